This is an optimization exercise on Yosys and OpenROAD, whose aim is small area, a short achievable clock period and few clock cycles, not a production implementation. Only simulation tests tie the RTL to the original design; equivalence was not proved. Order is by start time. A run may have started before the one above it ended, and the first run may already hold edits. Some runs may be left out. An edit can pass the tests and still lose a function that they never use. Power and IR drop assume default switching activity.

==> design/flow/design.v <==
package mp_pkg;
    typedef logic signed [16-1:0] sample_t;
    typedef logic signed [32-1:0] coef_t;
    typedef logic signed [36-1:0] acc_t;
    typedef logic [3-1:0] signal_addr_t;
    typedef logic [4-1:0] atom_addr_t;
    typedef logic [7-1:0] dict_addr_t;
    typedef enum logic {
        CMD_INNER_PRODUCTS,
        CMD_SUBTRACT_ATOM
    } dict_cmd_t;
endpackage
`timescale 1ns/1ns
module mp_mul16_lo28 (
    input  logic [15:0] a,
    input  logic [15:0] b,
    output logic [27:0] p
);
    wire m_1 = (a[0] & b[0]);
    wire m_2 = (a[0] & b[1]);
    wire m_3 = (a[1] & b[0]);
    wire m_4 = (a[0] & b[2]);
    wire m_5 = (a[1] & b[1]);
    wire m_6 = (a[2] & b[0]);
    wire m_7 = (a[0] & b[3]);
    wire m_8 = (a[1] & b[2]);
    wire m_9 = (a[2] & b[1]);
    wire m_10 = (a[3] & b[0]);
    wire m_11 = (a[0] & b[4]);
    wire m_12 = (a[1] & b[3]);
    wire m_13 = (a[2] & b[2]);
    wire m_14 = (a[3] & b[1]);
    wire m_15 = (a[4] & b[0]);
    wire m_16 = (a[0] & b[5]);
    wire m_17 = (a[1] & b[4]);
    wire m_18 = (a[2] & b[3]);
    wire m_19 = (a[3] & b[2]);
    wire m_20 = (a[4] & b[1]);
    wire m_21 = (a[5] & b[0]);
    wire m_22 = (a[0] & b[6]);
    wire m_23 = (a[1] & b[5]);
    wire m_24 = (a[2] & b[4]);
    wire m_25 = (a[3] & b[3]);
    wire m_26 = (a[4] & b[2]);
    wire m_27 = (a[5] & b[1]);
    wire m_28 = (a[6] & b[0]);
    wire m_29 = (a[0] & b[7]);
    wire m_30 = (a[1] & b[6]);
    wire m_31 = (a[2] & b[5]);
    wire m_32 = (a[3] & b[4]);
    wire m_33 = (a[4] & b[3]);
    wire m_34 = (a[5] & b[2]);
    wire m_35 = (a[6] & b[1]);
    wire m_36 = (a[7] & b[0]);
    wire m_37 = (a[0] & b[8]);
    wire m_38 = (a[1] & b[7]);
    wire m_39 = (a[2] & b[6]);
    wire m_40 = (a[3] & b[5]);
    wire m_41 = (a[4] & b[4]);
    wire m_42 = (a[5] & b[3]);
    wire m_43 = (a[6] & b[2]);
    wire m_44 = (a[7] & b[1]);
    wire m_45 = (a[8] & b[0]);
    wire m_46 = (a[0] & b[9]);
    wire m_47 = (a[1] & b[8]);
    wire m_48 = (a[2] & b[7]);
    wire m_49 = (a[3] & b[6]);
    wire m_50 = (a[4] & b[5]);
    wire m_51 = (a[5] & b[4]);
    wire m_52 = (a[6] & b[3]);
    wire m_53 = (a[7] & b[2]);
    wire m_54 = (a[8] & b[1]);
    wire m_55 = (a[9] & b[0]);
    wire m_56 = (a[0] & b[10]);
    wire m_57 = (a[1] & b[9]);
    wire m_58 = (a[2] & b[8]);
    wire m_59 = (a[3] & b[7]);
    wire m_60 = (a[4] & b[6]);
    wire m_61 = (a[5] & b[5]);
    wire m_62 = (a[6] & b[4]);
    wire m_63 = (a[7] & b[3]);
    wire m_64 = (a[8] & b[2]);
    wire m_65 = (a[9] & b[1]);
    wire m_66 = (a[10] & b[0]);
    wire m_67 = (a[0] & b[11]);
    wire m_68 = (a[1] & b[10]);
    wire m_69 = (a[2] & b[9]);
    wire m_70 = (a[3] & b[8]);
    wire m_71 = (a[4] & b[7]);
    wire m_72 = (a[5] & b[6]);
    wire m_73 = (a[6] & b[5]);
    wire m_74 = (a[7] & b[4]);
    wire m_75 = (a[8] & b[3]);
    wire m_76 = (a[9] & b[2]);
    wire m_77 = (a[10] & b[1]);
    wire m_78 = (a[11] & b[0]);
    wire m_79 = (a[0] & b[12]);
    wire m_80 = (a[1] & b[11]);
    wire m_81 = (a[2] & b[10]);
    wire m_82 = (a[3] & b[9]);
    wire m_83 = (a[4] & b[8]);
    wire m_84 = (a[5] & b[7]);
    wire m_85 = (a[6] & b[6]);
    wire m_86 = (a[7] & b[5]);
    wire m_87 = (a[8] & b[4]);
    wire m_88 = (a[9] & b[3]);
    wire m_89 = (a[10] & b[2]);
    wire m_90 = (a[11] & b[1]);
    wire m_91 = (a[12] & b[0]);
    wire m_92 = (a[0] & b[13]);
    wire m_93 = (a[1] & b[12]);
    wire m_94 = (a[2] & b[11]);
    wire m_95 = (a[3] & b[10]);
    wire m_96 = (a[4] & b[9]);
    wire m_97 = (a[5] & b[8]);
    wire m_98 = (a[6] & b[7]);
    wire m_99 = (a[7] & b[6]);
    wire m_100 = (a[8] & b[5]);
    wire m_101 = (a[9] & b[4]);
    wire m_102 = (a[10] & b[3]);
    wire m_103 = (a[11] & b[2]);
    wire m_104 = (a[12] & b[1]);
    wire m_105 = (a[13] & b[0]);
    wire m_106 = (a[0] & b[14]);
    wire m_107 = (a[1] & b[13]);
    wire m_108 = (a[2] & b[12]);
    wire m_109 = (a[3] & b[11]);
    wire m_110 = (a[4] & b[10]);
    wire m_111 = (a[5] & b[9]);
    wire m_112 = (a[6] & b[8]);
    wire m_113 = (a[7] & b[7]);
    wire m_114 = (a[8] & b[6]);
    wire m_115 = (a[9] & b[5]);
    wire m_116 = (a[10] & b[4]);
    wire m_117 = (a[11] & b[3]);
    wire m_118 = (a[12] & b[2]);
    wire m_119 = (a[13] & b[1]);
    wire m_120 = (a[14] & b[0]);
    wire m_121 = ~(a[0] & b[15]);
    wire m_122 = (a[1] & b[14]);
    wire m_123 = (a[2] & b[13]);
    wire m_124 = (a[3] & b[12]);
    wire m_125 = (a[4] & b[11]);
    wire m_126 = (a[5] & b[10]);
    wire m_127 = (a[6] & b[9]);
    wire m_128 = (a[7] & b[8]);
    wire m_129 = (a[8] & b[7]);
    wire m_130 = (a[9] & b[6]);
    wire m_131 = (a[10] & b[5]);
    wire m_132 = (a[11] & b[4]);
    wire m_133 = (a[12] & b[3]);
    wire m_134 = (a[13] & b[2]);
    wire m_135 = (a[14] & b[1]);
    wire m_136 = ~(a[15] & b[0]);
    wire m_137 = ~(a[1] & b[15]);
    wire m_138 = (a[2] & b[14]);
    wire m_139 = (a[3] & b[13]);
    wire m_140 = (a[4] & b[12]);
    wire m_141 = (a[5] & b[11]);
    wire m_142 = (a[6] & b[10]);
    wire m_143 = (a[7] & b[9]);
    wire m_144 = (a[8] & b[8]);
    wire m_145 = (a[9] & b[7]);
    wire m_146 = (a[10] & b[6]);
    wire m_147 = (a[11] & b[5]);
    wire m_148 = (a[12] & b[4]);
    wire m_149 = (a[13] & b[3]);
    wire m_150 = (a[14] & b[2]);
    wire m_151 = ~(a[15] & b[1]);
    wire m_152 = ~(a[2] & b[15]);
    wire m_153 = (a[3] & b[14]);
    wire m_154 = (a[4] & b[13]);
    wire m_155 = (a[5] & b[12]);
    wire m_156 = (a[6] & b[11]);
    wire m_157 = (a[7] & b[10]);
    wire m_158 = (a[8] & b[9]);
    wire m_159 = (a[9] & b[8]);
    wire m_160 = (a[10] & b[7]);
    wire m_161 = (a[11] & b[6]);
    wire m_162 = (a[12] & b[5]);
    wire m_163 = (a[13] & b[4]);
    wire m_164 = (a[14] & b[3]);
    wire m_165 = ~(a[15] & b[2]);
    wire m_166 = ~(a[3] & b[15]);
    wire m_167 = (a[4] & b[14]);
    wire m_168 = (a[5] & b[13]);
    wire m_169 = (a[6] & b[12]);
    wire m_170 = (a[7] & b[11]);
    wire m_171 = (a[8] & b[10]);
    wire m_172 = (a[9] & b[9]);
    wire m_173 = (a[10] & b[8]);
    wire m_174 = (a[11] & b[7]);
    wire m_175 = (a[12] & b[6]);
    wire m_176 = (a[13] & b[5]);
    wire m_177 = (a[14] & b[4]);
    wire m_178 = ~(a[15] & b[3]);
    wire m_179 = ~(a[4] & b[15]);
    wire m_180 = (a[5] & b[14]);
    wire m_181 = (a[6] & b[13]);
    wire m_182 = (a[7] & b[12]);
    wire m_183 = (a[8] & b[11]);
    wire m_184 = (a[9] & b[10]);
    wire m_185 = (a[10] & b[9]);
    wire m_186 = (a[11] & b[8]);
    wire m_187 = (a[12] & b[7]);
    wire m_188 = (a[13] & b[6]);
    wire m_189 = (a[14] & b[5]);
    wire m_190 = ~(a[15] & b[4]);
    wire m_191 = ~(a[5] & b[15]);
    wire m_192 = (a[6] & b[14]);
    wire m_193 = (a[7] & b[13]);
    wire m_194 = (a[8] & b[12]);
    wire m_195 = (a[9] & b[11]);
    wire m_196 = (a[10] & b[10]);
    wire m_197 = (a[11] & b[9]);
    wire m_198 = (a[12] & b[8]);
    wire m_199 = (a[13] & b[7]);
    wire m_200 = (a[14] & b[6]);
    wire m_201 = ~(a[15] & b[5]);
    wire m_202 = ~(a[6] & b[15]);
    wire m_203 = (a[7] & b[14]);
    wire m_204 = (a[8] & b[13]);
    wire m_205 = (a[9] & b[12]);
    wire m_206 = (a[10] & b[11]);
    wire m_207 = (a[11] & b[10]);
    wire m_208 = (a[12] & b[9]);
    wire m_209 = (a[13] & b[8]);
    wire m_210 = (a[14] & b[7]);
    wire m_211 = ~(a[15] & b[6]);
    wire m_212 = ~(a[7] & b[15]);
    wire m_213 = (a[8] & b[14]);
    wire m_214 = (a[9] & b[13]);
    wire m_215 = (a[10] & b[12]);
    wire m_216 = (a[11] & b[11]);
    wire m_217 = (a[12] & b[10]);
    wire m_218 = (a[13] & b[9]);
    wire m_219 = (a[14] & b[8]);
    wire m_220 = ~(a[15] & b[7]);
    wire m_221 = ~(a[8] & b[15]);
    wire m_222 = (a[9] & b[14]);
    wire m_223 = (a[10] & b[13]);
    wire m_224 = (a[11] & b[12]);
    wire m_225 = (a[12] & b[11]);
    wire m_226 = (a[13] & b[10]);
    wire m_227 = (a[14] & b[9]);
    wire m_228 = ~(a[15] & b[8]);
    wire m_229 = ~(a[9] & b[15]);
    wire m_230 = (a[10] & b[14]);
    wire m_231 = (a[11] & b[13]);
    wire m_232 = (a[12] & b[12]);
    wire m_233 = (a[13] & b[11]);
    wire m_234 = (a[14] & b[10]);
    wire m_235 = ~(a[15] & b[9]);
    wire m_236 = ~(a[10] & b[15]);
    wire m_237 = (a[11] & b[14]);
    wire m_238 = (a[12] & b[13]);
    wire m_239 = (a[13] & b[12]);
    wire m_240 = (a[14] & b[11]);
    wire m_241 = ~(a[15] & b[10]);
    wire m_242 = ~(a[11] & b[15]);
    wire m_243 = (a[12] & b[14]);
    wire m_244 = (a[13] & b[13]);
    wire m_245 = (a[14] & b[12]);
    wire m_246 = ~(a[15] & b[11]);
    wire m_247 = ~(a[12] & b[15]);
    wire m_248 = (a[13] & b[14]);
    wire m_249 = (a[14] & b[13]);
    wire m_250 = ~(a[15] & b[12]);
    wire m_251 = m_92 ^ m_93;
    wire m_252 = m_92 & m_93;
    wire m_253 = m_106 ^ m_107 ^ m_108;
    wire m_254 = (m_106 & m_107) | (m_106 & m_108) | (m_107 & m_108);
    wire m_255 = m_109 ^ m_110;
    wire m_256 = m_109 & m_110;
    wire m_257 = m_121 ^ m_122 ^ m_123;
    wire m_258 = (m_121 & m_122) | (m_121 & m_123) | (m_122 & m_123);
    wire m_259 = m_124 ^ m_125 ^ m_126;
    wire m_260 = (m_124 & m_125) | (m_124 & m_126) | (m_125 & m_126);
    wire m_261 = m_127 ^ m_128;
    wire m_262 = m_127 & m_128;
    wire m_263 = m_137 ^ m_138 ^ m_139;
    wire m_264 = (m_137 & m_138) | (m_137 & m_139) | (m_138 & m_139);
    wire m_265 = m_140 ^ m_141 ^ m_142;
    wire m_266 = (m_140 & m_141) | (m_140 & m_142) | (m_141 & m_142);
    wire m_267 = m_143 ^ m_144 ^ m_145;
    wire m_268 = (m_143 & m_144) | (m_143 & m_145) | (m_144 & m_145);
    wire m_269 = m_152 ^ m_153 ^ m_154;
    wire m_270 = (m_152 & m_153) | (m_152 & m_154) | (m_153 & m_154);
    wire m_271 = m_155 ^ m_156 ^ m_157;
    wire m_272 = (m_155 & m_156) | (m_155 & m_157) | (m_156 & m_157);
    wire m_273 = m_166 ^ m_167 ^ m_168;
    wire m_274 = (m_166 & m_167) | (m_166 & m_168) | (m_167 & m_168);
    wire m_275 = m_46 ^ m_47;
    wire m_276 = m_46 & m_47;
    wire m_277 = m_56 ^ m_57 ^ m_58;
    wire m_278 = (m_56 & m_57) | (m_56 & m_58) | (m_57 & m_58);
    wire m_279 = m_59 ^ m_60;
    wire m_280 = m_59 & m_60;
    wire m_281 = m_67 ^ m_68 ^ m_69;
    wire m_282 = (m_67 & m_68) | (m_67 & m_69) | (m_68 & m_69);
    wire m_283 = m_70 ^ m_71 ^ m_72;
    wire m_284 = (m_70 & m_71) | (m_70 & m_72) | (m_71 & m_72);
    wire m_285 = m_73 ^ m_74;
    wire m_286 = m_73 & m_74;
    wire m_287 = m_79 ^ m_80 ^ m_81;
    wire m_288 = (m_79 & m_80) | (m_79 & m_81) | (m_80 & m_81);
    wire m_289 = m_82 ^ m_83 ^ m_84;
    wire m_290 = (m_82 & m_83) | (m_82 & m_84) | (m_83 & m_84);
    wire m_291 = m_85 ^ m_86 ^ m_87;
    wire m_292 = (m_85 & m_86) | (m_85 & m_87) | (m_86 & m_87);
    wire m_293 = m_88 ^ m_89;
    wire m_294 = m_88 & m_89;
    wire m_295 = m_251 ^ m_94 ^ m_95;
    wire m_296 = (m_251 & m_94) | (m_251 & m_95) | (m_94 & m_95);
    wire m_297 = m_96 ^ m_97 ^ m_98;
    wire m_298 = (m_96 & m_97) | (m_96 & m_98) | (m_97 & m_98);
    wire m_299 = m_99 ^ m_100 ^ m_101;
    wire m_300 = (m_99 & m_100) | (m_99 & m_101) | (m_100 & m_101);
    wire m_301 = m_102 ^ m_103 ^ m_104;
    wire m_302 = (m_102 & m_103) | (m_102 & m_104) | (m_103 & m_104);
    wire m_303 = m_252 ^ m_253 ^ m_255;
    wire m_304 = (m_252 & m_253) | (m_252 & m_255) | (m_253 & m_255);
    wire m_305 = m_111 ^ m_112 ^ m_113;
    wire m_306 = (m_111 & m_112) | (m_111 & m_113) | (m_112 & m_113);
    wire m_307 = m_114 ^ m_115 ^ m_116;
    wire m_308 = (m_114 & m_115) | (m_114 & m_116) | (m_115 & m_116);
    wire m_309 = m_117 ^ m_118 ^ m_119;
    wire m_310 = (m_117 & m_118) | (m_117 & m_119) | (m_118 & m_119);
    wire m_311 = m_254 ^ m_256 ^ m_257;
    wire m_312 = (m_254 & m_256) | (m_254 & m_257) | (m_256 & m_257);
    wire m_313 = m_259 ^ m_261 ^ m_129;
    wire m_314 = (m_259 & m_261) | (m_259 & m_129) | (m_261 & m_129);
    wire m_315 = m_130 ^ m_131 ^ m_132;
    wire m_316 = (m_130 & m_131) | (m_130 & m_132) | (m_131 & m_132);
    wire m_317 = m_133 ^ m_134 ^ m_135;
    wire m_318 = (m_133 & m_134) | (m_133 & m_135) | (m_134 & m_135);
    wire m_319 = m_258 ^ m_260 ^ m_262;
    wire m_320 = (m_258 & m_260) | (m_258 & m_262) | (m_260 & m_262);
    wire m_321 = m_263 ^ m_265 ^ m_267;
    wire m_322 = (m_263 & m_265) | (m_263 & m_267) | (m_265 & m_267);
    wire m_323 = m_146 ^ m_147 ^ m_148;
    wire m_324 = (m_146 & m_147) | (m_146 & m_148) | (m_147 & m_148);
    wire m_325 = m_149 ^ m_150 ^ m_151;
    wire m_326 = (m_149 & m_150) | (m_149 & m_151) | (m_150 & m_151);
    wire m_327 = m_264 ^ m_266 ^ m_268;
    wire m_328 = (m_264 & m_266) | (m_264 & m_268) | (m_266 & m_268);
    wire m_329 = m_269 ^ m_271 ^ m_158;
    wire m_330 = (m_269 & m_271) | (m_269 & m_158) | (m_271 & m_158);
    wire m_331 = m_159 ^ m_160 ^ m_161;
    wire m_332 = (m_159 & m_160) | (m_159 & m_161) | (m_160 & m_161);
    wire m_333 = m_162 ^ m_163 ^ m_164;
    wire m_334 = (m_162 & m_163) | (m_162 & m_164) | (m_163 & m_164);
    wire m_335 = m_270 ^ m_272 ^ m_273;
    wire m_336 = (m_270 & m_272) | (m_270 & m_273) | (m_272 & m_273);
    wire m_337 = m_169 ^ m_170 ^ m_171;
    wire m_338 = (m_169 & m_170) | (m_169 & m_171) | (m_170 & m_171);
    wire m_339 = m_172 ^ m_173 ^ m_174;
    wire m_340 = (m_172 & m_173) | (m_172 & m_174) | (m_173 & m_174);
    wire m_341 = m_175 ^ m_176 ^ m_177;
    wire m_342 = (m_175 & m_176) | (m_175 & m_177) | (m_176 & m_177);
    wire m_343 = m_274 ^ m_179 ^ m_180;
    wire m_344 = (m_274 & m_179) | (m_274 & m_180) | (m_179 & m_180);
    wire m_345 = m_181 ^ m_182 ^ m_183;
    wire m_346 = (m_181 & m_182) | (m_181 & m_183) | (m_182 & m_183);
    wire m_347 = m_184 ^ m_185 ^ m_186;
    wire m_348 = (m_184 & m_185) | (m_184 & m_186) | (m_185 & m_186);
    wire m_349 = m_187 ^ m_188 ^ m_189;
    wire m_350 = (m_187 & m_188) | (m_187 & m_189) | (m_188 & m_189);
    wire m_351 = m_191 ^ m_192 ^ m_193;
    wire m_352 = (m_191 & m_192) | (m_191 & m_193) | (m_192 & m_193);
    wire m_353 = m_194 ^ m_195 ^ m_196;
    wire m_354 = (m_194 & m_195) | (m_194 & m_196) | (m_195 & m_196);
    wire m_355 = m_197 ^ m_198 ^ m_199;
    wire m_356 = (m_197 & m_198) | (m_197 & m_199) | (m_198 & m_199);
    wire m_357 = m_202 ^ m_203 ^ m_204;
    wire m_358 = (m_202 & m_203) | (m_202 & m_204) | (m_203 & m_204);
    wire m_359 = m_205 ^ m_206 ^ m_207;
    wire m_360 = (m_205 & m_206) | (m_205 & m_207) | (m_206 & m_207);
    wire m_361 = m_212 ^ m_213 ^ m_214;
    wire m_362 = (m_212 & m_213) | (m_212 & m_214) | (m_213 & m_214);
    wire m_363 = m_22 ^ m_23;
    wire m_364 = m_22 & m_23;
    wire m_365 = m_29 ^ m_30 ^ m_31;
    wire m_366 = (m_29 & m_30) | (m_29 & m_31) | (m_30 & m_31);
    wire m_367 = m_32 ^ m_33;
    wire m_368 = m_32 & m_33;
    wire m_369 = m_37 ^ m_38 ^ m_39;
    wire m_370 = (m_37 & m_38) | (m_37 & m_39) | (m_38 & m_39);
    wire m_371 = m_40 ^ m_41 ^ m_42;
    wire m_372 = (m_40 & m_41) | (m_40 & m_42) | (m_41 & m_42);
    wire m_373 = m_43 ^ m_44;
    wire m_374 = m_43 & m_44;
    wire m_375 = m_275 ^ m_48 ^ m_49;
    wire m_376 = (m_275 & m_48) | (m_275 & m_49) | (m_48 & m_49);
    wire m_377 = m_50 ^ m_51 ^ m_52;
    wire m_378 = (m_50 & m_51) | (m_50 & m_52) | (m_51 & m_52);
    wire m_379 = m_53 ^ m_54 ^ m_55;
    wire m_380 = (m_53 & m_54) | (m_53 & m_55) | (m_54 & m_55);
    wire m_381 = m_276 ^ m_277 ^ m_279;
    wire m_382 = (m_276 & m_277) | (m_276 & m_279) | (m_277 & m_279);
    wire m_383 = m_61 ^ m_62 ^ m_63;
    wire m_384 = (m_61 & m_62) | (m_61 & m_63) | (m_62 & m_63);
    wire m_385 = m_64 ^ m_65 ^ m_66;
    wire m_386 = (m_64 & m_65) | (m_64 & m_66) | (m_65 & m_66);
    wire m_387 = m_278 ^ m_280 ^ m_281;
    wire m_388 = (m_278 & m_280) | (m_278 & m_281) | (m_280 & m_281);
    wire m_389 = m_283 ^ m_285 ^ m_75;
    wire m_390 = (m_283 & m_285) | (m_283 & m_75) | (m_285 & m_75);
    wire m_391 = m_76 ^ m_77 ^ m_78;
    wire m_392 = (m_76 & m_77) | (m_76 & m_78) | (m_77 & m_78);
    wire m_393 = m_282 ^ m_284 ^ m_286;
    wire m_394 = (m_282 & m_284) | (m_282 & m_286) | (m_284 & m_286);
    wire m_395 = m_287 ^ m_289 ^ m_291;
    wire m_396 = (m_287 & m_289) | (m_287 & m_291) | (m_289 & m_291);
    wire m_397 = m_293 ^ m_90 ^ m_91;
    wire m_398 = (m_293 & m_90) | (m_293 & m_91) | (m_90 & m_91);
    wire m_399 = m_288 ^ m_290 ^ m_292;
    wire m_400 = (m_288 & m_290) | (m_288 & m_292) | (m_290 & m_292);
    wire m_401 = m_294 ^ m_295 ^ m_297;
    wire m_402 = (m_294 & m_295) | (m_294 & m_297) | (m_295 & m_297);
    wire m_403 = m_299 ^ m_301 ^ m_105;
    wire m_404 = (m_299 & m_301) | (m_299 & m_105) | (m_301 & m_105);
    wire m_405 = m_296 ^ m_298 ^ m_300;
    wire m_406 = (m_296 & m_298) | (m_296 & m_300) | (m_298 & m_300);
    wire m_407 = m_302 ^ m_303 ^ m_305;
    wire m_408 = (m_302 & m_303) | (m_302 & m_305) | (m_303 & m_305);
    wire m_409 = m_307 ^ m_309 ^ m_120;
    wire m_410 = (m_307 & m_309) | (m_307 & m_120) | (m_309 & m_120);
    wire m_411 = m_304 ^ m_306 ^ m_308;
    wire m_412 = (m_304 & m_306) | (m_304 & m_308) | (m_306 & m_308);
    wire m_413 = m_310 ^ m_311 ^ m_313;
    wire m_414 = (m_310 & m_311) | (m_310 & m_313) | (m_311 & m_313);
    wire m_415 = m_315 ^ m_317 ^ m_136;
    wire m_416 = (m_315 & m_317) | (m_315 & m_136) | (m_317 & m_136);
    wire m_417 = m_312 ^ m_314 ^ m_316;
    wire m_418 = (m_312 & m_314) | (m_312 & m_316) | (m_314 & m_316);
    wire m_419 = m_318 ^ m_319 ^ m_321;
    wire m_420 = (m_318 & m_319) | (m_318 & m_321) | (m_319 & m_321);
    wire m_421 = m_323 ^ m_325 ^ 1'b1;
    wire m_422 = (m_323 & m_325) | (m_323 & 1'b1) | (m_325 & 1'b1);
    wire m_423 = m_320 ^ m_322 ^ m_324;
    wire m_424 = (m_320 & m_322) | (m_320 & m_324) | (m_322 & m_324);
    wire m_425 = m_326 ^ m_327 ^ m_329;
    wire m_426 = (m_326 & m_327) | (m_326 & m_329) | (m_327 & m_329);
    wire m_427 = m_331 ^ m_333 ^ m_165;
    wire m_428 = (m_331 & m_333) | (m_331 & m_165) | (m_333 & m_165);
    wire m_429 = m_328 ^ m_330 ^ m_332;
    wire m_430 = (m_328 & m_330) | (m_328 & m_332) | (m_330 & m_332);
    wire m_431 = m_334 ^ m_335 ^ m_337;
    wire m_432 = (m_334 & m_335) | (m_334 & m_337) | (m_335 & m_337);
    wire m_433 = m_339 ^ m_341 ^ m_178;
    wire m_434 = (m_339 & m_341) | (m_339 & m_178) | (m_341 & m_178);
    wire m_435 = m_336 ^ m_338 ^ m_340;
    wire m_436 = (m_336 & m_338) | (m_336 & m_340) | (m_338 & m_340);
    wire m_437 = m_342 ^ m_343 ^ m_345;
    wire m_438 = (m_342 & m_343) | (m_342 & m_345) | (m_343 & m_345);
    wire m_439 = m_347 ^ m_349 ^ m_190;
    wire m_440 = (m_347 & m_349) | (m_347 & m_190) | (m_349 & m_190);
    wire m_441 = m_344 ^ m_346 ^ m_348;
    wire m_442 = (m_344 & m_346) | (m_344 & m_348) | (m_346 & m_348);
    wire m_443 = m_350 ^ m_351 ^ m_353;
    wire m_444 = (m_350 & m_351) | (m_350 & m_353) | (m_351 & m_353);
    wire m_445 = m_355 ^ m_200 ^ m_201;
    wire m_446 = (m_355 & m_200) | (m_355 & m_201) | (m_200 & m_201);
    wire m_447 = m_352 ^ m_354 ^ m_356;
    wire m_448 = (m_352 & m_354) | (m_352 & m_356) | (m_354 & m_356);
    wire m_449 = m_357 ^ m_359 ^ m_208;
    wire m_450 = (m_357 & m_359) | (m_357 & m_208) | (m_359 & m_208);
    wire m_451 = m_209 ^ m_210 ^ m_211;
    wire m_452 = (m_209 & m_210) | (m_209 & m_211) | (m_210 & m_211);
    wire m_453 = m_358 ^ m_360 ^ m_361;
    wire m_454 = (m_358 & m_360) | (m_358 & m_361) | (m_360 & m_361);
    wire m_455 = m_215 ^ m_216 ^ m_217;
    wire m_456 = (m_215 & m_216) | (m_215 & m_217) | (m_216 & m_217);
    wire m_457 = m_218 ^ m_219 ^ m_220;
    wire m_458 = (m_218 & m_219) | (m_218 & m_220) | (m_219 & m_220);
    wire m_459 = m_362 ^ m_221 ^ m_222;
    wire m_460 = (m_362 & m_221) | (m_362 & m_222) | (m_221 & m_222);
    wire m_461 = m_223 ^ m_224 ^ m_225;
    wire m_462 = (m_223 & m_224) | (m_223 & m_225) | (m_224 & m_225);
    wire m_463 = m_226 ^ m_227 ^ m_228;
    wire m_464 = (m_226 & m_227) | (m_226 & m_228) | (m_227 & m_228);
    wire m_465 = m_229 ^ m_230 ^ m_231;
    wire m_466 = (m_229 & m_230) | (m_229 & m_231) | (m_230 & m_231);
    wire m_467 = m_232 ^ m_233 ^ m_234;
    wire m_468 = (m_232 & m_233) | (m_232 & m_234) | (m_233 & m_234);
    wire m_469 = m_236 ^ m_237 ^ m_238;
    wire m_470 = (m_236 & m_237) | (m_236 & m_238) | (m_237 & m_238);
    wire m_471 = m_11 ^ m_12;
    wire m_472 = m_11 & m_12;
    wire m_473 = m_16 ^ m_17 ^ m_18;
    wire m_474 = (m_16 & m_17) | (m_16 & m_18) | (m_17 & m_18);
    wire m_475 = m_19 ^ m_20;
    wire m_476 = m_19 & m_20;
    wire m_477 = m_363 ^ m_24 ^ m_25;
    wire m_478 = (m_363 & m_24) | (m_363 & m_25) | (m_24 & m_25);
    wire m_479 = m_26 ^ m_27 ^ m_28;
    wire m_480 = (m_26 & m_27) | (m_26 & m_28) | (m_27 & m_28);
    wire m_481 = m_364 ^ m_365 ^ m_367;
    wire m_482 = (m_364 & m_365) | (m_364 & m_367) | (m_365 & m_367);
    wire m_483 = m_34 ^ m_35 ^ m_36;
    wire m_484 = (m_34 & m_35) | (m_34 & m_36) | (m_35 & m_36);
    wire m_485 = m_366 ^ m_368 ^ m_369;
    wire m_486 = (m_366 & m_368) | (m_366 & m_369) | (m_368 & m_369);
    wire m_487 = m_371 ^ m_373 ^ m_45;
    wire m_488 = (m_371 & m_373) | (m_371 & m_45) | (m_373 & m_45);
    wire m_489 = m_370 ^ m_372 ^ m_374;
    wire m_490 = (m_370 & m_372) | (m_370 & m_374) | (m_372 & m_374);
    wire m_491 = m_375 ^ m_377 ^ m_379;
    wire m_492 = (m_375 & m_377) | (m_375 & m_379) | (m_377 & m_379);
    wire m_493 = m_376 ^ m_378 ^ m_380;
    wire m_494 = (m_376 & m_378) | (m_376 & m_380) | (m_378 & m_380);
    wire m_495 = m_381 ^ m_383 ^ m_385;
    wire m_496 = (m_381 & m_383) | (m_381 & m_385) | (m_383 & m_385);
    wire m_497 = m_382 ^ m_384 ^ m_386;
    wire m_498 = (m_382 & m_384) | (m_382 & m_386) | (m_384 & m_386);
    wire m_499 = m_387 ^ m_389 ^ m_391;
    wire m_500 = (m_387 & m_389) | (m_387 & m_391) | (m_389 & m_391);
    wire m_501 = m_388 ^ m_390 ^ m_392;
    wire m_502 = (m_388 & m_390) | (m_388 & m_392) | (m_390 & m_392);
    wire m_503 = m_393 ^ m_395 ^ m_397;
    wire m_504 = (m_393 & m_395) | (m_393 & m_397) | (m_395 & m_397);
    wire m_505 = m_394 ^ m_396 ^ m_398;
    wire m_506 = (m_394 & m_396) | (m_394 & m_398) | (m_396 & m_398);
    wire m_507 = m_399 ^ m_401 ^ m_403;
    wire m_508 = (m_399 & m_401) | (m_399 & m_403) | (m_401 & m_403);
    wire m_509 = m_400 ^ m_402 ^ m_404;
    wire m_510 = (m_400 & m_402) | (m_400 & m_404) | (m_402 & m_404);
    wire m_511 = m_405 ^ m_407 ^ m_409;
    wire m_512 = (m_405 & m_407) | (m_405 & m_409) | (m_407 & m_409);
    wire m_513 = m_406 ^ m_408 ^ m_410;
    wire m_514 = (m_406 & m_408) | (m_406 & m_410) | (m_408 & m_410);
    wire m_515 = m_411 ^ m_413 ^ m_415;
    wire m_516 = (m_411 & m_413) | (m_411 & m_415) | (m_413 & m_415);
    wire m_517 = m_412 ^ m_414 ^ m_416;
    wire m_518 = (m_412 & m_414) | (m_412 & m_416) | (m_414 & m_416);
    wire m_519 = m_417 ^ m_419 ^ m_421;
    wire m_520 = (m_417 & m_419) | (m_417 & m_421) | (m_419 & m_421);
    wire m_521 = m_418 ^ m_420 ^ m_422;
    wire m_522 = (m_418 & m_420) | (m_418 & m_422) | (m_420 & m_422);
    wire m_523 = m_423 ^ m_425 ^ m_427;
    wire m_524 = (m_423 & m_425) | (m_423 & m_427) | (m_425 & m_427);
    wire m_525 = m_424 ^ m_426 ^ m_428;
    wire m_526 = (m_424 & m_426) | (m_424 & m_428) | (m_426 & m_428);
    wire m_527 = m_429 ^ m_431 ^ m_433;
    wire m_528 = (m_429 & m_431) | (m_429 & m_433) | (m_431 & m_433);
    wire m_529 = m_430 ^ m_432 ^ m_434;
    wire m_530 = (m_430 & m_432) | (m_430 & m_434) | (m_432 & m_434);
    wire m_531 = m_435 ^ m_437 ^ m_439;
    wire m_532 = (m_435 & m_437) | (m_435 & m_439) | (m_437 & m_439);
    wire m_533 = m_436 ^ m_438 ^ m_440;
    wire m_534 = (m_436 & m_438) | (m_436 & m_440) | (m_438 & m_440);
    wire m_535 = m_441 ^ m_443 ^ m_445;
    wire m_536 = (m_441 & m_443) | (m_441 & m_445) | (m_443 & m_445);
    wire m_537 = m_442 ^ m_444 ^ m_446;
    wire m_538 = (m_442 & m_444) | (m_442 & m_446) | (m_444 & m_446);
    wire m_539 = m_447 ^ m_449 ^ m_451;
    wire m_540 = (m_447 & m_449) | (m_447 & m_451) | (m_449 & m_451);
    wire m_541 = m_448 ^ m_450 ^ m_452;
    wire m_542 = (m_448 & m_450) | (m_448 & m_452) | (m_450 & m_452);
    wire m_543 = m_453 ^ m_455 ^ m_457;
    wire m_544 = (m_453 & m_455) | (m_453 & m_457) | (m_455 & m_457);
    wire m_545 = m_454 ^ m_456 ^ m_458;
    wire m_546 = (m_454 & m_456) | (m_454 & m_458) | (m_456 & m_458);
    wire m_547 = m_459 ^ m_461 ^ m_463;
    wire m_548 = (m_459 & m_461) | (m_459 & m_463) | (m_461 & m_463);
    wire m_549 = m_460 ^ m_462 ^ m_464;
    wire m_550 = (m_460 & m_462) | (m_460 & m_464) | (m_462 & m_464);
    wire m_551 = m_465 ^ m_467 ^ m_235;
    wire m_552 = (m_465 & m_467) | (m_465 & m_235) | (m_467 & m_235);
    wire m_553 = m_466 ^ m_468 ^ m_469;
    wire m_554 = (m_466 & m_468) | (m_466 & m_469) | (m_468 & m_469);
    wire m_555 = m_239 ^ m_240 ^ m_241;
    wire m_556 = (m_239 & m_240) | (m_239 & m_241) | (m_240 & m_241);
    wire m_557 = m_470 ^ m_242 ^ m_243;
    wire m_558 = (m_470 & m_242) | (m_470 & m_243) | (m_242 & m_243);
    wire m_559 = m_244 ^ m_245 ^ m_246;
    wire m_560 = (m_244 & m_245) | (m_244 & m_246) | (m_245 & m_246);
    wire m_561 = m_247 ^ m_248 ^ m_249;
    wire m_562 = (m_247 & m_248) | (m_247 & m_249) | (m_248 & m_249);
    wire m_563 = m_7 ^ m_8;
    wire m_564 = m_7 & m_8;
    wire m_565 = m_471 ^ m_13 ^ m_14;
    wire m_566 = (m_471 & m_13) | (m_471 & m_14) | (m_13 & m_14);
    wire m_567 = m_472 ^ m_473 ^ m_475;
    wire m_568 = (m_472 & m_473) | (m_472 & m_475) | (m_473 & m_475);
    wire m_569 = m_474 ^ m_476 ^ m_477;
    wire m_570 = (m_474 & m_476) | (m_474 & m_477) | (m_476 & m_477);
    wire m_571 = m_478 ^ m_480 ^ m_481;
    wire m_572 = (m_478 & m_480) | (m_478 & m_481) | (m_480 & m_481);
    wire m_573 = m_482 ^ m_484 ^ m_485;
    wire m_574 = (m_482 & m_484) | (m_482 & m_485) | (m_484 & m_485);
    wire m_575 = m_486 ^ m_488 ^ m_489;
    wire m_576 = (m_486 & m_488) | (m_486 & m_489) | (m_488 & m_489);
    wire m_577 = m_490 ^ m_492 ^ m_493;
    wire m_578 = (m_490 & m_492) | (m_490 & m_493) | (m_492 & m_493);
    wire m_579 = m_494 ^ m_496 ^ m_497;
    wire m_580 = (m_494 & m_496) | (m_494 & m_497) | (m_496 & m_497);
    wire m_581 = m_498 ^ m_500 ^ m_501;
    wire m_582 = (m_498 & m_500) | (m_498 & m_501) | (m_500 & m_501);
    wire m_583 = m_502 ^ m_504 ^ m_505;
    wire m_584 = (m_502 & m_504) | (m_502 & m_505) | (m_504 & m_505);
    wire m_585 = m_506 ^ m_508 ^ m_509;
    wire m_586 = (m_506 & m_508) | (m_506 & m_509) | (m_508 & m_509);
    wire m_587 = m_510 ^ m_512 ^ m_513;
    wire m_588 = (m_510 & m_512) | (m_510 & m_513) | (m_512 & m_513);
    wire m_589 = m_514 ^ m_516 ^ m_517;
    wire m_590 = (m_514 & m_516) | (m_514 & m_517) | (m_516 & m_517);
    wire m_591 = m_518 ^ m_520 ^ m_521;
    wire m_592 = (m_518 & m_520) | (m_518 & m_521) | (m_520 & m_521);
    wire m_593 = m_522 ^ m_524 ^ m_525;
    wire m_594 = (m_522 & m_524) | (m_522 & m_525) | (m_524 & m_525);
    wire m_595 = m_526 ^ m_528 ^ m_529;
    wire m_596 = (m_526 & m_528) | (m_526 & m_529) | (m_528 & m_529);
    wire m_597 = m_530 ^ m_532 ^ m_533;
    wire m_598 = (m_530 & m_532) | (m_530 & m_533) | (m_532 & m_533);
    wire m_599 = m_534 ^ m_536 ^ m_537;
    wire m_600 = (m_534 & m_536) | (m_534 & m_537) | (m_536 & m_537);
    wire m_601 = m_538 ^ m_540 ^ m_541;
    wire m_602 = (m_538 & m_540) | (m_538 & m_541) | (m_540 & m_541);
    wire m_603 = m_542 ^ m_544 ^ m_545;
    wire m_604 = (m_542 & m_544) | (m_542 & m_545) | (m_544 & m_545);
    wire m_605 = m_546 ^ m_548 ^ m_549;
    wire m_606 = (m_546 & m_548) | (m_546 & m_549) | (m_548 & m_549);
    wire m_607 = m_550 ^ m_552 ^ m_553;
    wire m_608 = (m_550 & m_552) | (m_550 & m_553) | (m_552 & m_553);
    wire m_609 = m_554 ^ m_556 ^ m_557;
    wire m_610 = (m_554 & m_556) | (m_554 & m_557) | (m_556 & m_557);
    wire m_611 = m_558 ^ m_560 ^ m_561;
    wire m_612 = (m_558 & m_560) | (m_558 & m_561) | (m_560 & m_561);
    wire m_613 = m_4 ^ m_5;
    wire m_614 = m_4 & m_5;
    wire m_615 = m_563 ^ m_9 ^ m_10;
    wire m_616 = (m_563 & m_9) | (m_563 & m_10) | (m_9 & m_10);
    wire m_617 = m_564 ^ m_565 ^ m_15;
    wire m_618 = (m_564 & m_565) | (m_564 & m_15) | (m_565 & m_15);
    wire m_619 = m_566 ^ m_567 ^ m_21;
    wire m_620 = (m_566 & m_567) | (m_566 & m_21) | (m_567 & m_21);
    wire m_621 = m_568 ^ m_569 ^ m_479;
    wire m_622 = (m_568 & m_569) | (m_568 & m_479) | (m_569 & m_479);
    wire m_623 = m_570 ^ m_571 ^ m_483;
    wire m_624 = (m_570 & m_571) | (m_570 & m_483) | (m_571 & m_483);
    wire m_625 = m_572 ^ m_573 ^ m_487;
    wire m_626 = (m_572 & m_573) | (m_572 & m_487) | (m_573 & m_487);
    wire m_627 = m_574 ^ m_575 ^ m_491;
    wire m_628 = (m_574 & m_575) | (m_574 & m_491) | (m_575 & m_491);
    wire m_629 = m_576 ^ m_577 ^ m_495;
    wire m_630 = (m_576 & m_577) | (m_576 & m_495) | (m_577 & m_495);
    wire m_631 = m_578 ^ m_579 ^ m_499;
    wire m_632 = (m_578 & m_579) | (m_578 & m_499) | (m_579 & m_499);
    wire m_633 = m_580 ^ m_581 ^ m_503;
    wire m_634 = (m_580 & m_581) | (m_580 & m_503) | (m_581 & m_503);
    wire m_635 = m_582 ^ m_583 ^ m_507;
    wire m_636 = (m_582 & m_583) | (m_582 & m_507) | (m_583 & m_507);
    wire m_637 = m_584 ^ m_585 ^ m_511;
    wire m_638 = (m_584 & m_585) | (m_584 & m_511) | (m_585 & m_511);
    wire m_639 = m_586 ^ m_587 ^ m_515;
    wire m_640 = (m_586 & m_587) | (m_586 & m_515) | (m_587 & m_515);
    wire m_641 = m_588 ^ m_589 ^ m_519;
    wire m_642 = (m_588 & m_589) | (m_588 & m_519) | (m_589 & m_519);
    wire m_643 = m_590 ^ m_591 ^ m_523;
    wire m_644 = (m_590 & m_591) | (m_590 & m_523) | (m_591 & m_523);
    wire m_645 = m_592 ^ m_593 ^ m_527;
    wire m_646 = (m_592 & m_593) | (m_592 & m_527) | (m_593 & m_527);
    wire m_647 = m_594 ^ m_595 ^ m_531;
    wire m_648 = (m_594 & m_595) | (m_594 & m_531) | (m_595 & m_531);
    wire m_649 = m_596 ^ m_597 ^ m_535;
    wire m_650 = (m_596 & m_597) | (m_596 & m_535) | (m_597 & m_535);
    wire m_651 = m_598 ^ m_599 ^ m_539;
    wire m_652 = (m_598 & m_599) | (m_598 & m_539) | (m_599 & m_539);
    wire m_653 = m_600 ^ m_601 ^ m_543;
    wire m_654 = (m_600 & m_601) | (m_600 & m_543) | (m_601 & m_543);
    wire m_655 = m_602 ^ m_603 ^ m_547;
    wire m_656 = (m_602 & m_603) | (m_602 & m_547) | (m_603 & m_547);
    wire m_657 = m_604 ^ m_605 ^ m_551;
    wire m_658 = (m_604 & m_605) | (m_604 & m_551) | (m_605 & m_551);
    wire m_659 = m_606 ^ m_607 ^ m_555;
    wire m_660 = (m_606 & m_607) | (m_606 & m_555) | (m_607 & m_555);
    wire m_661 = m_608 ^ m_609 ^ m_559;
    wire m_662 = (m_608 & m_609) | (m_608 & m_559) | (m_609 & m_559);
    wire m_663 = m_610 ^ m_611 ^ m_250;
    wire m_664 = (m_610 & m_611) | (m_610 & m_250) | (m_611 & m_250);
    wire [27:0] m_x = {m_662, m_660, m_658, m_656, m_654, m_652, m_650, m_648, m_646, m_644, m_642, m_640, m_638, m_636, m_634, m_632, m_630, m_628, m_626, m_624, m_622, m_620, m_618, m_616, m_614, m_613, m_2, m_1};
    wire [27:0] m_y = {m_663, m_661, m_659, m_657, m_655, m_653, m_651, m_649, m_647, m_645, m_643, m_641, m_639, m_637, m_635, m_633, m_631, m_629, m_627, m_625, m_623, m_621, m_619, m_617, m_615, m_6, m_3, 1'b0};
    assign p = m_x + m_y;
endmodule
module mp_sum8_28 (
    input  logic [223:0] v,
    output logic [27:0] s
);
    wire s_1 = v[0] ^ v[28] ^ v[56];
    wire s_2 = (v[0] & v[28]) | (v[0] & v[56]) | (v[28] & v[56]);
    wire s_3 = v[1] ^ v[29] ^ v[57];
    wire s_4 = (v[1] & v[29]) | (v[1] & v[57]) | (v[29] & v[57]);
    wire s_5 = v[85] ^ v[113];
    wire s_6 = v[85] & v[113];
    wire s_7 = v[2] ^ v[30] ^ v[58];
    wire s_8 = (v[2] & v[30]) | (v[2] & v[58]) | (v[30] & v[58]);
    wire s_9 = v[86] ^ v[114] ^ v[142];
    wire s_10 = (v[86] & v[114]) | (v[86] & v[142]) | (v[114] & v[142]);
    wire s_11 = v[3] ^ v[31] ^ v[59];
    wire s_12 = (v[3] & v[31]) | (v[3] & v[59]) | (v[31] & v[59]);
    wire s_13 = v[87] ^ v[115] ^ v[143];
    wire s_14 = (v[87] & v[115]) | (v[87] & v[143]) | (v[115] & v[143]);
    wire s_15 = v[4] ^ v[32] ^ v[60];
    wire s_16 = (v[4] & v[32]) | (v[4] & v[60]) | (v[32] & v[60]);
    wire s_17 = v[88] ^ v[116] ^ v[144];
    wire s_18 = (v[88] & v[116]) | (v[88] & v[144]) | (v[116] & v[144]);
    wire s_19 = v[5] ^ v[33] ^ v[61];
    wire s_20 = (v[5] & v[33]) | (v[5] & v[61]) | (v[33] & v[61]);
    wire s_21 = v[89] ^ v[117] ^ v[145];
    wire s_22 = (v[89] & v[117]) | (v[89] & v[145]) | (v[117] & v[145]);
    wire s_23 = v[6] ^ v[34] ^ v[62];
    wire s_24 = (v[6] & v[34]) | (v[6] & v[62]) | (v[34] & v[62]);
    wire s_25 = v[90] ^ v[118] ^ v[146];
    wire s_26 = (v[90] & v[118]) | (v[90] & v[146]) | (v[118] & v[146]);
    wire s_27 = v[7] ^ v[35] ^ v[63];
    wire s_28 = (v[7] & v[35]) | (v[7] & v[63]) | (v[35] & v[63]);
    wire s_29 = v[91] ^ v[119] ^ v[147];
    wire s_30 = (v[91] & v[119]) | (v[91] & v[147]) | (v[119] & v[147]);
    wire s_31 = v[8] ^ v[36] ^ v[64];
    wire s_32 = (v[8] & v[36]) | (v[8] & v[64]) | (v[36] & v[64]);
    wire s_33 = v[92] ^ v[120] ^ v[148];
    wire s_34 = (v[92] & v[120]) | (v[92] & v[148]) | (v[120] & v[148]);
    wire s_35 = v[9] ^ v[37] ^ v[65];
    wire s_36 = (v[9] & v[37]) | (v[9] & v[65]) | (v[37] & v[65]);
    wire s_37 = v[93] ^ v[121] ^ v[149];
    wire s_38 = (v[93] & v[121]) | (v[93] & v[149]) | (v[121] & v[149]);
    wire s_39 = v[10] ^ v[38] ^ v[66];
    wire s_40 = (v[10] & v[38]) | (v[10] & v[66]) | (v[38] & v[66]);
    wire s_41 = v[94] ^ v[122] ^ v[150];
    wire s_42 = (v[94] & v[122]) | (v[94] & v[150]) | (v[122] & v[150]);
    wire s_43 = v[11] ^ v[39] ^ v[67];
    wire s_44 = (v[11] & v[39]) | (v[11] & v[67]) | (v[39] & v[67]);
    wire s_45 = v[95] ^ v[123] ^ v[151];
    wire s_46 = (v[95] & v[123]) | (v[95] & v[151]) | (v[123] & v[151]);
    wire s_47 = v[12] ^ v[40] ^ v[68];
    wire s_48 = (v[12] & v[40]) | (v[12] & v[68]) | (v[40] & v[68]);
    wire s_49 = v[96] ^ v[124] ^ v[152];
    wire s_50 = (v[96] & v[124]) | (v[96] & v[152]) | (v[124] & v[152]);
    wire s_51 = v[13] ^ v[41] ^ v[69];
    wire s_52 = (v[13] & v[41]) | (v[13] & v[69]) | (v[41] & v[69]);
    wire s_53 = v[97] ^ v[125] ^ v[153];
    wire s_54 = (v[97] & v[125]) | (v[97] & v[153]) | (v[125] & v[153]);
    wire s_55 = v[14] ^ v[42] ^ v[70];
    wire s_56 = (v[14] & v[42]) | (v[14] & v[70]) | (v[42] & v[70]);
    wire s_57 = v[98] ^ v[126] ^ v[154];
    wire s_58 = (v[98] & v[126]) | (v[98] & v[154]) | (v[126] & v[154]);
    wire s_59 = v[15] ^ v[43] ^ v[71];
    wire s_60 = (v[15] & v[43]) | (v[15] & v[71]) | (v[43] & v[71]);
    wire s_61 = v[99] ^ v[127] ^ v[155];
    wire s_62 = (v[99] & v[127]) | (v[99] & v[155]) | (v[127] & v[155]);
    wire s_63 = v[16] ^ v[44] ^ v[72];
    wire s_64 = (v[16] & v[44]) | (v[16] & v[72]) | (v[44] & v[72]);
    wire s_65 = v[100] ^ v[128] ^ v[156];
    wire s_66 = (v[100] & v[128]) | (v[100] & v[156]) | (v[128] & v[156]);
    wire s_67 = v[17] ^ v[45] ^ v[73];
    wire s_68 = (v[17] & v[45]) | (v[17] & v[73]) | (v[45] & v[73]);
    wire s_69 = v[101] ^ v[129] ^ v[157];
    wire s_70 = (v[101] & v[129]) | (v[101] & v[157]) | (v[129] & v[157]);
    wire s_71 = v[18] ^ v[46] ^ v[74];
    wire s_72 = (v[18] & v[46]) | (v[18] & v[74]) | (v[46] & v[74]);
    wire s_73 = v[102] ^ v[130] ^ v[158];
    wire s_74 = (v[102] & v[130]) | (v[102] & v[158]) | (v[130] & v[158]);
    wire s_75 = v[19] ^ v[47] ^ v[75];
    wire s_76 = (v[19] & v[47]) | (v[19] & v[75]) | (v[47] & v[75]);
    wire s_77 = v[103] ^ v[131] ^ v[159];
    wire s_78 = (v[103] & v[131]) | (v[103] & v[159]) | (v[131] & v[159]);
    wire s_79 = v[20] ^ v[48] ^ v[76];
    wire s_80 = (v[20] & v[48]) | (v[20] & v[76]) | (v[48] & v[76]);
    wire s_81 = v[104] ^ v[132] ^ v[160];
    wire s_82 = (v[104] & v[132]) | (v[104] & v[160]) | (v[132] & v[160]);
    wire s_83 = v[21] ^ v[49] ^ v[77];
    wire s_84 = (v[21] & v[49]) | (v[21] & v[77]) | (v[49] & v[77]);
    wire s_85 = v[105] ^ v[133] ^ v[161];
    wire s_86 = (v[105] & v[133]) | (v[105] & v[161]) | (v[133] & v[161]);
    wire s_87 = v[22] ^ v[50] ^ v[78];
    wire s_88 = (v[22] & v[50]) | (v[22] & v[78]) | (v[50] & v[78]);
    wire s_89 = v[106] ^ v[134] ^ v[162];
    wire s_90 = (v[106] & v[134]) | (v[106] & v[162]) | (v[134] & v[162]);
    wire s_91 = v[23] ^ v[51] ^ v[79];
    wire s_92 = (v[23] & v[51]) | (v[23] & v[79]) | (v[51] & v[79]);
    wire s_93 = v[107] ^ v[135] ^ v[163];
    wire s_94 = (v[107] & v[135]) | (v[107] & v[163]) | (v[135] & v[163]);
    wire s_95 = v[24] ^ v[52] ^ v[80];
    wire s_96 = (v[24] & v[52]) | (v[24] & v[80]) | (v[52] & v[80]);
    wire s_97 = v[108] ^ v[136] ^ v[164];
    wire s_98 = (v[108] & v[136]) | (v[108] & v[164]) | (v[136] & v[164]);
    wire s_99 = v[25] ^ v[53] ^ v[81];
    wire s_100 = (v[25] & v[53]) | (v[25] & v[81]) | (v[53] & v[81]);
    wire s_101 = v[109] ^ v[137] ^ v[165];
    wire s_102 = (v[109] & v[137]) | (v[109] & v[165]) | (v[137] & v[165]);
    wire s_103 = v[26] ^ v[54] ^ v[82];
    wire s_104 = (v[26] & v[54]) | (v[26] & v[82]) | (v[54] & v[82]);
    wire s_105 = v[110] ^ v[138] ^ v[166];
    wire s_106 = (v[110] & v[138]) | (v[110] & v[166]) | (v[138] & v[166]);
    wire s_107 = v[27] ^ v[55] ^ v[83];
    wire s_108 = (v[27] & v[55]) | (v[27] & v[83]) | (v[55] & v[83]);
    wire s_109 = v[111] ^ v[139] ^ v[167];
    wire s_110 = (v[111] & v[139]) | (v[111] & v[167]) | (v[139] & v[167]);
    wire s_111 = s_1 ^ v[84] ^ v[112];
    wire s_112 = (s_1 & v[84]) | (s_1 & v[112]) | (v[84] & v[112]);
    wire s_113 = s_2 ^ s_3 ^ s_5;
    wire s_114 = (s_2 & s_3) | (s_2 & s_5) | (s_3 & s_5);
    wire s_115 = v[141] ^ v[169];
    wire s_116 = v[141] & v[169];
    wire s_117 = s_4 ^ s_6 ^ s_7;
    wire s_118 = (s_4 & s_6) | (s_4 & s_7) | (s_6 & s_7);
    wire s_119 = s_9 ^ v[170] ^ v[198];
    wire s_120 = (s_9 & v[170]) | (s_9 & v[198]) | (v[170] & v[198]);
    wire s_121 = s_8 ^ s_10 ^ s_11;
    wire s_122 = (s_8 & s_10) | (s_8 & s_11) | (s_10 & s_11);
    wire s_123 = s_13 ^ v[171] ^ v[199];
    wire s_124 = (s_13 & v[171]) | (s_13 & v[199]) | (v[171] & v[199]);
    wire s_125 = s_12 ^ s_14 ^ s_15;
    wire s_126 = (s_12 & s_14) | (s_12 & s_15) | (s_14 & s_15);
    wire s_127 = s_17 ^ v[172] ^ v[200];
    wire s_128 = (s_17 & v[172]) | (s_17 & v[200]) | (v[172] & v[200]);
    wire s_129 = s_16 ^ s_18 ^ s_19;
    wire s_130 = (s_16 & s_18) | (s_16 & s_19) | (s_18 & s_19);
    wire s_131 = s_21 ^ v[173] ^ v[201];
    wire s_132 = (s_21 & v[173]) | (s_21 & v[201]) | (v[173] & v[201]);
    wire s_133 = s_20 ^ s_22 ^ s_23;
    wire s_134 = (s_20 & s_22) | (s_20 & s_23) | (s_22 & s_23);
    wire s_135 = s_25 ^ v[174] ^ v[202];
    wire s_136 = (s_25 & v[174]) | (s_25 & v[202]) | (v[174] & v[202]);
    wire s_137 = s_24 ^ s_26 ^ s_27;
    wire s_138 = (s_24 & s_26) | (s_24 & s_27) | (s_26 & s_27);
    wire s_139 = s_29 ^ v[175] ^ v[203];
    wire s_140 = (s_29 & v[175]) | (s_29 & v[203]) | (v[175] & v[203]);
    wire s_141 = s_28 ^ s_30 ^ s_31;
    wire s_142 = (s_28 & s_30) | (s_28 & s_31) | (s_30 & s_31);
    wire s_143 = s_33 ^ v[176] ^ v[204];
    wire s_144 = (s_33 & v[176]) | (s_33 & v[204]) | (v[176] & v[204]);
    wire s_145 = s_32 ^ s_34 ^ s_35;
    wire s_146 = (s_32 & s_34) | (s_32 & s_35) | (s_34 & s_35);
    wire s_147 = s_37 ^ v[177] ^ v[205];
    wire s_148 = (s_37 & v[177]) | (s_37 & v[205]) | (v[177] & v[205]);
    wire s_149 = s_36 ^ s_38 ^ s_39;
    wire s_150 = (s_36 & s_38) | (s_36 & s_39) | (s_38 & s_39);
    wire s_151 = s_41 ^ v[178] ^ v[206];
    wire s_152 = (s_41 & v[178]) | (s_41 & v[206]) | (v[178] & v[206]);
    wire s_153 = s_40 ^ s_42 ^ s_43;
    wire s_154 = (s_40 & s_42) | (s_40 & s_43) | (s_42 & s_43);
    wire s_155 = s_45 ^ v[179] ^ v[207];
    wire s_156 = (s_45 & v[179]) | (s_45 & v[207]) | (v[179] & v[207]);
    wire s_157 = s_44 ^ s_46 ^ s_47;
    wire s_158 = (s_44 & s_46) | (s_44 & s_47) | (s_46 & s_47);
    wire s_159 = s_49 ^ v[180] ^ v[208];
    wire s_160 = (s_49 & v[180]) | (s_49 & v[208]) | (v[180] & v[208]);
    wire s_161 = s_48 ^ s_50 ^ s_51;
    wire s_162 = (s_48 & s_50) | (s_48 & s_51) | (s_50 & s_51);
    wire s_163 = s_53 ^ v[181] ^ v[209];
    wire s_164 = (s_53 & v[181]) | (s_53 & v[209]) | (v[181] & v[209]);
    wire s_165 = s_52 ^ s_54 ^ s_55;
    wire s_166 = (s_52 & s_54) | (s_52 & s_55) | (s_54 & s_55);
    wire s_167 = s_57 ^ v[182] ^ v[210];
    wire s_168 = (s_57 & v[182]) | (s_57 & v[210]) | (v[182] & v[210]);
    wire s_169 = s_56 ^ s_58 ^ s_59;
    wire s_170 = (s_56 & s_58) | (s_56 & s_59) | (s_58 & s_59);
    wire s_171 = s_61 ^ v[183] ^ v[211];
    wire s_172 = (s_61 & v[183]) | (s_61 & v[211]) | (v[183] & v[211]);
    wire s_173 = s_60 ^ s_62 ^ s_63;
    wire s_174 = (s_60 & s_62) | (s_60 & s_63) | (s_62 & s_63);
    wire s_175 = s_65 ^ v[184] ^ v[212];
    wire s_176 = (s_65 & v[184]) | (s_65 & v[212]) | (v[184] & v[212]);
    wire s_177 = s_64 ^ s_66 ^ s_67;
    wire s_178 = (s_64 & s_66) | (s_64 & s_67) | (s_66 & s_67);
    wire s_179 = s_69 ^ v[185] ^ v[213];
    wire s_180 = (s_69 & v[185]) | (s_69 & v[213]) | (v[185] & v[213]);
    wire s_181 = s_68 ^ s_70 ^ s_71;
    wire s_182 = (s_68 & s_70) | (s_68 & s_71) | (s_70 & s_71);
    wire s_183 = s_73 ^ v[186] ^ v[214];
    wire s_184 = (s_73 & v[186]) | (s_73 & v[214]) | (v[186] & v[214]);
    wire s_185 = s_72 ^ s_74 ^ s_75;
    wire s_186 = (s_72 & s_74) | (s_72 & s_75) | (s_74 & s_75);
    wire s_187 = s_77 ^ v[187] ^ v[215];
    wire s_188 = (s_77 & v[187]) | (s_77 & v[215]) | (v[187] & v[215]);
    wire s_189 = s_76 ^ s_78 ^ s_79;
    wire s_190 = (s_76 & s_78) | (s_76 & s_79) | (s_78 & s_79);
    wire s_191 = s_81 ^ v[188] ^ v[216];
    wire s_192 = (s_81 & v[188]) | (s_81 & v[216]) | (v[188] & v[216]);
    wire s_193 = s_80 ^ s_82 ^ s_83;
    wire s_194 = (s_80 & s_82) | (s_80 & s_83) | (s_82 & s_83);
    wire s_195 = s_85 ^ v[189] ^ v[217];
    wire s_196 = (s_85 & v[189]) | (s_85 & v[217]) | (v[189] & v[217]);
    wire s_197 = s_84 ^ s_86 ^ s_87;
    wire s_198 = (s_84 & s_86) | (s_84 & s_87) | (s_86 & s_87);
    wire s_199 = s_89 ^ v[190] ^ v[218];
    wire s_200 = (s_89 & v[190]) | (s_89 & v[218]) | (v[190] & v[218]);
    wire s_201 = s_88 ^ s_90 ^ s_91;
    wire s_202 = (s_88 & s_90) | (s_88 & s_91) | (s_90 & s_91);
    wire s_203 = s_93 ^ v[191] ^ v[219];
    wire s_204 = (s_93 & v[191]) | (s_93 & v[219]) | (v[191] & v[219]);
    wire s_205 = s_92 ^ s_94 ^ s_95;
    wire s_206 = (s_92 & s_94) | (s_92 & s_95) | (s_94 & s_95);
    wire s_207 = s_97 ^ v[192] ^ v[220];
    wire s_208 = (s_97 & v[192]) | (s_97 & v[220]) | (v[192] & v[220]);
    wire s_209 = s_96 ^ s_98 ^ s_99;
    wire s_210 = (s_96 & s_98) | (s_96 & s_99) | (s_98 & s_99);
    wire s_211 = s_101 ^ v[193] ^ v[221];
    wire s_212 = (s_101 & v[193]) | (s_101 & v[221]) | (v[193] & v[221]);
    wire s_213 = s_100 ^ s_102 ^ s_103;
    wire s_214 = (s_100 & s_102) | (s_100 & s_103) | (s_102 & s_103);
    wire s_215 = s_105 ^ v[194] ^ v[222];
    wire s_216 = (s_105 & v[194]) | (s_105 & v[222]) | (v[194] & v[222]);
    wire s_217 = s_104 ^ s_106 ^ s_107;
    wire s_218 = (s_104 & s_106) | (s_104 & s_107) | (s_106 & s_107);
    wire s_219 = s_109 ^ v[195] ^ v[223];
    wire s_220 = (s_109 & v[195]) | (s_109 & v[223]) | (v[195] & v[223]);
    wire s_221 = s_111 ^ v[140];
    wire s_222 = s_111 & v[140];
    wire s_223 = s_112 ^ s_113 ^ s_115;
    wire s_224 = (s_112 & s_113) | (s_112 & s_115) | (s_113 & s_115);
    wire s_225 = s_114 ^ s_116 ^ s_117;
    wire s_226 = (s_114 & s_116) | (s_114 & s_117) | (s_116 & s_117);
    wire s_227 = s_118 ^ s_120 ^ s_121;
    wire s_228 = (s_118 & s_120) | (s_118 & s_121) | (s_120 & s_121);
    wire s_229 = s_122 ^ s_124 ^ s_125;
    wire s_230 = (s_122 & s_124) | (s_122 & s_125) | (s_124 & s_125);
    wire s_231 = s_126 ^ s_128 ^ s_129;
    wire s_232 = (s_126 & s_128) | (s_126 & s_129) | (s_128 & s_129);
    wire s_233 = s_130 ^ s_132 ^ s_133;
    wire s_234 = (s_130 & s_132) | (s_130 & s_133) | (s_132 & s_133);
    wire s_235 = s_134 ^ s_136 ^ s_137;
    wire s_236 = (s_134 & s_136) | (s_134 & s_137) | (s_136 & s_137);
    wire s_237 = s_138 ^ s_140 ^ s_141;
    wire s_238 = (s_138 & s_140) | (s_138 & s_141) | (s_140 & s_141);
    wire s_239 = s_142 ^ s_144 ^ s_145;
    wire s_240 = (s_142 & s_144) | (s_142 & s_145) | (s_144 & s_145);
    wire s_241 = s_146 ^ s_148 ^ s_149;
    wire s_242 = (s_146 & s_148) | (s_146 & s_149) | (s_148 & s_149);
    wire s_243 = s_150 ^ s_152 ^ s_153;
    wire s_244 = (s_150 & s_152) | (s_150 & s_153) | (s_152 & s_153);
    wire s_245 = s_154 ^ s_156 ^ s_157;
    wire s_246 = (s_154 & s_156) | (s_154 & s_157) | (s_156 & s_157);
    wire s_247 = s_158 ^ s_160 ^ s_161;
    wire s_248 = (s_158 & s_160) | (s_158 & s_161) | (s_160 & s_161);
    wire s_249 = s_162 ^ s_164 ^ s_165;
    wire s_250 = (s_162 & s_164) | (s_162 & s_165) | (s_164 & s_165);
    wire s_251 = s_166 ^ s_168 ^ s_169;
    wire s_252 = (s_166 & s_168) | (s_166 & s_169) | (s_168 & s_169);
    wire s_253 = s_170 ^ s_172 ^ s_173;
    wire s_254 = (s_170 & s_172) | (s_170 & s_173) | (s_172 & s_173);
    wire s_255 = s_174 ^ s_176 ^ s_177;
    wire s_256 = (s_174 & s_176) | (s_174 & s_177) | (s_176 & s_177);
    wire s_257 = s_178 ^ s_180 ^ s_181;
    wire s_258 = (s_178 & s_180) | (s_178 & s_181) | (s_180 & s_181);
    wire s_259 = s_182 ^ s_184 ^ s_185;
    wire s_260 = (s_182 & s_184) | (s_182 & s_185) | (s_184 & s_185);
    wire s_261 = s_186 ^ s_188 ^ s_189;
    wire s_262 = (s_186 & s_188) | (s_186 & s_189) | (s_188 & s_189);
    wire s_263 = s_190 ^ s_192 ^ s_193;
    wire s_264 = (s_190 & s_192) | (s_190 & s_193) | (s_192 & s_193);
    wire s_265 = s_194 ^ s_196 ^ s_197;
    wire s_266 = (s_194 & s_196) | (s_194 & s_197) | (s_196 & s_197);
    wire s_267 = s_198 ^ s_200 ^ s_201;
    wire s_268 = (s_198 & s_200) | (s_198 & s_201) | (s_200 & s_201);
    wire s_269 = s_202 ^ s_204 ^ s_205;
    wire s_270 = (s_202 & s_204) | (s_202 & s_205) | (s_204 & s_205);
    wire s_271 = s_206 ^ s_208 ^ s_209;
    wire s_272 = (s_206 & s_208) | (s_206 & s_209) | (s_208 & s_209);
    wire s_273 = s_210 ^ s_212 ^ s_213;
    wire s_274 = (s_210 & s_212) | (s_210 & s_213) | (s_212 & s_213);
    wire s_275 = s_214 ^ s_216 ^ s_217;
    wire s_276 = (s_214 & s_216) | (s_214 & s_217) | (s_216 & s_217);
    wire s_277 = s_221 ^ v[168];
    wire s_278 = s_221 & v[168];
    wire s_279 = s_222 ^ s_223 ^ v[197];
    wire s_280 = (s_222 & s_223) | (s_222 & v[197]) | (s_223 & v[197]);
    wire s_281 = s_224 ^ s_225 ^ s_119;
    wire s_282 = (s_224 & s_225) | (s_224 & s_119) | (s_225 & s_119);
    wire s_283 = s_226 ^ s_227 ^ s_123;
    wire s_284 = (s_226 & s_227) | (s_226 & s_123) | (s_227 & s_123);
    wire s_285 = s_228 ^ s_229 ^ s_127;
    wire s_286 = (s_228 & s_229) | (s_228 & s_127) | (s_229 & s_127);
    wire s_287 = s_230 ^ s_231 ^ s_131;
    wire s_288 = (s_230 & s_231) | (s_230 & s_131) | (s_231 & s_131);
    wire s_289 = s_232 ^ s_233 ^ s_135;
    wire s_290 = (s_232 & s_233) | (s_232 & s_135) | (s_233 & s_135);
    wire s_291 = s_234 ^ s_235 ^ s_139;
    wire s_292 = (s_234 & s_235) | (s_234 & s_139) | (s_235 & s_139);
    wire s_293 = s_236 ^ s_237 ^ s_143;
    wire s_294 = (s_236 & s_237) | (s_236 & s_143) | (s_237 & s_143);
    wire s_295 = s_238 ^ s_239 ^ s_147;
    wire s_296 = (s_238 & s_239) | (s_238 & s_147) | (s_239 & s_147);
    wire s_297 = s_240 ^ s_241 ^ s_151;
    wire s_298 = (s_240 & s_241) | (s_240 & s_151) | (s_241 & s_151);
    wire s_299 = s_242 ^ s_243 ^ s_155;
    wire s_300 = (s_242 & s_243) | (s_242 & s_155) | (s_243 & s_155);
    wire s_301 = s_244 ^ s_245 ^ s_159;
    wire s_302 = (s_244 & s_245) | (s_244 & s_159) | (s_245 & s_159);
    wire s_303 = s_246 ^ s_247 ^ s_163;
    wire s_304 = (s_246 & s_247) | (s_246 & s_163) | (s_247 & s_163);
    wire s_305 = s_248 ^ s_249 ^ s_167;
    wire s_306 = (s_248 & s_249) | (s_248 & s_167) | (s_249 & s_167);
    wire s_307 = s_250 ^ s_251 ^ s_171;
    wire s_308 = (s_250 & s_251) | (s_250 & s_171) | (s_251 & s_171);
    wire s_309 = s_252 ^ s_253 ^ s_175;
    wire s_310 = (s_252 & s_253) | (s_252 & s_175) | (s_253 & s_175);
    wire s_311 = s_254 ^ s_255 ^ s_179;
    wire s_312 = (s_254 & s_255) | (s_254 & s_179) | (s_255 & s_179);
    wire s_313 = s_256 ^ s_257 ^ s_183;
    wire s_314 = (s_256 & s_257) | (s_256 & s_183) | (s_257 & s_183);
    wire s_315 = s_258 ^ s_259 ^ s_187;
    wire s_316 = (s_258 & s_259) | (s_258 & s_187) | (s_259 & s_187);
    wire s_317 = s_260 ^ s_261 ^ s_191;
    wire s_318 = (s_260 & s_261) | (s_260 & s_191) | (s_261 & s_191);
    wire s_319 = s_262 ^ s_263 ^ s_195;
    wire s_320 = (s_262 & s_263) | (s_262 & s_195) | (s_263 & s_195);
    wire s_321 = s_264 ^ s_265 ^ s_199;
    wire s_322 = (s_264 & s_265) | (s_264 & s_199) | (s_265 & s_199);
    wire s_323 = s_266 ^ s_267 ^ s_203;
    wire s_324 = (s_266 & s_267) | (s_266 & s_203) | (s_267 & s_203);
    wire s_325 = s_268 ^ s_269 ^ s_207;
    wire s_326 = (s_268 & s_269) | (s_268 & s_207) | (s_269 & s_207);
    wire s_327 = s_270 ^ s_271 ^ s_211;
    wire s_328 = (s_270 & s_271) | (s_270 & s_211) | (s_271 & s_211);
    wire s_329 = s_272 ^ s_273 ^ s_215;
    wire s_330 = (s_272 & s_273) | (s_272 & s_215) | (s_273 & s_215);
    wire s_331 = s_274 ^ s_275 ^ s_219;
    wire s_332 = (s_274 & s_275) | (s_274 & s_219) | (s_275 & s_219);
    wire [27:0] s_x = {s_330, s_328, s_326, s_324, s_322, s_320, s_318, s_316, s_314, s_312, s_310, s_308, s_306, s_304, s_302, s_300, s_298, s_296, s_294, s_292, s_290, s_288, s_286, s_284, s_282, s_280, s_278, s_277};
    wire [27:0] s_y = {s_331, s_329, s_327, s_325, s_323, s_321, s_319, s_317, s_315, s_313, s_311, s_309, s_307, s_305, s_303, s_301, s_299, s_297, s_295, s_293, s_291, s_289, s_287, s_285, s_283, s_281, s_279, v[196]};
    assign s = s_x + s_y;
endmodule
`timescale 1ns/1ns
module mp_engine (
    input  logic               clock,
    input  logic               reset_n,
    input  logic               load_write,
    input  logic               load_target,
    input  mp_pkg::dict_addr_t load_addr,
    input  mp_pkg::sample_t    load_data,
    input  logic               start,
    output logic               done,
    input  mp_pkg::atom_addr_t x_read_addr,
    output mp_pkg::coef_t      x_read_data
);
    logic [3:0] ph;
    always_ff @(posedge clock) begin
        if (!reset_n) ph <= '0;
        else          ph <= ph + 4'd1;
    end
    logic        lw_q;
    logic        lt_q;
    logic [3:0]  lrow_q;
    logic [2:0]  lsamp_q;
    logic [15:0] ld_q;
    always_ff @(posedge clock) begin
        lw_q    <= reset_n && load_write;
        lt_q    <= load_target;
        lrow_q  <= load_addr[6:3] - ph - 4'd2;
        lsamp_q <= load_addr[2:0];
        ld_q    <= load_data;
    end
    wire kill = lw_q;
    logic [15:0] dict [16][8];
    logic [15:0] y [8];
    always_ff @(posedge clock) begin
        for (int p = 0; p < 16; p++) begin
            for (int s = 0; s < 8; s++) begin
                if (lw_q && lt_q && lrow_q == 4'(p) && lsamp_q == 3'(s))
                    dict[p][s] <= ld_q;
                else
                    dict[p][s] <= dict[(p + 1) % 16][s];
            end
        end
        for (int s = 0; s < 8; s++) begin
            if (lw_q && !lt_q && lsamp_q == 3'(s)) y[s] <= ld_q;
        end
    end
    logic [4:0]  cnt;        
    logic        hold;       
    logic        busy;
    logic [1:0]  iter;       
    logic        win_rdy;    
    logic        fin;
    logic               iv;
    logic               upd_issue;
    logic               consume;
    logic signed [15:0] r [8];
    logic        [15:0] dw [8];
    logic        [20:0] best_key;
    logic signed [15:0] best_p;
    logic        [3:0]  best_atom;
    assign iv        = !cnt[4] && !hold && !kill;
    assign consume   = busy && win_rdy && !kill;
    assign upd_issue = consume && iter != 2'd2;
    always_ff @(posedge clock) begin
        if (!reset_n) begin
            cnt  <= '0;
            hold <= 1'b0;
            busy <= 1'b0;
            iter <= '0;
            fin  <= 1'b0;
            done <= 1'b0;
        end else begin
            hold <= 1'b0;
            fin  <= 1'b0;
            done <= fin;
            if (kill) begin
                cnt <= '0;
            end else if (consume) begin
                cnt  <= '0;
                hold <= upd_issue;
                iter <= (iter == 2'd2) ? 2'd0 : iter + 2'd1;
                fin  <= (iter == 2'd2);
            end else if (iv) begin
                cnt <= cnt + 5'd1;
            end
            if (fin) busy <= 1'b0;
            else if (start && !busy) busy <= 1'b1;
        end
    end
    logic [27:0] prod [8];
    logic [27:0] prod_q [8];
    logic        iv_m, first_m, last_m, upd_m, upd_y_m;
    logic [3:0]  atom_m;
    for (genvar i = 0; i < 8; i++) begin : g_lane
        wire [15:0] opa = upd_issue ? best_p : ((iter == 2'd0) ? y[i] : r[i]);
        wire [15:0] opb = upd_issue ? dw[i] : dict[2][i];
        mp_mul16_lo28 mul_i (.a(opa), .b(opb), .p(prod[i]));
    end
    always_ff @(posedge clock) begin
        for (int i = 0; i < 8; i++) prod_q[i] <= prod[i];
        atom_m  <= ph + 4'd2;
        first_m <= cnt == 5'd0;
        last_m  <= cnt == 5'd15;
        upd_m   <= upd_issue;
        upd_y_m <= iter == 2'd0;
        if (!reset_n) iv_m <= 1'b0;
        else          iv_m <= iv;
    end
    logic [27:0] sum;
    logic signed [15:0] p_a;
    logic        iv_a, first_a, last_a;
    logic [3:0]  atom_a;
    mp_sum8_28 sum_i (
        .v({prod_q[7], prod_q[6], prod_q[5], prod_q[4],
            prod_q[3], prod_q[2], prod_q[1], prod_q[0]}),
        .s(sum)
    );
    always_ff @(posedge clock) begin
        p_a     <= sum[27:12];
        atom_a  <= atom_m;
        first_a <= first_m;
        last_a  <= last_m;
        if (!reset_n) iv_a <= 1'b0;
        else          iv_a <= iv_m && !kill;
        if (upd_m) begin
            for (int i = 0; i < 8; i++)
                r[i] <= (upd_y_m ? y[i] : r[i]) - prod_q[i][27:12];
        end
    end
    logic [16:0] mag;
    logic [20:0] key;
    logic        take;
    always_comb begin
        mag  = p_a[15] ? 17'(-{p_a[15], p_a}) : {1'b0, p_a};
        key  = {mag, ~atom_a};
        take = iv_a && !kill && (first_a || key > best_key);
    end
    always_ff @(posedge clock) begin
        if (take) begin
            best_key  <= key;
            best_p    <= p_a;
            best_atom <= atom_a;
            for (int i = 0; i < 8; i++) dw[i] <= dict[0][i];
        end
        if (!reset_n || kill || consume) win_rdy <= 1'b0;
        else if (iv_a && last_a)         win_rdy <= 1'b1;
    end
    logic [3:0]  xa [3];
    logic [17:0] xv [3];
    logic        xval1, xval2;
    logic [17:0] pv;
    logic [17:0] x_q;
    assign pv = 18'(best_p);
    always_ff @(posedge clock) begin
        if (consume) begin
            case (iter)
                2'd0: begin
                    xa[0] <= best_atom;
                    xv[0] <= pv;
                    xval1 <= 1'b0;
                    xval2 <= 1'b0;
                end
                2'd1: begin
                    if (xa[0] == best_atom) begin
                        xv[0] <= xv[0] + pv;
                    end else begin
                        xa[1] <= best_atom;
                        xv[1] <= pv;
                        xval1 <= 1'b1;
                    end
                end
                default: begin
                    if (xa[0] == best_atom) begin
                        xv[0] <= xv[0] + pv;
                    end else if (xval1 && xa[1] == best_atom) begin
                        xv[1] <= xv[1] + pv;
                    end else begin
                        xa[2] <= best_atom;
                        xv[2] <= pv;
                        xval2 <= 1'b1;
                    end
                end
            endcase
        end
        x_q <= ((xa[0] == x_read_addr) ? xv[0] : 18'd0)
             | ((xval1 && xa[1] == x_read_addr) ? xv[1] : 18'd0)
             | ((xval2 && xa[2] == x_read_addr) ? xv[2] : 18'd0);
    end
    assign x_read_data = {{14{x_q[17]}}, x_q};
endmodule
==> design/flow/run.sh <==
#!/bin/bash
# synth_recipe.tcl (not shown) runs the flow's synth.tcl, then flattens the netlist and writes it again
# the make line also repeats each setting of config.mk as NAME=value (left out here)
make -C /OpenROAD-flow-scripts/flow DESIGN_CONFIG=/design/flow/config.mk WORK_HOME=/design/flow/orfs CLKGATE_MAP_FILE= SYNTH_SCRIPT=/design/flow/synth_recipe.tcl finish
==> design/flow/config.mk <==
export PLATFORM = sky130hd
export DESIGN_NAME = mp_engine
export DESIGN_NICKNAME = mp_engine
export VERILOG_FILES = /design/flow/design.v
export SDC_FILE = /design/flow/constraint.sdc
export NUM_CORES = 4
export LEC_CHECK = 0
export CAP_MARGIN = 20
export CORE_MARGIN = 2
export CORE_UTILIZATION = 40
export SLEW_MARGIN = 20
==> design/flow/constraint.sdc <==
create_clock -name core_clock -period 10.0 [get_ports {clock}]
set_input_delay 2.0000 -clock core_clock [delete_from_list [all_inputs] [get_ports {clock}]]
set_output_delay 2.0000 -clock core_clock [all_outputs]
set_load 0.01 [all_outputs]
==> results of run 1 <==
-- per-stage QoR --
| stage | cells | hold slack, ps | util [%] |
|---|---|---|---|
| detailed placement | 20770 | 314.7 | 41.87 |
| global placement | 20770 | 311.1 | 41.87 |
| CTS | 21330 | 329.7 | 44.33 |
| floorplan | 15550 | 309.6 | - |
| global route | 21340 | 336.8 | 44.34 |
| finish | 21350 | 329.4 | 44.35 |
-- flip-flops by register name, indices dropped and copies added, names as in the netlist, 12 cells and up --
name and cells:
dict 2048, prod_q 224, dw 128, r 128
y 128, xv 52, best_key 21, x_q 18
ld_q 16, p_a 16, best_p 15, xa 12
-- worst max-delay path, delay by kind of cell, from the launching register on --
kind / cells / cell delay, ps
adder cells (fa/ha/maj): 7 / 3340
AND/OR/NAND/NOR: 6 / 1920
buffers and inverters: 6 / 1230
multiplexers: 1 / 800
AO/OA/AOI/OAI: 3 / 770
flip-flops: 1 / 300
XOR/XNOR: 1 / 120
-- cell usage after synthesis, types with 30 or more instances --
cell type / number
clkbuf_1: 446
fa_1: 1687
a211oi_1: 45
nor2_1: 1509
nor2b_1: 45
a21oi_1: 345
o21bai_1: 32
and2_1: 54
a31oi_1: 31
nand3_1: 86
nand2_1: 1410
xnor2_1: 290
or3_1: 32
dfxtp_1: 2363
o21a_1: 49
edfxtp_1: 490
mux2i_1: 256
o21ai_0: 152
nor3_1: 86
a21o_1: 211
buf_4: 30
mux2_2: 2153
inv_1: 2427
o31ai_1: 30
nand2b_1: 78
and3_1: 35
buf_2: 153
ha_1: 543
xor2_1: 113
-- layout make-up --
cell class / instances / area, um^2 / share of cell area, %
flip-flops and latches: 2853 / 62090 / 33.68
well taps: 5497 / 6878 / 3.730
clock buffers: 453 / 9025 / 4.895
inverters: 2429 / 9135 / 4.955
multi-input cells: 9613 / 92900 / 50.38
repair buffers: 380 / 3105 / 1.684
clock inverters: 110 / 1216 / 0.6596
diodes: 12 / 30.03 / 0.01629
-- path summary, 6_finish.rpt --
path,endpoint,slack (ps)
setup / recovery,prod_q[5][26],1190
hold / removal,atom_a[3],330
setup reg to reg,prod_q[5][26],1190
hold reg to reg,atom_a[3],330
-- logic make-up after synthesis --
| family | Yosys count | synth area share [%] |
|---|---|---|
| AND/OR/NAND/NOR | 3447 | 8.523 |
| buffers and inverters | 3080 | 7.167 |
| flip-flops | 2853 | 37.22 |
| multiplexers | 2421 | 16.19 |
| adder cells (fa/ha/maj) | 2230 | 24.35 |
| AO/OA/AOI/OAI | 1109 | 4.418 |
| XOR/XNOR | 404 | 2.132 |
| other | 1 | 0.002251 |
-- per-layer routing --
layer,track usage (%),wire length (um)
met1,33.41,227500
met2,35.79,218200
met3,3.953,34740
met4,8.451,20490
met5,0,358
-- where the power goes --
part	total, uW	internal, uW	leakage (uW)	switching [uW]
registers	14000	13100	0.0236	904
logic	19300	7910	0.0543	11300
clock network	11500	6590	0.00501	4880
==> results by group, run 1 <==
Place
  • PortBufs: 64
  • Post-DP HPWL: 370100 um
  • Worst slack, placed: 1324 ps
  • Placed Area: 0.1741 mm^2
  • GPL Wtd Cong: 0.9675

Hold path
  • Hold WC Path Type: reg -> reg
  • Hold path cells: 0
  • Min-delay src: atom_m[3]

Floorplan
  • FP Rows: 237
  • Die area: 0.4217 mm^2
  • I/O pin total: 65
  • Die H: 649.4 um
  • Starting density of the core: about two fifths
  • Core Box Area: 0.4157 mm^2
  • DIE WIDTH: 649.4 um

STA
  • Slew @ Worst Pin: approximately 1200 ps
  • Final hold viol count: 0
  • Max Freq: roughly 110 MHz
  • Clock Skew: 52.24 ps
  • Setup TNS: 0 ps
  • Relative slew slack: 16.66%
  • Period utilization: 88.10%
  • Slew Viols, Final: 0
  • Count of final setup violators: 0
  • Post-route minimum period: 8810 ps
  • RSZ-0062 raised after global routing: false
  • Fin worst setup slack: 1190 ps

Power and ir drop
  • Static leakage: between 0.08 and 0.09 uW
  • Power Total: 44730 uW
  • Max rail drop VDD: 0.9371 mV
  • P per Cell Area: 242.6 mW/mm^2

Synth
  • Synth top area share: 28.39%
  • Average size of a mapped cell: 10.72 um^2
  • Dominant cells by area after synthesis: dfxtp_1 (28%), fa_1 (20%), mux2_2 (15%), edfxtp_1 (8.8%), inv_1 (5.5%)
  • #FFs+latches synth: about 2900
  • Top FF cell, synth: dfxtp_1
  • Unique masters post-synth: 100
  • Async SR Flop Fraction: 0%
  • Sequential area share after synthesis: 37.22%
  • Yosys Warn Count: 16
  • Number of synthesized flops with an enable pin: a little under 500
  • Synthesized area: around 0.17 mm^2
  • Cell count after synthesis: 15550
  • Synth area leader: dfxtp_1

Global route
  • Largest net degree at the start of global routing: about 140
  • Vias in the first global route: between 100k and 150k
  • Grt ovf: 0
  • Gr usage total: 23.44%
  • Initial antenna violation count: 24
  • First-pass GRT wire length: between 700000 and 800000 um

Drt
  • Via count: 109500
  • Avg WL per Cell: between 20 and 25 um
  • DRC Markers: 0
  • Number of detailed-route iterations in the first pass: 8
  • Routed wire length: 501300 um
  • Initial DRC count: 8753
  • Vias per inst: 5.127
  • Antenna viol nets, final: 0

CTS
  • Root Driver: clkbuf_16
  • TritonCTS Buffers: about 310
  • Max Buffers Root-to-Sink: 4
  • CTS Hold Bufs: 0
  • CTS tree: done
  • Setup bufs post-CTS: 0
  • Post-CTS sizing: 0
  • Skew-Pair Late Insertion Delay: around 970 ps
  • Clk sinks: 2853
  • H-tree depth: 5
  • Clock slew at reported path FFs: 60 ps

Worst setup path
  • Crit Path Max Fanout: 88
  • Critical Path Slowest Stage Cell: mux2i_1
  • R2R Path Start: lw_q
  • Critical Path RT: 10840 ps
  • Critical Path Start: lw_q
  • CP arrival: between 9000 and 10000 ps
  • WS Path Type: reg -> reg
  • CP Cell Sequence: nand3b_1 > or2_4 > clkinv_8 > buf_4 > mux2i_1 > nor2_1 > fa_1 > inv_1 > fa_1 > inv_1 > fa_1 > inv_1 > fa_1 > fa_1 > inv_1 > fa_1 > ha_1 > nand2_1 > nor3_1 > nand3_1 > o311ai_0 > a31o_2 > a21oi_1 > xnor2_1
  • Most frequent CP cell: fa_1
  • Reg2reg path depth: 24
  • Element type at the critical path end: flop
  • Delay of the slowest cell on the worst path: ~800 ps
  • Startpoint Class: flop

Layout
  • Commonest non-fill, non-tap cell in the layout: inv_1
  • Area growth from synthesis to layout: 10.65%
  • Final Net Count: 17850
  • Share of layout cells above drive strength 1: 19.57%
  • Most frequent cells in the layout: inv_1 (2427), dfxtp_1 (2344), mux2_2 (2153)
  • Post-route cell area: 0.1844 mm^2
  • Fillers: 39000

Job
  • Max-cap violations: 0

Status
  • Run status: timing/DRC/antenna clean
Testbench counts, summed over its fixed seeds: cycles 10,880.
==> run 2, diff against run 1 <==
==> design/flow/design.v (replaced) <==
package mp_pkg;
    typedef logic signed [16-1:0] sample_t;
    typedef logic signed [32-1:0] coef_t;
    typedef logic signed [36-1:0] acc_t;
    typedef logic [3-1:0] signal_addr_t;
    typedef logic [4-1:0] atom_addr_t;
    typedef logic [7-1:0] dict_addr_t;
    typedef enum logic {
        CMD_INNER_PRODUCTS,
        CMD_SUBTRACT_ATOM
    } dict_cmd_t;
endpackage
`timescale 1ns/1ns
module mp_fa (
    input  logic a,
    input  logic b,
    input  logic c,
    output logic s,
    output logic co
);
    assign s  = a ^ b ^ c;
    assign co = (a & b) | (a & c) | (b & c);
endmodule
module mp_mul16_cs (
    input  logic [15:0] a,
    input  logic [15:0] b,
    output logic [27:0] x,
    output logic [27:0] y
);
    wire c_1 = (a[0] & b[0]);
    wire c_2 = (a[0] & b[1]);
    wire c_3 = (a[1] & b[0]);
    wire c_4 = (a[0] & b[2]);
    wire c_5 = (a[1] & b[1]);
    wire c_6 = (a[2] & b[0]);
    wire c_7 = (a[0] & b[3]);
    wire c_8 = (a[1] & b[2]);
    wire c_9 = (a[2] & b[1]);
    wire c_10 = (a[3] & b[0]);
    wire c_11 = (a[0] & b[4]);
    wire c_12 = (a[1] & b[3]);
    wire c_13 = (a[2] & b[2]);
    wire c_14 = (a[3] & b[1]);
    wire c_15 = (a[4] & b[0]);
    wire c_16 = (a[0] & b[5]);
    wire c_17 = (a[1] & b[4]);
    wire c_18 = (a[2] & b[3]);
    wire c_19 = (a[3] & b[2]);
    wire c_20 = (a[4] & b[1]);
    wire c_21 = (a[5] & b[0]);
    wire c_22 = (a[0] & b[6]);
    wire c_23 = (a[1] & b[5]);
    wire c_24 = (a[2] & b[4]);
    wire c_25 = (a[3] & b[3]);
    wire c_26 = (a[4] & b[2]);
    wire c_27 = (a[5] & b[1]);
    wire c_28 = (a[6] & b[0]);
    wire c_29 = (a[0] & b[7]);
    wire c_30 = (a[1] & b[6]);
    wire c_31 = (a[2] & b[5]);
    wire c_32 = (a[3] & b[4]);
    wire c_33 = (a[4] & b[3]);
    wire c_34 = (a[5] & b[2]);
    wire c_35 = (a[6] & b[1]);
    wire c_36 = (a[7] & b[0]);
    wire c_37 = (a[0] & b[8]);
    wire c_38 = (a[1] & b[7]);
    wire c_39 = (a[2] & b[6]);
    wire c_40 = (a[3] & b[5]);
    wire c_41 = (a[4] & b[4]);
    wire c_42 = (a[5] & b[3]);
    wire c_43 = (a[6] & b[2]);
    wire c_44 = (a[7] & b[1]);
    wire c_45 = (a[8] & b[0]);
    wire c_46 = (a[0] & b[9]);
    wire c_47 = (a[1] & b[8]);
    wire c_48 = (a[2] & b[7]);
    wire c_49 = (a[3] & b[6]);
    wire c_50 = (a[4] & b[5]);
    wire c_51 = (a[5] & b[4]);
    wire c_52 = (a[6] & b[3]);
    wire c_53 = (a[7] & b[2]);
    wire c_54 = (a[8] & b[1]);
    wire c_55 = (a[9] & b[0]);
    wire c_56 = (a[0] & b[10]);
    wire c_57 = (a[1] & b[9]);
    wire c_58 = (a[2] & b[8]);
    wire c_59 = (a[3] & b[7]);
    wire c_60 = (a[4] & b[6]);
    wire c_61 = (a[5] & b[5]);
    wire c_62 = (a[6] & b[4]);
    wire c_63 = (a[7] & b[3]);
    wire c_64 = (a[8] & b[2]);
    wire c_65 = (a[9] & b[1]);
    wire c_66 = (a[10] & b[0]);
    wire c_67 = (a[0] & b[11]);
    wire c_68 = (a[1] & b[10]);
    wire c_69 = (a[2] & b[9]);
    wire c_70 = (a[3] & b[8]);
    wire c_71 = (a[4] & b[7]);
    wire c_72 = (a[5] & b[6]);
    wire c_73 = (a[6] & b[5]);
    wire c_74 = (a[7] & b[4]);
    wire c_75 = (a[8] & b[3]);
    wire c_76 = (a[9] & b[2]);
    wire c_77 = (a[10] & b[1]);
    wire c_78 = (a[11] & b[0]);
    wire c_79 = (a[0] & b[12]);
    wire c_80 = (a[1] & b[11]);
    wire c_81 = (a[2] & b[10]);
    wire c_82 = (a[3] & b[9]);
    wire c_83 = (a[4] & b[8]);
    wire c_84 = (a[5] & b[7]);
    wire c_85 = (a[6] & b[6]);
    wire c_86 = (a[7] & b[5]);
    wire c_87 = (a[8] & b[4]);
    wire c_88 = (a[9] & b[3]);
    wire c_89 = (a[10] & b[2]);
    wire c_90 = (a[11] & b[1]);
    wire c_91 = (a[12] & b[0]);
    wire c_92 = (a[0] & b[13]);
    wire c_93 = (a[1] & b[12]);
    wire c_94 = (a[2] & b[11]);
    wire c_95 = (a[3] & b[10]);
    wire c_96 = (a[4] & b[9]);
    wire c_97 = (a[5] & b[8]);
    wire c_98 = (a[6] & b[7]);
    wire c_99 = (a[7] & b[6]);
    wire c_100 = (a[8] & b[5]);
    wire c_101 = (a[9] & b[4]);
    wire c_102 = (a[10] & b[3]);
    wire c_103 = (a[11] & b[2]);
    wire c_104 = (a[12] & b[1]);
    wire c_105 = (a[13] & b[0]);
    wire c_106 = (a[0] & b[14]);
    wire c_107 = (a[1] & b[13]);
    wire c_108 = (a[2] & b[12]);
    wire c_109 = (a[3] & b[11]);
    wire c_110 = (a[4] & b[10]);
    wire c_111 = (a[5] & b[9]);
    wire c_112 = (a[6] & b[8]);
    wire c_113 = (a[7] & b[7]);
    wire c_114 = (a[8] & b[6]);
    wire c_115 = (a[9] & b[5]);
    wire c_116 = (a[10] & b[4]);
    wire c_117 = (a[11] & b[3]);
    wire c_118 = (a[12] & b[2]);
    wire c_119 = (a[13] & b[1]);
    wire c_120 = (a[14] & b[0]);
    wire c_121 = ~(a[0] & b[15]);
    wire c_122 = (a[1] & b[14]);
    wire c_123 = (a[2] & b[13]);
    wire c_124 = (a[3] & b[12]);
    wire c_125 = (a[4] & b[11]);
    wire c_126 = (a[5] & b[10]);
    wire c_127 = (a[6] & b[9]);
    wire c_128 = (a[7] & b[8]);
    wire c_129 = (a[8] & b[7]);
    wire c_130 = (a[9] & b[6]);
    wire c_131 = (a[10] & b[5]);
    wire c_132 = (a[11] & b[4]);
    wire c_133 = (a[12] & b[3]);
    wire c_134 = (a[13] & b[2]);
    wire c_135 = (a[14] & b[1]);
    wire c_136 = ~(a[15] & b[0]);
    wire c_137 = ~(a[1] & b[15]);
    wire c_138 = (a[2] & b[14]);
    wire c_139 = (a[3] & b[13]);
    wire c_140 = (a[4] & b[12]);
    wire c_141 = (a[5] & b[11]);
    wire c_142 = (a[6] & b[10]);
    wire c_143 = (a[7] & b[9]);
    wire c_144 = (a[8] & b[8]);
    wire c_145 = (a[9] & b[7]);
    wire c_146 = (a[10] & b[6]);
    wire c_147 = (a[11] & b[5]);
    wire c_148 = (a[12] & b[4]);
    wire c_149 = (a[13] & b[3]);
    wire c_150 = (a[14] & b[2]);
    wire c_151 = ~(a[15] & b[1]);
    wire c_152 = ~(a[2] & b[15]);
    wire c_153 = (a[3] & b[14]);
    wire c_154 = (a[4] & b[13]);
    wire c_155 = (a[5] & b[12]);
    wire c_156 = (a[6] & b[11]);
    wire c_157 = (a[7] & b[10]);
    wire c_158 = (a[8] & b[9]);
    wire c_159 = (a[9] & b[8]);
    wire c_160 = (a[10] & b[7]);
    wire c_161 = (a[11] & b[6]);
    wire c_162 = (a[12] & b[5]);
    wire c_163 = (a[13] & b[4]);
    wire c_164 = (a[14] & b[3]);
    wire c_165 = ~(a[15] & b[2]);
    wire c_166 = ~(a[3] & b[15]);
    wire c_167 = (a[4] & b[14]);
    wire c_168 = (a[5] & b[13]);
    wire c_169 = (a[6] & b[12]);
    wire c_170 = (a[7] & b[11]);
    wire c_171 = (a[8] & b[10]);
    wire c_172 = (a[9] & b[9]);
    wire c_173 = (a[10] & b[8]);
    wire c_174 = (a[11] & b[7]);
    wire c_175 = (a[12] & b[6]);
    wire c_176 = (a[13] & b[5]);
    wire c_177 = (a[14] & b[4]);
    wire c_178 = ~(a[15] & b[3]);
    wire c_179 = ~(a[4] & b[15]);
    wire c_180 = (a[5] & b[14]);
    wire c_181 = (a[6] & b[13]);
    wire c_182 = (a[7] & b[12]);
    wire c_183 = (a[8] & b[11]);
    wire c_184 = (a[9] & b[10]);
    wire c_185 = (a[10] & b[9]);
    wire c_186 = (a[11] & b[8]);
    wire c_187 = (a[12] & b[7]);
    wire c_188 = (a[13] & b[6]);
    wire c_189 = (a[14] & b[5]);
    wire c_190 = ~(a[15] & b[4]);
    wire c_191 = ~(a[5] & b[15]);
    wire c_192 = (a[6] & b[14]);
    wire c_193 = (a[7] & b[13]);
    wire c_194 = (a[8] & b[12]);
    wire c_195 = (a[9] & b[11]);
    wire c_196 = (a[10] & b[10]);
    wire c_197 = (a[11] & b[9]);
    wire c_198 = (a[12] & b[8]);
    wire c_199 = (a[13] & b[7]);
    wire c_200 = (a[14] & b[6]);
    wire c_201 = ~(a[15] & b[5]);
    wire c_202 = ~(a[6] & b[15]);
    wire c_203 = (a[7] & b[14]);
    wire c_204 = (a[8] & b[13]);
    wire c_205 = (a[9] & b[12]);
    wire c_206 = (a[10] & b[11]);
    wire c_207 = (a[11] & b[10]);
    wire c_208 = (a[12] & b[9]);
    wire c_209 = (a[13] & b[8]);
    wire c_210 = (a[14] & b[7]);
    wire c_211 = ~(a[15] & b[6]);
    wire c_212 = ~(a[7] & b[15]);
    wire c_213 = (a[8] & b[14]);
    wire c_214 = (a[9] & b[13]);
    wire c_215 = (a[10] & b[12]);
    wire c_216 = (a[11] & b[11]);
    wire c_217 = (a[12] & b[10]);
    wire c_218 = (a[13] & b[9]);
    wire c_219 = (a[14] & b[8]);
    wire c_220 = ~(a[15] & b[7]);
    wire c_221 = ~(a[8] & b[15]);
    wire c_222 = (a[9] & b[14]);
    wire c_223 = (a[10] & b[13]);
    wire c_224 = (a[11] & b[12]);
    wire c_225 = (a[12] & b[11]);
    wire c_226 = (a[13] & b[10]);
    wire c_227 = (a[14] & b[9]);
    wire c_228 = ~(a[15] & b[8]);
    wire c_229 = ~(a[9] & b[15]);
    wire c_230 = (a[10] & b[14]);
    wire c_231 = (a[11] & b[13]);
    wire c_232 = (a[12] & b[12]);
    wire c_233 = (a[13] & b[11]);
    wire c_234 = (a[14] & b[10]);
    wire c_235 = ~(a[15] & b[9]);
    wire c_236 = ~(a[10] & b[15]);
    wire c_237 = (a[11] & b[14]);
    wire c_238 = (a[12] & b[13]);
    wire c_239 = (a[13] & b[12]);
    wire c_240 = (a[14] & b[11]);
    wire c_241 = ~(a[15] & b[10]);
    wire c_242 = ~(a[11] & b[15]);
    wire c_243 = (a[12] & b[14]);
    wire c_244 = (a[13] & b[13]);
    wire c_245 = (a[14] & b[12]);
    wire c_246 = ~(a[15] & b[11]);
    wire c_247 = ~(a[12] & b[15]);
    wire c_248 = (a[13] & b[14]);
    wire c_249 = (a[14] & b[13]);
    wire c_250 = ~(a[15] & b[12]);
    wire c_251 = c_92 ^ c_93;
    wire c_252 = c_92 & c_93;
    wire c_253, c_254;
    mp_fa fa_c_253 (.a(c_106), .b(c_107), .c(c_108), .s(c_253), .co(c_254));
    wire c_255 = c_109 ^ c_110;
    wire c_256 = c_109 & c_110;
    wire c_257, c_258;
    mp_fa fa_c_257 (.a(c_121), .b(c_122), .c(c_123), .s(c_257), .co(c_258));
    wire c_259, c_260;
    mp_fa fa_c_259 (.a(c_124), .b(c_125), .c(c_126), .s(c_259), .co(c_260));
    wire c_261 = c_127 ^ c_128;
    wire c_262 = c_127 & c_128;
    wire c_263, c_264;
    mp_fa fa_c_263 (.a(c_137), .b(c_138), .c(c_139), .s(c_263), .co(c_264));
    wire c_265, c_266;
    mp_fa fa_c_265 (.a(c_140), .b(c_141), .c(c_142), .s(c_265), .co(c_266));
    wire c_267, c_268;
    mp_fa fa_c_267 (.a(c_143), .b(c_144), .c(c_145), .s(c_267), .co(c_268));
    wire c_269, c_270;
    mp_fa fa_c_269 (.a(c_152), .b(c_153), .c(c_154), .s(c_269), .co(c_270));
    wire c_271, c_272;
    mp_fa fa_c_271 (.a(c_155), .b(c_156), .c(c_157), .s(c_271), .co(c_272));
    wire c_273, c_274;
    mp_fa fa_c_273 (.a(c_166), .b(c_167), .c(c_168), .s(c_273), .co(c_274));
    wire c_275 = c_46 ^ c_47;
    wire c_276 = c_46 & c_47;
    wire c_277, c_278;
    mp_fa fa_c_277 (.a(c_56), .b(c_57), .c(c_58), .s(c_277), .co(c_278));
    wire c_279 = c_59 ^ c_60;
    wire c_280 = c_59 & c_60;
    wire c_281, c_282;
    mp_fa fa_c_281 (.a(c_67), .b(c_68), .c(c_69), .s(c_281), .co(c_282));
    wire c_283, c_284;
    mp_fa fa_c_283 (.a(c_70), .b(c_71), .c(c_72), .s(c_283), .co(c_284));
    wire c_285 = c_73 ^ c_74;
    wire c_286 = c_73 & c_74;
    wire c_287, c_288;
    mp_fa fa_c_287 (.a(c_79), .b(c_80), .c(c_81), .s(c_287), .co(c_288));
    wire c_289, c_290;
    mp_fa fa_c_289 (.a(c_82), .b(c_83), .c(c_84), .s(c_289), .co(c_290));
    wire c_291, c_292;
    mp_fa fa_c_291 (.a(c_85), .b(c_86), .c(c_87), .s(c_291), .co(c_292));
    wire c_293 = c_88 ^ c_89;
    wire c_294 = c_88 & c_89;
    wire c_295, c_296;
    mp_fa fa_c_295 (.a(c_251), .b(c_94), .c(c_95), .s(c_295), .co(c_296));
    wire c_297, c_298;
    mp_fa fa_c_297 (.a(c_96), .b(c_97), .c(c_98), .s(c_297), .co(c_298));
    wire c_299, c_300;
    mp_fa fa_c_299 (.a(c_99), .b(c_100), .c(c_101), .s(c_299), .co(c_300));
    wire c_301, c_302;
    mp_fa fa_c_301 (.a(c_102), .b(c_103), .c(c_104), .s(c_301), .co(c_302));
    wire c_303, c_304;
    mp_fa fa_c_303 (.a(c_252), .b(c_253), .c(c_255), .s(c_303), .co(c_304));
    wire c_305, c_306;
    mp_fa fa_c_305 (.a(c_111), .b(c_112), .c(c_113), .s(c_305), .co(c_306));
    wire c_307, c_308;
    mp_fa fa_c_307 (.a(c_114), .b(c_115), .c(c_116), .s(c_307), .co(c_308));
    wire c_309, c_310;
    mp_fa fa_c_309 (.a(c_117), .b(c_118), .c(c_119), .s(c_309), .co(c_310));
    wire c_311, c_312;
    mp_fa fa_c_311 (.a(c_254), .b(c_256), .c(c_257), .s(c_311), .co(c_312));
    wire c_313, c_314;
    mp_fa fa_c_313 (.a(c_259), .b(c_261), .c(c_129), .s(c_313), .co(c_314));
    wire c_315, c_316;
    mp_fa fa_c_315 (.a(c_130), .b(c_131), .c(c_132), .s(c_315), .co(c_316));
    wire c_317, c_318;
    mp_fa fa_c_317 (.a(c_133), .b(c_134), .c(c_135), .s(c_317), .co(c_318));
    wire c_319, c_320;
    mp_fa fa_c_319 (.a(c_258), .b(c_260), .c(c_262), .s(c_319), .co(c_320));
    wire c_321, c_322;
    mp_fa fa_c_321 (.a(c_263), .b(c_265), .c(c_267), .s(c_321), .co(c_322));
    wire c_323, c_324;
    mp_fa fa_c_323 (.a(c_146), .b(c_147), .c(c_148), .s(c_323), .co(c_324));
    wire c_325, c_326;
    mp_fa fa_c_325 (.a(c_149), .b(c_150), .c(c_151), .s(c_325), .co(c_326));
    wire c_327, c_328;
    mp_fa fa_c_327 (.a(c_264), .b(c_266), .c(c_268), .s(c_327), .co(c_328));
    wire c_329, c_330;
    mp_fa fa_c_329 (.a(c_269), .b(c_271), .c(c_158), .s(c_329), .co(c_330));
    wire c_331, c_332;
    mp_fa fa_c_331 (.a(c_159), .b(c_160), .c(c_161), .s(c_331), .co(c_332));
    wire c_333, c_334;
    mp_fa fa_c_333 (.a(c_162), .b(c_163), .c(c_164), .s(c_333), .co(c_334));
    wire c_335, c_336;
    mp_fa fa_c_335 (.a(c_270), .b(c_272), .c(c_273), .s(c_335), .co(c_336));
    wire c_337, c_338;
    mp_fa fa_c_337 (.a(c_169), .b(c_170), .c(c_171), .s(c_337), .co(c_338));
    wire c_339, c_340;
    mp_fa fa_c_339 (.a(c_172), .b(c_173), .c(c_174), .s(c_339), .co(c_340));
    wire c_341, c_342;
    mp_fa fa_c_341 (.a(c_175), .b(c_176), .c(c_177), .s(c_341), .co(c_342));
    wire c_343, c_344;
    mp_fa fa_c_343 (.a(c_274), .b(c_179), .c(c_180), .s(c_343), .co(c_344));
    wire c_345, c_346;
    mp_fa fa_c_345 (.a(c_181), .b(c_182), .c(c_183), .s(c_345), .co(c_346));
    wire c_347, c_348;
    mp_fa fa_c_347 (.a(c_184), .b(c_185), .c(c_186), .s(c_347), .co(c_348));
    wire c_349, c_350;
    mp_fa fa_c_349 (.a(c_187), .b(c_188), .c(c_189), .s(c_349), .co(c_350));
    wire c_351, c_352;
    mp_fa fa_c_351 (.a(c_191), .b(c_192), .c(c_193), .s(c_351), .co(c_352));
    wire c_353, c_354;
    mp_fa fa_c_353 (.a(c_194), .b(c_195), .c(c_196), .s(c_353), .co(c_354));
    wire c_355, c_356;
    mp_fa fa_c_355 (.a(c_197), .b(c_198), .c(c_199), .s(c_355), .co(c_356));
    wire c_357, c_358;
    mp_fa fa_c_357 (.a(c_202), .b(c_203), .c(c_204), .s(c_357), .co(c_358));
    wire c_359, c_360;
    mp_fa fa_c_359 (.a(c_205), .b(c_206), .c(c_207), .s(c_359), .co(c_360));
    wire c_361, c_362;
    mp_fa fa_c_361 (.a(c_212), .b(c_213), .c(c_214), .s(c_361), .co(c_362));
    wire c_363 = c_22 ^ c_23;
    wire c_364 = c_22 & c_23;
    wire c_365, c_366;
    mp_fa fa_c_365 (.a(c_29), .b(c_30), .c(c_31), .s(c_365), .co(c_366));
    wire c_367 = c_32 ^ c_33;
    wire c_368 = c_32 & c_33;
    wire c_369, c_370;
    mp_fa fa_c_369 (.a(c_37), .b(c_38), .c(c_39), .s(c_369), .co(c_370));
    wire c_371, c_372;
    mp_fa fa_c_371 (.a(c_40), .b(c_41), .c(c_42), .s(c_371), .co(c_372));
    wire c_373 = c_43 ^ c_44;
    wire c_374 = c_43 & c_44;
    wire c_375, c_376;
    mp_fa fa_c_375 (.a(c_275), .b(c_48), .c(c_49), .s(c_375), .co(c_376));
    wire c_377, c_378;
    mp_fa fa_c_377 (.a(c_50), .b(c_51), .c(c_52), .s(c_377), .co(c_378));
    wire c_379, c_380;
    mp_fa fa_c_379 (.a(c_53), .b(c_54), .c(c_55), .s(c_379), .co(c_380));
    wire c_381, c_382;
    mp_fa fa_c_381 (.a(c_276), .b(c_277), .c(c_279), .s(c_381), .co(c_382));
    wire c_383, c_384;
    mp_fa fa_c_383 (.a(c_61), .b(c_62), .c(c_63), .s(c_383), .co(c_384));
    wire c_385, c_386;
    mp_fa fa_c_385 (.a(c_64), .b(c_65), .c(c_66), .s(c_385), .co(c_386));
    wire c_387, c_388;
    mp_fa fa_c_387 (.a(c_278), .b(c_280), .c(c_281), .s(c_387), .co(c_388));
    wire c_389, c_390;
    mp_fa fa_c_389 (.a(c_283), .b(c_285), .c(c_75), .s(c_389), .co(c_390));
    wire c_391, c_392;
    mp_fa fa_c_391 (.a(c_76), .b(c_77), .c(c_78), .s(c_391), .co(c_392));
    wire c_393, c_394;
    mp_fa fa_c_393 (.a(c_282), .b(c_284), .c(c_286), .s(c_393), .co(c_394));
    wire c_395, c_396;
    mp_fa fa_c_395 (.a(c_287), .b(c_289), .c(c_291), .s(c_395), .co(c_396));
    wire c_397, c_398;
    mp_fa fa_c_397 (.a(c_293), .b(c_90), .c(c_91), .s(c_397), .co(c_398));
    wire c_399, c_400;
    mp_fa fa_c_399 (.a(c_288), .b(c_290), .c(c_292), .s(c_399), .co(c_400));
    wire c_401, c_402;
    mp_fa fa_c_401 (.a(c_294), .b(c_295), .c(c_297), .s(c_401), .co(c_402));
    wire c_403, c_404;
    mp_fa fa_c_403 (.a(c_299), .b(c_301), .c(c_105), .s(c_403), .co(c_404));
    wire c_405, c_406;
    mp_fa fa_c_405 (.a(c_296), .b(c_298), .c(c_300), .s(c_405), .co(c_406));
    wire c_407, c_408;
    mp_fa fa_c_407 (.a(c_302), .b(c_303), .c(c_305), .s(c_407), .co(c_408));
    wire c_409, c_410;
    mp_fa fa_c_409 (.a(c_307), .b(c_309), .c(c_120), .s(c_409), .co(c_410));
    wire c_411, c_412;
    mp_fa fa_c_411 (.a(c_304), .b(c_306), .c(c_308), .s(c_411), .co(c_412));
    wire c_413, c_414;
    mp_fa fa_c_413 (.a(c_310), .b(c_311), .c(c_313), .s(c_413), .co(c_414));
    wire c_415, c_416;
    mp_fa fa_c_415 (.a(c_315), .b(c_317), .c(c_136), .s(c_415), .co(c_416));
    wire c_417, c_418;
    mp_fa fa_c_417 (.a(c_312), .b(c_314), .c(c_316), .s(c_417), .co(c_418));
    wire c_419, c_420;
    mp_fa fa_c_419 (.a(c_318), .b(c_319), .c(c_321), .s(c_419), .co(c_420));
    wire c_421, c_422;
    mp_fa fa_c_421 (.a(c_323), .b(c_325), .c(1'b1), .s(c_421), .co(c_422));
    wire c_423, c_424;
    mp_fa fa_c_423 (.a(c_320), .b(c_322), .c(c_324), .s(c_423), .co(c_424));
    wire c_425, c_426;
    mp_fa fa_c_425 (.a(c_326), .b(c_327), .c(c_329), .s(c_425), .co(c_426));
    wire c_427, c_428;
    mp_fa fa_c_427 (.a(c_331), .b(c_333), .c(c_165), .s(c_427), .co(c_428));
    wire c_429, c_430;
    mp_fa fa_c_429 (.a(c_328), .b(c_330), .c(c_332), .s(c_429), .co(c_430));
    wire c_431, c_432;
    mp_fa fa_c_431 (.a(c_334), .b(c_335), .c(c_337), .s(c_431), .co(c_432));
    wire c_433, c_434;
    mp_fa fa_c_433 (.a(c_339), .b(c_341), .c(c_178), .s(c_433), .co(c_434));
    wire c_435, c_436;
    mp_fa fa_c_435 (.a(c_336), .b(c_338), .c(c_340), .s(c_435), .co(c_436));
    wire c_437, c_438;
    mp_fa fa_c_437 (.a(c_342), .b(c_343), .c(c_345), .s(c_437), .co(c_438));
    wire c_439, c_440;
    mp_fa fa_c_439 (.a(c_347), .b(c_349), .c(c_190), .s(c_439), .co(c_440));
    wire c_441, c_442;
    mp_fa fa_c_441 (.a(c_344), .b(c_346), .c(c_348), .s(c_441), .co(c_442));
    wire c_443, c_444;
    mp_fa fa_c_443 (.a(c_350), .b(c_351), .c(c_353), .s(c_443), .co(c_444));
    wire c_445, c_446;
    mp_fa fa_c_445 (.a(c_355), .b(c_200), .c(c_201), .s(c_445), .co(c_446));
    wire c_447, c_448;
    mp_fa fa_c_447 (.a(c_352), .b(c_354), .c(c_356), .s(c_447), .co(c_448));
    wire c_449, c_450;
    mp_fa fa_c_449 (.a(c_357), .b(c_359), .c(c_208), .s(c_449), .co(c_450));
    wire c_451, c_452;
    mp_fa fa_c_451 (.a(c_209), .b(c_210), .c(c_211), .s(c_451), .co(c_452));
    wire c_453, c_454;
    mp_fa fa_c_453 (.a(c_358), .b(c_360), .c(c_361), .s(c_453), .co(c_454));
    wire c_455, c_456;
    mp_fa fa_c_455 (.a(c_215), .b(c_216), .c(c_217), .s(c_455), .co(c_456));
    wire c_457, c_458;
    mp_fa fa_c_457 (.a(c_218), .b(c_219), .c(c_220), .s(c_457), .co(c_458));
    wire c_459, c_460;
    mp_fa fa_c_459 (.a(c_362), .b(c_221), .c(c_222), .s(c_459), .co(c_460));
    wire c_461, c_462;
    mp_fa fa_c_461 (.a(c_223), .b(c_224), .c(c_225), .s(c_461), .co(c_462));
    wire c_463, c_464;
    mp_fa fa_c_463 (.a(c_226), .b(c_227), .c(c_228), .s(c_463), .co(c_464));
    wire c_465, c_466;
    mp_fa fa_c_465 (.a(c_229), .b(c_230), .c(c_231), .s(c_465), .co(c_466));
    wire c_467, c_468;
    mp_fa fa_c_467 (.a(c_232), .b(c_233), .c(c_234), .s(c_467), .co(c_468));
    wire c_469, c_470;
    mp_fa fa_c_469 (.a(c_236), .b(c_237), .c(c_238), .s(c_469), .co(c_470));
    wire c_471 = c_11 ^ c_12;
    wire c_472 = c_11 & c_12;
    wire c_473, c_474;
    mp_fa fa_c_473 (.a(c_16), .b(c_17), .c(c_18), .s(c_473), .co(c_474));
    wire c_475 = c_19 ^ c_20;
    wire c_476 = c_19 & c_20;
    wire c_477, c_478;
    mp_fa fa_c_477 (.a(c_363), .b(c_24), .c(c_25), .s(c_477), .co(c_478));
    wire c_479, c_480;
    mp_fa fa_c_479 (.a(c_26), .b(c_27), .c(c_28), .s(c_479), .co(c_480));
    wire c_481, c_482;
    mp_fa fa_c_481 (.a(c_364), .b(c_365), .c(c_367), .s(c_481), .co(c_482));
    wire c_483, c_484;
    mp_fa fa_c_483 (.a(c_34), .b(c_35), .c(c_36), .s(c_483), .co(c_484));
    wire c_485, c_486;
    mp_fa fa_c_485 (.a(c_366), .b(c_368), .c(c_369), .s(c_485), .co(c_486));
    wire c_487, c_488;
    mp_fa fa_c_487 (.a(c_371), .b(c_373), .c(c_45), .s(c_487), .co(c_488));
    wire c_489, c_490;
    mp_fa fa_c_489 (.a(c_370), .b(c_372), .c(c_374), .s(c_489), .co(c_490));
    wire c_491, c_492;
    mp_fa fa_c_491 (.a(c_375), .b(c_377), .c(c_379), .s(c_491), .co(c_492));
    wire c_493, c_494;
    mp_fa fa_c_493 (.a(c_376), .b(c_378), .c(c_380), .s(c_493), .co(c_494));
    wire c_495, c_496;
    mp_fa fa_c_495 (.a(c_381), .b(c_383), .c(c_385), .s(c_495), .co(c_496));
    wire c_497, c_498;
    mp_fa fa_c_497 (.a(c_382), .b(c_384), .c(c_386), .s(c_497), .co(c_498));
    wire c_499, c_500;
    mp_fa fa_c_499 (.a(c_387), .b(c_389), .c(c_391), .s(c_499), .co(c_500));
    wire c_501, c_502;
    mp_fa fa_c_501 (.a(c_388), .b(c_390), .c(c_392), .s(c_501), .co(c_502));
    wire c_503, c_504;
    mp_fa fa_c_503 (.a(c_393), .b(c_395), .c(c_397), .s(c_503), .co(c_504));
    wire c_505, c_506;
    mp_fa fa_c_505 (.a(c_394), .b(c_396), .c(c_398), .s(c_505), .co(c_506));
    wire c_507, c_508;
    mp_fa fa_c_507 (.a(c_399), .b(c_401), .c(c_403), .s(c_507), .co(c_508));
    wire c_509, c_510;
    mp_fa fa_c_509 (.a(c_400), .b(c_402), .c(c_404), .s(c_509), .co(c_510));
    wire c_511, c_512;
    mp_fa fa_c_511 (.a(c_405), .b(c_407), .c(c_409), .s(c_511), .co(c_512));
    wire c_513, c_514;
    mp_fa fa_c_513 (.a(c_406), .b(c_408), .c(c_410), .s(c_513), .co(c_514));
    wire c_515, c_516;
    mp_fa fa_c_515 (.a(c_411), .b(c_413), .c(c_415), .s(c_515), .co(c_516));
    wire c_517, c_518;
    mp_fa fa_c_517 (.a(c_412), .b(c_414), .c(c_416), .s(c_517), .co(c_518));
    wire c_519, c_520;
    mp_fa fa_c_519 (.a(c_417), .b(c_419), .c(c_421), .s(c_519), .co(c_520));
    wire c_521, c_522;
    mp_fa fa_c_521 (.a(c_418), .b(c_420), .c(c_422), .s(c_521), .co(c_522));
    wire c_523, c_524;
    mp_fa fa_c_523 (.a(c_423), .b(c_425), .c(c_427), .s(c_523), .co(c_524));
    wire c_525, c_526;
    mp_fa fa_c_525 (.a(c_424), .b(c_426), .c(c_428), .s(c_525), .co(c_526));
    wire c_527, c_528;
    mp_fa fa_c_527 (.a(c_429), .b(c_431), .c(c_433), .s(c_527), .co(c_528));
    wire c_529, c_530;
    mp_fa fa_c_529 (.a(c_430), .b(c_432), .c(c_434), .s(c_529), .co(c_530));
    wire c_531, c_532;
    mp_fa fa_c_531 (.a(c_435), .b(c_437), .c(c_439), .s(c_531), .co(c_532));
    wire c_533, c_534;
    mp_fa fa_c_533 (.a(c_436), .b(c_438), .c(c_440), .s(c_533), .co(c_534));
    wire c_535, c_536;
    mp_fa fa_c_535 (.a(c_441), .b(c_443), .c(c_445), .s(c_535), .co(c_536));
    wire c_537, c_538;
    mp_fa fa_c_537 (.a(c_442), .b(c_444), .c(c_446), .s(c_537), .co(c_538));
    wire c_539, c_540;
    mp_fa fa_c_539 (.a(c_447), .b(c_449), .c(c_451), .s(c_539), .co(c_540));
    wire c_541, c_542;
    mp_fa fa_c_541 (.a(c_448), .b(c_450), .c(c_452), .s(c_541), .co(c_542));
    wire c_543, c_544;
    mp_fa fa_c_543 (.a(c_453), .b(c_455), .c(c_457), .s(c_543), .co(c_544));
    wire c_545, c_546;
    mp_fa fa_c_545 (.a(c_454), .b(c_456), .c(c_458), .s(c_545), .co(c_546));
    wire c_547, c_548;
    mp_fa fa_c_547 (.a(c_459), .b(c_461), .c(c_463), .s(c_547), .co(c_548));
    wire c_549, c_550;
    mp_fa fa_c_549 (.a(c_460), .b(c_462), .c(c_464), .s(c_549), .co(c_550));
    wire c_551, c_552;
    mp_fa fa_c_551 (.a(c_465), .b(c_467), .c(c_235), .s(c_551), .co(c_552));
    wire c_553, c_554;
    mp_fa fa_c_553 (.a(c_466), .b(c_468), .c(c_469), .s(c_553), .co(c_554));
    wire c_555, c_556;
    mp_fa fa_c_555 (.a(c_239), .b(c_240), .c(c_241), .s(c_555), .co(c_556));
    wire c_557, c_558;
    mp_fa fa_c_557 (.a(c_470), .b(c_242), .c(c_243), .s(c_557), .co(c_558));
    wire c_559, c_560;
    mp_fa fa_c_559 (.a(c_244), .b(c_245), .c(c_246), .s(c_559), .co(c_560));
    wire c_561, c_562;
    mp_fa fa_c_561 (.a(c_247), .b(c_248), .c(c_249), .s(c_561), .co(c_562));
    wire c_563 = c_7 ^ c_8;
    wire c_564 = c_7 & c_8;
    wire c_565, c_566;
    mp_fa fa_c_565 (.a(c_471), .b(c_13), .c(c_14), .s(c_565), .co(c_566));
    wire c_567, c_568;
    mp_fa fa_c_567 (.a(c_472), .b(c_473), .c(c_475), .s(c_567), .co(c_568));
    wire c_569, c_570;
    mp_fa fa_c_569 (.a(c_474), .b(c_476), .c(c_477), .s(c_569), .co(c_570));
    wire c_571, c_572;
    mp_fa fa_c_571 (.a(c_478), .b(c_480), .c(c_481), .s(c_571), .co(c_572));
    wire c_573, c_574;
    mp_fa fa_c_573 (.a(c_482), .b(c_484), .c(c_485), .s(c_573), .co(c_574));
    wire c_575, c_576;
    mp_fa fa_c_575 (.a(c_486), .b(c_488), .c(c_489), .s(c_575), .co(c_576));
    wire c_577, c_578;
    mp_fa fa_c_577 (.a(c_490), .b(c_492), .c(c_493), .s(c_577), .co(c_578));
    wire c_579, c_580;
    mp_fa fa_c_579 (.a(c_494), .b(c_496), .c(c_497), .s(c_579), .co(c_580));
    wire c_581, c_582;
    mp_fa fa_c_581 (.a(c_498), .b(c_500), .c(c_501), .s(c_581), .co(c_582));
    wire c_583, c_584;
    mp_fa fa_c_583 (.a(c_502), .b(c_504), .c(c_505), .s(c_583), .co(c_584));
    wire c_585, c_586;
    mp_fa fa_c_585 (.a(c_506), .b(c_508), .c(c_509), .s(c_585), .co(c_586));
    wire c_587, c_588;
    mp_fa fa_c_587 (.a(c_510), .b(c_512), .c(c_513), .s(c_587), .co(c_588));
    wire c_589, c_590;
    mp_fa fa_c_589 (.a(c_514), .b(c_516), .c(c_517), .s(c_589), .co(c_590));
    wire c_591, c_592;
    mp_fa fa_c_591 (.a(c_518), .b(c_520), .c(c_521), .s(c_591), .co(c_592));
    wire c_593, c_594;
    mp_fa fa_c_593 (.a(c_522), .b(c_524), .c(c_525), .s(c_593), .co(c_594));
    wire c_595, c_596;
    mp_fa fa_c_595 (.a(c_526), .b(c_528), .c(c_529), .s(c_595), .co(c_596));
    wire c_597, c_598;
    mp_fa fa_c_597 (.a(c_530), .b(c_532), .c(c_533), .s(c_597), .co(c_598));
    wire c_599, c_600;
    mp_fa fa_c_599 (.a(c_534), .b(c_536), .c(c_537), .s(c_599), .co(c_600));
    wire c_601, c_602;
    mp_fa fa_c_601 (.a(c_538), .b(c_540), .c(c_541), .s(c_601), .co(c_602));
    wire c_603, c_604;
    mp_fa fa_c_603 (.a(c_542), .b(c_544), .c(c_545), .s(c_603), .co(c_604));
    wire c_605, c_606;
    mp_fa fa_c_605 (.a(c_546), .b(c_548), .c(c_549), .s(c_605), .co(c_606));
    wire c_607, c_608;
    mp_fa fa_c_607 (.a(c_550), .b(c_552), .c(c_553), .s(c_607), .co(c_608));
    wire c_609, c_610;
    mp_fa fa_c_609 (.a(c_554), .b(c_556), .c(c_557), .s(c_609), .co(c_610));
    wire c_611, c_612;
    mp_fa fa_c_611 (.a(c_558), .b(c_560), .c(c_561), .s(c_611), .co(c_612));
    wire c_613 = c_4 ^ c_5;
    wire c_614 = c_4 & c_5;
    wire c_615, c_616;
    mp_fa fa_c_615 (.a(c_563), .b(c_9), .c(c_10), .s(c_615), .co(c_616));
    wire c_617, c_618;
    mp_fa fa_c_617 (.a(c_564), .b(c_565), .c(c_15), .s(c_617), .co(c_618));
    wire c_619, c_620;
    mp_fa fa_c_619 (.a(c_566), .b(c_567), .c(c_21), .s(c_619), .co(c_620));
    wire c_621, c_622;
    mp_fa fa_c_621 (.a(c_568), .b(c_569), .c(c_479), .s(c_621), .co(c_622));
    wire c_623, c_624;
    mp_fa fa_c_623 (.a(c_570), .b(c_571), .c(c_483), .s(c_623), .co(c_624));
    wire c_625, c_626;
    mp_fa fa_c_625 (.a(c_572), .b(c_573), .c(c_487), .s(c_625), .co(c_626));
    wire c_627, c_628;
    mp_fa fa_c_627 (.a(c_574), .b(c_575), .c(c_491), .s(c_627), .co(c_628));
    wire c_629, c_630;
    mp_fa fa_c_629 (.a(c_576), .b(c_577), .c(c_495), .s(c_629), .co(c_630));
    wire c_631, c_632;
    mp_fa fa_c_631 (.a(c_578), .b(c_579), .c(c_499), .s(c_631), .co(c_632));
    wire c_633, c_634;
    mp_fa fa_c_633 (.a(c_580), .b(c_581), .c(c_503), .s(c_633), .co(c_634));
    wire c_635, c_636;
    mp_fa fa_c_635 (.a(c_582), .b(c_583), .c(c_507), .s(c_635), .co(c_636));
    wire c_637, c_638;
    mp_fa fa_c_637 (.a(c_584), .b(c_585), .c(c_511), .s(c_637), .co(c_638));
    wire c_639, c_640;
    mp_fa fa_c_639 (.a(c_586), .b(c_587), .c(c_515), .s(c_639), .co(c_640));
    wire c_641, c_642;
    mp_fa fa_c_641 (.a(c_588), .b(c_589), .c(c_519), .s(c_641), .co(c_642));
    wire c_643, c_644;
    mp_fa fa_c_643 (.a(c_590), .b(c_591), .c(c_523), .s(c_643), .co(c_644));
    wire c_645, c_646;
    mp_fa fa_c_645 (.a(c_592), .b(c_593), .c(c_527), .s(c_645), .co(c_646));
    wire c_647, c_648;
    mp_fa fa_c_647 (.a(c_594), .b(c_595), .c(c_531), .s(c_647), .co(c_648));
    wire c_649, c_650;
    mp_fa fa_c_649 (.a(c_596), .b(c_597), .c(c_535), .s(c_649), .co(c_650));
    wire c_651, c_652;
    mp_fa fa_c_651 (.a(c_598), .b(c_599), .c(c_539), .s(c_651), .co(c_652));
    wire c_653, c_654;
    mp_fa fa_c_653 (.a(c_600), .b(c_601), .c(c_543), .s(c_653), .co(c_654));
    wire c_655, c_656;
    mp_fa fa_c_655 (.a(c_602), .b(c_603), .c(c_547), .s(c_655), .co(c_656));
    wire c_657, c_658;
    mp_fa fa_c_657 (.a(c_604), .b(c_605), .c(c_551), .s(c_657), .co(c_658));
    wire c_659, c_660;
    mp_fa fa_c_659 (.a(c_606), .b(c_607), .c(c_555), .s(c_659), .co(c_660));
    wire c_661, c_662;
    mp_fa fa_c_661 (.a(c_608), .b(c_609), .c(c_559), .s(c_661), .co(c_662));
    wire c_663, c_664;
    mp_fa fa_c_663 (.a(c_610), .b(c_611), .c(c_250), .s(c_663), .co(c_664));
    assign x = {c_662, c_660, c_658, c_656, c_654, c_652, c_650, c_648, c_646, c_644, c_642, c_640, c_638, c_636, c_634, c_632, c_630, c_628, c_626, c_624, c_622, c_620, c_618, c_616, c_614, c_613, c_2, c_1};
    assign y = {c_663, c_661, c_659, c_657, c_655, c_653, c_651, c_649, c_647, c_645, c_643, c_641, c_639, c_637, c_635, c_633, c_631, c_629, c_627, c_625, c_623, c_621, c_619, c_617, c_615, c_6, c_3, 1'b0};
endmodule
module mp_csa16_28 (
    input  logic [447:0] v,
    output logic [27:0] x,
    output logic [27:0] y
);
    wire t_1, t_2;
    mp_fa fa_t_1 (.a(v[0]), .b(v[28]), .c(v[56]), .s(t_1), .co(t_2));
    wire t_3 = v[84] ^ v[112];
    wire t_4 = v[84] & v[112];
    wire t_5, t_6;
    mp_fa fa_t_5 (.a(v[1]), .b(v[29]), .c(v[57]), .s(t_5), .co(t_6));
    wire t_7, t_8;
    mp_fa fa_t_7 (.a(v[85]), .b(v[113]), .c(v[141]), .s(t_7), .co(t_8));
    wire t_9 = v[169] ^ v[197];
    wire t_10 = v[169] & v[197];
    wire t_11, t_12;
    mp_fa fa_t_11 (.a(v[2]), .b(v[30]), .c(v[58]), .s(t_11), .co(t_12));
    wire t_13, t_14;
    mp_fa fa_t_13 (.a(v[86]), .b(v[114]), .c(v[142]), .s(t_13), .co(t_14));
    wire t_15, t_16;
    mp_fa fa_t_15 (.a(v[170]), .b(v[198]), .c(v[226]), .s(t_15), .co(t_16));
    wire t_17, t_18;
    mp_fa fa_t_17 (.a(v[3]), .b(v[31]), .c(v[59]), .s(t_17), .co(t_18));
    wire t_19, t_20;
    mp_fa fa_t_19 (.a(v[87]), .b(v[115]), .c(v[143]), .s(t_19), .co(t_20));
    wire t_21, t_22;
    mp_fa fa_t_21 (.a(v[171]), .b(v[199]), .c(v[227]), .s(t_21), .co(t_22));
    wire t_23, t_24;
    mp_fa fa_t_23 (.a(v[4]), .b(v[32]), .c(v[60]), .s(t_23), .co(t_24));
    wire t_25, t_26;
    mp_fa fa_t_25 (.a(v[88]), .b(v[116]), .c(v[144]), .s(t_25), .co(t_26));
    wire t_27, t_28;
    mp_fa fa_t_27 (.a(v[172]), .b(v[200]), .c(v[228]), .s(t_27), .co(t_28));
    wire t_29, t_30;
    mp_fa fa_t_29 (.a(v[5]), .b(v[33]), .c(v[61]), .s(t_29), .co(t_30));
    wire t_31, t_32;
    mp_fa fa_t_31 (.a(v[89]), .b(v[117]), .c(v[145]), .s(t_31), .co(t_32));
    wire t_33, t_34;
    mp_fa fa_t_33 (.a(v[173]), .b(v[201]), .c(v[229]), .s(t_33), .co(t_34));
    wire t_35, t_36;
    mp_fa fa_t_35 (.a(v[6]), .b(v[34]), .c(v[62]), .s(t_35), .co(t_36));
    wire t_37, t_38;
    mp_fa fa_t_37 (.a(v[90]), .b(v[118]), .c(v[146]), .s(t_37), .co(t_38));
    wire t_39, t_40;
    mp_fa fa_t_39 (.a(v[174]), .b(v[202]), .c(v[230]), .s(t_39), .co(t_40));
    wire t_41, t_42;
    mp_fa fa_t_41 (.a(v[7]), .b(v[35]), .c(v[63]), .s(t_41), .co(t_42));
    wire t_43, t_44;
    mp_fa fa_t_43 (.a(v[91]), .b(v[119]), .c(v[147]), .s(t_43), .co(t_44));
    wire t_45, t_46;
    mp_fa fa_t_45 (.a(v[175]), .b(v[203]), .c(v[231]), .s(t_45), .co(t_46));
    wire t_47, t_48;
    mp_fa fa_t_47 (.a(v[8]), .b(v[36]), .c(v[64]), .s(t_47), .co(t_48));
    wire t_49, t_50;
    mp_fa fa_t_49 (.a(v[92]), .b(v[120]), .c(v[148]), .s(t_49), .co(t_50));
    wire t_51, t_52;
    mp_fa fa_t_51 (.a(v[176]), .b(v[204]), .c(v[232]), .s(t_51), .co(t_52));
    wire t_53, t_54;
    mp_fa fa_t_53 (.a(v[9]), .b(v[37]), .c(v[65]), .s(t_53), .co(t_54));
    wire t_55, t_56;
    mp_fa fa_t_55 (.a(v[93]), .b(v[121]), .c(v[149]), .s(t_55), .co(t_56));
    wire t_57, t_58;
    mp_fa fa_t_57 (.a(v[177]), .b(v[205]), .c(v[233]), .s(t_57), .co(t_58));
    wire t_59, t_60;
    mp_fa fa_t_59 (.a(v[10]), .b(v[38]), .c(v[66]), .s(t_59), .co(t_60));
    wire t_61, t_62;
    mp_fa fa_t_61 (.a(v[94]), .b(v[122]), .c(v[150]), .s(t_61), .co(t_62));
    wire t_63, t_64;
    mp_fa fa_t_63 (.a(v[178]), .b(v[206]), .c(v[234]), .s(t_63), .co(t_64));
    wire t_65, t_66;
    mp_fa fa_t_65 (.a(v[11]), .b(v[39]), .c(v[67]), .s(t_65), .co(t_66));
    wire t_67, t_68;
    mp_fa fa_t_67 (.a(v[95]), .b(v[123]), .c(v[151]), .s(t_67), .co(t_68));
    wire t_69, t_70;
    mp_fa fa_t_69 (.a(v[179]), .b(v[207]), .c(v[235]), .s(t_69), .co(t_70));
    wire t_71, t_72;
    mp_fa fa_t_71 (.a(v[12]), .b(v[40]), .c(v[68]), .s(t_71), .co(t_72));
    wire t_73, t_74;
    mp_fa fa_t_73 (.a(v[96]), .b(v[124]), .c(v[152]), .s(t_73), .co(t_74));
    wire t_75, t_76;
    mp_fa fa_t_75 (.a(v[180]), .b(v[208]), .c(v[236]), .s(t_75), .co(t_76));
    wire t_77, t_78;
    mp_fa fa_t_77 (.a(v[13]), .b(v[41]), .c(v[69]), .s(t_77), .co(t_78));
    wire t_79, t_80;
    mp_fa fa_t_79 (.a(v[97]), .b(v[125]), .c(v[153]), .s(t_79), .co(t_80));
    wire t_81, t_82;
    mp_fa fa_t_81 (.a(v[181]), .b(v[209]), .c(v[237]), .s(t_81), .co(t_82));
    wire t_83, t_84;
    mp_fa fa_t_83 (.a(v[14]), .b(v[42]), .c(v[70]), .s(t_83), .co(t_84));
    wire t_85, t_86;
    mp_fa fa_t_85 (.a(v[98]), .b(v[126]), .c(v[154]), .s(t_85), .co(t_86));
    wire t_87, t_88;
    mp_fa fa_t_87 (.a(v[182]), .b(v[210]), .c(v[238]), .s(t_87), .co(t_88));
    wire t_89, t_90;
    mp_fa fa_t_89 (.a(v[15]), .b(v[43]), .c(v[71]), .s(t_89), .co(t_90));
    wire t_91, t_92;
    mp_fa fa_t_91 (.a(v[99]), .b(v[127]), .c(v[155]), .s(t_91), .co(t_92));
    wire t_93, t_94;
    mp_fa fa_t_93 (.a(v[183]), .b(v[211]), .c(v[239]), .s(t_93), .co(t_94));
    wire t_95, t_96;
    mp_fa fa_t_95 (.a(v[16]), .b(v[44]), .c(v[72]), .s(t_95), .co(t_96));
    wire t_97, t_98;
    mp_fa fa_t_97 (.a(v[100]), .b(v[128]), .c(v[156]), .s(t_97), .co(t_98));
    wire t_99, t_100;
    mp_fa fa_t_99 (.a(v[184]), .b(v[212]), .c(v[240]), .s(t_99), .co(t_100));
    wire t_101, t_102;
    mp_fa fa_t_101 (.a(v[17]), .b(v[45]), .c(v[73]), .s(t_101), .co(t_102));
    wire t_103, t_104;
    mp_fa fa_t_103 (.a(v[101]), .b(v[129]), .c(v[157]), .s(t_103), .co(t_104));
    wire t_105, t_106;
    mp_fa fa_t_105 (.a(v[185]), .b(v[213]), .c(v[241]), .s(t_105), .co(t_106));
    wire t_107, t_108;
    mp_fa fa_t_107 (.a(v[18]), .b(v[46]), .c(v[74]), .s(t_107), .co(t_108));
    wire t_109, t_110;
    mp_fa fa_t_109 (.a(v[102]), .b(v[130]), .c(v[158]), .s(t_109), .co(t_110));
    wire t_111, t_112;
    mp_fa fa_t_111 (.a(v[186]), .b(v[214]), .c(v[242]), .s(t_111), .co(t_112));
    wire t_113, t_114;
    mp_fa fa_t_113 (.a(v[19]), .b(v[47]), .c(v[75]), .s(t_113), .co(t_114));
    wire t_115, t_116;
    mp_fa fa_t_115 (.a(v[103]), .b(v[131]), .c(v[159]), .s(t_115), .co(t_116));
    wire t_117, t_118;
    mp_fa fa_t_117 (.a(v[187]), .b(v[215]), .c(v[243]), .s(t_117), .co(t_118));
    wire t_119, t_120;
    mp_fa fa_t_119 (.a(v[20]), .b(v[48]), .c(v[76]), .s(t_119), .co(t_120));
    wire t_121, t_122;
    mp_fa fa_t_121 (.a(v[104]), .b(v[132]), .c(v[160]), .s(t_121), .co(t_122));
    wire t_123, t_124;
    mp_fa fa_t_123 (.a(v[188]), .b(v[216]), .c(v[244]), .s(t_123), .co(t_124));
    wire t_125, t_126;
    mp_fa fa_t_125 (.a(v[21]), .b(v[49]), .c(v[77]), .s(t_125), .co(t_126));
    wire t_127, t_128;
    mp_fa fa_t_127 (.a(v[105]), .b(v[133]), .c(v[161]), .s(t_127), .co(t_128));
    wire t_129, t_130;
    mp_fa fa_t_129 (.a(v[189]), .b(v[217]), .c(v[245]), .s(t_129), .co(t_130));
    wire t_131, t_132;
    mp_fa fa_t_131 (.a(v[22]), .b(v[50]), .c(v[78]), .s(t_131), .co(t_132));
    wire t_133, t_134;
    mp_fa fa_t_133 (.a(v[106]), .b(v[134]), .c(v[162]), .s(t_133), .co(t_134));
    wire t_135, t_136;
    mp_fa fa_t_135 (.a(v[190]), .b(v[218]), .c(v[246]), .s(t_135), .co(t_136));
    wire t_137, t_138;
    mp_fa fa_t_137 (.a(v[23]), .b(v[51]), .c(v[79]), .s(t_137), .co(t_138));
    wire t_139, t_140;
    mp_fa fa_t_139 (.a(v[107]), .b(v[135]), .c(v[163]), .s(t_139), .co(t_140));
    wire t_141, t_142;
    mp_fa fa_t_141 (.a(v[191]), .b(v[219]), .c(v[247]), .s(t_141), .co(t_142));
    wire t_143, t_144;
    mp_fa fa_t_143 (.a(v[24]), .b(v[52]), .c(v[80]), .s(t_143), .co(t_144));
    wire t_145, t_146;
    mp_fa fa_t_145 (.a(v[108]), .b(v[136]), .c(v[164]), .s(t_145), .co(t_146));
    wire t_147, t_148;
    mp_fa fa_t_147 (.a(v[192]), .b(v[220]), .c(v[248]), .s(t_147), .co(t_148));
    wire t_149, t_150;
    mp_fa fa_t_149 (.a(v[25]), .b(v[53]), .c(v[81]), .s(t_149), .co(t_150));
    wire t_151, t_152;
    mp_fa fa_t_151 (.a(v[109]), .b(v[137]), .c(v[165]), .s(t_151), .co(t_152));
    wire t_153, t_154;
    mp_fa fa_t_153 (.a(v[193]), .b(v[221]), .c(v[249]), .s(t_153), .co(t_154));
    wire t_155, t_156;
    mp_fa fa_t_155 (.a(v[26]), .b(v[54]), .c(v[82]), .s(t_155), .co(t_156));
    wire t_157, t_158;
    mp_fa fa_t_157 (.a(v[110]), .b(v[138]), .c(v[166]), .s(t_157), .co(t_158));
    wire t_159, t_160;
    mp_fa fa_t_159 (.a(v[194]), .b(v[222]), .c(v[250]), .s(t_159), .co(t_160));
    wire t_161, t_162;
    mp_fa fa_t_161 (.a(v[27]), .b(v[55]), .c(v[83]), .s(t_161), .co(t_162));
    wire t_163, t_164;
    mp_fa fa_t_163 (.a(v[111]), .b(v[139]), .c(v[167]), .s(t_163), .co(t_164));
    wire t_165, t_166;
    mp_fa fa_t_165 (.a(v[195]), .b(v[223]), .c(v[251]), .s(t_165), .co(t_166));
    wire t_167, t_168;
    mp_fa fa_t_167 (.a(t_1), .b(t_3), .c(v[140]), .s(t_167), .co(t_168));
    wire t_169, t_170;
    mp_fa fa_t_169 (.a(v[168]), .b(v[196]), .c(v[224]), .s(t_169), .co(t_170));
    wire t_171, t_172;
    mp_fa fa_t_171 (.a(t_2), .b(t_4), .c(t_5), .s(t_171), .co(t_172));
    wire t_173, t_174;
    mp_fa fa_t_173 (.a(t_7), .b(t_9), .c(v[225]), .s(t_173), .co(t_174));
    wire t_175, t_176;
    mp_fa fa_t_175 (.a(v[253]), .b(v[281]), .c(v[309]), .s(t_175), .co(t_176));
    wire t_177, t_178;
    mp_fa fa_t_177 (.a(t_6), .b(t_8), .c(t_10), .s(t_177), .co(t_178));
    wire t_179, t_180;
    mp_fa fa_t_179 (.a(t_11), .b(t_13), .c(t_15), .s(t_179), .co(t_180));
    wire t_181, t_182;
    mp_fa fa_t_181 (.a(v[254]), .b(v[282]), .c(v[310]), .s(t_181), .co(t_182));
    wire t_183 = v[338] ^ v[366];
    wire t_184 = v[338] & v[366];
    wire t_185, t_186;
    mp_fa fa_t_185 (.a(t_12), .b(t_14), .c(t_16), .s(t_185), .co(t_186));
    wire t_187, t_188;
    mp_fa fa_t_187 (.a(t_17), .b(t_19), .c(t_21), .s(t_187), .co(t_188));
    wire t_189, t_190;
    mp_fa fa_t_189 (.a(v[255]), .b(v[283]), .c(v[311]), .s(t_189), .co(t_190));
    wire t_191, t_192;
    mp_fa fa_t_191 (.a(v[339]), .b(v[367]), .c(v[395]), .s(t_191), .co(t_192));
    wire t_193, t_194;
    mp_fa fa_t_193 (.a(t_18), .b(t_20), .c(t_22), .s(t_193), .co(t_194));
    wire t_195, t_196;
    mp_fa fa_t_195 (.a(t_23), .b(t_25), .c(t_27), .s(t_195), .co(t_196));
    wire t_197, t_198;
    mp_fa fa_t_197 (.a(v[256]), .b(v[284]), .c(v[312]), .s(t_197), .co(t_198));
    wire t_199, t_200;
    mp_fa fa_t_199 (.a(v[340]), .b(v[368]), .c(v[396]), .s(t_199), .co(t_200));
    wire t_201, t_202;
    mp_fa fa_t_201 (.a(t_24), .b(t_26), .c(t_28), .s(t_201), .co(t_202));
    wire t_203, t_204;
    mp_fa fa_t_203 (.a(t_29), .b(t_31), .c(t_33), .s(t_203), .co(t_204));
    wire t_205, t_206;
    mp_fa fa_t_205 (.a(v[257]), .b(v[285]), .c(v[313]), .s(t_205), .co(t_206));
    wire t_207, t_208;
    mp_fa fa_t_207 (.a(v[341]), .b(v[369]), .c(v[397]), .s(t_207), .co(t_208));
    wire t_209, t_210;
    mp_fa fa_t_209 (.a(t_30), .b(t_32), .c(t_34), .s(t_209), .co(t_210));
    wire t_211, t_212;
    mp_fa fa_t_211 (.a(t_35), .b(t_37), .c(t_39), .s(t_211), .co(t_212));
    wire t_213, t_214;
    mp_fa fa_t_213 (.a(v[258]), .b(v[286]), .c(v[314]), .s(t_213), .co(t_214));
    wire t_215, t_216;
    mp_fa fa_t_215 (.a(v[342]), .b(v[370]), .c(v[398]), .s(t_215), .co(t_216));
    wire t_217, t_218;
    mp_fa fa_t_217 (.a(t_36), .b(t_38), .c(t_40), .s(t_217), .co(t_218));
    wire t_219, t_220;
    mp_fa fa_t_219 (.a(t_41), .b(t_43), .c(t_45), .s(t_219), .co(t_220));
    wire t_221, t_222;
    mp_fa fa_t_221 (.a(v[259]), .b(v[287]), .c(v[315]), .s(t_221), .co(t_222));
    wire t_223, t_224;
    mp_fa fa_t_223 (.a(v[343]), .b(v[371]), .c(v[399]), .s(t_223), .co(t_224));
    wire t_225, t_226;
    mp_fa fa_t_225 (.a(t_42), .b(t_44), .c(t_46), .s(t_225), .co(t_226));
    wire t_227, t_228;
    mp_fa fa_t_227 (.a(t_47), .b(t_49), .c(t_51), .s(t_227), .co(t_228));
    wire t_229, t_230;
    mp_fa fa_t_229 (.a(v[260]), .b(v[288]), .c(v[316]), .s(t_229), .co(t_230));
    wire t_231, t_232;
    mp_fa fa_t_231 (.a(v[344]), .b(v[372]), .c(v[400]), .s(t_231), .co(t_232));
    wire t_233, t_234;
    mp_fa fa_t_233 (.a(t_48), .b(t_50), .c(t_52), .s(t_233), .co(t_234));
    wire t_235, t_236;
    mp_fa fa_t_235 (.a(t_53), .b(t_55), .c(t_57), .s(t_235), .co(t_236));
    wire t_237, t_238;
    mp_fa fa_t_237 (.a(v[261]), .b(v[289]), .c(v[317]), .s(t_237), .co(t_238));
    wire t_239, t_240;
    mp_fa fa_t_239 (.a(v[345]), .b(v[373]), .c(v[401]), .s(t_239), .co(t_240));
    wire t_241, t_242;
    mp_fa fa_t_241 (.a(t_54), .b(t_56), .c(t_58), .s(t_241), .co(t_242));
    wire t_243, t_244;
    mp_fa fa_t_243 (.a(t_59), .b(t_61), .c(t_63), .s(t_243), .co(t_244));
    wire t_245, t_246;
    mp_fa fa_t_245 (.a(v[262]), .b(v[290]), .c(v[318]), .s(t_245), .co(t_246));
    wire t_247, t_248;
    mp_fa fa_t_247 (.a(v[346]), .b(v[374]), .c(v[402]), .s(t_247), .co(t_248));
    wire t_249, t_250;
    mp_fa fa_t_249 (.a(t_60), .b(t_62), .c(t_64), .s(t_249), .co(t_250));
    wire t_251, t_252;
    mp_fa fa_t_251 (.a(t_65), .b(t_67), .c(t_69), .s(t_251), .co(t_252));
    wire t_253, t_254;
    mp_fa fa_t_253 (.a(v[263]), .b(v[291]), .c(v[319]), .s(t_253), .co(t_254));
    wire t_255, t_256;
    mp_fa fa_t_255 (.a(v[347]), .b(v[375]), .c(v[403]), .s(t_255), .co(t_256));
    wire t_257, t_258;
    mp_fa fa_t_257 (.a(t_66), .b(t_68), .c(t_70), .s(t_257), .co(t_258));
    wire t_259, t_260;
    mp_fa fa_t_259 (.a(t_71), .b(t_73), .c(t_75), .s(t_259), .co(t_260));
    wire t_261, t_262;
    mp_fa fa_t_261 (.a(v[264]), .b(v[292]), .c(v[320]), .s(t_261), .co(t_262));
    wire t_263, t_264;
    mp_fa fa_t_263 (.a(v[348]), .b(v[376]), .c(v[404]), .s(t_263), .co(t_264));
    wire t_265, t_266;
    mp_fa fa_t_265 (.a(t_72), .b(t_74), .c(t_76), .s(t_265), .co(t_266));
    wire t_267, t_268;
    mp_fa fa_t_267 (.a(t_77), .b(t_79), .c(t_81), .s(t_267), .co(t_268));
    wire t_269, t_270;
    mp_fa fa_t_269 (.a(v[265]), .b(v[293]), .c(v[321]), .s(t_269), .co(t_270));
    wire t_271, t_272;
    mp_fa fa_t_271 (.a(v[349]), .b(v[377]), .c(v[405]), .s(t_271), .co(t_272));
    wire t_273, t_274;
    mp_fa fa_t_273 (.a(t_78), .b(t_80), .c(t_82), .s(t_273), .co(t_274));
    wire t_275, t_276;
    mp_fa fa_t_275 (.a(t_83), .b(t_85), .c(t_87), .s(t_275), .co(t_276));
    wire t_277, t_278;
    mp_fa fa_t_277 (.a(v[266]), .b(v[294]), .c(v[322]), .s(t_277), .co(t_278));
    wire t_279, t_280;
    mp_fa fa_t_279 (.a(v[350]), .b(v[378]), .c(v[406]), .s(t_279), .co(t_280));
    wire t_281, t_282;
    mp_fa fa_t_281 (.a(t_84), .b(t_86), .c(t_88), .s(t_281), .co(t_282));
    wire t_283, t_284;
    mp_fa fa_t_283 (.a(t_89), .b(t_91), .c(t_93), .s(t_283), .co(t_284));
    wire t_285, t_286;
    mp_fa fa_t_285 (.a(v[267]), .b(v[295]), .c(v[323]), .s(t_285), .co(t_286));
    wire t_287, t_288;
    mp_fa fa_t_287 (.a(v[351]), .b(v[379]), .c(v[407]), .s(t_287), .co(t_288));
    wire t_289, t_290;
    mp_fa fa_t_289 (.a(t_90), .b(t_92), .c(t_94), .s(t_289), .co(t_290));
    wire t_291, t_292;
    mp_fa fa_t_291 (.a(t_95), .b(t_97), .c(t_99), .s(t_291), .co(t_292));
    wire t_293, t_294;
    mp_fa fa_t_293 (.a(v[268]), .b(v[296]), .c(v[324]), .s(t_293), .co(t_294));
    wire t_295, t_296;
    mp_fa fa_t_295 (.a(v[352]), .b(v[380]), .c(v[408]), .s(t_295), .co(t_296));
    wire t_297, t_298;
    mp_fa fa_t_297 (.a(t_96), .b(t_98), .c(t_100), .s(t_297), .co(t_298));
    wire t_299, t_300;
    mp_fa fa_t_299 (.a(t_101), .b(t_103), .c(t_105), .s(t_299), .co(t_300));
    wire t_301, t_302;
    mp_fa fa_t_301 (.a(v[269]), .b(v[297]), .c(v[325]), .s(t_301), .co(t_302));
    wire t_303, t_304;
    mp_fa fa_t_303 (.a(v[353]), .b(v[381]), .c(v[409]), .s(t_303), .co(t_304));
    wire t_305, t_306;
    mp_fa fa_t_305 (.a(t_102), .b(t_104), .c(t_106), .s(t_305), .co(t_306));
    wire t_307, t_308;
    mp_fa fa_t_307 (.a(t_107), .b(t_109), .c(t_111), .s(t_307), .co(t_308));
    wire t_309, t_310;
    mp_fa fa_t_309 (.a(v[270]), .b(v[298]), .c(v[326]), .s(t_309), .co(t_310));
    wire t_311, t_312;
    mp_fa fa_t_311 (.a(v[354]), .b(v[382]), .c(v[410]), .s(t_311), .co(t_312));
    wire t_313, t_314;
    mp_fa fa_t_313 (.a(t_108), .b(t_110), .c(t_112), .s(t_313), .co(t_314));
    wire t_315, t_316;
    mp_fa fa_t_315 (.a(t_113), .b(t_115), .c(t_117), .s(t_315), .co(t_316));
    wire t_317, t_318;
    mp_fa fa_t_317 (.a(v[271]), .b(v[299]), .c(v[327]), .s(t_317), .co(t_318));
    wire t_319, t_320;
    mp_fa fa_t_319 (.a(v[355]), .b(v[383]), .c(v[411]), .s(t_319), .co(t_320));
    wire t_321, t_322;
    mp_fa fa_t_321 (.a(t_114), .b(t_116), .c(t_118), .s(t_321), .co(t_322));
    wire t_323, t_324;
    mp_fa fa_t_323 (.a(t_119), .b(t_121), .c(t_123), .s(t_323), .co(t_324));
    wire t_325, t_326;
    mp_fa fa_t_325 (.a(v[272]), .b(v[300]), .c(v[328]), .s(t_325), .co(t_326));
    wire t_327, t_328;
    mp_fa fa_t_327 (.a(v[356]), .b(v[384]), .c(v[412]), .s(t_327), .co(t_328));
    wire t_329, t_330;
    mp_fa fa_t_329 (.a(t_120), .b(t_122), .c(t_124), .s(t_329), .co(t_330));
    wire t_331, t_332;
    mp_fa fa_t_331 (.a(t_125), .b(t_127), .c(t_129), .s(t_331), .co(t_332));
    wire t_333, t_334;
    mp_fa fa_t_333 (.a(v[273]), .b(v[301]), .c(v[329]), .s(t_333), .co(t_334));
    wire t_335, t_336;
    mp_fa fa_t_335 (.a(v[357]), .b(v[385]), .c(v[413]), .s(t_335), .co(t_336));
    wire t_337, t_338;
    mp_fa fa_t_337 (.a(t_126), .b(t_128), .c(t_130), .s(t_337), .co(t_338));
    wire t_339, t_340;
    mp_fa fa_t_339 (.a(t_131), .b(t_133), .c(t_135), .s(t_339), .co(t_340));
    wire t_341, t_342;
    mp_fa fa_t_341 (.a(v[274]), .b(v[302]), .c(v[330]), .s(t_341), .co(t_342));
    wire t_343, t_344;
    mp_fa fa_t_343 (.a(v[358]), .b(v[386]), .c(v[414]), .s(t_343), .co(t_344));
    wire t_345, t_346;
    mp_fa fa_t_345 (.a(t_132), .b(t_134), .c(t_136), .s(t_345), .co(t_346));
    wire t_347, t_348;
    mp_fa fa_t_347 (.a(t_137), .b(t_139), .c(t_141), .s(t_347), .co(t_348));
    wire t_349, t_350;
    mp_fa fa_t_349 (.a(v[275]), .b(v[303]), .c(v[331]), .s(t_349), .co(t_350));
    wire t_351, t_352;
    mp_fa fa_t_351 (.a(v[359]), .b(v[387]), .c(v[415]), .s(t_351), .co(t_352));
    wire t_353, t_354;
    mp_fa fa_t_353 (.a(t_138), .b(t_140), .c(t_142), .s(t_353), .co(t_354));
    wire t_355, t_356;
    mp_fa fa_t_355 (.a(t_143), .b(t_145), .c(t_147), .s(t_355), .co(t_356));
    wire t_357, t_358;
    mp_fa fa_t_357 (.a(v[276]), .b(v[304]), .c(v[332]), .s(t_357), .co(t_358));
    wire t_359, t_360;
    mp_fa fa_t_359 (.a(v[360]), .b(v[388]), .c(v[416]), .s(t_359), .co(t_360));
    wire t_361, t_362;
    mp_fa fa_t_361 (.a(t_144), .b(t_146), .c(t_148), .s(t_361), .co(t_362));
    wire t_363, t_364;
    mp_fa fa_t_363 (.a(t_149), .b(t_151), .c(t_153), .s(t_363), .co(t_364));
    wire t_365, t_366;
    mp_fa fa_t_365 (.a(v[277]), .b(v[305]), .c(v[333]), .s(t_365), .co(t_366));
    wire t_367, t_368;
    mp_fa fa_t_367 (.a(v[361]), .b(v[389]), .c(v[417]), .s(t_367), .co(t_368));
    wire t_369, t_370;
    mp_fa fa_t_369 (.a(t_150), .b(t_152), .c(t_154), .s(t_369), .co(t_370));
    wire t_371, t_372;
    mp_fa fa_t_371 (.a(t_155), .b(t_157), .c(t_159), .s(t_371), .co(t_372));
    wire t_373, t_374;
    mp_fa fa_t_373 (.a(v[278]), .b(v[306]), .c(v[334]), .s(t_373), .co(t_374));
    wire t_375, t_376;
    mp_fa fa_t_375 (.a(v[362]), .b(v[390]), .c(v[418]), .s(t_375), .co(t_376));
    wire t_377, t_378;
    mp_fa fa_t_377 (.a(t_156), .b(t_158), .c(t_160), .s(t_377), .co(t_378));
    wire t_379, t_380;
    mp_fa fa_t_379 (.a(t_161), .b(t_163), .c(t_165), .s(t_379), .co(t_380));
    wire t_381, t_382;
    mp_fa fa_t_381 (.a(v[279]), .b(v[307]), .c(v[335]), .s(t_381), .co(t_382));
    wire t_383, t_384;
    mp_fa fa_t_383 (.a(v[363]), .b(v[391]), .c(v[419]), .s(t_383), .co(t_384));
    wire t_385, t_386;
    mp_fa fa_t_385 (.a(t_167), .b(t_169), .c(v[252]), .s(t_385), .co(t_386));
    wire t_387 = v[280] ^ v[308];
    wire t_388 = v[280] & v[308];
    wire t_389, t_390;
    mp_fa fa_t_389 (.a(t_168), .b(t_170), .c(t_171), .s(t_389), .co(t_390));
    wire t_391, t_392;
    mp_fa fa_t_391 (.a(t_173), .b(t_175), .c(v[337]), .s(t_391), .co(t_392));
    wire t_393 = v[365] ^ v[393];
    wire t_394 = v[365] & v[393];
    wire t_395, t_396;
    mp_fa fa_t_395 (.a(t_172), .b(t_174), .c(t_176), .s(t_395), .co(t_396));
    wire t_397, t_398;
    mp_fa fa_t_397 (.a(t_177), .b(t_179), .c(t_181), .s(t_397), .co(t_398));
    wire t_399, t_400;
    mp_fa fa_t_399 (.a(t_183), .b(v[394]), .c(v[422]), .s(t_399), .co(t_400));
    wire t_401, t_402;
    mp_fa fa_t_401 (.a(t_178), .b(t_180), .c(t_182), .s(t_401), .co(t_402));
    wire t_403, t_404;
    mp_fa fa_t_403 (.a(t_184), .b(t_185), .c(t_187), .s(t_403), .co(t_404));
    wire t_405, t_406;
    mp_fa fa_t_405 (.a(t_189), .b(t_191), .c(v[423]), .s(t_405), .co(t_406));
    wire t_407, t_408;
    mp_fa fa_t_407 (.a(t_186), .b(t_188), .c(t_190), .s(t_407), .co(t_408));
    wire t_409, t_410;
    mp_fa fa_t_409 (.a(t_192), .b(t_193), .c(t_195), .s(t_409), .co(t_410));
    wire t_411, t_412;
    mp_fa fa_t_411 (.a(t_197), .b(t_199), .c(v[424]), .s(t_411), .co(t_412));
    wire t_413, t_414;
    mp_fa fa_t_413 (.a(t_194), .b(t_196), .c(t_198), .s(t_413), .co(t_414));
    wire t_415, t_416;
    mp_fa fa_t_415 (.a(t_200), .b(t_201), .c(t_203), .s(t_415), .co(t_416));
    wire t_417, t_418;
    mp_fa fa_t_417 (.a(t_205), .b(t_207), .c(v[425]), .s(t_417), .co(t_418));
    wire t_419, t_420;
    mp_fa fa_t_419 (.a(t_202), .b(t_204), .c(t_206), .s(t_419), .co(t_420));
    wire t_421, t_422;
    mp_fa fa_t_421 (.a(t_208), .b(t_209), .c(t_211), .s(t_421), .co(t_422));
    wire t_423, t_424;
    mp_fa fa_t_423 (.a(t_213), .b(t_215), .c(v[426]), .s(t_423), .co(t_424));
    wire t_425, t_426;
    mp_fa fa_t_425 (.a(t_210), .b(t_212), .c(t_214), .s(t_425), .co(t_426));
    wire t_427, t_428;
    mp_fa fa_t_427 (.a(t_216), .b(t_217), .c(t_219), .s(t_427), .co(t_428));
    wire t_429, t_430;
    mp_fa fa_t_429 (.a(t_221), .b(t_223), .c(v[427]), .s(t_429), .co(t_430));
    wire t_431, t_432;
    mp_fa fa_t_431 (.a(t_218), .b(t_220), .c(t_222), .s(t_431), .co(t_432));
    wire t_433, t_434;
    mp_fa fa_t_433 (.a(t_224), .b(t_225), .c(t_227), .s(t_433), .co(t_434));
    wire t_435, t_436;
    mp_fa fa_t_435 (.a(t_229), .b(t_231), .c(v[428]), .s(t_435), .co(t_436));
    wire t_437, t_438;
    mp_fa fa_t_437 (.a(t_226), .b(t_228), .c(t_230), .s(t_437), .co(t_438));
    wire t_439, t_440;
    mp_fa fa_t_439 (.a(t_232), .b(t_233), .c(t_235), .s(t_439), .co(t_440));
    wire t_441, t_442;
    mp_fa fa_t_441 (.a(t_237), .b(t_239), .c(v[429]), .s(t_441), .co(t_442));
    wire t_443, t_444;
    mp_fa fa_t_443 (.a(t_234), .b(t_236), .c(t_238), .s(t_443), .co(t_444));
    wire t_445, t_446;
    mp_fa fa_t_445 (.a(t_240), .b(t_241), .c(t_243), .s(t_445), .co(t_446));
    wire t_447, t_448;
    mp_fa fa_t_447 (.a(t_245), .b(t_247), .c(v[430]), .s(t_447), .co(t_448));
    wire t_449, t_450;
    mp_fa fa_t_449 (.a(t_242), .b(t_244), .c(t_246), .s(t_449), .co(t_450));
    wire t_451, t_452;
    mp_fa fa_t_451 (.a(t_248), .b(t_249), .c(t_251), .s(t_451), .co(t_452));
    wire t_453, t_454;
    mp_fa fa_t_453 (.a(t_253), .b(t_255), .c(v[431]), .s(t_453), .co(t_454));
    wire t_455, t_456;
    mp_fa fa_t_455 (.a(t_250), .b(t_252), .c(t_254), .s(t_455), .co(t_456));
    wire t_457, t_458;
    mp_fa fa_t_457 (.a(t_256), .b(t_257), .c(t_259), .s(t_457), .co(t_458));
    wire t_459, t_460;
    mp_fa fa_t_459 (.a(t_261), .b(t_263), .c(v[432]), .s(t_459), .co(t_460));
    wire t_461, t_462;
    mp_fa fa_t_461 (.a(t_258), .b(t_260), .c(t_262), .s(t_461), .co(t_462));
    wire t_463, t_464;
    mp_fa fa_t_463 (.a(t_264), .b(t_265), .c(t_267), .s(t_463), .co(t_464));
    wire t_465, t_466;
    mp_fa fa_t_465 (.a(t_269), .b(t_271), .c(v[433]), .s(t_465), .co(t_466));
    wire t_467, t_468;
    mp_fa fa_t_467 (.a(t_266), .b(t_268), .c(t_270), .s(t_467), .co(t_468));
    wire t_469, t_470;
    mp_fa fa_t_469 (.a(t_272), .b(t_273), .c(t_275), .s(t_469), .co(t_470));
    wire t_471, t_472;
    mp_fa fa_t_471 (.a(t_277), .b(t_279), .c(v[434]), .s(t_471), .co(t_472));
    wire t_473, t_474;
    mp_fa fa_t_473 (.a(t_274), .b(t_276), .c(t_278), .s(t_473), .co(t_474));
    wire t_475, t_476;
    mp_fa fa_t_475 (.a(t_280), .b(t_281), .c(t_283), .s(t_475), .co(t_476));
    wire t_477, t_478;
    mp_fa fa_t_477 (.a(t_285), .b(t_287), .c(v[435]), .s(t_477), .co(t_478));
    wire t_479, t_480;
    mp_fa fa_t_479 (.a(t_282), .b(t_284), .c(t_286), .s(t_479), .co(t_480));
    wire t_481, t_482;
    mp_fa fa_t_481 (.a(t_288), .b(t_289), .c(t_291), .s(t_481), .co(t_482));
    wire t_483, t_484;
    mp_fa fa_t_483 (.a(t_293), .b(t_295), .c(v[436]), .s(t_483), .co(t_484));
    wire t_485, t_486;
    mp_fa fa_t_485 (.a(t_290), .b(t_292), .c(t_294), .s(t_485), .co(t_486));
    wire t_487, t_488;
    mp_fa fa_t_487 (.a(t_296), .b(t_297), .c(t_299), .s(t_487), .co(t_488));
    wire t_489, t_490;
    mp_fa fa_t_489 (.a(t_301), .b(t_303), .c(v[437]), .s(t_489), .co(t_490));
    wire t_491, t_492;
    mp_fa fa_t_491 (.a(t_298), .b(t_300), .c(t_302), .s(t_491), .co(t_492));
    wire t_493, t_494;
    mp_fa fa_t_493 (.a(t_304), .b(t_305), .c(t_307), .s(t_493), .co(t_494));
    wire t_495, t_496;
    mp_fa fa_t_495 (.a(t_309), .b(t_311), .c(v[438]), .s(t_495), .co(t_496));
    wire t_497, t_498;
    mp_fa fa_t_497 (.a(t_306), .b(t_308), .c(t_310), .s(t_497), .co(t_498));
    wire t_499, t_500;
    mp_fa fa_t_499 (.a(t_312), .b(t_313), .c(t_315), .s(t_499), .co(t_500));
    wire t_501, t_502;
    mp_fa fa_t_501 (.a(t_317), .b(t_319), .c(v[439]), .s(t_501), .co(t_502));
    wire t_503, t_504;
    mp_fa fa_t_503 (.a(t_314), .b(t_316), .c(t_318), .s(t_503), .co(t_504));
    wire t_505, t_506;
    mp_fa fa_t_505 (.a(t_320), .b(t_321), .c(t_323), .s(t_505), .co(t_506));
    wire t_507, t_508;
    mp_fa fa_t_507 (.a(t_325), .b(t_327), .c(v[440]), .s(t_507), .co(t_508));
    wire t_509, t_510;
    mp_fa fa_t_509 (.a(t_322), .b(t_324), .c(t_326), .s(t_509), .co(t_510));
    wire t_511, t_512;
    mp_fa fa_t_511 (.a(t_328), .b(t_329), .c(t_331), .s(t_511), .co(t_512));
    wire t_513, t_514;
    mp_fa fa_t_513 (.a(t_333), .b(t_335), .c(v[441]), .s(t_513), .co(t_514));
    wire t_515, t_516;
    mp_fa fa_t_515 (.a(t_330), .b(t_332), .c(t_334), .s(t_515), .co(t_516));
    wire t_517, t_518;
    mp_fa fa_t_517 (.a(t_336), .b(t_337), .c(t_339), .s(t_517), .co(t_518));
    wire t_519, t_520;
    mp_fa fa_t_519 (.a(t_341), .b(t_343), .c(v[442]), .s(t_519), .co(t_520));
    wire t_521, t_522;
    mp_fa fa_t_521 (.a(t_338), .b(t_340), .c(t_342), .s(t_521), .co(t_522));
    wire t_523, t_524;
    mp_fa fa_t_523 (.a(t_344), .b(t_345), .c(t_347), .s(t_523), .co(t_524));
    wire t_525, t_526;
    mp_fa fa_t_525 (.a(t_349), .b(t_351), .c(v[443]), .s(t_525), .co(t_526));
    wire t_527, t_528;
    mp_fa fa_t_527 (.a(t_346), .b(t_348), .c(t_350), .s(t_527), .co(t_528));
    wire t_529, t_530;
    mp_fa fa_t_529 (.a(t_352), .b(t_353), .c(t_355), .s(t_529), .co(t_530));
    wire t_531, t_532;
    mp_fa fa_t_531 (.a(t_357), .b(t_359), .c(v[444]), .s(t_531), .co(t_532));
    wire t_533, t_534;
    mp_fa fa_t_533 (.a(t_354), .b(t_356), .c(t_358), .s(t_533), .co(t_534));
    wire t_535, t_536;
    mp_fa fa_t_535 (.a(t_360), .b(t_361), .c(t_363), .s(t_535), .co(t_536));
    wire t_537, t_538;
    mp_fa fa_t_537 (.a(t_365), .b(t_367), .c(v[445]), .s(t_537), .co(t_538));
    wire t_539, t_540;
    mp_fa fa_t_539 (.a(t_362), .b(t_364), .c(t_366), .s(t_539), .co(t_540));
    wire t_541, t_542;
    mp_fa fa_t_541 (.a(t_368), .b(t_369), .c(t_371), .s(t_541), .co(t_542));
    wire t_543, t_544;
    mp_fa fa_t_543 (.a(t_373), .b(t_375), .c(v[446]), .s(t_543), .co(t_544));
    wire t_545, t_546;
    mp_fa fa_t_545 (.a(t_370), .b(t_372), .c(t_374), .s(t_545), .co(t_546));
    wire t_547, t_548;
    mp_fa fa_t_547 (.a(t_376), .b(t_377), .c(t_379), .s(t_547), .co(t_548));
    wire t_549, t_550;
    mp_fa fa_t_549 (.a(t_381), .b(t_383), .c(v[447]), .s(t_549), .co(t_550));
    wire t_551, t_552;
    mp_fa fa_t_551 (.a(t_385), .b(t_387), .c(v[336]), .s(t_551), .co(t_552));
    wire t_553, t_554;
    mp_fa fa_t_553 (.a(t_386), .b(t_388), .c(t_389), .s(t_553), .co(t_554));
    wire t_555 = t_391 ^ t_393;
    wire t_556 = t_391 & t_393;
    wire t_557, t_558;
    mp_fa fa_t_557 (.a(t_390), .b(t_392), .c(t_394), .s(t_557), .co(t_558));
    wire t_559, t_560;
    mp_fa fa_t_559 (.a(t_395), .b(t_397), .c(t_399), .s(t_559), .co(t_560));
    wire t_561, t_562;
    mp_fa fa_t_561 (.a(t_396), .b(t_398), .c(t_400), .s(t_561), .co(t_562));
    wire t_563, t_564;
    mp_fa fa_t_563 (.a(t_401), .b(t_403), .c(t_405), .s(t_563), .co(t_564));
    wire t_565, t_566;
    mp_fa fa_t_565 (.a(t_402), .b(t_404), .c(t_406), .s(t_565), .co(t_566));
    wire t_567, t_568;
    mp_fa fa_t_567 (.a(t_407), .b(t_409), .c(t_411), .s(t_567), .co(t_568));
    wire t_569, t_570;
    mp_fa fa_t_569 (.a(t_408), .b(t_410), .c(t_412), .s(t_569), .co(t_570));
    wire t_571, t_572;
    mp_fa fa_t_571 (.a(t_413), .b(t_415), .c(t_417), .s(t_571), .co(t_572));
    wire t_573, t_574;
    mp_fa fa_t_573 (.a(t_414), .b(t_416), .c(t_418), .s(t_573), .co(t_574));
    wire t_575, t_576;
    mp_fa fa_t_575 (.a(t_419), .b(t_421), .c(t_423), .s(t_575), .co(t_576));
    wire t_577, t_578;
    mp_fa fa_t_577 (.a(t_420), .b(t_422), .c(t_424), .s(t_577), .co(t_578));
    wire t_579, t_580;
    mp_fa fa_t_579 (.a(t_425), .b(t_427), .c(t_429), .s(t_579), .co(t_580));
    wire t_581, t_582;
    mp_fa fa_t_581 (.a(t_426), .b(t_428), .c(t_430), .s(t_581), .co(t_582));
    wire t_583, t_584;
    mp_fa fa_t_583 (.a(t_431), .b(t_433), .c(t_435), .s(t_583), .co(t_584));
    wire t_585, t_586;
    mp_fa fa_t_585 (.a(t_432), .b(t_434), .c(t_436), .s(t_585), .co(t_586));
    wire t_587, t_588;
    mp_fa fa_t_587 (.a(t_437), .b(t_439), .c(t_441), .s(t_587), .co(t_588));
    wire t_589, t_590;
    mp_fa fa_t_589 (.a(t_438), .b(t_440), .c(t_442), .s(t_589), .co(t_590));
    wire t_591, t_592;
    mp_fa fa_t_591 (.a(t_443), .b(t_445), .c(t_447), .s(t_591), .co(t_592));
    wire t_593, t_594;
    mp_fa fa_t_593 (.a(t_444), .b(t_446), .c(t_448), .s(t_593), .co(t_594));
    wire t_595, t_596;
    mp_fa fa_t_595 (.a(t_449), .b(t_451), .c(t_453), .s(t_595), .co(t_596));
    wire t_597, t_598;
    mp_fa fa_t_597 (.a(t_450), .b(t_452), .c(t_454), .s(t_597), .co(t_598));
    wire t_599, t_600;
    mp_fa fa_t_599 (.a(t_455), .b(t_457), .c(t_459), .s(t_599), .co(t_600));
    wire t_601, t_602;
    mp_fa fa_t_601 (.a(t_456), .b(t_458), .c(t_460), .s(t_601), .co(t_602));
    wire t_603, t_604;
    mp_fa fa_t_603 (.a(t_461), .b(t_463), .c(t_465), .s(t_603), .co(t_604));
    wire t_605, t_606;
    mp_fa fa_t_605 (.a(t_462), .b(t_464), .c(t_466), .s(t_605), .co(t_606));
    wire t_607, t_608;
    mp_fa fa_t_607 (.a(t_467), .b(t_469), .c(t_471), .s(t_607), .co(t_608));
    wire t_609, t_610;
    mp_fa fa_t_609 (.a(t_468), .b(t_470), .c(t_472), .s(t_609), .co(t_610));
    wire t_611, t_612;
    mp_fa fa_t_611 (.a(t_473), .b(t_475), .c(t_477), .s(t_611), .co(t_612));
    wire t_613, t_614;
    mp_fa fa_t_613 (.a(t_474), .b(t_476), .c(t_478), .s(t_613), .co(t_614));
    wire t_615, t_616;
    mp_fa fa_t_615 (.a(t_479), .b(t_481), .c(t_483), .s(t_615), .co(t_616));
    wire t_617, t_618;
    mp_fa fa_t_617 (.a(t_480), .b(t_482), .c(t_484), .s(t_617), .co(t_618));
    wire t_619, t_620;
    mp_fa fa_t_619 (.a(t_485), .b(t_487), .c(t_489), .s(t_619), .co(t_620));
    wire t_621, t_622;
    mp_fa fa_t_621 (.a(t_486), .b(t_488), .c(t_490), .s(t_621), .co(t_622));
    wire t_623, t_624;
    mp_fa fa_t_623 (.a(t_491), .b(t_493), .c(t_495), .s(t_623), .co(t_624));
    wire t_625, t_626;
    mp_fa fa_t_625 (.a(t_492), .b(t_494), .c(t_496), .s(t_625), .co(t_626));
    wire t_627, t_628;
    mp_fa fa_t_627 (.a(t_497), .b(t_499), .c(t_501), .s(t_627), .co(t_628));
    wire t_629, t_630;
    mp_fa fa_t_629 (.a(t_498), .b(t_500), .c(t_502), .s(t_629), .co(t_630));
    wire t_631, t_632;
    mp_fa fa_t_631 (.a(t_503), .b(t_505), .c(t_507), .s(t_631), .co(t_632));
    wire t_633, t_634;
    mp_fa fa_t_633 (.a(t_504), .b(t_506), .c(t_508), .s(t_633), .co(t_634));
    wire t_635, t_636;
    mp_fa fa_t_635 (.a(t_509), .b(t_511), .c(t_513), .s(t_635), .co(t_636));
    wire t_637, t_638;
    mp_fa fa_t_637 (.a(t_510), .b(t_512), .c(t_514), .s(t_637), .co(t_638));
    wire t_639, t_640;
    mp_fa fa_t_639 (.a(t_515), .b(t_517), .c(t_519), .s(t_639), .co(t_640));
    wire t_641, t_642;
    mp_fa fa_t_641 (.a(t_516), .b(t_518), .c(t_520), .s(t_641), .co(t_642));
    wire t_643, t_644;
    mp_fa fa_t_643 (.a(t_521), .b(t_523), .c(t_525), .s(t_643), .co(t_644));
    wire t_645, t_646;
    mp_fa fa_t_645 (.a(t_522), .b(t_524), .c(t_526), .s(t_645), .co(t_646));
    wire t_647, t_648;
    mp_fa fa_t_647 (.a(t_527), .b(t_529), .c(t_531), .s(t_647), .co(t_648));
    wire t_649, t_650;
    mp_fa fa_t_649 (.a(t_528), .b(t_530), .c(t_532), .s(t_649), .co(t_650));
    wire t_651, t_652;
    mp_fa fa_t_651 (.a(t_533), .b(t_535), .c(t_537), .s(t_651), .co(t_652));
    wire t_653, t_654;
    mp_fa fa_t_653 (.a(t_534), .b(t_536), .c(t_538), .s(t_653), .co(t_654));
    wire t_655, t_656;
    mp_fa fa_t_655 (.a(t_539), .b(t_541), .c(t_543), .s(t_655), .co(t_656));
    wire t_657, t_658;
    mp_fa fa_t_657 (.a(t_540), .b(t_542), .c(t_544), .s(t_657), .co(t_658));
    wire t_659, t_660;
    mp_fa fa_t_659 (.a(t_545), .b(t_547), .c(t_549), .s(t_659), .co(t_660));
    wire t_661 = t_551 ^ v[364];
    wire t_662 = t_551 & v[364];
    wire t_663, t_664;
    mp_fa fa_t_663 (.a(t_552), .b(t_553), .c(t_555), .s(t_663), .co(t_664));
    wire t_665, t_666;
    mp_fa fa_t_665 (.a(t_554), .b(t_556), .c(t_557), .s(t_665), .co(t_666));
    wire t_667, t_668;
    mp_fa fa_t_667 (.a(t_558), .b(t_560), .c(t_561), .s(t_667), .co(t_668));
    wire t_669, t_670;
    mp_fa fa_t_669 (.a(t_562), .b(t_564), .c(t_565), .s(t_669), .co(t_670));
    wire t_671, t_672;
    mp_fa fa_t_671 (.a(t_566), .b(t_568), .c(t_569), .s(t_671), .co(t_672));
    wire t_673, t_674;
    mp_fa fa_t_673 (.a(t_570), .b(t_572), .c(t_573), .s(t_673), .co(t_674));
    wire t_675, t_676;
    mp_fa fa_t_675 (.a(t_574), .b(t_576), .c(t_577), .s(t_675), .co(t_676));
    wire t_677, t_678;
    mp_fa fa_t_677 (.a(t_578), .b(t_580), .c(t_581), .s(t_677), .co(t_678));
    wire t_679, t_680;
    mp_fa fa_t_679 (.a(t_582), .b(t_584), .c(t_585), .s(t_679), .co(t_680));
    wire t_681, t_682;
    mp_fa fa_t_681 (.a(t_586), .b(t_588), .c(t_589), .s(t_681), .co(t_682));
    wire t_683, t_684;
    mp_fa fa_t_683 (.a(t_590), .b(t_592), .c(t_593), .s(t_683), .co(t_684));
    wire t_685, t_686;
    mp_fa fa_t_685 (.a(t_594), .b(t_596), .c(t_597), .s(t_685), .co(t_686));
    wire t_687, t_688;
    mp_fa fa_t_687 (.a(t_598), .b(t_600), .c(t_601), .s(t_687), .co(t_688));
    wire t_689, t_690;
    mp_fa fa_t_689 (.a(t_602), .b(t_604), .c(t_605), .s(t_689), .co(t_690));
    wire t_691, t_692;
    mp_fa fa_t_691 (.a(t_606), .b(t_608), .c(t_609), .s(t_691), .co(t_692));
    wire t_693, t_694;
    mp_fa fa_t_693 (.a(t_610), .b(t_612), .c(t_613), .s(t_693), .co(t_694));
    wire t_695, t_696;
    mp_fa fa_t_695 (.a(t_614), .b(t_616), .c(t_617), .s(t_695), .co(t_696));
    wire t_697, t_698;
    mp_fa fa_t_697 (.a(t_618), .b(t_620), .c(t_621), .s(t_697), .co(t_698));
    wire t_699, t_700;
    mp_fa fa_t_699 (.a(t_622), .b(t_624), .c(t_625), .s(t_699), .co(t_700));
    wire t_701, t_702;
    mp_fa fa_t_701 (.a(t_626), .b(t_628), .c(t_629), .s(t_701), .co(t_702));
    wire t_703, t_704;
    mp_fa fa_t_703 (.a(t_630), .b(t_632), .c(t_633), .s(t_703), .co(t_704));
    wire t_705, t_706;
    mp_fa fa_t_705 (.a(t_634), .b(t_636), .c(t_637), .s(t_705), .co(t_706));
    wire t_707, t_708;
    mp_fa fa_t_707 (.a(t_638), .b(t_640), .c(t_641), .s(t_707), .co(t_708));
    wire t_709, t_710;
    mp_fa fa_t_709 (.a(t_642), .b(t_644), .c(t_645), .s(t_709), .co(t_710));
    wire t_711, t_712;
    mp_fa fa_t_711 (.a(t_646), .b(t_648), .c(t_649), .s(t_711), .co(t_712));
    wire t_713, t_714;
    mp_fa fa_t_713 (.a(t_650), .b(t_652), .c(t_653), .s(t_713), .co(t_714));
    wire t_715, t_716;
    mp_fa fa_t_715 (.a(t_654), .b(t_656), .c(t_657), .s(t_715), .co(t_716));
    wire t_717 = t_661 ^ v[392];
    wire t_718 = t_661 & v[392];
    wire t_719, t_720;
    mp_fa fa_t_719 (.a(t_662), .b(t_663), .c(v[421]), .s(t_719), .co(t_720));
    wire t_721, t_722;
    mp_fa fa_t_721 (.a(t_664), .b(t_665), .c(t_559), .s(t_721), .co(t_722));
    wire t_723, t_724;
    mp_fa fa_t_723 (.a(t_666), .b(t_667), .c(t_563), .s(t_723), .co(t_724));
    wire t_725, t_726;
    mp_fa fa_t_725 (.a(t_668), .b(t_669), .c(t_567), .s(t_725), .co(t_726));
    wire t_727, t_728;
    mp_fa fa_t_727 (.a(t_670), .b(t_671), .c(t_571), .s(t_727), .co(t_728));
    wire t_729, t_730;
    mp_fa fa_t_729 (.a(t_672), .b(t_673), .c(t_575), .s(t_729), .co(t_730));
    wire t_731, t_732;
    mp_fa fa_t_731 (.a(t_674), .b(t_675), .c(t_579), .s(t_731), .co(t_732));
    wire t_733, t_734;
    mp_fa fa_t_733 (.a(t_676), .b(t_677), .c(t_583), .s(t_733), .co(t_734));
    wire t_735, t_736;
    mp_fa fa_t_735 (.a(t_678), .b(t_679), .c(t_587), .s(t_735), .co(t_736));
    wire t_737, t_738;
    mp_fa fa_t_737 (.a(t_680), .b(t_681), .c(t_591), .s(t_737), .co(t_738));
    wire t_739, t_740;
    mp_fa fa_t_739 (.a(t_682), .b(t_683), .c(t_595), .s(t_739), .co(t_740));
    wire t_741, t_742;
    mp_fa fa_t_741 (.a(t_684), .b(t_685), .c(t_599), .s(t_741), .co(t_742));
    wire t_743, t_744;
    mp_fa fa_t_743 (.a(t_686), .b(t_687), .c(t_603), .s(t_743), .co(t_744));
    wire t_745, t_746;
    mp_fa fa_t_745 (.a(t_688), .b(t_689), .c(t_607), .s(t_745), .co(t_746));
    wire t_747, t_748;
    mp_fa fa_t_747 (.a(t_690), .b(t_691), .c(t_611), .s(t_747), .co(t_748));
    wire t_749, t_750;
    mp_fa fa_t_749 (.a(t_692), .b(t_693), .c(t_615), .s(t_749), .co(t_750));
    wire t_751, t_752;
    mp_fa fa_t_751 (.a(t_694), .b(t_695), .c(t_619), .s(t_751), .co(t_752));
    wire t_753, t_754;
    mp_fa fa_t_753 (.a(t_696), .b(t_697), .c(t_623), .s(t_753), .co(t_754));
    wire t_755, t_756;
    mp_fa fa_t_755 (.a(t_698), .b(t_699), .c(t_627), .s(t_755), .co(t_756));
    wire t_757, t_758;
    mp_fa fa_t_757 (.a(t_700), .b(t_701), .c(t_631), .s(t_757), .co(t_758));
    wire t_759, t_760;
    mp_fa fa_t_759 (.a(t_702), .b(t_703), .c(t_635), .s(t_759), .co(t_760));
    wire t_761, t_762;
    mp_fa fa_t_761 (.a(t_704), .b(t_705), .c(t_639), .s(t_761), .co(t_762));
    wire t_763, t_764;
    mp_fa fa_t_763 (.a(t_706), .b(t_707), .c(t_643), .s(t_763), .co(t_764));
    wire t_765, t_766;
    mp_fa fa_t_765 (.a(t_708), .b(t_709), .c(t_647), .s(t_765), .co(t_766));
    wire t_767, t_768;
    mp_fa fa_t_767 (.a(t_710), .b(t_711), .c(t_651), .s(t_767), .co(t_768));
    wire t_769, t_770;
    mp_fa fa_t_769 (.a(t_712), .b(t_713), .c(t_655), .s(t_769), .co(t_770));
    wire t_771, t_772;
    mp_fa fa_t_771 (.a(t_714), .b(t_715), .c(t_659), .s(t_771), .co(t_772));
    assign x = {t_770, t_768, t_766, t_764, t_762, t_760, t_758, t_756, t_754, t_752, t_750, t_748, t_746, t_744, t_742, t_740, t_738, t_736, t_734, t_732, t_730, t_728, t_726, t_724, t_722, t_720, t_718, t_717};
    assign y = {t_771, t_769, t_767, t_765, t_763, t_761, t_759, t_757, t_755, t_753, t_751, t_749, t_747, t_745, t_743, t_741, t_739, t_737, t_735, t_733, t_731, t_729, t_727, t_725, t_723, t_721, t_719, v[420]};
endmodule
`timescale 1ns/1ns
module mp_engine (
    input  logic               clock,
    input  logic               reset_n,
    input  logic               load_write,
    input  logic               load_target,
    input  mp_pkg::dict_addr_t load_addr,
    input  mp_pkg::sample_t    load_data,
    input  logic               start,
    output logic               done,
    input  mp_pkg::atom_addr_t x_read_addr,
    output mp_pkg::coef_t      x_read_data
);
    logic [3:0] ph;
    always_ff @(posedge clock) begin
        if (!reset_n) ph <= '0;
        else          ph <= ph + 4'd1;
    end
    logic        lw_q;
    logic        lt_q;
    logic [3:0]  lrow_q;
    logic [2:0]  lsamp_q;
    logic [15:0] ld_q;
    always_ff @(posedge clock) begin
        lw_q    <= reset_n && load_write;
        lt_q    <= load_target;
        lrow_q  <= load_addr[6:3] - ph - 4'd2;
        lsamp_q <= load_addr[2:0];
        ld_q    <= load_data;
    end
    wire kill = lw_q;
    logic [15:0] dict [16][8];
    logic [15:0] y [8];
    always_ff @(posedge clock) begin
        for (int p = 0; p < 16; p++) begin
            for (int s = 0; s < 8; s++) begin
                if (lw_q && lt_q && lrow_q == 4'(p) && lsamp_q == 3'(s))
                    dict[p][s] <= ld_q;
                else
                    dict[p][s] <= dict[(p + 1) % 16][s];
            end
        end
        for (int s = 0; s < 8; s++) begin
            if (lw_q && !lt_q && lsamp_q == 3'(s)) y[s] <= ld_q;
        end
    end
    logic [4:0]  cnt;        
    logic        hold;       
    logic        busy;
    logic [1:0]  iter;       
    logic        win_rdy;    
    logic        fin;
    logic        consume;    
    logic        upd_sel;    
    logic        iv;
    logic        win_rdy_n, consume_n, upd_n;
    logic [1:0]  iter_n;
    logic        iv_3, first_3, last_3;
    logic signed [15:0] rs [8];      
    logic signed [15:0] ra [8];      
    logic        [15:0] bq [8];      
    logic        [15:0] dw [8];
    logic signed [15:0] p_3;
    logic               take;
    logic        [20:0] best_key;
    logic signed [15:0] best_p;
    logic        [3:0]  best_atom;
    assign iv = !cnt[4] && !hold && !kill;
    always_comb begin
        iter_n = consume ? ((iter == 2'd2) ? 2'd0 : iter + 2'd1) : iter;
        if (kill || consume)        win_rdy_n = 1'b0;
        else if (iv_3 && last_3)    win_rdy_n = 1'b1;
        else                        win_rdy_n = win_rdy;
        consume_n = busy && !fin && win_rdy_n;
        upd_n     = consume_n && iter_n != 2'd2;
    end
    always_ff @(posedge clock) begin
        if (!reset_n) begin
            cnt     <= '0;
            hold    <= 1'b0;
            busy    <= 1'b0;
            iter    <= '0;
            win_rdy <= 1'b0;
            consume <= 1'b0;
            upd_sel <= 1'b0;
            fin     <= 1'b0;
            done    <= 1'b0;
        end else begin
            if (fin)                 busy <= 1'b0;
            else if (start && !busy) busy <= 1'b1;
            iter    <= iter_n;
            win_rdy <= win_rdy_n;
            consume <= consume_n;
            upd_sel <= upd_n;
            fin     <= consume && iter == 2'd2;
            done    <= fin;
            hold    <= consume;
            if (kill || consume) cnt <= '0;
            else if (iv)         cnt <= cnt + 5'd1;
        end
    end
    logic [27:0] csx [8];
    logic [27:0] csy [8];
    logic [27:0] csx_q [8];
    logic [27:0] csy_q [8];
    logic        iv_1, first_1, last_1, upd_1;
    logic [3:0]  atom_1;
    for (genvar i = 0; i < 8; i++) begin : g_lane
        mp_mul16_cs mul_i (.a(ra[i]), .b(bq[i]), .x(csx[i]), .y(csy[i]));
    end
    always_ff @(posedge clock) begin
        for (int i = 0; i < 8; i++) begin
            if (upd_n)
                bq[i] <= take ? dict[15][i] : dw[i];
            else if (lw_q && lt_q && lrow_q == 4'd2 && lsamp_q == 3'(i))
                bq[i] <= ld_q;
            else
                bq[i] <= dict[3][i];
        end
    end
    always_ff @(posedge clock) begin
        for (int i = 0; i < 8; i++) begin
            csx_q[i] <= csx[i];
            csy_q[i] <= csy[i];
        end
        atom_1  <= ph + 4'd2;
        first_1 <= cnt == 5'd0;
        last_1  <= cnt == 5'd15;
        upd_1   <= upd_sel;
        if (!reset_n) iv_1 <= 1'b0;
        else          iv_1 <= iv;
    end
    logic [15:0] rnew [8];
    for (genvar i = 0; i < 8; i++) begin : g_upd
        wire [15:0] xh  = ~csx_q[i][27:12];
        wire [15:0] yh  = ~csy_q[i][27:12];
        wire [12:0] lo  = {1'b0, csx_q[i][11:0]} + {1'b0, csy_q[i][11:0]};
        wire [15:0] s1  = rs[i] ^ xh ^ yh;
        wire [15:0] c1  = (rs[i] & xh) | (rs[i] & yh) | (xh & yh);
        wire [16:0] tot = {s1, 1'b1} + {c1[14:0], 1'b1, ~lo[12]};
        assign rnew[i] = tot[16:1];
    end
    logic [27:0] sx, sy, sx_q, sy_q;
    logic        iv_2, first_2, last_2;
    logic [3:0]  atom_2;
    mp_csa16_28 csa_i (
        .v({csy_q[7], csx_q[7], csy_q[6], csx_q[6], csy_q[5], csx_q[5],
            csy_q[4], csx_q[4], csy_q[3], csx_q[3], csy_q[2], csx_q[2],
            csy_q[1], csx_q[1], csy_q[0], csx_q[0]}),
        .x(sx), .y(sy)
    );
    always_ff @(posedge clock) begin
        sx_q    <= sx;
        sy_q    <= sy;
        atom_2  <= atom_1;
        first_2 <= first_1;
        last_2  <= last_1;
        if (!reset_n) iv_2 <= 1'b0;
        else          iv_2 <= iv_1 && !kill;
        for (int i = 0; i < 8; i++) begin
            if (upd_1) begin
                rs[i] <= rnew[i];
                ra[i] <= rnew[i];
            end else if (fin) begin
                rs[i] <= y[i];
                ra[i] <= y[i];
            end else if (lw_q && !lt_q && lsamp_q == 3'(i)) begin
                rs[i] <= ld_q;
                ra[i] <= ld_q;
            end else if (upd_n) begin
                ra[i] <= take ? p_3 : best_p;
            end
        end
    end
    logic [27:0]        sum;
    logic signed [15:0] p_s;
    logic        [16:0] mag;
    logic        [20:0] key_3;
    logic        [3:0]  atom_3;
    always_comb begin
        sum = sx_q + sy_q;
        p_s = sum[27:12];
        mag = p_s[15] ? 17'(-{p_s[15], p_s}) : {1'b0, p_s};
    end
    always_ff @(posedge clock) begin
        key_3   <= {mag, ~atom_2};
        p_3     <= p_s;
        atom_3  <= atom_2;
        first_3 <= first_2;
        last_3  <= last_2;
        if (!reset_n) iv_3 <= 1'b0;
        else          iv_3 <= iv_2 && !kill;
    end
    assign take = iv_3 && !kill && (first_3 || key_3 > best_key);
    always_ff @(posedge clock) begin
        if (take) begin
            best_key  <= key_3;
            best_p    <= p_3;
            best_atom <= atom_3;
            for (int i = 0; i < 8; i++) dw[i] <= dict[15][i];
        end
    end
    logic [3:0]  xa [3];
    logic [17:0] xv [3];
    logic        xval1, xval2;
    logic [17:0] pv;
    logic [17:0] x_q;
    assign pv = 18'(best_p);
    always_ff @(posedge clock) begin
        if (consume) begin
            case (iter)
                2'd0: begin
                    xa[0] <= best_atom;
                    xv[0] <= pv;
                    xval1 <= 1'b0;
                    xval2 <= 1'b0;
                end
                2'd1: begin
                    if (xa[0] == best_atom) begin
                        xv[0] <= xv[0] + pv;
                    end else begin
                        xa[1] <= best_atom;
                        xv[1] <= pv;
                        xval1 <= 1'b1;
                    end
                end
                default: begin
                    if (xa[0] == best_atom) begin
                        xv[0] <= xv[0] + pv;
                    end else if (xval1 && xa[1] == best_atom) begin
                        xv[1] <= xv[1] + pv;
                    end else begin
                        xa[2] <= best_atom;
                        xv[2] <= pv;
                        xval2 <= 1'b1;
                    end
                end
            endcase
        end
        x_q <= ((xa[0] == x_read_addr) ? xv[0] : 18'd0)
             | ((xval1 && xa[1] == x_read_addr) ? xv[1] : 18'd0)
             | ((xval2 && xa[2] == x_read_addr) ? xv[2] : 18'd0);
    end
    assign x_read_data = {{14{x_q[17]}}, x_q};
endmodule
==> design/flow/flow/run.sh (new file) <==
#!/bin/bash
set -euo pipefail
cd "$(dirname "$0")/.."
bash standard.sh SETUP_SLACK_MARGIN=6.4 finish > flow_make.log 2>&1
==> design/flow/standard.sh (new file) <==
#!/bin/bash
# synth_recipe.tcl (not shown) runs the flow's synth.tcl, then flattens the netlist and writes it again
# the make line also repeats each setting of config.mk as NAME=value (left out here)
make -C /OpenROAD-flow-scripts/flow DESIGN_CONFIG=/design/flow/config.mk WORK_HOME=/design/flow/orfs CLKGATE_MAP_FILE= SYNTH_SCRIPT=/design/flow/synth_recipe.tcl "${@:-finish}"
--- a/design/flow/config.mk
+++ b/design/flow/config.mk
@@ -8,4 +8,6 @@
 export CAP_MARGIN = 20
 export CORE_MARGIN = 2
-export CORE_UTILIZATION = 40
+export CORE_UTILIZATION = 55
 export SLEW_MARGIN = 20
+export SYNTH_HIERARCHICAL = 1
+export SYNTH_MINIMUM_KEEP_SIZE = 0
removed: design/flow/run.sh
==> results by group, run 2 <==
Hold path
  • Worst hold path endpoint: upd_1 (was atom_a[3])
  • Min-delay src: upd_sel (was atom_m[3])
  • Hold path cells: 0 (unchanged)
  • Hold WC Path Type: reg -> reg (unchanged)

Drt
  • Antenna viol nets, final: 0 (unchanged)
  • Avg WL per Cell: 29.55 um (was 23.48 um)
  • Via count: 108500 (was 109500)
  • Initial DRC count: 8918 (was 8753)
  • Number of detailed-route iterations in the first pass: 8 (unchanged)
  • Vias per inst: 5.775 (was 5.127)
  • DRC Markers: 0 (unchanged)
  • Routed wire length: 555000 um (was 501300 um)

Synth
  • Average size of a mapped cell: 12.59 um^2 (was 10.72 um^2)
  • Number of synthesized flops with an enable pin: 475 (was 490)
  • Sequential area share after synthesis: 40.46% (was 37.22%)
  • Most frequent cells after synthesis: dfxtp_1 (2943), mux2_2 (2181), fa_1 (2045), and2_1 (1333), nand2_1 (990) (was inv_1 (2427), dfxtp_1 (2363), mux2_2 (2153), fa_1 (1687), nor2_1 (1509))
  • Most frequent cell after synthesis: dfxtp_1 (was inv_1)
  • Synth top area share: 32.57% (was 28.39%)
  • Mux contribution to synthesized area: 13.72% (was 16.19%)
  • Synth area leader: dfxtp_1 (unchanged)
  • Top FF cell, synth: dfxtp_1 (unchanged)
  • Cell count after synthesis: 14360 (was 15550)
  • Main combinational cell family by area after synthesis: adder cells (unchanged)
  • Async SR Flop Fraction: 0% (unchanged)
  • Simple-gate share of the synthesized area: 10.40% (was 8.523%)
  • Yosys Warn Count: 31 (was 16)
  • Unique masters post-synth: 105 (was 100)
  • Area share of fa/ha/maj cells after synthesis: 25.53% (was 24.35%)
  • XOR/XNOR share of the synthesized area: 0.9290% (was 2.132%)
  • Dominant cells by area after synthesis: dfxtp_1 (33%), fa_1 (23%), mux2_2 (14%), edfxtp_1 (7.9%), and2_1 (4.6%) (was dfxtp_1 (28%), fa_1 (20%), mux2_2 (15%), edfxtp_1 (8.8%), inv_1 (5.5%))
  • Post-synthesis compound-gate area fraction: 3.438% (was 4.418%)
  • Synthesized area: 0.1809 mm^2 (was 0.1666 mm^2)
  • #FFs+latches synth: 3418 (was 2853)

Worst setup path
  • Buf+Inv Stages, Crit Path: 0 (was 6)
  • CP Cell Sequence: and2_4 > fa_2 > fa_1 > fa_2 > fa_2 > fa_2 > fa_2 (was nand3b_1 > or2_4 > clkinv_8 > buf_4 > mux2i_1 > nor2_1 > fa_1 > inv_1 > fa_1 > inv_1 > fa_1 > inv_1 > fa_1 > fa_1 > inv_1 > fa_1 > ha_1 > nand2_1 > nor3_1 > nand3_1 > o311ai_0 > a31o_2 > a21oi_1 > xnor2_1)
  • WS Path Type: reg -> reg (unchanged)
  • Reg2reg path depth: 7 (was 24)
  • R2R Setup Slk: 6180 ps (was 1190 ps)
  • Most frequent CP cell: fa_2 (was fa_1)
  • Startpoint Class: flop (unchanged)
  • Element type at the critical path end: flop (unchanged)
  • Critical Path RT: 10880 ps (was 10840 ps)
  • CP arrival: 4700 ps (was 9650 ps)
  • Critical Path Slowest Stage Cell: fa_2 (was mux2i_1)
  • Worst r2r dst: csy_q[1][18] (was prod_q[5][26])
  • Top delay family on crit path: adder cells (unchanged)
  • R2R Path Start: ra[1][6] (was lw_q)
  • Delay of the slowest cell on the worst path: 600 ps (was 800 ps)
  • Crit Path Max Fanout: 4 (was 88)

Power and ir drop
  • Switching portion of total power: 36.83% (was 38.31%)
  • NetSw: 19130 uW (was 17140 uW)
  • Reg power frac: 33.0% (was 31.3%)
  • P per Cell Area: 258.3 mW/mm^2 (was 242.6 mW/mm^2)
  • Combinational share of power: 40.5% (was 43.1%)
  • Clock power share: 26.5% (was 25.7%)
  • Power Internal: 32820 uW (was 27590 uW)
  • Max rail drop VDD: 1.080 mV (was 0.9371 mV)
  • Static leakage: 0.08799 uW (was 0.08296 uW)

STA
  • Period utilization: 38.19% (was 88.10%)
  • Setup TNS: 0 ps (unchanged)
  • Slew @ Worst Pin: 1275 ps (was 1246 ps)
  • Final hold viol count: 0 (unchanged)
  • Count of final setup violators: 0 (unchanged)
  • RSZ-0062 raised after global routing: true (was false)
  • Hold Slack: 324.7 ps (was 329.4 ps)
  • Post-route minimum period: 3819 ps (was 8810 ps)
  • Clock Skew: 80.59 ps (was 52.24 ps)
  • Relative slew slack: 14.81% (was 16.66%)
  • Max Freq: 261.9 MHz (was 113.5 MHz)
  • Slew Viols, Final: 0 (unchanged)
  • Fin worst setup slack: 6181 ps (was 1190 ps)

Layout
  • Largest register FFs: 2048 (unchanged)
  • Share of layout cells above drive strength 1: 35.70% (was 19.57%)
  • Multi-input logic area: 0.1012 mm^2 (was 0.09290 mm^2)
  • Layout Cells excl Fill: 18780 (was 21350)
  • Final Net Count: 16590 (was 17850)
  • FF+latch area: 0.07385 mm^2 (was 0.06209 mm^2)
  • Top Registers: dict (2048), csx_q (224), csy_q (224) (was dict (2048), prod_q (224))
  • Commonest non-fill, non-tap cell in the layout: dfxtp_1 (was inv_1)
  • Area growth from synthesis to layout: 11.18% (was 10.65%)
  • Fillers: 25710 (was 39000)
  • Most frequent cells in the layout: dfxtp_1 (2654), mux2_2 (2178), fa_1 (1451) (was inv_1 (2427), dfxtp_1 (2344), mux2_2 (2153))
  • Largest Register: dict (unchanged)

Global route
  • Initial antenna violation count: 29 (was 24)
  • Vias in the first global route: 116200 (was 110100)
  • Gr usage total: 33.27% (was 23.44%)
  • Met1 GRT Util: 43.78% (was 33.41%)
  • Global route hottest layer: met2 (unchanged)
  • Grt ovf: 0 (unchanged)
  • Routing usage on met2: 51.35% (was 35.79%)
  • First-pass GRT wire length: 805600 um (was 740600 um)
  • Largest net degree at the start of global routing: 101 (was 142)
  • Grt met3 use: 7.467% (was 3.953%)

Floorplan
  • I/O pin total: 65 (unchanged)
  • FP Rows: 210 (was 237)
  • Core Box Area: 0.3274 mm^2 (was 0.4157 mm^2)
  • Starting density of the core: 55.25% (was 40.08%)
  • Die area: 0.3335 mm^2 (was 0.4217 mm^2)
  • DIE WIDTH: 577.5 um (was 649.4 um)
  • Die H: 577.5 um (was 649.4 um)

Place
  • PortBufs: 64 (unchanged)
  • Worst slack, placed: 5270 ps (was 1324 ps)
  • Placed Instances: 17670 (was 20770)
  • GPL Wtd Cong: 1.031 (was 0.9675)
  • Post-DP HPWL: 385500 um (was 370100 um)

CTS
  • Clk sinks: 3418 (was 2853)
  • CTS Hold Bufs: 0 (unchanged)
  • H-tree depth: 5 (unchanged)
  • Skew-Pair Late Insertion Delay: 980 ps (was 970 ps)
  • Max Buffers Root-to-Sink: 4 (unchanged)
  • Clock slew at reported path FFs: 60 ps (about the same)
  • TritonCTS Buffers: 367 (was 306)
  • CTS tree: done (unchanged)
  • Root Driver: clkbuf_16 (unchanged)

Job
  • Max-cap violations: 0 (unchanged)

Status
  • Run status: timing/DRC/antenna clean (unchanged)
## run 2: changes by cell type in the layout (fill, tap and decap cells not counted), moves of 236 or more
cell / change
inv_1: -2042
and2_2: +439
dfxtp_1: +310
fa_1: -236
and2_1: +1204
fa_2: +594
nand2_1: -444
mux2i_1: -247
nor2_1: -1198
## run 2: per-module statistics from Yosys (local to each module, per instance)
module / copies in the design / flops+latches / cell area, um^2
mp_engine: 1 / 3418 / 121900
mp_fa: 1922 / 0 / 20.02
mp_csa16_28: 1 / 0 / 520.5
mp_mul16_cs: 8 / 0 / 2495
## run 2: area by class of cell
class                      instances  share of cell area (%)
antenna                           33                 0.04106
clock buffer                     525                   5.364
clock inverter                   147                  0.7864
inverter                         394                  0.7460
multi-input combinational       9242                   50.33
sequential                      3418                   36.72
tap                             4346                   2.704
timing repair buffer             673                   3.304
## run 2: repair_timing
item | 4_1_cts | 5_1_grt
gates resized for setup | 817 | 473
pin swaps | 307 | 432
setup buffers | 297 | 100
gates cloned | 4 | 6
setup endpoints to repair | 1545 | 488
## run 2: how the worst max path moves through the flow
stage	startpoint	to	cells after the start
finish	ra[1][6]	csy_q[1][18]	7
CTS	ra[3][7]	csy_q[3][18]	8
global placement	best_key[19]	bq[5][11]	14
detailed placement	best_key[20]	bq[5][13]	14
floorplan	ra[0][9]	csy_q[0][17]	9
global route	ra[7][6]	csy_q[7][17]	7
## run 2: power by group through the flow
stage / clock (uW) / sequential, uW / combinational (uW)
global placement: 0 / 17300 / 19000
detailed placement: 0 / 17300 / 19100
CTS: 14000 / 17100 / 20300
floorplan: 0 / 16400 / 16000
global route: 14600 / 17200 / 22500
finish: 13800 / 17100 / 21100
## run 2: kinds of logic after synthesis
family	after synthesis
compound gates	924
xor+xnor	191
fa+ha+maj	2464
buf+inv	1703
flops	3418
mux	2206
other cells	17
simple gates	3439
## run 2: worst register-to-register path, stage by stage, from the launching register on
cell,delay [ps]
edfxtp_1,570
and2_4,230
fa_2,540
fa_1,430
fa_2,370
fa_2,600
fa_2,450
fa_2,540
## run 2: metrics by stage
stage / power [uW] / area (um^2) / util, %
global placement: 36290 / 181200 / 55.35
detailed placement: 36470 / 181300 / 55.37
global route: 54270 / 201000 / 61.40
floorplan: 32430 / 181500 / -
finish: 51950 / 201100 / 61.43
CTS: 51310 / 198500 / 60.63
## run 2: routing by layer
layer  wire, um  share of wire (%)  vias up
met2     250700                 45     4471
met1     226400                 41    56370
met3      44350                8.0     1235
li1           -                  -    46370
met4      33490                6.0        8
met5         60              0.011        -
Testbench counts for the RTL of run 2, summed over its fixed seeds: cycles 11,264.
==> run 3, diff against run 2 <==
--- a/design/flow/config.mk
+++ b/design/flow/config.mk
@@ -8,5 +8,6 @@
 export CAP_MARGIN = 20
 export CORE_MARGIN = 2
-export CORE_UTILIZATION = 55
+export CORE_UTILIZATION = 62
+export CTS_CLUSTER_SIZE = 30
 export SLEW_MARGIN = 20
 export SYNTH_HIERARCHICAL = 1
==> results by group, run 3 <==
Worst setup path
  • Critical Path Slowest Stage Cell: fa_2 (unchanged)
  • Delay of the slowest cell on the worst path: 550 ps (was 600 ps)
  • WS Path Type: reg -> reg (unchanged)
  • CP endpoint: csy_q[3][19] (was csy_q[1][18])
  • Element type at the critical path end: flop (unchanged)
  • Buf+Inv Stages, Crit Path: 1 (was 0)
  • CP Cell Sequence: buf_6 > and2_4 > fa_2 > fa_2 > fa_2 > fa_2 > fa_2 > fa_2 (was and2_4 > fa_2 > fa_1 > fa_2 > fa_2 > fa_2 > fa_2)
  • Crit Path Max Fanout: 4 (unchanged)
  • R2R Setup Slk: 6190 ps (was 6180 ps)
  • Startpoint Class: flop (unchanged)
  • CP arrival: 4620 ps (was 4700 ps)
  • Worst r2r dst: csy_q[3][19] (was csy_q[1][18])
  • Top delay family on crit path: adder cells (unchanged)
  • Reg2reg path depth: 8 (was 7)
  • Critical Path RT: 10810 ps (was 10880 ps)
  • R2R Path Start: ra[3][5] (was ra[1][6])
  • Critical Path Start: ra[3][5] (was ra[1][6])
  • Levels on crit path: 8 (was 7)
  • Most frequent CP cell: fa_2 (unchanged)

Layout
  • Commonest non-fill, non-tap cell in the layout: dfxtp_1 (unchanged)
  • Largest Register: dict (unchanged)
  • Area growth from synthesis to layout: 10.84% (was 11.18%)
  • FF+latch area: 0.07384 mm^2 (was 0.07385 mm^2)
  • Most frequent cells in the layout: dfxtp_1 (2662), mux2_2 (2177), fa_1 (1474) (was dfxtp_1 (2654), mux2_2 (2178), fa_1 (1451))
  • Largest register FFs: 2048 (unchanged)
  • Final core utilization: 69.00% (was 61.43%)
  • Top Registers: dict (2048), csx_q (224), csy_q (224) (unchanged)
  • Multi-input logic area: 0.1009 mm^2 (was 0.1012 mm^2)
  • Fillers: 20700 (was 25710)
  • Final Net Count: 16590 (about the same)
  • Share of layout cells above drive strength 1: 35.24% (was 35.70%)
  • Layout Cells excl Fill: 18330 (was 18780)

STA
  • Period utilization: 38.10% (was 38.19%)
  • Relative slew slack: 6.651% (was 14.81%)
  • Slew Viols, Final: 0 (unchanged)
  • RSZ-0062 raised after global routing: true (unchanged)
  • Count of final setup violators: 0 (unchanged)
  • Clock Skew: 63.60 ps (was 80.59 ps)
  • Max Freq: 262.5 MHz (was 261.9 MHz)
  • Fin worst setup slack: 6190 ps (was 6181 ps)
  • Setup TNS: 0 ps (unchanged)
  • Post-route minimum period: 3810 ps (was 3819 ps)
  • Hold Slack: 305.4 ps (was 324.7 ps)
  • Slew @ Worst Pin: 1397 ps (was 1275 ps)
  • Final hold viol count: 0 (unchanged)

Synth
  • Unique masters post-synth: 105 (unchanged)
  • Top FF cell, synth: dfxtp_1 (unchanged)
  • Sequential area share after synthesis: 40.46% (unchanged)
  • #FFs+latches synth: 3418 (unchanged)
  • XOR/XNOR share of the synthesized area: 0.9290% (unchanged)
  • Average size of a mapped cell: 12.59 um^2 (unchanged)
  • Cell count after synthesis: 14360 (unchanged)
  • Simple-gate share of the synthesized area: 10.40% (unchanged)
  • Most frequent cells after synthesis: dfxtp_1 (2943), mux2_2 (2181), fa_1 (2045), and2_1 (1333), nand2_1 (990) (unchanged)
  • Area share of fa/ha/maj cells after synthesis: 25.53% (unchanged)
  • Yosys Warn Count: 31 (unchanged)
  • Async SR Flop Fraction: 0% (unchanged)
  • Post-synthesis compound-gate area fraction: 3.438% (unchanged)
  • Main combinational cell family by area after synthesis: adder cells (unchanged)
  • Synth area leader: dfxtp_1 (unchanged)
  • Synth top area share: 32.57% (unchanged)
  • Dominant cells by area after synthesis: dfxtp_1 (33%), fa_1 (23%), mux2_2 (14%), edfxtp_1 (7.9%), and2_1 (4.6%) (unchanged)
  • Number of synthesized flops with an enable pin: 475 (unchanged)
  • Synthesized area: 0.1809 mm^2 (unchanged)
  • Most frequent cell after synthesis: dfxtp_1 (unchanged)
  • Mux contribution to synthesized area: 13.72% (unchanged)

Job
  • Max-cap violations: 0 (unchanged)

Drt
  • Number of detailed-route iterations in the first pass: 8 (unchanged)
  • DRC Markers: 0 (unchanged)
  • Via count: 110300 (was 108500)
  • Antenna viol nets, final: 0 (unchanged)
  • Routed wire length: 549900 um (was 555000 um)
  • Initial DRC count: 10720 (was 8918)
  • Vias per inst: 6.018 (was 5.775)
  • Avg WL per Cell: 30.01 um (was 29.55 um)

Power and ir drop
  • Static leakage: 0.08818 uW (was 0.08799 uW)
  • Max rail drop VDD: 0.8712 mV (was 1.080 mV)
  • P per Cell Area: 260.7 mW/mm^2 (was 258.3 mW/mm^2)

Floorplan
  • Die H: 544.1 um (was 577.5 um)
  • I/O pin total: 65 (unchanged)
  • DIE WIDTH: 544.1 um (was 577.5 um)
  • Core Box Area: 0.2906 mm^2 (was 0.3274 mm^2)
  • Starting density of the core: 62.25% (was 55.25%)
  • Die area: 0.2961 mm^2 (was 0.3335 mm^2)
  • FP Rows: 198 (was 210)

Hold path
  • Hold WC Path Type: reg -> reg (unchanged)

CTS
  • H-tree depth: 5 (unchanged)
  • Clk sinks: 3418 (unchanged)
  • Skew-Pair Late Insertion Delay: 970 ps (was 980 ps)
  • Root Driver: clkbuf_16 (unchanged)
  • CTS tree: done (unchanged)
  • Max Buffers Root-to-Sink: 4 (unchanged)
  • Clock slew at reported path FFs: 60 ps (about the same)
  • TritonCTS Buffers: 356 (was 367)

Place
  • Worst slack, placed: 4920 ps (was 5270 ps)
  • PortBufs: 64 (unchanged)
  • Placed Instances: 17220 (was 17670)
  • Post-DP HPWL: 378400 um (was 385500 um)
  • GPL Wtd Cong: 1.014 (was 1.031)

Global route
  • Vias in the first global route: 116000 (was 116200)
  • Largest net degree at the start of global routing: 80 (was 101)
  • First-pass GRT wire length: 794800 um (was 805600 um)
  • Grt ovf: 0 (unchanged)
  • Initial antenna violation count: 33 (was 29)
  • Gr usage total: 37.03% (was 33.27%)

Status
  • Run status: timing/DRC/antenna clean (unchanged)
[run 3: cell counts after synthesis]
No cell type changed its count.
[run 3: power by group]
group | leakage [uW] | internal, uW | total, uW | switching (uW)
Combinational | 0.0537 | 9250 | 21000 | 11800
Sequential | 0.0283 | 15600 | 17300 | 1610
Clock | 0.00611 | 8180 | 14000 | 5820
Total | 0.0882 | 33100 | 52300 | 19200
[run 3: worst register-to-register path, stage by stage (launching register included)]
cell	delay, ps
edfxtp_1	530
buf_6	190
and2_4	130
fa_2	450
fa_2	550
fa_2	450
fa_2	380
fa_2	540
fa_2	440
[run 3: cell families (layout without fill, tap and decap cells)]
kind of cell | count (synthesis) | in the layout
DFF | 3418 | 3418
AOI/OAI and AO/OA | 924 | 924
and+or+nand+nor | 3439 | 3439
muxes | 2206 | 2206
xor gates and xnor gates | 191 | 191
adders and majority gates | 2464 | 2464
other | 17 | 45
buffers and inverters | 1703 | 1738
[run 3: worst min-delay path by stage]
stage / startpoint / to / slack, ps / cells after the start
6_report: first_2 / first_3 / 310 / 0
5_1_grt: first_2 / first_3 / 300 / 0
4_1_cts: first_2 / first_3 / 300 / 0
3_5_place_dp: atom_1[1] / atom_2[1] / 320 / 0
3_3_place_gp: last_1 / last_2 / 310 / 0
2_1_floorplan: atom_1[0] / atom_2[0] / 310 / 0
[run 3: Yosys stat by module, one instance, submodules excluded]
module	cell area [um^2]	cells	times used	flip-flops and latches
mp_csa16_28	520.5	64	1	0
mp_engine	121900	9544	1	3418
mp_fa	20.02	1	1922	0
mp_mul16_cs	2495	354	8	0
[run 3: cell type report]
cell class,instances,share of cell area (%)
diodes,28,0.03495
clock buffers,502,5.155
clock inverters,155,1.044
inverters,394,0.7551
multi-input cells,9241,50.31
flip-flops and latches,3418,36.83
well taps,3900,2.434
repair buffers,686,3.439
repair inverters,1,0.002496
[run 3: timing repair]
action / in CTS / in global routing
setup buffers: 305 / 97
endpoints found under the setup margin: 968 / 394
cloned: 7 / 7
pin swaps: 268 / 382
hold buffers: 0 / 0
resized for setup: 798 / 403
[run 3: metrics by stage]
step	cell area, um^2	power [uW]
5_1_grt	200400	54200
6_report	200500	52280
4_1_cts	198100	51210
3_5_place_dp	180600	36120
2_1_floorplan	181500	32430
3_3_place_gp	180600	35780
[run 3: per-layer routing]
layer	global-route usage, %	up-vias	part of all wire, %
met4	20.28	14	6.3
met3	8.781	1409	9.7
met5	0	-	0.016
met1	50.38	57010	40
met2	54.86	5492	43
li1	-	46360	-
## Run 4: large edit since run 3, in outline
design/flow/design.v: 1721 -> 1761 lines; modules unchanged: 1
  mp_mul16_csn: new, 673 lines, not shown
  mp_csa16_28n: new, 780 lines, shown in part
  mp_engine: edited, 244 -> 284 lines
  removed: mp_mul16_cs, mp_csa16_28
==> module mp_csa16_28n as of run 4, first 40 of 780 lines <==
module mp_csa16_28n (
    input  logic [447:0] vn,
    output logic [27:0] xn,
    output logic [27:0] yn
);
    wire t_1, t_2;
    mp_fa fa_t_1 (.a(vn[0]), .b(vn[28]), .c(vn[56]), .s(t_1), .co(t_2));
    wire t_3 = ~(vn[84] ^ vn[112]);
    wire t_4 = vn[84] | vn[112];
    wire t_5, t_6;
    mp_fa fa_t_5 (.a(vn[1]), .b(vn[29]), .c(vn[57]), .s(t_5), .co(t_6));
    wire t_7, t_8;
    mp_fa fa_t_7 (.a(vn[85]), .b(vn[113]), .c(vn[141]), .s(t_7), .co(t_8));
    wire t_9 = ~(vn[169] ^ vn[197]);
    wire t_10 = vn[169] | vn[197];
    wire t_11, t_12;
    mp_fa fa_t_11 (.a(vn[2]), .b(vn[30]), .c(vn[58]), .s(t_11), .co(t_12));
    wire t_13, t_14;
    mp_fa fa_t_13 (.a(vn[86]), .b(vn[114]), .c(vn[142]), .s(t_13), .co(t_14));
    wire t_15, t_16;
    mp_fa fa_t_15 (.a(vn[170]), .b(vn[198]), .c(vn[226]), .s(t_15), .co(t_16));
    wire t_17, t_18;
    mp_fa fa_t_17 (.a(vn[3]), .b(vn[31]), .c(vn[59]), .s(t_17), .co(t_18));
    wire t_19, t_20;
    mp_fa fa_t_19 (.a(vn[87]), .b(vn[115]), .c(vn[143]), .s(t_19), .co(t_20));
    wire t_21, t_22;
    mp_fa fa_t_21 (.a(vn[171]), .b(vn[199]), .c(vn[227]), .s(t_21), .co(t_22));
    wire t_23, t_24;
    mp_fa fa_t_23 (.a(vn[4]), .b(vn[32]), .c(vn[60]), .s(t_23), .co(t_24));
    wire t_25, t_26;
    mp_fa fa_t_25 (.a(vn[88]), .b(vn[116]), .c(vn[144]), .s(t_25), .co(t_26));
    wire t_27, t_28;
    mp_fa fa_t_27 (.a(vn[172]), .b(vn[200]), .c(vn[228]), .s(t_27), .co(t_28));
    wire t_29, t_30;
    mp_fa fa_t_29 (.a(vn[5]), .b(vn[33]), .c(vn[61]), .s(t_29), .co(t_30));
    wire t_31, t_32;
    mp_fa fa_t_31 (.a(vn[89]), .b(vn[117]), .c(vn[145]), .s(t_31), .co(t_32));
    wire t_33, t_34;
    mp_fa fa_t_33 (.a(vn[173]), .b(vn[201]), .c(vn[229]), .s(t_33), .co(t_34));
    wire t_35, t_36;
==> module mp_engine as of run 4 <==
module mp_engine (
    input  logic               clock,
    input  logic               reset_n,
    input  logic               load_write,
    input  logic               load_target,
    input  mp_pkg::dict_addr_t load_addr,
    input  mp_pkg::sample_t    load_data,
    input  logic               start,
    output logic               done,
    input  mp_pkg::atom_addr_t x_read_addr,
    output mp_pkg::coef_t      x_read_data
);
    logic [3:0] ph;
    always_ff @(posedge clock) begin
        if (!reset_n) ph <= '0;
        else          ph <= ph + 4'd1;
    end
    logic        lw_q;
    logic        lt_q;
    logic [3:0]  lrow_q;
    logic [2:0]  lsamp_q;
    logic [15:0] ld_q;
    always_ff @(posedge clock) begin
        lw_q    <= reset_n && load_write;
        lt_q    <= load_target;
        lrow_q  <= load_addr[6:3] - ph - 4'd2;
        lsamp_q <= load_addr[2:0];
        ld_q    <= load_data;
    end
    wire kill = lw_q;
    logic [15:0] dict [16][8];
    logic [15:0] y [8];
    always_ff @(posedge clock) begin
        for (int p = 0; p < 16; p++) begin
            for (int s = 0; s < 8; s++) begin
                if (lw_q && lt_q && lrow_q == 4'(p) && lsamp_q == 3'(s))
                    dict[p][s] <= (p % 2 == 1) ? ~ld_q : ld_q;
                else
                    dict[p][s] <= ~dict[(p + 1) % 16][s];
            end
        end
        for (int s = 0; s < 8; s++) begin
            if (lw_q && !lt_q && lsamp_q == 3'(s)) y[s] <= ld_q;
        end
    end
    logic [4:0]  cnt;        
    logic        hold;       
    logic        busy;
    logic [1:0]  iter;       
    logic        win_rdy;    
    logic        fin;
    logic        consume;    
    logic        upd_sel;    
    logic        spec_sel;   
    logic        spec_ok;    
    logic        iv;
    logic        win_n, spec_hit, win_rdy_n, consume_n, upd_n, spec_n;
    logic [1:0]  iter_n;
    logic        iv_3, first_3, last_3, slast_3;
    logic signed [15:0] rs [8];      
    logic signed [15:0] ra [8];      
    logic        [15:0] bq [8];      
    logic        [15:0] dw [8];
    logic signed [15:0] p_3;
    logic               take;
    logic        [20:0] best_key;
    logic signed [15:0] best_p;
    logic        [3:0]  best_atom;
    assign iv = !cnt[4] && !hold && !kill;
    logic wr_pre;
    always_comb begin
        if (kill || consume)        wr_pre = 1'b0;
        else if (iv_3 && last_3)    wr_pre = 1'b1;
        else                        wr_pre = win_rdy;
        win_n     = busy && !fin && wr_pre;      
        spec_hit  = win_n && spec_sel && !take;
        consume_n = win_n && !spec_hit;
        win_rdy_n = wr_pre && !spec_hit;
        iter_n    = (consume || spec_hit) ? ((iter == 2'd2) ? 2'd0 : iter + 2'd1) : iter;
        upd_n     = consume_n && iter != 2'd2;
        spec_n    = busy && !fin && iv_3 && slast_3 && !kill && iter != 2'd2;
    end
    always_ff @(posedge clock) begin
        if (!reset_n) begin
            cnt     <= '0;
            hold    <= 1'b0;
            busy    <= 1'b0;
            iter    <= '0;
            win_rdy <= 1'b0;
            consume <= 1'b0;
            upd_sel <= 1'b0;
            spec_sel <= 1'b0;
            spec_ok  <= 1'b0;
            fin     <= 1'b0;
            done    <= 1'b0;
        end else begin
            if (fin)                 busy <= 1'b0;
            else if (start && !busy) busy <= 1'b1;
            iter    <= iter_n;
            win_rdy <= win_rdy_n;
            consume <= consume_n;
            upd_sel <= upd_n || spec_n;
            spec_sel <= spec_n;
            spec_ok  <= spec_hit;
            fin     <= win_n && iter == 2'd2;
            done    <= fin;
            hold    <= consume || spec_hit;
            if (kill || consume || spec_hit) cnt <= '0;
            else if (iv)                     cnt <= cnt + 5'd1;
        end
    end
    logic [27:0] csx [8];
    logic [27:0] csy [8];
    logic [27:0] csx_q [8];
    logic [27:0] csy_q [8];
    logic        iv_1, first_1, last_1, slast_1, upd_1, spec_1;
    logic [3:0]  atom_1;
    for (genvar i = 0; i < 8; i++) begin : g_lane
        mp_mul16_csn mul_i (.a(ra[i]), .b(bq[i]), .xn(csx[i]), .yn(csy[i]));
    end
    always_ff @(posedge clock) begin
        for (int i = 0; i < 8; i++) begin
            if (upd_n || spec_n)
                bq[i] <= take ? ~dict[15][i] : dw[i];
            else if (lw_q && lt_q && lrow_q == 4'd2 && lsamp_q == 3'(i))
                bq[i] <= ld_q;
            else
                bq[i] <= ~dict[3][i];
        end
    end
    always_ff @(posedge clock) begin
        for (int i = 0; i < 8; i++) begin
            csx_q[i] <= csx[i];
            csy_q[i] <= csy[i];
        end
        atom_1  <= ph + 4'd2;
        first_1 <= cnt == 5'd0;
        last_1  <= cnt == 5'd15;
        slast_1 <= cnt == 5'd14;
        upd_1   <= upd_sel;
        spec_1  <= spec_sel;
        if (!reset_n) iv_1 <= 1'b0;
        else          iv_1 <= iv;
    end
    logic [15:0] rnew [8];
    for (genvar i = 0; i < 8; i++) begin : g_upd
        wire [15:0] xh  = csx_q[i][27:12];
        wire [15:0] yh  = csy_q[i][27:12];
        wire [12:0] lo  = {1'b0, ~csx_q[i][11:0]} + {1'b0, ~csy_q[i][11:0]};
        wire [15:0] s1  = rs[i] ^ xh ^ yh;
        wire [15:0] c1  = (rs[i] & xh) | (rs[i] & yh) | (xh & yh);
        wire [16:0] tot = {s1, 1'b1} + {c1[14:0], 1'b1, ~lo[12]};
        assign rnew[i] = tot[16:1];
    end
    logic [27:0] sx, sy, sx_q, sy_q;
    logic        iv_2, first_2, last_2, slast_2;
    logic [3:0]  atom_2;
    mp_csa16_28n csa_i (
        .vn({csy_q[7], csx_q[7], csy_q[6], csx_q[6], csy_q[5], csx_q[5],
            csy_q[4], csx_q[4], csy_q[3], csx_q[3], csy_q[2], csx_q[2],
            csy_q[1], csx_q[1], csy_q[0], csx_q[0]}),
        .xn(sx), .yn(sy)
    );
    always_ff @(posedge clock) begin
        sx_q    <= sx;
        sy_q    <= sy;
        atom_2  <= atom_1;
        first_2 <= first_1;
        last_2  <= last_1;
        slast_2 <= slast_1;
        if (!reset_n) iv_2 <= 1'b0;
        else          iv_2 <= iv_1 && !kill;
        for (int i = 0; i < 8; i++) begin
            if (upd_1 && (!spec_1 || spec_ok)) begin
                rs[i] <= rnew[i];
                ra[i] <= rnew[i];
            end else if (fin) begin
                rs[i] <= y[i];
                ra[i] <= y[i];
            end else if (lw_q && !lt_q && lsamp_q == 3'(i)) begin
                rs[i] <= ld_q;
                ra[i] <= ld_q;
            end else if (upd_n || spec_n) begin
                ra[i] <= take ? p_3 : best_p;
            end
        end
    end
    logic [27:0]        sum;
    logic signed [15:0] p_s;
    logic        [16:0] mag;
    logic        [20:0] key_3;
    logic        [3:0]  atom_3;
    always_comb begin
        sum = ~sx_q + ~sy_q;
        p_s = sum[27:12];
        mag = p_s[15] ? 17'(-{p_s[15], p_s}) : {1'b0, p_s};
    end
    always_ff @(posedge clock) begin
        key_3   <= {mag, ~atom_2};
        p_3     <= p_s;
        atom_3  <= atom_2;
        first_3 <= first_2;
        last_3  <= last_2;
        slast_3 <= slast_2;
        if (!reset_n) iv_3 <= 1'b0;
        else          iv_3 <= iv_2 && !kill;
    end
    assign take = iv_3 && !kill && (first_3 || key_3 > best_key);
    always_ff @(posedge clock) begin
        if (take) begin
            best_key  <= key_3;
            best_p    <= p_3;
            best_atom <= atom_3;
            for (int i = 0; i < 8; i++) dw[i] <= ~dict[15][i];
        end
    end
    logic [3:0]  xa [3];
    logic [17:0] xv [3];
    logic        xval1, xval2;
    logic [17:0] x_q;
    logic [3:0]  cw [2];
    logic [17:0] cp [2];
    logic        cm0 [2];
    logic        cm1 [2];
    logic [17:0] cs0 [2];
    logic [17:0] cs1 [2];
    logic [3:0]  w_n;
    logic [17:0] pv_n, s0_n, s1_n;
    logic        m0_n, m1_n;
    always_comb begin
        cw[0] = best_atom;
        cp[0] = 18'(best_p);
        cw[1] = atom_3;
        cp[1] = 18'(p_3);
        for (int k = 0; k < 2; k++) begin
            cm0[k] = xa[0] == cw[k];
            cm1[k] = xval1 && xa[1] == cw[k];
            cs0[k] = xv[0] + cp[k];
            cs1[k] = xv[1] + cp[k];
        end
        w_n  = take ? cw[1]  : cw[0];
        pv_n = take ? cp[1]  : cp[0];
        m0_n = take ? cm0[1] : cm0[0];
        m1_n = take ? cm1[1] : cm1[0];
        s0_n = take ? cs0[1] : cs0[0];
        s1_n = take ? cs1[1] : cs1[0];
    end
    always_ff @(posedge clock) begin
        if (win_n) begin
            case (iter)
                2'd0: begin
                    xa[0] <= w_n;
                    xv[0] <= pv_n;
                    xval1 <= 1'b0;
                    xval2 <= 1'b0;
                end
                2'd1: begin
                    if (m0_n) begin
                        xv[0] <= s0_n;
                    end else begin
                        xa[1] <= w_n;
                        xv[1] <= pv_n;
                        xval1 <= 1'b1;
                    end
                end
                default: begin
                    if (m0_n) begin
                        xv[0] <= s0_n;
                    end else if (m1_n) begin
                        xv[1] <= s1_n;
                    end else begin
                        xa[2] <= w_n;
                        xv[2] <= pv_n;
                        xval2 <= 1'b1;
                    end
                end
            endcase
        end
        x_q <= ((xa[0] == x_read_addr) ? xv[0] : 18'd0)
             | ((xval1 && xa[1] == x_read_addr) ? xv[1] : 18'd0)
             | ((xval2 && xa[2] == x_read_addr) ? xv[2] : 18'd0);
    end
    assign x_read_data = {{14{x_q[17]}}, x_q};
endmodule
==> results by group, run 4 <==
Worst setup path
  • Most frequent CP cell: buf_6 (was fa_2)
  • Delay of the slowest cell on the worst path: 390 ps (was 550 ps)
  • CP arrival: 5580 ps (was 4620 ps)
  • Critical Path Start: best_key[18] (was ra[3][5])
  • Element type at the critical path end: flop (unchanged)
  • Crit Path Max Fanout: 8 (was 4)
  • WS Path Type: reg -> reg (unchanged)
  • R2R Path Start: best_key[18] (was ra[3][5])
  • Critical Path Slowest Stage Cell: or3_4 (was fa_2)
  • Critical Path RT: 10850 ps (was 10810 ps)
  • Startpoint Class: flop (unchanged)

Synth
  • Number of synthesized flops with an enable pin: 471 (was 475)
  • Average size of a mapped cell: 11.08 um^2 (was 12.59 um^2)
  • XOR/XNOR share of the synthesized area: 0.9518% (was 0.9290%)
  • Area share of fa/ha/maj cells after synthesis: 26.42% (was 25.53%)
  • Yosys Warn Count: 43 (was 31)
  • Unique masters post-synth: 80 (was 105)
  • Synth area leader: dfxtp_1 (unchanged)
  • Synth top area share: 33.81% (was 32.57%)
  • Synthesized area: 0.1748 mm^2 (was 0.1809 mm^2)
  • Mux contribution to synthesized area: 6.890% (was 13.72%)
  • Dominant cells by area after synthesis: dfxtp_1 (34%), fa_1 (23%), edfxtp_1 (8.1%), mux2i_1 (6.0%), nand2_1 (4.4%) (was dfxtp_1 (33%), fa_1 (23%), mux2_2 (14%), edfxtp_1 (7.9%), and2_1 (4.6%))
  • Most frequent cell after synthesis: dfxtp_1 (unchanged)
  • Main combinational cell family by area after synthesis: adder cells (unchanged)
  • Sequential area share after synthesis: 41.90% (was 40.46%)
  • Most frequent cells after synthesis: dfxtp_1 (2953), nand2_1 (2066), fa_1 (2045), nor2_1 (1371), a21oi_1 (1316) (was dfxtp_1 (2943), mux2_2 (2181), fa_1 (2045), and2_1 (1333), nand2_1 (990))
  • #FFs+latches synth: 3424 (was 3418)
  • Async SR Flop Fraction: 0% (unchanged)
  • Top FF cell, synth: dfxtp_1 (unchanged)
  • Post-synthesis compound-gate area fraction: 6.970% (was 3.438%)
  • Simple-gate share of the synthesized area: 10.42% (was 10.40%)
  • Cell count after synthesis: 15790 (was 14360)

CTS
  • Max Buffers Root-to-Sink: 4 (unchanged)
  • CTS Hold Bufs: 0 (unchanged)
  • TritonCTS Buffers: 346 (was 356)
  • Clk sinks: 3424 (was 3418)
  • Skew-Pair Late Insertion Delay: 970 ps (about the same)
  • H-tree depth: 5 (unchanged)
  • Clock slew at reported path FFs: 60 ps (about the same)
  • CTS tree: done (unchanged)
  • Root Driver: clkbuf_16 (unchanged)

Layout
  • FF+latch area: 0.07410 mm^2 (was 0.07384 mm^2)
  • Commonest non-fill, non-tap cell in the layout: dfxtp_1 (unchanged)
  • Area growth from synthesis to layout: 14.07% (was 10.84%)
  • Most frequent cells in the layout: dfxtp_1 (2607), nand2_1 (1888), fa_1 (1456) (was dfxtp_1 (2662), mux2_2 (2177), fa_1 (1474))
  • Share of layout cells above drive strength 1: 20.07% (was 35.24%)
  • Post-route cell area: 0.1994 mm^2 (was 0.2005 mm^2)
  • Largest register FFs: 2048 (unchanged)
  • Multi-input logic area: 0.09642 mm^2 (was 0.1009 mm^2)
  • Top Registers: dict (2048), csx_q (224), csy_q (224) (unchanged)
  • Largest Register: dict (unchanged)
  • Final Net Count: 18060 (was 16590)
  • Fillers: 19230 (was 20700)

Power and ir drop
  • NetSw: 21880 uW (was 19210 uW)
  • Power Internal: 35260 uW (was 33070 uW)
  • Max rail drop VDD: 1.046 mV (was 0.8712 mV)
  • Reg power frac: 31.4% (was 33.0%)
  • Clock power share: 24.0% (was 26.8%)
  • Switching portion of total power: 38.29% (was 36.74%)
  • P per Cell Area: 286.5 mW/mm^2 (was 260.7 mW/mm^2)
  • Static leakage: 0.08503 uW (was 0.08818 uW)
  • Combinational share of power: 44.6% (was 40.2%)

STA
  • Post-route minimum period: 4724 ps (was 3810 ps)
  • Final hold viol count: 0 (unchanged)
  • Clock Skew: 117.7 ps (was 63.60 ps)
  • RSZ-0062 raised after global routing: true (unchanged)
  • Relative slew slack: 16.08% (was 6.651%)
  • Period utilization: 47.24% (was 38.10%)
  • Slew Viols, Final: 0 (unchanged)
  • Hold Slack: 325.5 ps (was 305.4 ps)
  • Setup TNS: 0 ps (unchanged)
  • Slew @ Worst Pin: 1259 ps (was 1397 ps)
  • Max Freq: 211.7 MHz (was 262.5 MHz)
  • Count of final setup violators: 0 (unchanged)

Hold path
  • Hold WC Path Type: reg -> reg (unchanged)
  • Min-delay src: atom_1[1] (was first_2)

Place
  • Post-DP HPWL: 396400 um (was 378400 um)
  • Placed Area: 0.1743 mm^2 (was 0.1806 mm^2)
  • PortBufs: 64 (unchanged)
  • GPL Wtd Cong: 1.060 (was 1.014)

Drt
  • Antenna viol nets, final: 0 (unchanged)
  • Number of detailed-route iterations in the first pass: 9 (was 8)
  • DRC Markers: 0 (unchanged)
  • Vias per inst: 6.187 (was 6.018)
  • Avg WL per Cell: 30.17 um (was 30.01 um)
  • Via count: 121300 (was 110300)
  • Initial DRC count: 14390 (was 10720)
  • Routed wire length: 591500 um (was 549900 um)

Global route
  • Vias in the first global route: 122700 (was 116000)
  • Gr usage total: 40.11% (was 37.03%)
  • Initial antenna violation count: 36 (was 33)
  • Grt ovf: 0 (unchanged)
  • Largest net degree at the start of global routing: 134 (was 80)
  • First-pass GRT wire length: 832500 um (was 794800 um)

Job
  • Max-cap violations: 0 (unchanged)

Floorplan
  • DIE WIDTH: 535.0 um (was 544.1 um)
  • Die H: 535.0 um (was 544.1 um)
  • Starting density of the core: 62.47% (was 62.25%)
  • Die area: 0.2863 mm^2 (was 0.2961 mm^2)
  • FP Rows: 194 (was 198)
  • I/O pin total: 65 (unchanged)
  • Core Box Area: 0.2799 mm^2 (was 0.2906 mm^2)

Status
  • Run status: timing/DRC/antenna clean (unchanged)
==> run 4: worst max-delay path, delay by kind of cell, from the launching register on <==
family / cells / cell delay [ps]
buf+inv: 22 / 2500
simple gates: 6 / 990
flops: 1 / 330
fa+ha+maj: 1 / 280
mux: 1 / 260
compound gates: 2 / 230
==> run 4: cell families (layout without fill, tap and decap cells) <==
family	count (synthesis)	count (layout)
AOI/OAI and AO/OA	2118	2120
xor gates and xnor gates	190	190
adders and majority gates	2465	2465
buffers and inverters	2090	2149
DFF	3424	3424
muxes	1186	1186
other	17	47
and+or+nand+nor	4295	4300
==> run 4: Yosys stat by module, one instance, submodules excluded <==
module	area, um^2	cells inside	copies in the design	flip-flops and latches
mp_csa16_28n	625.6	92	1	0
mp_engine	119200	10720	1	3424
mp_fa	20.02	1	1922	0
mp_mul16_csn	2069	382	8	0
==> run 4: cell type report <==
class                      instances  share of cell area (%)
clock buffer                     495                   5.070
tap                             3724                   2.336
antenna                           30                 0.03764
sequential                      3424                   37.15
inverter                         638                   1.228
timing repair buffer             873                   4.784
timing repair inverter             3                 0.01004
clock inverter                   140                   1.033
multi-input combinational      10280                   48.35
==> run 4: metal layers <==
layer / GRT usage (%) / vias to the layer above / wire, um
li1: - / 50620 / -
met1: 53.15 / 61150 / 222300
met2: 61.15 / 7578 / 261800
met3: 8.925 / 1936 / 65250
met4: 23.10 / 8 / 42080
met5: 0 / - / 67
==> run 4: timing repair <==
item / in CTS / in global routing
setup buffers: 377 / 189
pin swaps: 381 / 491
gates cloned: 13 / 34
resized for setup: 1207 / 948
setup endpoints to repair: 1006 / 809
==> run 4: stage by stage <==
stage               cells  total power, uW  setup WS (ps)  util (%)
floorplan           15790            37480           5640         -
global placement    18310            39830           3997     62.26
detailed placement  18320            40290           3923     62.29
CTS                 19340            55260           5082     69.20
global route        19580            59610           5090     71.24
finish              19610            57140           5276     71.26
==> run 4: path summary, 6_finish.rpt <==
check,to,cells past startpoint,slack [ps]
setup / recovery,bq[4][6],32,5280
hold / removal,atom_2[1],0,330
setup reg to reg,bq[4][6],32,5280
hold reg to reg,atom_2[1],0,330
==> run 4: power by group through the flow <==
stage               clock [uW]  combinational, uW  sequential, uW
floorplan                    0              20400           17000
global route             14300              27300           18000
CTS                      13800              23700           17800
detailed placement           0              22200           18100
global placement             0              21800           18000
finish                   13700              25500           17900
Testbench counts for the RTL of run 4, summed over its fixed seeds: cycles 10,902.
==> run 5: too many edits to list; what changed since run 4 <==
design/flow/design.v: 1761 -> 1778 lines; modules unchanged: 1
  mp_mul16_csn: edited, 673 -> 673 lines, not shown
  mp_csa16_28n: edited, 780 -> 780 lines, shown in part
  mp_engine: edited, 284 -> 301 lines
==> module mp_csa16_28n, changes in run 5, first 31 of 919 lines <==
@@ -171,610 +171,610 @@
     mp_fa fa_t_165 (.a(vn[195]), .b(vn[223]), .c(vn[251]), .s(t_165), .co(t_166));
     wire t_167, t_168;
-    mp_fa fa_t_167 (.a(t_1), .b(t_3), .c(vn[140]), .s(t_167), .co(t_168));
+    mp_fa fa_t_167 (.a(vn[140]), .b(vn[168]), .c(vn[196]), .s(t_167), .co(t_168));
     wire t_169, t_170;
-    mp_fa fa_t_169 (.a(vn[168]), .b(vn[196]), .c(vn[224]), .s(t_169), .co(t_170));
+    mp_fa fa_t_169 (.a(vn[224]), .b(vn[252]), .c(vn[280]), .s(t_169), .co(t_170));
     wire t_171, t_172;
-    mp_fa fa_t_171 (.a(t_2), .b(t_4), .c(t_5), .s(t_171), .co(t_172));
+    mp_fa fa_t_171 (.a(vn[225]), .b(vn[253]), .c(vn[281]), .s(t_171), .co(t_172));
     wire t_173, t_174;
-    mp_fa fa_t_173 (.a(t_7), .b(t_9), .c(vn[225]), .s(t_173), .co(t_174));
+    mp_fa fa_t_173 (.a(vn[309]), .b(vn[337]), .c(vn[365]), .s(t_173), .co(t_174));
     wire t_175, t_176;
-    mp_fa fa_t_175 (.a(vn[253]), .b(vn[281]), .c(vn[309]), .s(t_175), .co(t_176));
+    mp_fa fa_t_175 (.a(vn[393]), .b(vn[421]), .c(t_4), .s(t_175), .co(t_176));
     wire t_177, t_178;
-    mp_fa fa_t_177 (.a(t_6), .b(t_8), .c(t_10), .s(t_177), .co(t_178));
+    mp_fa fa_t_177 (.a(vn[254]), .b(vn[282]), .c(vn[310]), .s(t_177), .co(t_178));
     wire t_179, t_180;
-    mp_fa fa_t_179 (.a(t_11), .b(t_13), .c(t_15), .s(t_179), .co(t_180));
+    mp_fa fa_t_179 (.a(vn[338]), .b(vn[366]), .c(vn[394]), .s(t_179), .co(t_180));
     wire t_181, t_182;
-    mp_fa fa_t_181 (.a(vn[254]), .b(vn[282]), .c(vn[310]), .s(t_181), .co(t_182));
-    wire t_183 = ~(vn[338] ^ vn[366]);
-    wire t_184 = vn[338] | vn[366];
+    mp_fa fa_t_181 (.a(vn[422]), .b(t_10), .c(t_6), .s(t_181), .co(t_182));
+    wire t_183 = ~(t_8 ^ t_11);
+    wire t_184 = t_8 | t_11;
     wire t_185, t_186;
==> module mp_engine as of run 5 <==
module mp_engine (
    input  logic               clock,
    input  logic               reset_n,
    input  logic               load_write,
    input  logic               load_target,
    input  mp_pkg::dict_addr_t load_addr,
    input  mp_pkg::sample_t    load_data,
    input  logic               start,
    output logic               done,
    input  mp_pkg::atom_addr_t x_read_addr,
    output mp_pkg::coef_t      x_read_data
);
    logic [3:0] ph;
    always_ff @(posedge clock) begin
        if (!reset_n) ph <= '0;
        else          ph <= ph + 4'd1;
    end
    logic        lw_q;
    logic        wy_q;           
    logic [15:0] wrow_q;         
    logic [7:0]  wsamp_q;        
    logic [15:0] ld_q;
    logic [3:0]  lrow;
    assign lrow = load_addr[6:3] - ph - 4'd2;
    always_ff @(posedge clock) begin
        lw_q    <= reset_n && load_write;
        wy_q    <= reset_n && load_write && !load_target;
        for (int p = 0; p < 16; p++)
            wrow_q[p] <= reset_n && load_write && load_target && lrow == 4'(p);
        for (int s = 0; s < 8; s++)
            wsamp_q[s] <= load_addr[2:0] == 3'(s);
        ld_q    <= load_data;
    end
    wire kill = lw_q;
    logic [15:0] dict [16][8];
    logic [15:0] y [8];
    always_ff @(posedge clock) begin
        for (int p = 0; p < 16; p++) begin
            for (int s = 0; s < 8; s++) begin
                if (wrow_q[p] && wsamp_q[s])
                    dict[p][s] <= (p % 2 == 0) ? ~ld_q : ld_q;
                else
                    dict[p][s] <= ~dict[(p + 1) % 16][s];
            end
        end
        for (int s = 0; s < 8; s++) begin
            if (wy_q && wsamp_q[s]) y[s] <= ld_q;
        end
    end
    logic [4:0]  cnt;        
    logic        hold;       
    logic        busy;
    logic [1:0]  iter;       
    logic        win_rdy;    
    logic        fin;        
    logic        late;       
    logic        consume;    
    logic        upd_sel;    
    logic        spec_sel;   
    logic        spec_ok;    
    logic        spec2_sel;  
    logic        s2ok;       
    logic        iv;
    logic        win_n, spec_hit, spec2_hit, win_rdy_n, consume_n, upd_n, spec_n, spec2_n;
    logic [1:0]  iter_n;
    logic        iv_3, first_3, last_3, slast_3, t3_3;
    logic signed [15:0] rs [8];      
    logic signed [15:0] ra [8];      
    logic        [15:0] bq [8];      
    logic        [15:0] dw [8];
    logic signed [15:0] p_3;
    logic               take;
    logic        [20:0] best_key;
    logic signed [15:0] best_p;
    logic        [3:0]  best_atom;
    assign iv = !cnt[4] && !hold && !kill;
    logic wr_pre;
    always_comb begin
        if (kill || consume)        wr_pre = 1'b0;
        else if (iv_3 && last_3)    wr_pre = 1'b1;
        else                        wr_pre = win_rdy;
        win_n     = busy && wr_pre;              
        fin       = win_n && iter == 2'd2;
        spec2_hit = win_n && s2ok && !take;
        spec_hit  = win_n && spec_sel && !take;
        consume_n = win_n && !spec_hit && !spec2_hit;
        win_rdy_n = wr_pre && !spec_hit && !spec2_hit;
        iter_n    = (consume || spec_hit || spec2_hit) ? ((iter == 2'd2) ? 2'd0 : iter + 2'd1) : iter;
        upd_n     = consume_n && iter != 2'd2;
        spec2_n   = busy && iv_3 && t3_3 && !kill && iter != 2'd2;
        spec_n    = busy && iv_3 && slast_3 && !kill && iter != 2'd2
                 && !(spec2_sel && !take);
    end
    always_ff @(posedge clock) begin
        if (!reset_n) begin
            cnt     <= '0;
            hold    <= 1'b0;
            busy    <= 1'b0;
            iter    <= '0;
            win_rdy <= 1'b0;
            consume <= 1'b0;
            upd_sel <= 1'b0;
            spec_sel <= 1'b0;
            spec_ok  <= 1'b0;
            spec2_sel <= 1'b0;
            s2ok     <= 1'b0;
            late    <= 1'b0;
            done    <= 1'b0;
        end else begin
            if (fin)                 busy <= 1'b0;
            else if (start && !busy) busy <= 1'b1;
            iter    <= iter_n;
            win_rdy <= win_rdy_n;
            consume <= consume_n;
            upd_sel <= upd_n || spec_n || spec2_n;
            spec_sel <= spec_n;
            spec_ok  <= spec_hit;
            spec2_sel <= spec2_n;
            s2ok     <= spec2_sel && !take;
            late    <= fin && take;
            done    <= (fin && !take) || late;
            hold    <= consume || spec_hit;
            if (kill || consume || spec_hit || spec2_hit) cnt <= '0;
            else if (iv)                                  cnt <= cnt + 5'd1;
        end
    end
    logic [27:0] csx [8];
    logic [27:0] csy [8];
    logic [27:0] csx_q [8];
    logic [27:0] csy_q [8];
    logic        iv_1, first_1, last_1, slast_1, t3_1, upd_1, spec_1, spec2_1;
    logic [3:0]  atom_1;
    for (genvar i = 0; i < 8; i++) begin : g_lane
        mp_mul16_csn mul_i (.a(ra[i]), .b(bq[i]), .xn(csx[i]), .yn(csy[i]));
    end
    always_ff @(posedge clock) begin
        for (int i = 0; i < 8; i++) begin
            if (upd_n || spec_n || spec2_n)
                bq[i] <= take ? dict[15][i] : dw[i];
            else if (wrow_q[2] && wsamp_q[i])
                bq[i] <= ld_q;
            else
                bq[i] <= dict[3][i];
        end
    end
    always_ff @(posedge clock) begin
        for (int i = 0; i < 8; i++) begin
            csx_q[i] <= csx[i];
            csy_q[i] <= csy[i];
        end
        atom_1  <= ph + 4'd2;
        first_1 <= cnt == 5'd0;
        last_1  <= cnt == 5'd15;
        slast_1 <= cnt == 5'd14;
        t3_1    <= cnt == 5'd13;
        upd_1   <= upd_sel;
        spec_1  <= spec_sel;
        spec2_1 <= spec2_sel;
        if (!reset_n) iv_1 <= 1'b0;
        else          iv_1 <= iv;
    end
    logic [15:0] rnew [8];
    logic [15:0] rs_next [8];
    logic        commit;
    assign commit = upd_1 && ((!spec_1 && !spec2_1) || (spec_1 && spec_ok)
                           || (spec2_1 && s2ok && !take));
    always_comb begin
        for (int i = 0; i < 8; i++) begin
            if (commit)
                rs_next[i] = rnew[i];
            else if (fin)
                rs_next[i] = y[i];
            else if (wy_q && wsamp_q[i])
                rs_next[i] = ld_q;
            else
                rs_next[i] = rs[i];
        end
    end
    for (genvar i = 0; i < 8; i++) begin : g_upd
        wire [15:0] xh  = csx_q[i][27:12];
        wire [15:0] yh  = csy_q[i][27:12];
        wire [13:0] lo  = {1'b0, csx_q[i][11:0], 1'b1} + {1'b0, csy_q[i][11:0], 1'b1};
        wire [15:0] s1  = rs[i] ^ xh ^ yh;
        wire [15:0] c1  = (rs[i] & xh) | (rs[i] & yh) | (xh & yh);
        wire [16:0] tot = {s1, 1'b1} + {c1[14:0], 1'b1, lo[13]};
        assign rnew[i] = tot[16:1];
    end
    logic [27:0] sx, sy, sx_q, sy_q;
    logic        iv_2, first_2, last_2, slast_2, t3_2;
    logic [3:0]  atom_2;
    mp_csa16_28n csa_i (
        .vn({csy_q[7], csx_q[7], csy_q[6], csx_q[6], csy_q[5], csx_q[5],
            csy_q[4], csx_q[4], csy_q[3], csx_q[3], csy_q[2], csx_q[2],
            csy_q[1], csx_q[1], csy_q[0], csx_q[0]}),
        .xn(sx), .yn(sy)
    );
    always_ff @(posedge clock) begin
        sx_q    <= sx;
        sy_q    <= sy;
        atom_2  <= atom_1;
        first_2 <= first_1;
        last_2  <= last_1;
        slast_2 <= slast_1;
        t3_2    <= t3_1;
        if (!reset_n) iv_2 <= 1'b0;
        else          iv_2 <= iv_1 && !kill;
        for (int i = 0; i < 8; i++) begin
            rs[i] <= rs_next[i];
            if ((upd_n || spec_n || spec2_n) && !commit)
                ra[i] <= take ? p_3 : best_p;
            else
                ra[i] <= rs_next[i];
        end
    end
    logic [27:0]        sum;
    logic [28:0]        sum1;
    logic signed [15:0] p_s;
    logic        [16:0] mag;
    logic        [20:0] key_3;
    logic        [3:0]  atom_3;
    always_comb begin
        sum1 = {sx_q, 1'b1} + {sy_q, 1'b1};
        sum  = ~sum1[28:1];
        p_s = sum[27:12];
        mag = p_s[15] ? 17'(-{p_s[15], p_s}) : {1'b0, p_s};
    end
    always_ff @(posedge clock) begin
        key_3   <= {mag, ~atom_2};
        p_3     <= p_s;
        atom_3  <= atom_2;
        first_3 <= first_2;
        last_3  <= last_2;
        slast_3 <= slast_2;
        t3_3    <= t3_2;
        if (!reset_n) iv_3 <= 1'b0;
        else          iv_3 <= iv_2 && !kill;
    end
    function automatic logic key_gt(input logic [20:0] a, input logic [20:0] b);
        logic [31:0] g, e;
        g = '0;
        e = '1;
        for (int i = 0; i < 21; i++) begin
            g[i] = a[i] & ~b[i];
            e[i] = ~(a[i] ^ b[i]);
        end
        for (int w = 1; w < 32; w = w * 2) begin
            for (int i = 0; i < 32; i = i + 2 * w) begin
                g[i] = g[i + w] | (e[i + w] & g[i]);
                e[i] = e[i + w] & e[i];
            end
        end
        key_gt = g[0];
    endfunction
    assign take = iv_3 && !kill && (first_3 || key_gt(key_3, best_key));
    always_ff @(posedge clock) begin
        if (take) begin
            best_key  <= key_3;
            best_p    <= p_3;
            best_atom <= atom_3;
            for (int i = 0; i < 8; i++) dw[i] <= dict[15][i];
        end
    end
    logic        [3:0]  xw [3];
    logic signed [15:0] xp [3];
    logic        [3:0]  w_byp;
    logic signed [15:0] p_byp;
    logic signed [17:0] x_sum;
    logic        [17:0] x_q;
    assign w_byp = take ? atom_3 : best_atom;
    assign p_byp = take ? p_3 : best_p;
    always_ff @(posedge clock) begin
        if (win_n || (busy && iv_3 && slast_3 && iter == 2'd2)) begin
            xw[iter] <= w_byp;
            xp[iter] <= p_byp;
        end
    end
    logic        [2:0]  xm;
    logic signed [17:0] s0, s1, s2, s01_q, s02, s12, s012;
    always_ff @(posedge clock) s01_q <= 18'(xp[0]) + 18'(xp[1]);
    always_comb begin
        s0   = 18'(xp[0]);
        s1   = 18'(xp[1]);
        s2   = 18'(xp[2]);
        s02  = s0 + s2;
        s12  = s1 + s2;
        s012 = s01_q + s2;
        for (int k = 0; k < 3; k++) xm[k] = xw[k] == x_read_addr;
        case (xm)
            3'b001:  x_sum = s0;
            3'b010:  x_sum = s1;
            3'b011:  x_sum = s01_q;
            3'b100:  x_sum = s2;
            3'b101:  x_sum = s02;
            3'b110:  x_sum = s12;
            3'b111:  x_sum = s012;
            default: x_sum = '0;
        endcase
    end
    always_ff @(posedge clock) x_q <= x_sum;
    assign x_read_data = {{14{x_q[17]}}, x_q};
endmodule
==> results by group, run 5 <==
Floorplan
  • Core Box Area: 0.2787 mm^2 (was 0.2799 mm^2)
  • I/O pin total: 65 (unchanged)
  • Die H: 532.7 um (was 535.0 um)
  • DIE WIDTH: 532.7 um (was 535.0 um)
  • Starting density of the core: 62.20% (was 62.47%)
  • FP Rows: 194 (unchanged)
  • Die area: 0.2838 mm^2 (was 0.2863 mm^2)

Layout
  • Largest register FFs: 2048 (unchanged)
  • Area growth from synthesis to layout: 8.919% (was 14.07%)
  • Final Net Count: 17710 (was 18060)
  • Commonest non-fill, non-tap cell in the layout: dfxtp_1 (unchanged)
  • Final core utilization: 67.75% (was 71.26%)
  • Most frequent cells in the layout: dfxtp_1 (2972), nand2_1 (2150), fa_1 (1951) (was dfxtp_1 (2607), nand2_1 (1888), fa_1 (1456))
  • Top Registers: dict (2048), csx_q (224), csy_q (224) (unchanged)
  • Share of layout cells above drive strength 1: 11.85% (was 20.07%)
  • Largest Register: dict (unchanged)

STA
  • Max Freq: 269.0 MHz (was 211.7 MHz)
  • RSZ-0062 raised after global routing: true (unchanged)
  • Final hold viol count: 0 (unchanged)
  • Count of final setup violators: 0 (unchanged)
  • Relative slew slack: 15.48% (was 16.08%)
  • Setup TNS: 0 ps (unchanged)
  • Clock Skew: 83.02 ps (was 117.7 ps)
  • Slew Viols, Final: 0 (unchanged)
  • Period utilization: 37.18% (was 47.24%)
  • Slew @ Worst Pin: 1266 ps (was 1259 ps)
  • Post-route minimum period: 3718 ps (was 4724 ps)

Global route
  • Grt met3 use: 8.098% (was 8.925%)
  • Grt ovf: 0 (unchanged)
  • Global route hottest layer: met2 (unchanged)
  • Met1 GRT Util: 52.21% (was 53.15%)
  • Vias in the first global route: 117600 (was 122700)
  • Routing usage on met2: 52.75% (was 61.15%)
  • Gr usage total: 36.38% (was 40.11%)
  • Initial antenna violation count: 22 (was 36)
  • Largest net degree at the start of global routing: 142 (was 134)
  • First-pass GRT wire length: 771900 um (was 832500 um)

Synth
  • Cell count after synthesis: 15770 (was 15790)
  • Most frequent cells after synthesis: dfxtp_1 (3250), nand2_1 (2184), fa_1 (2047), a21oi_1 (1443), nor2_1 (1362) (was dfxtp_1 (2953), nand2_1 (2066), fa_1 (2045), nor2_1 (1371), a21oi_1 (1316))
  • Async SR Flop Fraction: 0% (unchanged)
  • Top FF cell, synth: dfxtp_1 (unchanged)
  • #FFs+latches synth: 3459 (was 3424)
  • Yosys Warn Count: 29 (was 43)
  • Sequential area share after synthesis: 41.16% (was 41.90%)
  • Most frequent cell after synthesis: dfxtp_1 (unchanged)
  • Average size of a mapped cell: 10.99 um^2 (was 11.08 um^2)
  • Synth area leader: dfxtp_1 (unchanged)
  • Number of synthesized flops with an enable pin: 209 (was 471)
  • Dominant cells by area after synthesis: dfxtp_1 (38%), fa_1 (24%), mux2i_1 (6.3%), nand2_1 (4.7%), a21oi_1 (4.2%) (was dfxtp_1 (34%), fa_1 (23%), edfxtp_1 (8.1%), mux2i_1 (6.0%), nand2_1 (4.4%))
  • Synth top area share: 37.54% (was 33.81%)
  • Unique masters post-synth: 89 (was 80)
  • Synthesized area: 0.1733 mm^2 (was 0.1748 mm^2)

CTS
  • Root Driver: clkbuf_16 (unchanged)
  • Clk sinks: 3459 (was 3424)
  • Max Buffers Root-to-Sink: 4 (unchanged)
  • TritonCTS Buffers: 358 (was 346)
  • H-tree depth: 5 (unchanged)
  • Clock slew at reported path FFs: 60 ps (about the same)
  • CTS Hold Bufs: 0 (unchanged)
  • CTS tree: done (unchanged)
  • Skew-Pair Late Insertion Delay: 970 ps (about the same)

Place
  • GPL Wtd Cong: 1.007 (was 1.060)
  • PortBufs: 64 (unchanged)
  • Post-DP HPWL: 364900 um (was 396400 um)

Worst setup path
  • Delay of the slowest cell on the worst path: 540 ps (was 390 ps)
  • CP Cell Sequence: buf_8 > and2_1 > fa_2 > fa_1 > fa_2 > fa_1 > fa_2 > fa_2
  • Crit Path Max Fanout: 16 (was 8)
  • Startpoint Class: flop (unchanged)
  • Most frequent CP cell: fa_2 (was buf_6)
  • Critical Path Slowest Stage Cell: fa_2 (was or3_4)
  • Critical Path RT: 10780 ps (was 10850 ps)
  • CP arrival: 4500 ps (was 5580 ps)
  • Element type at the critical path end: flop (unchanged)
  • WS Path Type: reg -> reg (unchanged)

Drt
  • Initial DRC count: 11720 (was 14390)
  • Routed wire length: 521000 um (was 591500 um)
  • Via count: 114800 (was 121300)
  • Avg WL per Cell: 27.10 um (was 30.17 um)
  • Vias per inst: 5.969 (was 6.187)
  • Number of detailed-route iterations in the first pass: 6 (was 9)
  • Antenna viol nets, final: 0 (unchanged)
  • DRC Markers: 0 (unchanged)

Hold path
  • Hold WC Path Type: reg -> reg (unchanged)

Status
  • Run status: timing/DRC/antenna clean (unchanged)

Job
  • Max-cap violations: 0 (unchanged)

Power and ir drop
  • Static leakage: 0.07729 uW (was 0.08503 uW)
  • Power Total: 64930 uW (was 57140 uW)
  • Max rail drop VDD: 0.7993 mV (was 1.046 mV)
  • P per Cell Area: 344.0 mW/mm^2 (was 286.5 mW/mm^2)
run 5: layout make-up:
cell class	count	area [um^2]
antenna	14	35.03
clock buffer	510	10550
clock inverter	157	2038
fill	20950	89870
inverter	379	1430
multi-input combinational	10470	92970
sequential	3459	72030
tap	3724	4659
timing repair buffer	511	5069
run 5: stage by stage:
step,hold slack [ps],setup WS (ps),instance area [um^2],std cells
finish,326.3,6282,188800,19230
global route,325.3,6260,188800,19220
CTS,319.0,6323,186200,19040
detailed placement,314.6,4775,171300,18280
global placement,311.7,4795,171300,18280
floorplan,309.6,6403,173400,15770
run 5: per-layer routing:
metal / wire length, um / vias to the layer above / share of wire (%)
met5: 139 / - / 0.027
met4: 28080 / 8 / 5.4
met3: 53540 / 1338 / 10
met2: 221500 / 6027 / 43
met1: 217700 / 57720 / 42
li1: - / 49680 / -
run 5: power breakdown:
group | switching, uW | internal, uW
Clock | 5840 | 8260
Combinational | 17600 | 13700
Sequential | 2730 | 16800
run 5: final timing paths:
path / slack, ps / to / cells after the start / from
max: 6280 / csy_q[4][16] / 8 / ra[4][0]
min reg2reg: 330 / slast_3 / 0 / slast_2
max reg2reg: 6280 / csy_q[4][16] / 8 / ra[4][0]
min: 330 / slast_3 / 0 / slast_2
run 5: what timing repair did:
item | 4_1_cts | 5_1_grt
endpoints found under the setup margin | 722 | 325
setup buffers | 94 | 162
pin swaps | 41 | 111
gates cloned | 5 | 4
resized for setup | 630 | 327
run 5: per-module statistics from Yosys, one instance, submodules excluded:
module / flip-flops and latches / cell area, um^2 / copies in the design
mp_fa: 0 / 20.02 / 1922
mp_mul16_csn: 0 / 2069 / 8
mp_csa16_28n: 0 / 625.6 / 1
mp_engine: 3459 / 117700 / 1
run 5: cells by family after synthesis:
group	Yosys count	synth area share, %
AO/OA/AOI/OAI	2131	7.015
XOR/XNOR	210	1.070
adder cells (fa/ha/maj)	2498	26.90
buffers and inverters	1835	5.915
flip-flops	3459	41.16
multiplexers	1236	7.247
other	17	0.03682
AND/OR/NAND/NOR	4379	10.66
run 5: critical path, delay by kind of cell (launching register included):
kind                       cells  cell delay, ps
adders and majority gates      6            2840
buffers and inverters          1             200
DFF                            1             340
and+or+nand+nor                1             190
Testbench counts for the RTL of run 5, summed over its fixed seeds: cycles 10,545.
==> run 6, diff against run 5 <==
--- a/design/flow/config.mk
+++ b/design/flow/config.mk
@@ -6,4 +6,5 @@
 export NUM_CORES = 4
 export LEC_CHECK = 0
+export ABC_AREA = 1
 export CAP_MARGIN = 20
 export CORE_MARGIN = 2
==> results by group, run 6 <==
Drt
  • DRC Markers: 0 (unchanged)
  • Via count: 126600 (was 114800)
  • Initial DRC count: 14210 (was 11720)
  • Routed wire length: 555100 um (was 521000 um)
  • Number of detailed-route iterations in the first pass: 7 (was 6)
  • Vias per inst: 5.719 (was 5.969)
  • Antenna viol nets, final: 0 (unchanged)
  • Avg WL per Cell: 25.07 um (was 27.10 um)

Layout
  • Commonest non-fill, non-tap cell in the layout: nand2_1 (was dfxtp_1)
  • Final Net Count: 20590 (was 17710)
  • Most frequent cells in the layout: nand2_1 (4125), dfxtp_1 (2961), nor2_1 (2258) (was dfxtp_1 (2972), nand2_1 (2150), fa_1 (1951))
  • Largest Register: dict (unchanged)
  • Largest register FFs: 2048 (unchanged)
  • Share of layout cells above drive strength 1: 8.066% (was 11.85%)
  • Top Registers: dict (2048), csx_q (224), csy_q (224) (unchanged)
  • Area growth from synthesis to layout: 6.006% (was 8.919%)
  • Final core utilization: 66.22% (was 67.75%)

Worst setup path
  • Startpoint Class: flop (unchanged)
  • Crit Path Max Fanout: 2 (was 16)
  • Critical Path RT: 10750 ps (was 10780 ps)
  • WS Path Type: reg -> reg (unchanged)
  • Delay of the slowest cell on the worst path: 670 ps (was 540 ps)
  • R2R Setup Slk: 6320 ps (was 6280 ps)
  • CP arrival: 4430 ps (was 4500 ps)
  • Worst r2r dst: sy_q[25] (was csy_q[4][16])
  • Buf+Inv Stages, Crit Path: 0 (was 1)
  • R2R Path Start: csx_q[0][24] (was ra[4][0])
  • CP Cell Sequence: fa_2 > fa_1 > fa_1 > fa_1 > fa_2 > fa_2 (was buf_8 > and2_1 > fa_2 > fa_1 > fa_2 > fa_1 > fa_2 > fa_2)
  • Element type at the critical path end: flop (unchanged)
  • Critical Path Slowest Stage Cell: fa_2 (unchanged)
  • Top delay family on crit path: adder cells (unchanged)
  • Critical Path Start: csx_q[0][24] (was ra[4][0])
  • Reg2reg path depth: 6 (was 8)

STA
  • Post-route minimum period: 3684 ps (was 3718 ps)
  • Relative slew slack: 15.83% (was 15.48%)
  • Count of final setup violators: 0 (unchanged)
  • Clock Skew: 78.69 ps (was 83.02 ps)
  • Period utilization: 36.84% (was 37.18%)
  • Slew Viols, Final: 0 (unchanged)
  • Final hold viol count: 0 (unchanged)
  • RSZ-0062 raised after global routing: true (unchanged)
  • Fin worst setup slack: 6316 ps (was 6282 ps)
  • Setup TNS: 0 ps (unchanged)
  • Slew @ Worst Pin: 1263 ps (was 1266 ps)
  • Max Freq: 271.5 MHz (was 269.0 MHz)

Synth
  • Yosys Warn Count: 29 (unchanged)
  • Dominant cells by area after synthesis: dfxtp_1 (36%), fa_1 (23%), nand2_1 (8.8%), a21oi_1 (6.0%), nor2_1 (4.8%) (was dfxtp_1 (38%), fa_1 (24%), mux2i_1 (6.3%), nand2_1 (4.7%), a21oi_1 (4.2%))
  • Unique masters post-synth: 56 (was 89)
  • Synth top area share: 36.45% (was 37.54%)
  • Most frequent cell after synthesis: nand2_1 (was dfxtp_1)
  • Synthesized area: 0.1785 mm^2 (was 0.1733 mm^2)
  • #FFs+latches synth: 3459 (unchanged)
  • Async SR Flop Fraction: 0% (unchanged)
  • Top FF cell, synth: dfxtp_1 (unchanged)
  • Most frequent cells after synthesis: nand2_1 (4186), dfxtp_1 (3250), nor2_1 (2261), a21oi_1 (2152), fa_1 (2047) (was dfxtp_1 (3250), nand2_1 (2184), fa_1 (2047), a21oi_1 (1443), nor2_1 (1362))
  • Synth area leader: dfxtp_1 (unchanged)
  • Cell count after synthesis: 19090 (was 15770)
  • Average size of a mapped cell: 9.352 um^2 (was 10.99 um^2)
  • Sequential area share after synthesis: 39.97% (was 41.16%)
  • Number of synthesized flops with an enable pin: 209 (unchanged)

Hold path
  • Min-delay src: t3_1 (was slast_2)
  • Hold WC Path Type: reg -> reg (unchanged)
  • Hold path cells: 0 (unchanged)
  • Worst hold path endpoint: t3_2 (was slast_3)

CTS
  • H-tree depth: 5 (unchanged)
  • CTS Hold Bufs: 0 (unchanged)
  • Clk sinks: 3459 (unchanged)
  • Max Buffers Root-to-Sink: 4 (unchanged)
  • CTS tree: done (unchanged)
  • Clock slew at reported path FFs: 60 ps (about the same)
  • Root Driver: clkbuf_16 (unchanged)
  • Skew-Pair Late Insertion Delay: 960 ps (was 970 ps)
  • TritonCTS Buffers: 356 (was 358)

Floorplan
  • DIE WIDTH: 540.5 um (was 532.7 um)
  • Starting density of the core: 62.47% (was 62.20%)
  • FP Rows: 196 (was 194)
  • Core Box Area: 0.2857 mm^2 (was 0.2787 mm^2)
  • Die area: 0.2922 mm^2 (was 0.2838 mm^2)
  • I/O pin total: 65 (unchanged)
  • Die H: 540.5 um (was 532.7 um)

Power and ir drop
  • Max rail drop VDD: 2.366 mV (was 0.7993 mV)
  • P per Cell Area: 376.9 mW/mm^2 (was 344.0 mW/mm^2)
  • Power Total: 71320 uW (was 64930 uW)
  • Static leakage: 0.07794 uW (was 0.07729 uW)

Place
  • GPL Wtd Cong: 1.019 (was 1.007)
  • Post-DP HPWL: 382200 um (was 364900 um)
  • Worst slack, placed: 4908 ps (was 4775 ps)
  • PortBufs: 64 (unchanged)

Global route
  • Vias in the first global route: 122000 (was 117600)
  • Gr usage total: 37.65% (was 36.38%)
  • Largest net degree at the start of global routing: 92 (was 142)
  • First-pass GRT wire length: 810800 um (was 771900 um)
  • Grt ovf: 0 (unchanged)
  • Initial antenna violation count: 19 (was 22)

Status
  • Run status: timing/DRC/antenna clean (unchanged)

Job
  • Max-cap violations: 0 (unchanged)
==> run 6: cell types whose count changed after synthesis, sizes merged, moves of 228 or more <==
cell,delta
and2,-447
mux2i,-1085
nand2,+2014
o21ai,+284
inv,+900
a21oi,+707
nand3,+228
buf,+518
nor2,+899
==> run 6: Yosys stat by module, one instance, submodules excluded <==
module        cells  cell area, um^2
mp_fa             1            20.02
mp_engine     13380           119600
mp_csa16_28n     92            625.6
mp_mul16_csn    462             2467
==> run 6: cell type report <==
| cell class | instances | area (um^2) |
|---|---|---|
| Timing Repair Buffer | 423 | 4477 |
| Clock buffer | 535 | 10600 |
| Multi-Input combinational cell | 12530 | 90820 |
| Fill cell | 23100 | 96500 |
| Antenna cell | 18 | 45.04 |
| Sequential cell | 3459 | 71970 |
| Inverter | 1290 | 4901 |
| Clock inverter | 124 | 1684 |
| Tap cell | 3762 | 4707 |
==> run 6: worst max path at each step <==
stage	end	slack, ps	cells after the start
floorplan	csy_q[0][18]	6460	9
finish	sy_q[25]	6320	6
global placement	ra[1][10]	4980	20
CTS	x_read_data[21]	6400	2
detailed placement	ra[4][10]	4910	16
global route	ra[3][9]	6300	15
==> run 6: what timing repair did <==
item	in CTS	in global routing
resized for setup	513	239
cloned	10	9
endpoints found under the setup margin	583	270
setup buffers	38	106
hold endpoints to repair	0	0
pin swaps	13	23
==> run 6: through the flow <==
step / cells / hold slack, ps / instance area [um^2]
floorplan: 19090 / 309.6 / 178500
global placement: 21300 / 310.9 / 173300
detailed placement: 21300 / 312.1 / 173300
CTS: 22000 / 317.8 / 187100
global route: 22130 / 327.5 / 189200
finish: 22140 / 325.8 / 189200
==> run 6: per-layer routing <==
metal	wire, um	up-vias	global-route usage (%)	share of wire [%]
li1	-	56960	-	-
met1	228500	62050	53.54	41
met2	237200	6366	55.11	43
met3	60860	1230	8.387	11
met4	28380	12	17.15	5.1
met5	86	-	0	0.015
==> run 6: kinds of logic (layout without fill, tap and decap cells) <==
| group | count (synthesis) | count (layout) | share of synthesized area [%] |
|---|---|---|---|
| AOI/OAI and AO/OA | 2909 | 2909 | 8.443 |
| other | 17 | 35 | 0.03575 |
| DFF | 3459 | 3459 | 39.97 |
| buffers and inverters | 3103 | 2372 | 9.549 |
| adders and majority gates | 2498 | 2498 | 26.12 |
| xor gates and xnor gates | 160 | 160 | 0.7852 |
| and+or+nand+nor | 6939 | 6947 | 15.10 |
==> run 6: power by group <==
part | total [uW] | internal, uW | switching, uW
Combinational | 37800 | 15300 | 22600
Clock | 13700 | 7870 | 5880
Sequential | 19700 | 16900 | 2830

## afterwards: timing with drivers on the ports
In the flow no input, the clock included, has a driving cell. The finished layouts below were timed again as built, in two steps.
Step 1 sets driving cells, clkbuf_16 on the clock port and buf_2 on the other inputs (assumed; they add their load-dependent delay and slew).
Step 2 adds t to the input delays and takes it off the output delays; t is the mean of the earliest and latest rising clock arrival at the registers after step 1. Input paths then give back, and output paths get back, about the clock's delay inside the block.
Three values: ideal, step 1, step 2; two values: the first two.
run	shift t [ns]	setup WS [ns]	worst hold slack (ns)	slew at the worst register clock pin (ns)
run 1	1.037	1.190 / 1.190 / 1.190	0.329 / 0.329 / 0.329	0.07 / 0.07
run 2	1.042	6.181 / 6.181 / 5.820	0.325 / 0.325 / 0.325	0.07 / 0.07
run 3	1.036	6.190 / 6.190 / 5.889	0.305 / 0.305 / 0.305	0.07 / 0.07
run 4	1.028	5.276 / 5.276 / 5.276	0.325 / 0.325 / 0.325	0.07 / 0.07
run 5	1.028	6.282 / 6.282 / 5.551	0.326 / 0.326 / 0.326	0.07 / 0.07
run 6	1.028	6.316 / 6.316 / 5.618	0.326 / 0.326 / 0.326	0.07 / 0.07
After both steps every run listed still meets setup and hold. The setup slack of run 5, which loses most, moves by 0.000 ns with the drivers and by -0.731 ns with both steps.
